What follows belongs to an exercise in optimizing a design on an open flow for small area and a short achievable clock period; a production flow would make more cautious choices.
The RTL was checked by simulation tests, not by an equivalence proof against the original design.
The runs stand in the order in which they began. Some may have run side by side, so a run need not build on the results above it, and the first need not be the original design.
Some runs may be left out. An edit can pass the tests and still lose a function that they never use.
Power and IR drop assume default switching activity.

$ cat design/flow/design.v
package dds_pkg;
    localparam int SAMPLE_W   = 8;
    localparam int PHASE_W    = 32;
    localparam int GAIN_W     = 16;
    localparam int GAIN_RADIX = 8;
    localparam int ROM_DEPTH  = 256;
    localparam int ROM_AW     = $clog2(ROM_DEPTH);
    typedef enum logic [7:0] {
        CTRL        = 8'h00,
        RAW         = 8'h04,
        STEP        = 8'h08,
        FM_RAW      = 8'h0C,
        FM_GAIN     = 8'h10,
        FM_OFFSET   = 8'h14,
        AM_RAW      = 8'h18,
        AM_GAIN     = 8'h1C,
        AM_OFFSET   = 8'h20,
        NOISE_GAIN  = 8'h24,
        ROM_WR      = 8'h28,
        STAT_CTRL   = 8'h2C,
        STAT_LIMIT  = 8'h30,
        STAT_MINMAX = 8'h34,
        STAT_COUNT  = 8'h38
    } reg_addr_e;
    typedef enum logic [1:0] {
        SRC_RAW = 2'd0,
        SRC_INA = 2'd1,
        SRC_INB = 2'd2
    } src_sel_e;
    typedef enum logic [1:0] {
        OUT_RAW = 2'd0,
        OUT_DDS = 2'd1,
        OUT_INA = 2'd2,
        OUT_INB = 2'd3
    } out_sel_e;
    typedef struct packed {
        logic                       enable;
        logic [PHASE_W-1:0]         step;
        logic [1:0]                   fm_sel;
        logic signed [SAMPLE_W-1:0] fm_raw;
        logic signed [GAIN_W-1:0]   fm_gain;
        logic signed [PHASE_W-1:0]  fm_offset;
    } dds_cfg_t;
    typedef struct packed {
        logic [1:0]                   out_sel;
        logic signed [SAMPLE_W-1:0] raw;
        logic [1:0]                   am_sel;
        logic signed [SAMPLE_W-1:0] am_raw;
        logic signed [GAIN_W-1:0]   am_gain;
        logic signed [GAIN_W-1:0]   am_offset;
        logic signed [SAMPLE_W-1:0] noise_gain;
    } mix_cfg_t;
    typedef struct packed {
        logic                valid;
        logic [ROM_AW-1:0]   addr;
        logic [SAMPLE_W-1:0] data;
    } rom_wr_t;
    typedef struct packed {
        logic        clear;
        logic        enable;
        logic [31:0] limit;
    } stat_cfg_t;
    typedef struct packed {
        logic signed [SAMPLE_W-1:0] min;
        logic signed [SAMPLE_W-1:0] max;
        logic [31:0]                count;
    } stat_res_t;
endpackage
`timescale 1ns/1ps
import dds_pkg::*;
module gain_offset_clamp #(
    parameter int IN_WIDTH     = 8,
    parameter int GAIN_WIDTH   = 16,
    parameter int OFFSET_WIDTH = 8,
    parameter int OUT_WIDTH    = 8
) (
    input  logic                           clk,
    input  logic signed [IN_WIDTH-1:0]     in_data,
    input  logic signed [GAIN_WIDTH-1:0]   gain,
    input  logic signed [OFFSET_WIDTH-1:0] offset,
    output logic signed [OUT_WIDTH-1:0]    out_data
);
    localparam int PROD_W = IN_WIDTH + GAIN_WIDTH;
    localparam int WIDE_W = (PROD_W > OFFSET_WIDTH) ? PROD_W : OFFSET_WIDTH;
    localparam int SUM_W  = ((WIDE_W > OUT_WIDTH) ? WIDE_W : OUT_WIDTH) + 1;
    logic signed [PROD_W-1:0]  prod;
    logic signed [PROD_W-1:0]  scaled;
    logic signed [SUM_W-1:0]   sum;
    logic [SUM_W-OUT_WIDTH:0]  top;
    always_comb begin
        prod   = in_data * gain;
        scaled = prod >>> GAIN_RADIX;
        sum    = scaled + offset;
    end
    assign top = sum[SUM_W-1:OUT_WIDTH-1];
    always_ff @(posedge clk) begin
        if (&top || ~|top) begin
            out_data <= sum[OUT_WIDTH-1:0];
        end else if (sum[SUM_W-1]) begin
            out_data <= {1'b1, {(OUT_WIDTH-1){1'b0}}};
        end else begin
            out_data <= {1'b0, {(OUT_WIDTH-1){1'b1}}};
        end
    end
endmodule
`timescale 1ns/1ps
import dds_pkg::*;
module dds_regs (
    input  logic        clk,
    input  logic        rst_n,
    input  logic        psel,
    input  logic        penable,
    input  logic        pwrite,
    input  logic [31:0] paddr,
    input  logic [31:0] pwdata,
    input  dds_pkg::stat_res_t   stat_res,
    output logic [31:0] prdata,
    output dds_pkg::dds_cfg_t    dds_cfg,
    output dds_pkg::mix_cfg_t    mix_cfg,
    output dds_pkg::rom_wr_t     rom_wr,
    output dds_pkg::stat_cfg_t   stat_cfg
);
    logic [7:0] addr;
    logic      addr_hit;
    logic      wr_en;
    assign addr     = paddr[7:0];
    assign addr_hit = (paddr[31:8] == '0);
    assign wr_en    = psel && penable && pwrite && addr_hit;
    always_ff @(posedge clk) begin
        if (!rst_n) begin
            dds_cfg         <= '0;
            mix_cfg         <= '0;
            rom_wr.valid    <= 1'b0;
            stat_cfg        <= '0;
        end else begin
            rom_wr.valid   <= 1'b0;
            stat_cfg.clear <= 1'b0;
            if (wr_en) begin
                case (addr)
                    CTRL: begin
                        mix_cfg.out_sel <= pwdata[1:0];
                        dds_cfg.enable  <= pwdata[2];
                        dds_cfg.fm_sel  <= pwdata[5:4];
                        mix_cfg.am_sel  <= pwdata[7:6];
                    end
                    RAW:        mix_cfg.raw        <= pwdata[SAMPLE_W-1:0];
                    STEP:       dds_cfg.step       <= pwdata[PHASE_W-1:0];
                    FM_RAW:     dds_cfg.fm_raw     <= pwdata[SAMPLE_W-1:0];
                    FM_GAIN:    dds_cfg.fm_gain    <= pwdata[GAIN_W-1:0];
                    FM_OFFSET:  dds_cfg.fm_offset  <= pwdata[PHASE_W-1:0];
                    AM_RAW:     mix_cfg.am_raw     <= pwdata[SAMPLE_W-1:0];
                    AM_GAIN:    mix_cfg.am_gain    <= pwdata[GAIN_W-1:0];
                    AM_OFFSET:  mix_cfg.am_offset  <= pwdata[GAIN_W-1:0];
                    NOISE_GAIN: mix_cfg.noise_gain <= pwdata[SAMPLE_W-1:0];
                    ROM_WR: begin
                        rom_wr.valid <= 1'b1;
                        rom_wr.addr  <= pwdata[15:8];
                        rom_wr.data  <= pwdata[7:0];
                    end
                    STAT_CTRL: begin
                        stat_cfg.clear  <= pwdata[0];
                        stat_cfg.enable <= pwdata[1];
                    end
                    STAT_LIMIT: stat_cfg.limit     <= pwdata;
                    default: ;
                endcase
            end
        end
    end
    always_comb begin
        prdata = '0;
        if (psel && !pwrite && addr_hit) begin
            case (addr)
                CTRL: begin
                    prdata[7:0] = {mix_cfg.am_sel, dds_cfg.fm_sel, 1'b0,
                                   dds_cfg.enable, mix_cfg.out_sel};
                end
                RAW:         prdata = {24'b0, mix_cfg.raw};
                STEP:        prdata = dds_cfg.step;
                FM_RAW:      prdata = {24'b0, dds_cfg.fm_raw};
                FM_GAIN:     prdata = {16'b0, dds_cfg.fm_gain};
                FM_OFFSET:   prdata = dds_cfg.fm_offset;
                AM_RAW:      prdata = {24'b0, mix_cfg.am_raw};
                AM_GAIN:     prdata = {16'b0, mix_cfg.am_gain};
                AM_OFFSET:   prdata = {16'b0, mix_cfg.am_offset};
                NOISE_GAIN:  prdata = {24'b0, mix_cfg.noise_gain};
                STAT_CTRL:   prdata = {30'b0, stat_cfg.enable, 1'b0};
                STAT_LIMIT:  prdata = stat_cfg.limit;
                STAT_MINMAX: prdata = {16'b0, stat_res.max, stat_res.min};
                STAT_COUNT:  prdata = stat_res.count;
                default:     prdata = '0;
            endcase
        end
    end
endmodule
`timescale 1ns/1ps
import dds_pkg::*;
module dds_core (
    input  logic                       clk,
    input  logic                       rst_n,
    input  dds_pkg::dds_cfg_t                   cfg,
    input  dds_pkg::rom_wr_t                    rom_wr,
    input  logic signed [SAMPLE_W-1:0] ina_data,
    input  logic signed [SAMPLE_W-1:0] inb_data,
    output logic signed [SAMPLE_W-1:0] dds_sample
);
    logic signed [SAMPLE_W-1:0] fm_src;
    logic signed [PHASE_W-1:0]  fm_delta;
    logic [PHASE_W-1:0]         phase;
    logic [ROM_AW-1:0]          rom_addr;
    logic signed [SAMPLE_W-1:0] wave_rom [ROM_DEPTH];
    always_comb begin
        case (cfg.fm_sel)
            SRC_RAW: fm_src = cfg.fm_raw;
            SRC_INA: fm_src = ina_data;
            SRC_INB: fm_src = inb_data;
            default: fm_src = '0;
        endcase
    end
    gain_offset_clamp #(
        .IN_WIDTH     (SAMPLE_W),
        .GAIN_WIDTH   (GAIN_W),
        .OFFSET_WIDTH (PHASE_W),
        .OUT_WIDTH    (PHASE_W)
    ) i_fm_clamp (
        .clk      (clk),
        .in_data  (fm_src),
        .gain     (cfg.fm_gain),
        .offset   (cfg.fm_offset),
        .out_data (fm_delta)
    );
    always_ff @(posedge clk) begin
        if (!rst_n) begin
            phase <= '0;
        end else if (!cfg.enable) begin
            phase <= '0;
        end else begin
            phase <= phase + cfg.step + fm_delta;
        end
    end
    assign rom_addr = phase[PHASE_W-1 -: ROM_AW];
    always_ff @(posedge clk) begin
        if (rom_wr.valid) begin
            wave_rom[rom_wr.addr] <= rom_wr.data;
        end
    end
    always_ff @(posedge clk) begin
        dds_sample <= wave_rom[rom_addr];
    end
endmodule
`timescale 1ns/1ps
import dds_pkg::*;
module signal_mixer (
    input  logic                       clk,
    input  logic                       rst_n,
    input  dds_pkg::mix_cfg_t                   cfg,
    input  logic signed [SAMPLE_W-1:0] dds_sample,
    input  logic signed [SAMPLE_W-1:0] ina_data,
    input  logic signed [SAMPLE_W-1:0] inb_data,
    output logic signed [SAMPLE_W-1:0] dds_data_out
);
    logic signed [SAMPLE_W-1:0]   out_src;
    logic signed [SAMPLE_W-1:0]   am_src;
    logic signed [GAIN_W-1:0]     am_factor;
    logic [SAMPLE_W-1:0]          lfsr;
    logic                         lfsr_fb;
    logic signed [2*SAMPLE_W-1:0] noise_prod;
    logic signed [SAMPLE_W-1:0]   stage1_sample;
    logic signed [SAMPLE_W-1:0]   stage1_noise;
    always_comb begin
        case (cfg.out_sel)
            OUT_RAW: out_src = cfg.raw;
            OUT_DDS: out_src = dds_sample;
            OUT_INA: out_src = ina_data;
            default: out_src = inb_data;
        endcase
        case (cfg.am_sel)
            SRC_RAW: am_src = cfg.am_raw;
            SRC_INA: am_src = ina_data;
            SRC_INB: am_src = inb_data;
            default: am_src = '0;
        endcase
    end
    assign lfsr_fb    = lfsr[7] ^ lfsr[5] ^ lfsr[4] ^ lfsr[3];
    assign noise_prod = $signed(lfsr) * cfg.noise_gain;
    always_ff @(posedge clk) begin
        if (!rst_n) begin
            lfsr          <= '1;
            stage1_sample <= '0;
            stage1_noise  <= '0;
        end else begin
            lfsr          <= {lfsr[SAMPLE_W-2:0], lfsr_fb};
            stage1_sample <= out_src;
            stage1_noise  <= noise_prod[2*SAMPLE_W-1:SAMPLE_W];
        end
    end
    gain_offset_clamp #(
        .IN_WIDTH     (SAMPLE_W),
        .GAIN_WIDTH   (GAIN_W),
        .OFFSET_WIDTH (GAIN_W),
        .OUT_WIDTH    (GAIN_W)
    ) i_am_clamp (
        .clk      (clk),
        .in_data  (am_src),
        .gain     (cfg.am_gain),
        .offset   (cfg.am_offset),
        .out_data (am_factor)
    );
    gain_offset_clamp #(
        .IN_WIDTH     (SAMPLE_W),
        .GAIN_WIDTH   (GAIN_W),
        .OFFSET_WIDTH (SAMPLE_W),
        .OUT_WIDTH    (SAMPLE_W)
    ) i_modulator (
        .clk      (clk),
        .in_data  (stage1_sample),
        .gain     (am_factor),
        .offset   (stage1_noise),
        .out_data (dds_data_out)
    );
endmodule
`timescale 1ns/1ps
import dds_pkg::*;
module sig_stats (
    input  logic                       clk,
    input  logic                       rst_n,
    input  dds_pkg::stat_cfg_t                  cfg,
    input  logic signed [SAMPLE_W-1:0] sample,
    output dds_pkg::stat_res_t                  res
);
    logic take;
    assign take = cfg.enable && (res.count < cfg.limit);
    always_ff @(posedge clk) begin
        if (!rst_n) begin
            res <= '0;
        end else if (cfg.clear) begin
            res.min   <= {1'b0, {(SAMPLE_W-1){1'b1}}};
            res.max   <= {1'b1, {(SAMPLE_W-1){1'b0}}};
            res.count <= '0;
        end else if (take) begin
            res.count <= res.count + 1'b1;
            if (res.count == '0) begin
                res.min <= sample;
                res.max <= sample;
            end else begin
                if (sample < res.min) begin
                    res.min <= sample;
                end
                if (sample > res.max) begin
                    res.max <= sample;
                end
            end
        end
    end
endmodule
`timescale 1ns/1ps
import dds_pkg::*;
module dds_block (
    input  logic                       clk,
    input  logic                       rst_n,
    input  logic                       psel,
    input  logic                       penable,
    input  logic                       pwrite,
    input  logic [31:0]                paddr,
    input  logic [31:0]                pwdata,
    input  logic signed [SAMPLE_W-1:0] ina_data,
    input  logic signed [SAMPLE_W-1:0] inb_data,
    output logic [31:0]                prdata,
    output logic signed [SAMPLE_W-1:0] dds_data_out
);
    dds_pkg::dds_cfg_t                   dds_cfg;
    dds_pkg::mix_cfg_t                   mix_cfg;
    dds_pkg::rom_wr_t                    rom_wr;
    dds_pkg::stat_cfg_t                  stat_cfg;
    dds_pkg::stat_res_t                  stat_res;
    logic signed [SAMPLE_W-1:0] dds_sample;
    dds_regs i_regs (
        .clk      (clk),
        .rst_n    (rst_n),
        .psel     (psel),
        .penable  (penable),
        .pwrite   (pwrite),
        .paddr    (paddr),
        .pwdata   (pwdata),
        .stat_res (stat_res),
        .prdata   (prdata),
        .dds_cfg  (dds_cfg),
        .mix_cfg  (mix_cfg),
        .rom_wr   (rom_wr),
        .stat_cfg (stat_cfg)
    );
    dds_core i_core (
        .clk        (clk),
        .rst_n      (rst_n),
        .cfg        (dds_cfg),
        .rom_wr     (rom_wr),
        .ina_data   (ina_data),
        .inb_data   (inb_data),
        .dds_sample (dds_sample)
    );
    signal_mixer i_mixer (
        .clk          (clk),
        .rst_n        (rst_n),
        .cfg          (mix_cfg),
        .dds_sample   (dds_sample),
        .ina_data     (ina_data),
        .inb_data     (inb_data),
        .dds_data_out (dds_data_out)
    );
    sig_stats i_stats (
        .clk    (clk),
        .rst_n  (rst_n),
        .cfg    (stat_cfg),
        .sample (dds_data_out),
        .res    (stat_res)
    );
endmodule
$ cat design/flow/run.sh
#!/bin/bash
# synth_recipe.tcl (not shown) runs the flow's synth.tcl, then flattens the netlist and writes it again
# the make line also repeats each setting of config.mk as NAME=value (left out here)
make -C /OpenROAD-flow-scripts/flow DESIGN_CONFIG=/design/flow/config.mk WORK_HOME=/design/flow/orfs CLKGATE_MAP_FILE= SYNTH_SCRIPT=/design/flow/synth_recipe.tcl finish
$ cat design/flow/config.mk
export PLATFORM = sky130hd
export DESIGN_NAME = dds_block
export DESIGN_NICKNAME = dds_block
export VERILOG_FILES = /design/flow/design.v
export SDC_FILE = /design/flow/constraint.sdc
export NUM_CORES = 4
export LEC_CHECK = 0
export CAP_MARGIN = 20
export CORE_MARGIN = 2
export CORE_UTILIZATION = 45
export PLACE_DENSITY = 0.6
export SLEW_MARGIN = 20
$ cat design/flow/constraint.sdc
create_clock -name core_clock -period 9.0 [get_ports {clk}]
set_input_delay 1.8000 -clock core_clock [delete_from_list [all_inputs] [get_ports {clk}]]
set_output_delay 1.8000 -clock core_clock [all_outputs]
set_load 0.01 [all_outputs]
==> results of run 1 <==
routing by layer:
metal | global-route usage | up-vias | routed length, um | part of all wire
met1 | 0.326 | 34000 | 127000 | 0.43
met3 | 0.0356 | 432 | 19100 | 0.064
met4 | 0.0682 | 0 | 8520 | 0.029
li1 | - | 28200 | - | -
met2 | 0.371 | 2216 | 143000 | 0.48
met5 | 0 | - | 0 | 0
kinds of logic (layout without fill, tap and decap cells):
family,Yosys count,after routing
AO/OA/AOI/OAI,818,818
XOR/XNOR,164,165
adder cells (fa/ha/maj),696,696
buffers and inverters,902,1428
flip-flops,2418,2418
multiplexers,755,755
other,0,4
AND/OR/NAND/NOR,1586,1586
sequential cells by signal, indices dropped and copies added, names as in the netlist:
| name | flops |
|---|---|
| i_core.wave_rom | 2048 |
| i_regs.dds_cfg | 91 |
| i_regs.mix_cfg | 60 |
| i_stats.res | 48 |
| i_regs.stat_cfg | 34 |
| i_core.i_fm_clamp.out_data | 32 |
| i_core.phase | 32 |
| i_regs.rom_wr | 17 |
| i_mixer.i_am_clamp.out_data | 16 |
| i_core.dds_sample | 8 |
| i_mixer.i_modulator.out_data | 8 |
| i_mixer.lfsr | 8 |
| i_mixer.stage1_noise | 8 |
| i_mixer.stage1_sample | 8 |
worst register-to-register path: cells and delay by family, from the launching register on:
kind,cells,cell delay (ns)
AOI/OAI and AO/OA,14,2.91
and+or+nand+nor,4,0.82
buffers and inverters,5,0.72
xor gates and xnor gates,2,0.23
adders and majority gates,7,3.04
DFF,1,0.34
final timing paths:
path                                                 endpoint
worst max-delay path            i_core.i_fm_clamp.out_data[7]
worst min-delay path                      i_regs.stat_cfg[15]
worst max register to register  i_core.i_fm_clamp.out_data[7]
worst min register to register            i_regs.stat_cfg[15]
layout make-up:
type,count,share of cell area
Antenna cell,4,0.0000772
Clock buffer,346,0.0574
Clock inverter,117,0.00788
Inverter,538,0.0156
Multi-Input combinational cell,4020,0.324
Sequential cell,2418,0.533
Tap cell,3366,0.0325
Timing Repair Buffer,427,0.0296
timing repair:
| action | 4_1_cts | 5_1_grt |
|---|---|---|
| gates resized for setup | 0 | 32 |
| setup buffers | 0 | 3 |
| endpoints found under the setup margin | 0 | 42 |
cell usage in the layout (no fill, tap or decap), types with 15 or more instances in the layout:
| cell type | netlist | final |
|---|---|---|
| buf_12 | 0 | 22 |
| o21ai_0 | 113 | 103 |
| o21ai_1 | 18 | 23 |
| a221oi_1 | 25 | 24 |
| dfxtp_1 | 354 | 348 |
| nor4_1 | 15 | 15 |
| o211ai_1 | 17 | 17 |
| nor3_1 | 32 | 27 |
| nor2_1 | 459 | 452 |
| xnor2_1 | 106 | 105 |
| or3_1 | 16 | 16 |
| fa_1 | 391 | 391 |
| a31oi_1 | 26 | 25 |
| and2_1 | 282 | 282 |
| o21a_1 | 24 | 24 |
| a21oi_1 | 325 | 320 |
| mux2i_1 | 66 | 66 |
| clkbuf_16 | 0 | 285 |
| a21o_1 | 78 | 78 |
| mux4_2 | 688 | 688 |
| nand2b_1 | 45 | 45 |
| clkinv_1 | 1 | 49 |
| a22oi_1 | 65 | 65 |
| ha_1 | 299 | 293 |
| nand3_1 | 73 | 73 |
| clkdlybuf4s50_1 | 0 | 124 |
| nand2_1 | 514 | 513 |
| nor2b_1 | 38 | 38 |
| a22o_1 | 17 | 17 |
| clkinv_2 | 0 | 32 |
| edfxtp_1 | 2064 | 2064 |
| buf_4 | 3 | 274 |
| bufinv_16 | 0 | 16 |
| and3_1 | 31 | 30 |
| nand4_1 | 31 | 31 |
| o21bai_1 | 16 | 16 |
| xor2_1 | 57 | 57 |
| clkbuf_1 | 271 | 52 |
| inv_1 | 536 | 536 |
stage by stage:
| step | area, sq um | util |
|---|---|---|
| detailed placement | 121000 | 0.477 |
| finish | 130000 | 0.512 |
| CTS | 129000 | 0.511 |
| global placement | 121000 | 0.477 |
| floorplan | 114000 | - |
| global route | 130000 | 0.512 |
==> summary.txt, run 1 <==
- Status: timing/DRC/antenna clean
- CP Data Arrival Time: 9.54 ns
- Most frequent CP cell: a21o_1
- Synth Flop Type: edfxtp_1
- GP Congestion: 0.927
- Worst min path class: reg -> reg
- Pre-CTS setup slack: -0.886 ns
- Number of routed nets with antenna violations: 0
- Worst setup margin: 0.215 ns
- I/O Buffers: 124
- EDFF count, synth: 2064
- Delay-heaviest family, CP: adder cells
- Sequential area share after synthesis: 0.604
- Fmax: 114 MHz
- Simple-gate portion of the synthesized area: 0.0650
- Final setup viols: 0
- Clock root cell: clkbuf_16
- CTS tree: done
- Synth top area cells: edfxtp_1, mux4_2, fa_1
- Routed len/inst: 26.5 um
- Final Hold Fails: 0
- Num CTS Buffers: 278
- Final Max Tran Viols: 0
- Share of cells above drive strength 1: 0.182
- Fill count: 20900
- Initial antenna violation count: 4
- Top cells by count, synth: edfxtp_1, mux4_2, inv_1
- Sink Count: 2418
- GR Overflow Total: 0
- Cell Count, Final, Fillers Out: 11200
- Worst-path clk slew: 0.06 ns
- Total track usage: 0.231
- Top-Level Pins: 125
- WP depth: 32
- Post-DP HPWL: 197 mm
- Number of global-route vias before repair: 65600
- CP Capture Type: flip-flop
- Slowest cell delay on critical path: 0.58 ns
- Iteration-0 DRC Markers: 6537
- Post-Place Cells: 10800
- Final Cycle Share: 0.976
- Clk buf depth: 4
- Drt pass-1 iters: 6
- Xor/xnor cell area share of the yosys netlist: 0.0126
- # DRC: 0
- Post-synthesis cell type count: 84
- Post-CTS Hold Buffers: 0
- Worst-Skew Late Latency: 0.93 ns
- Worst hold stages: 2
- Starting Density: 0.451
- Worst Path Buf+Inv: 5
- Final Skew: 0.0652 ns
- Reg-to-Reg Start: i_regs.dds_cfg[57]
- First-pass GRT wire length: 441 mm
- CP required: 9.75 ns
- Max-slew headroom: 0.228
- FF-to-FF path depth: 32
- Syn nets: 8114
- Final hold slack: 0.478 ns
- Register-to-register setup slack: 0.78 ns
- WS Path Type: in -> reg
- Die Width: 508 um
- Vias per inst: 5.77
- Pin count of the biggest net entering global routing: 256
- Max Cap Viol: 0
- CP max FO: 7
- H-tree level count: 5
- Row cnt: 185
- Async SR Flop Fraction: 0
- Critical path's slowest cell: fa_1
- Syn Inst Count: 7339
- Area grow syn2layout: 13.5%
- Die boundary height: 508 um
- Largest family of logic cells by synthesized area: multiplexers
- DRT Wirelength: 297 mm
- Slew @ Worst Pin: 1.15 ns
- Post-synthesis compound-gate area fraction: 0.0449
- YS warnings: 7
- Min-delay src: i_regs.stat_cfg[15]
- Core region area: 0.253 sq mm
- CP startpoint: inb_data[7]
- Setup TNS: 0 ns
- Routed via count: 64900
- Area occupied by multi-input gates: 0.0421 sq mm
- Mux cell area share after synthesis: 0.141
- Adder-cell share of the synthesized area: 0.102
- Syn_area_per_cell: 15.6 sq um
- Most used standard cell by instance count after synthesis: edfxtp_1
- Top cell type's share of synthesized area: 0.542
- Netlist Area Pre-Place: 0.114 sq mm
- Final min period: 8.79 ns
- Area leader, netlist: edfxtp_1
- Die area: 0.258 sq mm
- Synthesis-stage register bit count: 2418
- Final net count: 8458
- Register area: 0.0691 sq mm
- Crit path launch type: input pin
Power of run 1 is not shown: the default activity estimate is doubtful for this run.
==> run 2, diff against run 1 <==
==> design/flow/design.v (replaced) <==
package dds_pkg;
    localparam int SAMPLE_W   = 8;
    localparam int PHASE_W    = 32;
    localparam int GAIN_W     = 16;
    localparam int GAIN_RADIX = 8;
    localparam int ROM_DEPTH  = 256;
    localparam int ROM_AW     = $clog2(ROM_DEPTH);
    typedef enum logic [7:0] {
        CTRL        = 8'h00,
        RAW         = 8'h04,
        STEP        = 8'h08,
        FM_RAW      = 8'h0C,
        FM_GAIN     = 8'h10,
        FM_OFFSET   = 8'h14,
        AM_RAW      = 8'h18,
        AM_GAIN     = 8'h1C,
        AM_OFFSET   = 8'h20,
        NOISE_GAIN  = 8'h24,
        ROM_WR      = 8'h28,
        STAT_CTRL   = 8'h2C,
        STAT_LIMIT  = 8'h30,
        STAT_MINMAX = 8'h34,
        STAT_COUNT  = 8'h38
    } reg_addr_e;
    typedef enum logic [1:0] {
        SRC_RAW = 2'd0,
        SRC_INA = 2'd1,
        SRC_INB = 2'd2
    } src_sel_e;
    typedef enum logic [1:0] {
        OUT_RAW = 2'd0,
        OUT_DDS = 2'd1,
        OUT_INA = 2'd2,
        OUT_INB = 2'd3
    } out_sel_e;
    typedef struct packed {
        logic                       enable;
        logic [PHASE_W-1:0]         step;
        logic [1:0]                   fm_sel;
        logic signed [SAMPLE_W-1:0] fm_raw;
        logic signed [GAIN_W-1:0]   fm_gain;
        logic signed [PHASE_W-1:0]  fm_offset;
    } dds_cfg_t;
    typedef struct packed {
        logic [1:0]                   out_sel;
        logic signed [SAMPLE_W-1:0] raw;
        logic [1:0]                   am_sel;
        logic signed [SAMPLE_W-1:0] am_raw;
        logic signed [GAIN_W-1:0]   am_gain;
        logic signed [GAIN_W-1:0]   am_offset;
        logic signed [SAMPLE_W-1:0] noise_gain;
    } mix_cfg_t;
    typedef struct packed {
        logic                valid;
        logic [ROM_AW-1:0]   addr;
        logic [SAMPLE_W-1:0] data;
    } rom_wr_t;
    typedef struct packed {
        logic        clear;
        logic        enable;
        logic [31:0] limit;
    } stat_cfg_t;
    typedef struct packed {
        logic signed [SAMPLE_W-1:0] min;
        logic signed [SAMPLE_W-1:0] max;
        logic [31:0]                count;
    } stat_res_t;
endpackage
`timescale 1ns/1ps
import dds_pkg::*;
module dds_block (
    input  logic                       clk,
    input  logic                       rst_n,
    input  logic                       psel,
    input  logic                       penable,
    input  logic                       pwrite,
    input  logic [31:0]                paddr,
    input  logic [31:0]                pwdata,
    input  logic signed [SAMPLE_W-1:0] ina_data,
    input  logic signed [SAMPLE_W-1:0] inb_data,
    output logic [31:0]                prdata,
    output logic signed [SAMPLE_W-1:0] dds_data_out
);
    logic [7:0]  addr;
    logic        addr_hit;
    logic        wr_en;
    assign addr     = paddr[7:0];
    assign addr_hit = (paddr[31:8] == '0);
    assign wr_en    = psel && penable && pwrite && addr_hit;
    logic [1:0]  out_sel, fm_sel, am_sel;
    logic        enable;
    logic [7:0]  raw, fm_raw, am_raw, noise_gain;
    logic [31:0] step, fm_offset, stat_limit;
    logic [15:0] fm_gain, am_gain, am_offset;
    logic        stat_clear, stat_en;
    always_ff @(posedge clk) begin
        if (!rst_n) begin
            out_sel    <= '0;
            enable     <= 1'b0;
            fm_sel     <= '0;
            am_sel     <= '0;
            raw        <= '0;
            step       <= '0;
            fm_raw     <= '0;
            fm_gain    <= '0;
            fm_offset  <= '0;
            am_raw     <= '0;
            am_gain    <= '0;
            am_offset  <= '0;
            noise_gain <= '0;
            stat_clear <= 1'b0;
            stat_en    <= 1'b0;
            stat_limit <= '0;
        end else begin
            stat_clear <= 1'b0;
            if (wr_en) begin
                case (addr)
                    CTRL: begin
                        out_sel <= pwdata[1:0];
                        enable  <= pwdata[2];
                        fm_sel  <= pwdata[5:4];
                        am_sel  <= pwdata[7:6];
                    end
                    RAW:        raw        <= pwdata[7:0];
                    STEP:       step       <= pwdata;
                    FM_RAW:     fm_raw     <= pwdata[7:0];
                    FM_GAIN:    fm_gain    <= pwdata[15:0];
                    FM_OFFSET:  fm_offset  <= pwdata;
                    AM_RAW:     am_raw     <= pwdata[7:0];
                    AM_GAIN:    am_gain    <= pwdata[15:0];
                    AM_OFFSET:  am_offset  <= pwdata[15:0];
                    NOISE_GAIN: noise_gain <= pwdata[7:0];
                    STAT_CTRL: begin
                        stat_clear <= pwdata[0];
                        stat_en    <= pwdata[1];
                    end
                    STAT_LIMIT: stat_limit <= pwdata;
                    default: ;
                endcase
            end
        end
    end
    function automatic logic [2:0] booth_dig(input logic [7:0] x, input int j);
        logic [8:0] xe;
        logic b2, b1, b0;
        xe = {x, 1'b0};
        b2 = xe[2*j+2];
        b1 = xe[2*j+1];
        b0 = xe[2*j];
        booth_dig = {b2, (b2 & ~b1 & ~b0) | (~b2 & b1 & b0), b1 ^ b0};
    endfunction
    function automatic logic [24:0] booth_row(input logic [2:0] d, input logic [15:0] m);
        logic [16:0] mag;
        mag = d[0] ? {m[15], m} : d[1] ? {m, 1'b0} : 17'd0;
        booth_row = {{8{mag[16] ^ d[2]}}, mag ^ {17{d[2]}}};
    endfunction
    logic [7:0]  fm_src;
    always_comb begin
        case (fm_sel)
            SRC_RAW: fm_src = fm_raw;
            SRC_INA: fm_src = ina_data;
            SRC_INB: fm_src = inb_data;
            default: fm_src = '0;
        endcase
    end
    logic [24:0] fpp0, fpp1, fpp2, fpp3, frow;
    logic [2:0]  fd0, fd1, fd2, fd3;
    logic [24:0] fs1, fc1, fs2, fc2, fs3, fc3;
    always_comb begin
        fd0  = booth_dig(fm_src, 0);
        fd1  = booth_dig(fm_src, 1);
        fd2  = booth_dig(fm_src, 2);
        fd3  = booth_dig(fm_src, 3);
        fpp0 = booth_row(fd0, fm_gain);
        fpp1 = booth_row(fd1, fm_gain) << 2;
        fpp2 = booth_row(fd2, fm_gain) << 4;
        fpp3 = booth_row(fd3, fm_gain) << 6;
        frow = {2'b0, fm_offset[14:0], 1'b0, fd3[2], 1'b0, fd2[2], 1'b0, fd1[2], 1'b0, fd0[2]};
        fs1  = fpp0 ^ fpp1 ^ fpp2;
        fc1  = ((fpp0 & fpp1) | (fpp0 & fpp2) | (fpp1 & fpp2)) << 1;
        fs2  = fpp3 ^ frow ^ fs1;
        fc2  = ((fpp3 & frow) | (fpp3 & fs1) | (frow & fs1)) << 1;
        fs3  = fc1 ^ fs2 ^ fc2;
        fc3  = ((fc1 & fs2) | (fc1 & fc2) | (fs2 & fc2)) << 1;
    end
    logic [24:0] fm_s, fm_c;      
    logic [16:0] fm_hi;           
    always_ff @(posedge clk) begin
        fm_s  <= fs3;
        fm_c  <= fc3;
        fm_hi <= fm_offset[31:15];
    end
    logic [24:0] fm_sum;
    logic [16:0] fm_q;
    logic        fm_cp, fm_cn, fm_ovp, fm_ovn;
    logic [16:0] fm_hsel;
    logic [31:0] fm_delta;
    logic [31:0] phase;
    always_comb begin
        fm_sum  = fm_s + fm_c;
        fm_q    = fm_sum[24:8];             
        fm_cp   = (fm_q[16:15] == 2'b01);
        fm_cn   = fm_q[16];
        fm_hsel = fm_cp ? fm_hi + 17'd1 : fm_cn ? fm_hi - 17'd1 : fm_hi;
        fm_ovp  = fm_cp && (fm_hi == 17'h0FFFF);
        fm_ovn  = fm_cn && (fm_hi == 17'h10000);
        fm_delta = fm_ovp ? 32'h7FFF_FFFF :
                   fm_ovn ? 32'h8000_0000 : {fm_hsel, fm_q[14:0]};
    end
    always_ff @(posedge clk) begin
        if (!rst_n || !enable) phase <= '0;
        else                   phase <= phase + step + fm_delta;
    end
    logic [2:0]   tick;
    logic [511:0] pos0, pos1, pos2, pos3;
    always_ff @(posedge clk) tick <= tick + 3'd1;
    logic        new_wr;
    logic [7:0]  wa0, wd0, wa1, wd1;
    logic        wv0, wf0, wv1;
    logic [1:0]  kinj;
    logic [2:0]  tinj;
    logic        inj0, inj1;
    logic [7:0]  bus0, bus1;
    assign new_wr = rst_n && wr_en && (addr == ROM_WR);
    assign kinj   = ~tick[1:0];
    assign tinj   = {1'b0, kinj} + tick + 3'd1;
    assign inj0   = wv0 && (wa0[7:6] == kinj);
    assign inj1   = wv1 && (wa1[7:6] == kinj);
    assign bus0   = wd0 ^ {8{~tinj[2]}};
    assign bus1   = wd1 ^ {8{~tinj[2]}};
    always_ff @(posedge clk) begin
        if (new_wr) begin
            wa0 <= pwdata[15:8];
            wd0 <= pwdata[7:0];
        end
        wv0 <= new_wr || (wv0 && !inj0);
        wf0 <= new_wr;
        if (new_wr && wv0 && !inj0) begin
            wa1 <= wa0;
            wd1 <= wd0;
        end
        wv1 <= (new_wr && wv0 && !inj0) || (wv1 && !inj1);
    end
    logic [511:0] head;
    logic [63:0]  sel0, sel1, keep;
    always_comb begin
        for (int r = 0; r < 64; r++) begin
            sel0[r] = inj0 && (wa0[5:0] == r[5:0]);
            sel1[r] = inj1 && (wa1[5:0] == r[5:0]) && !sel0[r];
            keep[r] = !(sel0[r] || sel1[r]);
            head[8*r +: 8] = ~((pos3[8*r +: 8] & {8{keep[r]}}) |
                               (bus0 & {8{sel0[r]}}) | (bus1 & {8{sel1[r]}}));
        end
    end
    always_ff @(posedge clk) begin
        pos0 <= head;
        pos1 <= pos0;
        pos2 <= pos1;
        pos3 <= pos2;
    end
    function automatic logic [7:0] mux64(input logic [511:0] v, input logic [5:0] s);
        logic [7:0] l1 [16];
        logic [7:0] l2 [4];
        for (int i = 0; i < 16; i++) begin
            case (s[1:0])
                2'd0: l1[i] = v[8*(4*i)   +: 8];
                2'd1: l1[i] = v[8*(4*i+1) +: 8];
                2'd2: l1[i] = v[8*(4*i+2) +: 8];
                default: l1[i] = v[8*(4*i+3) +: 8];
            endcase
        end
        for (int i = 0; i < 4; i++) begin
            case (s[3:2])
                2'd0: l2[i] = l1[4*i];
                2'd1: l2[i] = l1[4*i+1];
                2'd2: l2[i] = l1[4*i+2];
                default: l2[i] = l1[4*i+3];
            endcase
        end
        case (s[5:4])
            2'd0: mux64 = l2[0];
            2'd1: mux64 = l2[1];
            2'd2: mux64 = l2[2];
            default: mux64 = l2[3];
        endcase
    endfunction
    logic [7:0]  ra;
    logic [2:0]  rpos;
    logic [7:0]  rc0, rc1, rc2, rc3, rring;
    logic        hit0, hit1;
    logic signed [7:0] dds_sample;
    assign ra   = phase[31:24];
    assign rpos = {1'b0, ra[7:6]} + tick;
    assign rc0  = mux64(pos0, ra[5:0]);
    assign rc1  = mux64(pos1, ra[5:0]);
    assign rc2  = mux64(pos2, ra[5:0]);
    assign rc3  = mux64(pos3, ra[5:0]);
    always_comb begin
        case (rpos[1:0])
            2'd0: rring = rc0;
            2'd1: rring = rc1;
            2'd2: rring = rc2;
            default: rring = rc3;
        endcase
        rring = rring ^ {8{rpos[2]}};
    end
    assign hit0 = wv0 && !wf0 && (wa0 == ra);
    assign hit1 = wv1 && (wa1 == ra);
    always_ff @(posedge clk) begin
        dds_sample <= hit0 ? wd0 : hit1 ? wd1 : rring;
    end
    logic [7:0] out_src, am_src;
    always_comb begin
        case (out_sel)
            OUT_RAW: out_src = raw;
            OUT_DDS: out_src = dds_sample;
            OUT_INA: out_src = ina_data;
            default: out_src = inb_data;
        endcase
        case (am_sel)
            SRC_RAW: am_src = am_raw;
            SRC_INA: am_src = ina_data;
            SRC_INB: am_src = inb_data;
            default: am_src = '0;
        endcase
    end
    logic [7:0]         lfsr;
    logic signed [15:0] noise_prod;
    logic [7:0]         stage1_sample, stage1_noise;
    assign noise_prod = $signed(lfsr) * $signed(noise_gain);
    always_ff @(posedge clk) begin
        if (!rst_n) begin
            lfsr          <= '1;
            stage1_sample <= '0;
            stage1_noise  <= '0;
        end else begin
            lfsr          <= {lfsr[6:0], lfsr[7] ^ lfsr[5] ^ lfsr[4] ^ lfsr[3]};
            stage1_sample <= out_src;
            stage1_noise  <= noise_prod[15:8];
        end
    end
    logic [24:0] app0, app1, app2, app3, arow;
    logic [2:0]  ad0, ad1, ad2, ad3;
    logic [24:0] as1, ac1, as2, ac2, as3, ac3;
    always_comb begin
        ad0  = booth_dig(am_src, 0);
        ad1  = booth_dig(am_src, 1);
        ad2  = booth_dig(am_src, 2);
        ad3  = booth_dig(am_src, 3);
        app0 = booth_row(ad0, am_gain);
        app1 = booth_row(ad1, am_gain) << 2;
        app2 = booth_row(ad2, am_gain) << 4;
        app3 = booth_row(ad3, am_gain) << 6;
        arow = {am_offset[15], am_offset, 1'b0, ad3[2], 1'b0, ad2[2], 1'b0, ad1[2], 1'b0, ad0[2]};
        as1  = app0 ^ app1 ^ app2;
        ac1  = ((app0 & app1) | (app0 & app2) | (app1 & app2)) << 1;
        as2  = app3 ^ arow ^ as1;
        ac2  = ((app3 & arow) | (app3 & as1) | (arow & as1)) << 1;
        as3  = ac1 ^ as2 ^ ac2;
        ac3  = ((ac1 & as2) | (ac1 & ac2) | (as2 & ac2)) << 1;
    end
    logic [24:0] am_s, am_c;
    always_ff @(posedge clk) begin
        am_s <= as3;
        am_c <= ac3;
    end
    logic [24:0] am_sum;
    logic [15:0] am_factor;
    always_comb begin
        am_sum = am_s + am_c;
        if (am_sum[24] == am_sum[23]) am_factor = am_sum[23:8];
        else if (am_sum[24])          am_factor = 16'h8000;
        else                          am_factor = 16'h7FFF;
    end
    logic [23:0] mpp0, mpp1, mpp2, mpp3, mrow;
    logic [2:0]  md0, md1, md2, md3;
    logic [23:0] ms1, mc1, ms2, mc2, ms3, mc3;
    always_comb begin
        md0  = booth_dig(stage1_sample, 0);
        md1  = booth_dig(stage1_sample, 1);
        md2  = booth_dig(stage1_sample, 2);
        md3  = booth_dig(stage1_sample, 3);
        mpp0 = booth_row(md0, am_factor);
        mpp1 = booth_row(md1, am_factor) << 2;
        mpp2 = booth_row(md2, am_factor) << 4;
        mpp3 = booth_row(md3, am_factor) << 6;
        mrow = {{8{stage1_noise[7]}}, stage1_noise, 1'b0, md3[2], 1'b0, md2[2], 1'b0, md1[2], 1'b0, md0[2]};
        ms1  = mpp0 ^ mpp1 ^ mpp2;
        mc1  = ((mpp0 & mpp1) | (mpp0 & mpp2) | (mpp1 & mpp2)) << 1;
        ms2  = mpp3 ^ mrow ^ ms1;
        mc2  = ((mpp3 & mrow) | (mpp3 & ms1) | (mrow & ms1)) << 1;
        ms3  = mc1 ^ ms2 ^ mc2;
        mc3  = ((mc1 & ms2) | (mc1 & mc2) | (ms2 & mc2)) << 1;
    end
    logic [23:0] mod_s, mod_c;
    always_ff @(posedge clk) begin
        mod_s <= ms3;
        mod_c <= mc3;
    end
    logic [23:0] mod_sum;
    always_comb begin
        mod_sum = mod_s + mod_c;
        if (&mod_sum[23:15] || ~|mod_sum[23:15]) dds_data_out = mod_sum[15:8];
        else if (mod_sum[23])                    dds_data_out = 8'h80;
        else                                     dds_data_out = 8'h7F;
    end
    logic signed [7:0] st_min, st_max, st_min_n, st_max_n;
    logic [31:0]       st_count, st_count_n;
    logic              take;
    assign take = stat_en && (st_count < stat_limit);
    always_comb begin
        st_min_n   = st_min;
        st_max_n   = st_max;
        st_count_n = st_count;
        if (!rst_n) begin
            st_min_n   = '0;
            st_max_n   = '0;
            st_count_n = '0;
        end else if (stat_clear) begin
            st_min_n   = 8'sh7F;
            st_max_n   = -8'sd128;
            st_count_n = '0;
        end else if (take) begin
            st_count_n = st_count + 32'd1;
            if (st_count == '0) begin
                st_min_n = dds_data_out;
                st_max_n = dds_data_out;
            end else begin
                if (dds_data_out < st_min) st_min_n = dds_data_out;
                if (dds_data_out > st_max) st_max_n = dds_data_out;
            end
        end
    end
    always_ff @(posedge clk) begin
        st_min   <= st_min_n;
        st_max   <= st_max_n;
        st_count <= st_count_n;
    end
    logic [31:0] rd;
    always_comb begin
        rd = '0;
        if (psel && !pwrite && addr_hit) begin
            case (addr)
                CTRL:        rd = {24'b0, am_sel, fm_sel, 1'b0, enable, out_sel};
                RAW:         rd = {24'b0, raw};
                STEP:        rd = step;
                FM_RAW:      rd = {24'b0, fm_raw};
                FM_GAIN:     rd = {16'b0, fm_gain};
                FM_OFFSET:   rd = fm_offset;
                AM_RAW:      rd = {24'b0, am_raw};
                AM_GAIN:     rd = {16'b0, am_gain};
                AM_OFFSET:   rd = {16'b0, am_offset};
                NOISE_GAIN:  rd = {24'b0, noise_gain};
                STAT_CTRL:   rd = {30'b0, stat_en, 1'b0};
                STAT_LIMIT:  rd = stat_limit;
                STAT_MINMAX: rd = {16'b0, st_max_n, st_min_n};
                STAT_COUNT:  rd = st_count_n;
                default:     rd = '0;
            endcase
        end
    end
    always_ff @(posedge clk) prdata <= rd;
endmodule
--- a/design/flow/config.mk
+++ b/design/flow/config.mk
@@ -9,4 +9,5 @@
 export CORE_MARGIN = 2
 export CORE_UTILIZATION = 45
 export PLACE_DENSITY = 0.6
+export SETUP_SLACK_MARGIN = 4.0
 export SLEW_MARGIN = 20
==> summary.txt, run 2 <==
- Status: timing/DRC/antenna clean
- Slowest cell delay on critical path: 0.38 ns
- Initial antenna violation count: 12
- Final net count: 10200
- Setup TNS: 0 ns
- Pin count of the biggest net entering global routing: 142
- Final Hold Fails: 0
- Final setup viols: 0
- WS Path Type: reg -> reg
- Final Cycle Share: 0.699
- Number of routed nets with antenna violations: 0
- Area grow syn2layout: 16.7%
- GR Overflow Total: 0
- Drt pass-1 iters: 9
- Num CTS Buffers: 281
- Share of cells above drive strength 1: 0.189
- Core region area: 0.232 sq mm
- Fmax: 159 MHz
- YS warnings: 9
- FF-to-FF path depth: 28
- Max Cap Viol: 0
- Worst r2r dst: phase[31]
- Post-synthesis compound-gate area fraction: 0.129
- Synthesis-stage register bit count: 2565
- Most common cell after layout, fill and taps aside: dfxtp_1
- GP Congestion: 0.952
- Syn_area_per_cell: 10.9 sq um
- Final Skew: 0.0778 ns
- Adder-cell share of the synthesized area: 0.0706
- Top-Level Pins: 125
- Xor/xnor cell area share of the yosys netlist: 0.0219
- Worst hold stages: 0
- WHS Endpoint: pos2[229]
- Sequential area share after synthesis: 0.493
- Most used standard cell by instance count after synthesis: dfxtp_1
- RSZ-0062 raised after global routing: true
- Async SR Flop Fraction: 0
- Post-DP HPWL: 229 mm
- # DRC: 0
- Max-slew headroom: 0.144
- Syn nets: 10100
- Synth top area cells: dfxtp_1, mux4_2, fa_1
- Routed via count: 77100
- Starting Density: 0.451
- Crit path launch type: flip-flop
- DRT Wirelength: 348 mm
- Iteration-0 DRC Markers: 8840
- Worst min path class: reg -> reg
- Fill count: 20000
- Most frequent cells in the layout: dfxtp_1, nor2_1, a21oi_1
- Top cell type's share of synthesized area: 0.484
- Sink Count: 2565
- Synth Flop Type: dfxtp_1
- CP required: 9.83 ns
- Clk buf depth: 4
- Total track usage: 0.286
- Simple-gate portion of the synthesized area: 0.0938
- Area leader, netlist: dfxtp_1
- Final Max Tran Viols: 0
- Critical path's slowest cell: fa_2
- First-pass GRT wire length: 505 mm
- CP max FO: 6
- Worst-path clk slew: 0.06 ns
- Top cells by count, synth: dfxtp_1, nor2_1, a21oi_1
- Netlist Area Pre-Place: 0.105 sq mm
- Die boundary height: 486 um
- Clock root cell: clkbuf_16
- Row cnt: 177
- CP Capture Type: flip-flop
- Mux cell area share after synthesis: 0.152
- I/O Buffers: 124
- Number of global-route vias before repair: 75400
- EDFF count, synth: 32
- Final min period: 6.29 ns
- Largest family of logic cells by synthesized area: multiplexers
- Syn Inst Count: 9569
- CP Data Arrival Time: 7.12 ns
- Post-layout util: 0.527
- Worst-Skew Late Latency: 0.94 ns
- Register-to-register setup slack: 2.71 ns
- Slew @ Worst Pin: 1.28 ns
- Routed len/inst: 26.9 um
- Most frequent CP cell: a21o_1
- Die Width: 486 um
- Min-delay src: pos1[229]
- H-tree level count: 5
- Post-synthesis cell type count: 88
- Vias per inst: 5.97
- Reg-to-Reg Start: fm_s[13]
- CTS tree: done
- Die area: 0.237 sq mm
-- run 2: changes by cell type in the layout (fill, tap and decap cells not counted), sizes merged, moves of 105 or more --
cell    change
nor2      +673
nand2     +193
inv       -176
dfxtp    +2179
fa        -152
and2      -215
o21ai     +114
ha        -105
edfxtp   -2032
a21boi    +144
a21oi     +594
a211oi    +344
-- run 2: repair_timing --
item | 4_1_cts | 5_1_grt
cloned | 7 | 3
resized for setup | 296 | 199
hold buffers | 0 | 0
pin swaps | 100 | 120
setup buffers | 101 | 74
setup endpoints to repair | 184 | 170
-- run 2: layout make-up --
class                      count  area [sq um]  area share
antenna                        8          20.0    0.000164
sequential                  2565         51700       0.423
clock buffer                 394          8180      0.0669
inverter                     365          1380      0.0113
timing repair buffer         517          4780      0.0391
tap                         3043          3810      0.0311
clock inverter                84          1130     0.00925
multi-input combinational   5946         51200       0.419
-- run 2: metal layers --
layer | up-vias | global-route usage | part of all wire
met2 | 3717 | 0.455 | 0.46
met1 | 38400 | 0.377 | 0.40
li1 | 34100 | - | -
met4 | 10 | 0.133 | 0.054
met5 | - | 0 | 0.00024
met3 | 867 | 0.0569 | 0.087
-- run 2: cells by family (layout without fill, tap and decap cells) --
| group | after synthesis | after routing |
|---|---|---|
| AOI/OAI and AO/OA | 2144 | 2147 |
| xor gates and xnor gates | 260 | 260 |
| adders and majority gates | 451 | 451 |
| buffers and inverters | 1062 | 1360 |
| DFF | 2565 | 2565 |
| muxes | 769 | 769 |
| other | 0 | 8 |
| and+or+nand+nor | 2318 | 2319 |
-- run 2: worst max path at each step --
stage	startpoint	endpoint	depth (start not counted)
2_1_floorplan	fm_c[13]	phase[31]	28
4_1_cts	fm_s[13]	phase[31]	28
3_3_place_gp	fm_s[4]	phase[30]	27
3_5_place_dp	fm_s[4]	phase[30]	27
6_report	fm_s[13]	phase[31]	28
5_1_grt	fm_c[4]	phase[25]	31
-- run 2: stage by stage --
stage	setup slack, ns	area [sq um]	hold slack, ns	instances
after floorplan	2.91	105000	0.326	9569
after global placement	1.64	109000	0.328	12300
after detailed placement	1.68	109000	0.331	12300
after CTS	2.65	121000	0.287	12800
after global routing	2.49	122000	0.290	12900
final	2.71	122000	0.295	12900
-- run 2: worst max-delay path: cells and delay by family, from the launching register on --
family / cells / cell delay (ns)
buffers and inverters: 1 / 0.05
and+or+nand+nor: 7 / 1.22
adders and majority gates: 4 / 1.00
AOI/OAI and AO/OA: 15 / 3.35
DFF: 1 / 0.33
xor gates and xnor gates: 1 / 0.23
Power of run 2 is not shown: the default activity estimate is doubtful for this run.
==> run 3, diff against run 2 <==
--- a/design/flow/design.v
+++ b/design/flow/design.v
@@ -154,62 +154,101 @@
         mag = d[0] ? {m[15], m} : d[1] ? {m, 1'b0} : 17'd0;
         booth_row = {{8{mag[16] ^ d[2]}}, mag ^ {17{d[2]}}};
     endfunction
-    logic [7:0]  fm_src;
-    always_comb begin
-        case (fm_sel)
-            SRC_RAW: fm_src = fm_raw;
-            SRC_INA: fm_src = ina_data;
-            SRC_INB: fm_src = inb_data;
-            default: fm_src = '0;
+    function automatic logic [4:0] b8_dig(input logic [7:0] x, input int j);
+        logic [9:0] xe;
+        logic b3, b2, b1, b0;
+        xe = {x[7], x, 1'b0};
+        {b3, b2, b1, b0} = xe[3*j +: 4];
+        b8_dig = {b3,
+                  (b2 != b3) && (b2 == b1) && (b1 == b0),
+                  (b2 != b3) && (b1 != b0),
+                  (b2 != b1) && (b1 == b0),
+                  (b2 == b3) && (b1 != b0)};
+    endfunction
+    function automatic logic [4:0] dig_sel(input logic [1:0] sel, input logic [4:0] r,
+                                           input logic [4:0] a, input logic [4:0] b);
+        case (sel)
+            2'd0:    dig_sel = r;
+            2'd1:    dig_sel = a;
+            2'd2:    dig_sel = b;
+            default: dig_sel = 5'd0;
         endcase
-    end
-    logic [24:0] fpp0, fpp1, fpp2, fpp3, frow;
-    logic [2:0]  fd0, fd1, fd2, fd3;
-    logic [24:0] fs1, fc1, fs2, fc2, fs3, fc3;
-    always_comb begin
-        fd0  = booth_dig(fm_src, 0);
-        fd1  = booth_dig(fm_src, 1);
-        fd2  = booth_dig(fm_src, 2);
-        fd3  = booth_dig(fm_src, 3);
-        fpp0 = booth_row(fd0, fm_gain);
-        fpp1 = booth_row(fd1, fm_gain) << 2;
-        fpp2 = booth_row(fd2, fm_gain) << 4;
-        fpp3 = booth_row(fd3, fm_gain) << 6;
-        frow = {2'b0, fm_offset[14:0], 1'b0, fd3[2], 1'b0, fd2[2], 1'b0, fd1[2], 1'b0, fd0[2]};
-        fs1  = fpp0 ^ fpp1 ^ fpp2;
-        fc1  = ((fpp0 & fpp1) | (fpp0 & fpp2) | (fpp1 & fpp2)) << 1;
-        fs2  = fpp3 ^ frow ^ fs1;
-        fc2  = ((fpp3 & frow) | (fpp3 & fs1) | (frow & fs1)) << 1;
-        fs3  = fc1 ^ fs2 ^ fc2;
-        fc3  = ((fc1 & fs2) | (fc1 & fc2) | (fs2 & fc2)) << 1;
+    endfunction
+    function automatic logic [24:0] b8_row(input logic [4:0] d, input logic [15:0] m,
+                                           input logic [17:0] m3);
+        logic [18:0] mag;
+        mag = ({19{d[0]}} & {{3{m[15]}}, m}) |
+              ({19{d[1]}} & {{2{m[15]}}, m, 1'b0}) |
+              ({19{d[2]}} & {m3[17], m3}) |
+              ({19{d[3]}} & {m[15], m, 2'b0});
+        b8_row = {{6{mag[18] ^ d[4]}}, mag ^ {19{d[4]}}};
+    endfunction
+    logic [17:0] fm_g3;
+    logic [4:0]  fd0, fd1, fd2;
+    logic [24:0] fr0, fr1, fr2, fr3, fs1, fc1, fs2, fc2;
+    always_comb begin
+        fm_g3 = {{2{fm_gain[15]}}, fm_gain} + {fm_gain[15], fm_gain, 1'b0};
+        fd0 = dig_sel(fm_sel, b8_dig(fm_raw, 0), b8_dig(ina_data, 0), b8_dig(inb_data, 0));
+        fd1 = dig_sel(fm_sel, b8_dig(fm_raw, 1), b8_dig(ina_data, 1), b8_dig(inb_data, 1));
+        fd2 = dig_sel(fm_sel, b8_dig(fm_raw, 2), b8_dig(ina_data, 2), b8_dig(inb_data, 2));
+        fr0 = b8_row(fd0, fm_gain, fm_g3);
+        fr1 = (b8_row(fd1, fm_gain, fm_g3) << 3) | {24'b0, fd0[4]};
+        fr2 = (b8_row(fd2, fm_gain, fm_g3) << 6) | {21'b0, fd1[4], 3'b0};
+        fr3 = {2'b0, fm_offset[14:0], 1'b0, fd2[4], 6'b0};
+        fs1 = fr0 ^ fr1 ^ fr2;
+        fc1 = ((fr0 & fr1) | (fr0 & fr2) | (fr1 & fr2)) << 1;
+        fs2 = fs1 ^ fc1 ^ fr3;
+        fc2 = ((fs1 & fc1) | (fs1 & fr3) | (fc1 & fr3)) << 1;
     end
     logic [24:0] fm_s, fm_c;      
     logic [16:0] fm_hi;           
+    logic        fm_hmax, fm_hmin;
     always_ff @(posedge clk) begin
-        fm_s  <= fs3;
-        fm_c  <= fc3;
-        fm_hi <= fm_offset[31:15];
-    end
-    logic [24:0] fm_sum;
-    logic [16:0] fm_q;
-    logic        fm_cp, fm_cn, fm_ovp, fm_ovn;
-    logic [16:0] fm_hsel;
-    logic [31:0] fm_delta;
+        fm_s    <= fs2;
+        fm_c    <= fc2;
+        fm_hi   <= fm_offset[31:15];
+        fm_hmax <= (fm_offset[31:15] == 17'h0FFFF);
+        fm_hmin <= (fm_offset[31:15] == 17'h10000);
+    end
+    logic        fm_cin8;
+    logic [17:0] fm_w;
+    logic [1:0]  fm_co;
+    logic        fm_ovp, fm_ovn;
+    logic [31:0] pa0, pa1, pa2, pa3, pa4, corr;
+    logic [31:0] ps1, pc1, ps2, pc2, ps3, pc3, ps4, pc4;
+    logic [31:0] ph_main, ph_ps, ph_psm1, ph_next;
     logic [31:0] phase;
     always_comb begin
-        fm_sum  = fm_s + fm_c;
-        fm_q    = fm_sum[24:8];             
-        fm_cp   = (fm_q[16:15] == 2'b01);
-        fm_cn   = fm_q[16];
-        fm_hsel = fm_cp ? fm_hi + 17'd1 : fm_cn ? fm_hi - 17'd1 : fm_hi;
-        fm_ovp  = fm_cp && (fm_hi == 17'h0FFFF);
-        fm_ovn  = fm_cn && (fm_hi == 17'h10000);
-        fm_delta = fm_ovp ? 32'h7FFF_FFFF :
-                   fm_ovn ? 32'h8000_0000 : {fm_hsel, fm_q[14:0]};
+        fm_cin8 = ({1'b0, fm_s[7:0]} + {1'b0, fm_c[7:0]}) >> 8;
+        fm_w    = {2'b0, fm_s[23:8]} + {2'b0, fm_c[23:8]} + {17'b0, fm_cin8} + 18'h04000;
+        fm_co   = fm_w[17:16];
+        fm_ovp  = fm_hmax && (fm_w[15:14] == 2'b11);
+        fm_ovn  = fm_hmin && (fm_w[15:14] == 2'b00);
+        corr    = (fm_co == 2'd0) ? 32'h0 : (fm_co == 2'd1) ? 32'hFFFF_0000 : 32'hFFFE_0000;
+        pa0 = phase;
+        pa1 = step;
+        pa2 = {fm_hi, 15'b0};
+        pa3 = {16'b0, fm_s[23:8]};
+        pa4 = {16'b0, fm_c[23:8]};
+        ps1 = pa0 ^ pa1 ^ pa2;
+        pc1 = ((pa0 & pa1) | (pa0 & pa2) | (pa1 & pa2)) << 1;
+        ps2 = ps1 ^ pc1 ^ pa3;
+        pc2 = ((ps1 & pc1) | (ps1 & pa3) | (pc1 & pa3)) << 1;
+        ps3 = ps2 ^ pc2 ^ pa4;
+        pc3 = ((ps2 & pc2) | (ps2 & pa4) | (pc2 & pa4)) << 1;
+        ps4 = ps3 ^ pc3 ^ corr;
+        pc4 = (((ps3 & pc3) | (ps3 & corr) | (pc3 & corr)) << 1) | {31'b0, fm_cin8};
+        ph_main = ps4 + pc4;
+        ph_ps   = phase + step;
+        ph_psm1 = (phase ^ step ^ 32'hFFFF_FFFF) +
+                  (((phase & step) | phase | step) << 1);
+        if (fm_ovp)      ph_next = ph_psm1 ^ 32'h8000_0000;
+        else if (fm_ovn) ph_next = ph_ps ^ 32'h8000_0000;
+        else             ph_next = ph_main;
     end
     always_ff @(posedge clk) begin
         if (!rst_n || !enable) phase <= '0;
-        else                   phase <= phase + step + fm_delta;
+        else                   phase <= ph_next;
     end
     logic [2:0]   tick;
     logic [511:0] pos0, pos1, pos2, pos3;
@@ -309,7 +348,7 @@
     always_ff @(posedge clk) begin
         dds_sample <= hit0 ? wd0 : hit1 ? wd1 : rring;
     end
-    logic [7:0] out_src, am_src;
+    logic [7:0] out_src;
     always_comb begin
         case (out_sel)
             OUT_RAW: out_src = raw;
@@ -317,17 +356,29 @@
             OUT_INA: out_src = ina_data;
             default: out_src = inb_data;
         endcase
-        case (am_sel)
-            SRC_RAW: am_src = am_raw;
-            SRC_INA: am_src = ina_data;
-            SRC_INB: am_src = inb_data;
-            default: am_src = '0;
-        endcase
     end
-    logic [7:0]         lfsr;
-    logic signed [15:0] noise_prod;
-    logic [7:0]         stage1_sample, stage1_noise;
-    assign noise_prod = $signed(lfsr) * $signed(noise_gain);
+    logic [7:0]  lfsr;
+    logic [7:0]  stage1_sample, stage1_noise;
+    logic [2:0]  nd0, nd1, nd2, nd3;
+    logic [15:0] nr0, nr1, nr2, nr3, nr4, ns1, nc1, ns2, nc2, ns3, nc3, nprod;
+    always_comb begin
+        nd0 = booth_dig(lfsr, 0);
+        nd1 = booth_dig(lfsr, 1);
+        nd2 = booth_dig(lfsr, 2);
+        nd3 = booth_dig(lfsr, 3);
+        nr0 = 16'(booth_row(nd0, {{8{noise_gain[7]}}, noise_gain}));
+        nr1 = 16'(booth_row(nd1, {{8{noise_gain[7]}}, noise_gain}) << 2);
+        nr2 = 16'(booth_row(nd2, {{8{noise_gain[7]}}, noise_gain}) << 4);
+        nr3 = 16'(booth_row(nd3, {{8{noise_gain[7]}}, noise_gain}) << 6);
+        nr4 = {9'b0, nd3[2], 1'b0, nd2[2], 1'b0, nd1[2], 1'b0, nd0[2]};
+        ns1 = nr0 ^ nr1 ^ nr2;
+        nc1 = ((nr0 & nr1) | (nr0 & nr2) | (nr1 & nr2)) << 1;
+        ns2 = nr3 ^ nr4 ^ ns1;
+        nc2 = ((nr3 & nr4) | (nr3 & ns1) | (nr4 & ns1)) << 1;
+        ns3 = nc1 ^ ns2 ^ nc2;
+        nc3 = ((nc1 & ns2) | (nc1 & nc2) | (ns2 & nc2)) << 1;
+        nprod = ns3 + nc3;
+    end
     always_ff @(posedge clk) begin
         if (!rst_n) begin
             lfsr          <= '1;
@@ -336,33 +387,30 @@
         end else begin
             lfsr          <= {lfsr[6:0], lfsr[7] ^ lfsr[5] ^ lfsr[4] ^ lfsr[3]};
             stage1_sample <= out_src;
-            stage1_noise  <= noise_prod[15:8];
+            stage1_noise  <= nprod[15:8];
         end
     end
-    logic [24:0] app0, app1, app2, app3, arow;
-    logic [2:0]  ad0, ad1, ad2, ad3;
-    logic [24:0] as1, ac1, as2, ac2, as3, ac3;
-    always_comb begin
-        ad0  = booth_dig(am_src, 0);
-        ad1  = booth_dig(am_src, 1);
-        ad2  = booth_dig(am_src, 2);
-        ad3  = booth_dig(am_src, 3);
-        app0 = booth_row(ad0, am_gain);
-        app1 = booth_row(ad1, am_gain) << 2;
-        app2 = booth_row(ad2, am_gain) << 4;
-        app3 = booth_row(ad3, am_gain) << 6;
-        arow = {am_offset[15], am_offset, 1'b0, ad3[2], 1'b0, ad2[2], 1'b0, ad1[2], 1'b0, ad0[2]};
-        as1  = app0 ^ app1 ^ app2;
-        ac1  = ((app0 & app1) | (app0 & app2) | (app1 & app2)) << 1;
-        as2  = app3 ^ arow ^ as1;
-        ac2  = ((app3 & arow) | (app3 & as1) | (arow & as1)) << 1;
-        as3  = ac1 ^ as2 ^ ac2;
-        ac3  = ((ac1 & as2) | (ac1 & ac2) | (as2 & ac2)) << 1;
+    logic [17:0] am_g3;
+    logic [4:0]  ad0, ad1, ad2;
+    logic [24:0] ar0, ar1, ar2, ar3, as1, ac1, as2, ac2;
+    always_comb begin
+        am_g3 = {{2{am_gain[15]}}, am_gain} + {am_gain[15], am_gain, 1'b0};
+        ad0 = dig_sel(am_sel, b8_dig(am_raw, 0), b8_dig(ina_data, 0), b8_dig(inb_data, 0));
+        ad1 = dig_sel(am_sel, b8_dig(am_raw, 1), b8_dig(ina_data, 1), b8_dig(inb_data, 1));
+        ad2 = dig_sel(am_sel, b8_dig(am_raw, 2), b8_dig(ina_data, 2), b8_dig(inb_data, 2));
+        ar0 = b8_row(ad0, am_gain, am_g3);
+        ar1 = (b8_row(ad1, am_gain, am_g3) << 3) | {24'b0, ad0[4]};
+        ar2 = (b8_row(ad2, am_gain, am_g3) << 6) | {21'b0, ad1[4], 3'b0};
+        ar3 = {am_offset[15], am_offset, 1'b0, ad2[4], 6'b0};
+        as1 = ar0 ^ ar1 ^ ar2;
+        ac1 = ((ar0 & ar1) | (ar0 & ar2) | (ar1 & ar2)) << 1;
+        as2 = as1 ^ ac1 ^ ar3;
+        ac2 = ((as1 & ac1) | (as1 & ar3) | (ac1 & ar3)) << 1;
     end
     logic [24:0] am_s, am_c;
     always_ff @(posedge clk) begin
-        am_s <= as3;
-        am_c <= ac3;
+        am_s <= as2;
+        am_c <= ac2;
     end
     logic [24:0] am_sum;
     logic [15:0] am_factor;
@@ -380,10 +428,10 @@
         md1  = booth_dig(stage1_sample, 1);
         md2  = booth_dig(stage1_sample, 2);
         md3  = booth_dig(stage1_sample, 3);
-        mpp0 = booth_row(md0, am_factor);
-        mpp1 = booth_row(md1, am_factor) << 2;
-        mpp2 = booth_row(md2, am_factor) << 4;
-        mpp3 = booth_row(md3, am_factor) << 6;
+        mpp0 = 24'(booth_row(md0, am_factor));
+        mpp1 = 24'(booth_row(md1, am_factor) << 2);
+        mpp2 = 24'(booth_row(md2, am_factor) << 4);
+        mpp3 = 24'(booth_row(md3, am_factor) << 6);
         mrow = {{8{stage1_noise[7]}}, stage1_noise, 1'b0, md3[2], 1'b0, md2[2], 1'b0, md1[2], 1'b0, md0[2]};
         ms1  = mpp0 ^ mpp1 ^ mpp2;
         mc1  = ((mpp0 & mpp1) | (mpp0 & mpp2) | (mpp1 & mpp2)) << 1;
@@ -398,48 +446,60 @@
         mod_c <= mc3;
     end
     logic [23:0] mod_sum;
+    logic [7:0]  y8;
+    logic        in_rng;
     always_comb begin
         mod_sum = mod_s + mod_c;
-        if (&mod_sum[23:15] || ~|mod_sum[23:15]) dds_data_out = mod_sum[15:8];
-        else if (mod_sum[23])                    dds_data_out = 8'h80;
-        else                                     dds_data_out = 8'h7F;
-    end
-    logic signed [7:0] st_min, st_max, st_min_n, st_max_n;
-    logic [31:0]       st_count, st_count_n;
-    logic              take;
+        y8      = mod_sum[15:8];
+        in_rng  = &mod_sum[23:15] || ~|mod_sum[23:15];
+        if (in_rng)           dds_data_out = y8;
+        else if (mod_sum[23]) dds_data_out = 8'h80;
+        else                  dds_data_out = 8'h7F;
+    end
+    logic signed [7:0] st_min, st_max;
+    logic [31:0]       st_count;
+    logic              take, lt_min, gt_max;
     assign take = stat_en && (st_count < stat_limit);
     always_comb begin
-        st_min_n   = st_min;
-        st_max_n   = st_max;
-        st_count_n = st_count;
+        if (in_rng) begin
+            lt_min = $signed(y8) < st_min;
+            gt_max = $signed(y8) > st_max;
+        end else if (mod_sum[23]) begin
+            lt_min = st_min != -8'sd128;
+            gt_max = 1'b0;
+        end else begin
+            lt_min = 1'b0;
+            gt_max = st_max != 8'sd127;
+        end
+    end
+    always_ff @(posedge clk) begin
         if (!rst_n) begin
-            st_min_n   = '0;
-            st_max_n   = '0;
-            st_count_n = '0;
+            st_min   <= '0;
+            st_max   <= '0;
+            st_count <= '0;
         end else if (stat_clear) begin
-            st_min_n   = 8'sh7F;
-            st_max_n   = -8'sd128;
-            st_count_n = '0;
+            st_min   <= 8'sh7F;
+            st_max   <= -8'sd128;
+            st_count <= '0;
         end else if (take) begin
-            st_count_n = st_count + 32'd1;
+            st_count <= st_count + 32'd1;
             if (st_count == '0) begin
-                st_min_n = dds_data_out;
-                st_max_n = dds_data_out;
+                st_min <= dds_data_out;
+                st_max <= dds_data_out;
             end else begin
-                if (dds_data_out < st_min) st_min_n = dds_data_out;
-                if (dds_data_out > st_max) st_max_n = dds_data_out;
+                if (lt_min) st_min <= dds_data_out;
+                if (gt_max) st_max <= dds_data_out;
             end
         end
     end
-    always_ff @(posedge clk) begin
-        st_min   <= st_min_n;
-        st_max   <= st_max_n;
-        st_count <= st_count_n;
-    end
     logic [31:0] rd;
+    logic        rd_en;
+    logic [31:0] rd_q;
+    logic        rd_mm, rd_cnt;
+    assign rd_en = psel && !pwrite && addr_hit;
     always_comb begin
         rd = '0;
-        if (psel && !pwrite && addr_hit) begin
+        if (rd_en) begin
             case (addr)
                 CTRL:        rd = {24'b0, am_sel, fm_sel, 1'b0, enable, out_sel};
                 RAW:         rd = {24'b0, raw};
@@ -453,11 +513,15 @@
                 NOISE_GAIN:  rd = {24'b0, noise_gain};
                 STAT_CTRL:   rd = {30'b0, stat_en, 1'b0};
                 STAT_LIMIT:  rd = stat_limit;
-                STAT_MINMAX: rd = {16'b0, st_max_n, st_min_n};
-                STAT_COUNT:  rd = st_count_n;
                 default:     rd = '0;
             endcase
         end
     end
-    always_ff @(posedge clk) prdata <= rd;
+    always_ff @(posedge clk) begin
+        rd_q   <= rd;
+        rd_mm  <= rd_en && (addr == STAT_MINMAX);
+        rd_cnt <= rd_en && (addr == STAT_COUNT);
+    end
+    assign prdata = rd_q | ({32{rd_mm}} & {16'b0, st_max, st_min}) |
+                    ({32{rd_cnt}} & st_count);
 endmodule
--- a/design/flow/config.mk
+++ b/design/flow/config.mk
@@ -9,5 +9,5 @@
 export CORE_MARGIN = 2
 export CORE_UTILIZATION = 45
 export PLACE_DENSITY = 0.6
-export SETUP_SLACK_MARGIN = 4.0
+export SETUP_SLACK_MARGIN = 4.5
 export SLEW_MARGIN = 20
==> summary.txt, run 3 <==
- Max-slew headroom: 0.172
- First-pass GRT wire length: 561 mm
- Die Width: 498 um
- Fmax: 177 MHz
- YS warnings: 9
- Final Skew: 0.0940 ns
- Max Cap Viol: 0
- FF-to-FF path depth: 19
- Most used standard cell by instance count after synthesis: dfxtp_1
- H-tree level count: 5
- Worst-path clk slew: 0.07 ns
- Clock root cell: clkbuf_16
- Status: timing/DRC/antenna clean
- Core region area: 0.243 sq mm
- Die area: 0.248 sq mm
- Sequential area share after synthesis: 0.470
- VDD IR max: 0.000197 V
- Slew @ Worst Pin: 1.23 ns
- Final setup viols: 0
- Async SR Flop Fraction: 0
- CP max FO: 6
- Drt pass-1 iters: 10
- Post-DP HPWL: 264 mm
- Most common cell after layout, fill and taps aside: dfxtp_1
- Crit path launch type: flip-flop
- PnR Total Power: 0.0241 W
- Post-synthesis cell type count: 114
- Fill count: 21200
- CP Data Arrival Time: 3.86 ns
- Total track usage: 0.303
- Worst-Skew Late Latency: 0.96 ns
- Final Hold Fails: 0
- Iteration-0 DRC Markers: 9222
- Starting Density: 0.452
- Initial antenna violation count: 10
- Critical path's slowest cell: or4_4
- Top-Level Pins: 125
- Syn Inst Count: 10300
- Crit path cell chain: ha_4, and3_1, a32oi_2, a211oi_4, o21a_1, o32a_1, or4_4, a21oi_4, buf_4, a21oi_2, buf_2
- Clk buf depth: 4
- Area grow syn2layout: 16.5%
- # DRC: 0
- Routed len/inst: 28.3 um
- WS Path Type: reg -> out
- Slowest cell delay on critical path: 0.62 ns
- Worst hold stages: 0
- EDFF count, synth: 32
- Worst min path class: reg -> reg
- Pwr/cell area: 188 mW/mm^2
- CP Capture Type: primary output
- Synthesis-stage register bit count: 2564
- Netlist Area Pre-Place: 0.110 sq mm
- Leak Pwr: 48.3 nW
- Final net count: 11000
- Pin count of the biggest net entering global routing: 106
- Most frequent cells in the layout: dfxtp_1, nand2_1, nor2_1
- Row cnt: 181
- Syn_area_per_cell: 10.7 sq um
- Top cells by count, synth: dfxtp_1, nand2_1, nor2_1
- Sink Count: 2564
- Area leader, netlist: dfxtp_1
- Die boundary height: 498 um
- DRT Wirelength: 390 mm
- Synth Flop Type: dfxtp_1
- Syn nets: 10900
- Share of cells above drive strength 1: 0.189
- Final Cycle Share: 0.629
- CTS tree: done
- Routed via count: 84000
- Synth top area cells: dfxtp_1, mux4_2, ha_1
- RSZ-0062 raised after global routing: true
- Final min period: 5.66 ns
- GR Overflow Total: 0
- Setup TNS: 0 ns
- Vias per inst: 6.10
- Top cell type's share of synthesized area: 0.461
- Num CTS Buffers: 287
- I/O Buffers: 124
- CP required: 7.20 ns
- GP Congestion: 0.989
- Number of routed nets with antenna violations: 0
- Number of global-route vias before repair: 82300
- Final Max Tran Viols: 0
-- run 3: logic make-up (layout without fill, tap and decap cells) --
logic type                 Yosys count  after routing  synth area share
AOI/OAI and AO/OA                 2515           2516             0.149
muxes                              733            738             0.138
other                                0              9                 0
adders and majority gates          591            591            0.0808
xor gates and xnor gates           402            403            0.0320
and+or+nand+nor                   2306           2306            0.0893
DFF                               2564           2564             0.470
buffers and inverters             1155           1440            0.0417
-- run 3: repair_timing --
item	in CTS	in global routing
hold buffers	0	0
gates resized for setup	302	239
setup buffers	99	73
pin swaps	120	137
endpoints found under the setup margin	123	151
cloned	11	3
-- run 3: power breakdown --
| group | internal (W) | total, W | leakage [nW] | switching [W] |
|---|---|---|---|---|
| combinational | 0.000394 | 0.000853 | 22.4 | 0.000459 |
| sequential | 0.0114 | 0.0115 | 21.3 | 0.0000742 |
| clock | 0.00702 | 0.0117 | 4.59 | 0.00471 |
| total | 0.0188 | 0.0241 | 48.3 | 0.00524 |
-- run 3: layout make-up --
cell class / count / area (sq um) / area share
timing repair buffer: 501 / 4660 / 0.0364
antenna: 9 / 22.5 / 0.000176
clock buffer: 403 / 8310 / 0.0648
sequential: 2564 / 51800 / 0.404
clock inverter: 82 / 1050 / 0.00819
multi-input combinational: 6554 / 56600 / 0.442
tap: 3202 / 4010 / 0.0313
inverter: 454 / 1720 / 0.0134
-- run 3: critical path: cells and delay by family (launching register included) --
kind / cells / cell delay (ns)
flops: 1 / 0.45
buf+inv: 2 / 0.28
compound gates: 6 / 1.17
simple gates: 2 / 0.80
fa+ha+maj: 1 / 0.27
-- run 3: worst paths after layout --
path | from | to | slack (ns)
worst min register to register | pos0[494] | pos1[494] | 0.27
worst min-delay path | pos0[494] | pos1[494] | 0.27
worst max-delay path | mod_c[11] | dds_data_out[1] | 3.34
worst max register to register | am_s[10] | mod_s[11] | 3.77
-- run 3: metal layers --
metal,track usage,wire (um),share of wire,vias to the layer above
met5,0,164,0.00042,-
met4,0.151,22300,0.057,12
met3,0.0658,35300,0.090,1025
li1,-,-,-,37000
met2,0.475,175000,0.45,4209
met1,0.397,157000,0.40,41700
-- run 3: stage by stage --
step	worst slack [ns]	util	cells	hold slack, ns	instance area [sq um]
2_1_floorplan	4.33	-	10300	0.326	111000
3_3_place_gp	3.38	0.472	13100	0.327	115000
3_5_place_dp	3.38	0.472	13100	0.331	115000
4_1_cts	3.28	0.520	13700	0.261	126000
5_1_grt	3.24	0.527	13800	0.266	128000
6_report	3.34	0.527	13800	0.267	128000
==> run 4, diff against run 3 <==
--- a/design/flow/config.mk
+++ b/design/flow/config.mk
@@ -9,5 +9,4 @@
 export CORE_MARGIN = 2
 export CORE_UTILIZATION = 45
 export PLACE_DENSITY = 0.6
-export SETUP_SLACK_MARGIN = 4.5
 export SLEW_MARGIN = 20
==> summary.txt, run 4 <==
- Die boundary height: 498 um
- WS Path Type: reg -> out
- Netlist Area Pre-Place: 0.110 sq mm
- Worst Path Buf+Inv: 1
- Final Max Tran Viols: 0
- Total track usage: 0.295
- Most used standard cell by instance count after synthesis: dfxtp_1
- Status: timing/DRC/antenna clean
- Drt pass-1 iters: 9
- Final Cycle Share: 0.720
- Die Width: 498 um
- Setup TNS: 0 ns
- Post-CTS Hold Buffers: 0
- Routed via count: 82000
- Critical path's slowest cell: nor4_1
- Crit path cell chain: ha_1, o211ai_1, a21boi_0, nand3_1, a21boi_0, o211ai_1, nor4_1, and4_1, a21oi_1, a21oi_1, clkdlybuf4s50_1
- Register-to-register setup slack: 3.26 ns
- CP Capture Type: primary output
- Post-DP HPWL: 263 mm
- GP Congestion: 0.981
- Number of routed nets with antenna violations: 0
- RSZ-0062 raised after global routing: false
- Seq pwr share: 0.476
- I/O Buffers: 124
- Worst min path class: reg -> reg
- Synth top area cells: dfxtp_1, mux4_2, ha_1
- Pwr/cell area: 194 mW/mm^2
- Area occupied by multi-input gates: 0.0542 sq mm
- Fill count: 21600
- H-tree level count: 5
- Iteration-0 DRC Markers: 8855
- Synth Flop Type: dfxtp_1
- Pint: 0.0189 W
- CP required: 7.20 ns
- Share of cells above drive strength 1: 0.140
- Synthesis-stage register bit count: 2564
- Starting Density: 0.452
- WHS Endpoint: pos1[183]
- # DRC: 0
- Worst r2r dst: mod_s[15]
- CP max FO: 5
- Leak Pwr: 46.9 nW
- Sequential area share after synthesis: 0.470
- Top cells by count, synth: dfxtp_1, nand2_1, nor2_1
- Number of global-route vias before repair: 80600
- Max Cap Viol: 0
- Initial antenna violation count: 15
- YS warnings: 9
- Top cell type's share of synthesized area: 0.461
- Sink Count: 2564
- Slew @ Worst Pin: 1.29 ns
- VDD IR max: 0.000183 V
- Final hold slack: 0.277 ns
- Pin count of the biggest net entering global routing: 182
- Routed len/inst: 27.6 um
- GR Overflow Total: 0
- Syn Inst Count: 10300
- CP Data Arrival Time: 4.68 ns
- Clock power share: 0.493
- Worst-Skew Late Latency: 0.96 ns
- Cell Count, Final, Fillers Out: 13600
- Post-CTS sizing: 0
- Postcts setup bufs: 0
- Worst-path clk slew: 0.06 ns
- Area grow syn2layout: 12.7%
- Delay-heaviest family, CP: compound AO/OA/AOI/OAI gates
- Final Skew: 0.113 ns
- Vias per inst: 6.03
- Syn nets: 10900
- EDFF count, synth: 32
- Most frequent cells in the layout: dfxtp_1, nand2_1, nor2_1
- P_sw: 0.00518 W
- Async SR Flop Fraction: 0
- Final net count: 10800
- DRT Wirelength: 375 mm
- Top-Level Pins: 125
- Min-delay src: pos0[183]
- Fmax: 154 MHz
- Die area: 0.248 sq mm
- Area leader, netlist: dfxtp_1
- Core region area: 0.243 sq mm
- Post-synthesis cell type count: 114
- Max-slew headroom: 0.139
- Clock root cell: clkbuf_16
- Crit path launch type: flip-flop
- Final min period: 6.48 ns
- Clk buf depth: 4
- Row cnt: 181
- Slowest cell delay on critical path: 0.61 ns
- Sw frac: 0.215
- Num CTS Buffers: 284
- Final Hold Fails: 0
- FF-to-FF path depth: 16
- Syn_area_per_cell: 10.7 sq um
- Reg-to-Reg Start: am_s[5]
- Combinational Power Share: 0.030
- Post-Place Cells: 13100
- Final setup viols: 0
- First-pass GRT wire length: 546 mm
- CTS tree: done
- Register area: 0.0517 sq mm
- Worst hold stages: 0
- Most common cell after layout, fill and taps aside: dfxtp_1
run 4: cell counts after synthesis:
Identical to the previous run, type by type.
run 4: final cells by class:
type | instances | share of cell area
clock inverter | 108 | 0.0115
timing repair buffer | 328 | 0.0236
inverter | 454 | 0.0138
tap | 3202 | 0.0323
multi-input combinational | 6547 | 0.437
clock buffer | 381 | 0.0648
sequential | 2564 | 0.417
antenna | 10 | 0.000202
run 4: stage by stage:
stage	power [W]	instance area (sq um)	setup slack, ns	utilization
floorplan	0.0121	110000	3.93	-
global placement	0.0124	114000	3.30	0.471
detailed placement	0.0124	115000	3.24	0.471
CTS	0.0242	124000	2.47	0.510
global route	0.0247	124000	2.21	0.510
finish	0.0240	124000	2.52	0.510
run 4: cells by family (layout without fill, tap and decap cells):
group / Yosys count / count (layout) / synth area share
AOI/OAI and AO/OA: 2515 / 2515 / 0.149
xor gates and xnor gates: 402 / 402 / 0.0320
adders and majority gates: 591 / 591 / 0.0808
buffers and inverters: 1155 / 1271 / 0.0417
DFF: 2564 / 2564 / 0.470
muxes: 733 / 733 / 0.138
other: 0 / 10 / 0
and+or+nand+nor: 2306 / 2306 / 0.0893
run 4: worst max path at each step:
stage                     slack (ns)              end  cells past startpoint        start
after global routing            2.21  dds_data_out[6]                     11     mod_c[8]
final                           2.52  dds_data_out[6]                     11     mod_c[8]
after detailed placement        3.24         fm_s[22]                     10  ina_data[2]
after CTS                       2.47  dds_data_out[4]                     10     mod_c[8]
after floorplan                 3.93        phase[30]                     23     fm_c[13]
after global placement          3.30         am_s[23]                     11  ina_data[0]
run 4: power by group through the flow:
stage	Combinational (W)	Clock (W)	Sequential, W
5_1_grt	0.000794	0.0124	0.0115
2_1_floorplan	0.000445	0	0.0117
3_3_place_gp	0.000709	0	0.0117
6_report	0.000724	0.0119	0.0115
4_1_cts	0.000726	0.0120	0.0115
3_5_place_dp	0.000720	0	0.0117
run 4: layer usage:
layer,track usage,vias to the layer above,share of wire
met2,0.464,3931,0.45
li1,-,36600,-
met3,0.0570,879,0.086
met5,0,-,0.00018
met4,0.139,10,0.053
met1,0.390,40600,0.41
==> run 5, diff against run 4 <==
--- a/design/flow/design.v
+++ b/design/flow/design.v
@@ -200,44 +200,47 @@
         fs2 = fs1 ^ fc1 ^ fr3;
         fc2 = ((fs1 & fc1) | (fs1 & fr3) | (fc1 & fr3)) << 1;
     end
-    logic [24:0] fm_s, fm_c;      
-    logic [16:0] fm_hi;           
-    logic        fm_hmax, fm_hmin;
-    always_ff @(posedge clk) begin
-        fm_s    <= fs2;
-        fm_c    <= fc2;
-        fm_hi   <= fm_offset[31:15];
-        fm_hmax <= (fm_offset[31:15] == 17'h0FFFF);
-        fm_hmin <= (fm_offset[31:15] == 17'h10000);
+    logic        fa_cin8;
+    logic [17:0] fa_w;
+    logic [25:0] fa_sum;
+    always_comb begin
+        fa_sum  = {2'b0, fs2[23:0]} + {2'b0, fc2[23:0]} + 26'h040_0000;
+        fa_cin8 = fs2[8] ^ fc2[8] ^ fa_sum[8];
+        fa_w    = fa_sum[25:8];
     end
+    logic [15:0] fm_s, fm_c;      
     logic        fm_cin8;
-    logic [17:0] fm_w;
     logic [1:0]  fm_co;
     logic        fm_ovp, fm_ovn;
+    logic [16:0] fm_hi;           
+    always_ff @(posedge clk) begin
+        fm_s    <= fs2[23:8];
+        fm_c    <= fc2[23:8];
+        fm_cin8 <= fa_cin8;
+        fm_co   <= fa_w[17:16];
+        fm_ovp  <= (fm_offset[31:15] == 17'h0FFFF) && (fa_w[15:14] == 2'b11);
+        fm_ovn  <= (fm_offset[31:15] == 17'h10000) && (fa_w[15:14] == 2'b00);
+        fm_hi   <= fm_offset[31:15];
+    end
     logic [31:0] pa0, pa1, pa2, pa3, pa4, corr;
     logic [31:0] ps1, pc1, ps2, pc2, ps3, pc3, ps4, pc4;
     logic [31:0] ph_main, ph_ps, ph_psm1, ph_next;
     logic [31:0] phase;
     always_comb begin
-        fm_cin8 = ({1'b0, fm_s[7:0]} + {1'b0, fm_c[7:0]}) >> 8;
-        fm_w    = {2'b0, fm_s[23:8]} + {2'b0, fm_c[23:8]} + {17'b0, fm_cin8} + 18'h04000;
-        fm_co   = fm_w[17:16];
-        fm_ovp  = fm_hmax && (fm_w[15:14] == 2'b11);
-        fm_ovn  = fm_hmin && (fm_w[15:14] == 2'b00);
         corr    = (fm_co == 2'd0) ? 32'h0 : (fm_co == 2'd1) ? 32'hFFFF_0000 : 32'hFFFE_0000;
         pa0 = phase;
         pa1 = step;
         pa2 = {fm_hi, 15'b0};
-        pa3 = {16'b0, fm_s[23:8]};
-        pa4 = {16'b0, fm_c[23:8]};
+        pa3 = {16'b0, fm_s};
+        pa4 = {16'b0, fm_c};
         ps1 = pa0 ^ pa1 ^ pa2;
         pc1 = ((pa0 & pa1) | (pa0 & pa2) | (pa1 & pa2)) << 1;
-        ps2 = ps1 ^ pc1 ^ pa3;
-        pc2 = ((ps1 & pc1) | (ps1 & pa3) | (pc1 & pa3)) << 1;
-        ps3 = ps2 ^ pc2 ^ pa4;
-        pc3 = ((ps2 & pc2) | (ps2 & pa4) | (pc2 & pa4)) << 1;
-        ps4 = ps3 ^ pc3 ^ corr;
-        pc4 = (((ps3 & pc3) | (ps3 & corr) | (pc3 & corr)) << 1) | {31'b0, fm_cin8};
+        ps2 = pa3 ^ pa4 ^ corr;
+        pc2 = (((pa3 & pa4) | (pa3 & corr) | (pa4 & corr)) << 1) | {31'b0, fm_cin8};
+        ps3 = ps1 ^ pc1 ^ ps2;
+        pc3 = ((ps1 & pc1) | (ps1 & ps2) | (pc1 & ps2)) << 1;
+        ps4 = ps3 ^ pc3 ^ pc2;
+        pc4 = ((ps3 & pc3) | (ps3 & pc2) | (pc3 & pc2)) << 1;
         ph_main = ps4 + pc4;
         ph_ps   = phase + step;
         ph_psm1 = (phase ^ step ^ 32'hFFFF_FFFF) +
@@ -407,18 +410,15 @@
         as2 = as1 ^ ac1 ^ ar3;
         ac2 = ((as1 & ac1) | (as1 & ar3) | (ac1 & ar3)) << 1;
     end
-    logic [24:0] am_s, am_c;
-    always_ff @(posedge clk) begin
-        am_s <= as2;
-        am_c <= ac2;
-    end
     logic [24:0] am_sum;
+    logic [16:0] am_x;
+    assign am_sum = as2 + ac2;
+    always_ff @(posedge clk) am_x <= am_sum[24:8];
     logic [15:0] am_factor;
     always_comb begin
-        am_sum = am_s + am_c;
-        if (am_sum[24] == am_sum[23]) am_factor = am_sum[23:8];
-        else if (am_sum[24])          am_factor = 16'h8000;
-        else                          am_factor = 16'h7FFF;
+        if (am_x[16] == am_x[15]) am_factor = am_x[15:0];
+        else if (am_x[16])        am_factor = 16'h8000;
+        else                      am_factor = 16'h7FFF;
     end
     logic [23:0] mpp0, mpp1, mpp2, mpp3, mrow;
     logic [2:0]  md0, md1, md2, md3;
@@ -440,38 +440,19 @@
         ms3  = mc1 ^ ms2 ^ mc2;
         mc3  = ((mc1 & ms2) | (mc1 & mc2) | (ms2 & mc2)) << 1;
     end
-    logic [23:0] mod_s, mod_c;
-    always_ff @(posedge clk) begin
-        mod_s <= ms3;
-        mod_c <= mc3;
-    end
     logic [23:0] mod_sum;
-    logic [7:0]  y8;
-    logic        in_rng;
-    always_comb begin
-        mod_sum = mod_s + mod_c;
-        y8      = mod_sum[15:8];
-        in_rng  = &mod_sum[23:15] || ~|mod_sum[23:15];
-        if (in_rng)           dds_data_out = y8;
-        else if (mod_sum[23]) dds_data_out = 8'h80;
-        else                  dds_data_out = 8'h7F;
+    always_comb mod_sum = ms3 + mc3;
+    always_ff @(posedge clk) begin
+        if (&mod_sum[23:15] || ~|mod_sum[23:15]) dds_data_out <= mod_sum[15:8];
+        else if (mod_sum[23])                    dds_data_out <= 8'h80;
+        else                                     dds_data_out <= 8'h7F;
     end
     logic signed [7:0] st_min, st_max;
     logic [31:0]       st_count;
     logic              take, lt_min, gt_max;
-    assign take = stat_en && (st_count < stat_limit);
-    always_comb begin
-        if (in_rng) begin
-            lt_min = $signed(y8) < st_min;
-            gt_max = $signed(y8) > st_max;
-        end else if (mod_sum[23]) begin
-            lt_min = st_min != -8'sd128;
-            gt_max = 1'b0;
-        end else begin
-            lt_min = 1'b0;
-            gt_max = st_max != 8'sd127;
-        end
-    end
+    assign take   = stat_en && (st_count < stat_limit);
+    assign lt_min = dds_data_out < st_min;
+    assign gt_max = dds_data_out > st_max;
     always_ff @(posedge clk) begin
         if (!rst_n) begin
             st_min   <= '0;
--- a/design/flow/config.mk
+++ b/design/flow/config.mk
@@ -9,4 +9,5 @@
 export CORE_MARGIN = 2
 export CORE_UTILIZATION = 45
 export PLACE_DENSITY = 0.6
+export SETUP_SLACK_MARGIN = 4.5
 export SLEW_MARGIN = 20
==> summary.txt, run 5 <==
- FF-to-FF path depth: 24
- Post-synthesis cell type count: 83
- GR Overflow Total: 0
- Clk buf depth: 4
- YS warnings: 9
- Routed length on met3: 36.5 mm
- Placed instance area: 0.113 sq mm
- Num CTS Buffers: 274
- Final setup viols: 0
- Cell Count, Final, Fillers Out: 13700
- Clock root cell: clkbuf_16
- DRT Wirelength: 370 mm
- Routed via count: 82700
- Pin count of the biggest net entering global routing: 96
- Iteration-0 DRC Markers: 9602
- Final Hold Fails: 0
- Most used standard cell by instance count after synthesis: dfxtp_1
- I/O Buffers: 124
- Die area: 0.243 sq mm
- Area leader, netlist: dfxtp_1
- Met1 wire length: 158 mm
- Worst-Skew Late Latency: 0.96 ns
- Worst min path class: reg -> reg
- Synth top area cells: dfxtp_1, mux4_2, a21oi_1
- H-tree level count: 5
- Crit path launch type: input pin
- Highest routed layer: met5
- GP Congestion: 0.966
- Post-route cell area: 0.126 sq mm
- CTS tree: done
- Most frequent cells in the layout: dfxtp_1, nor2_1, a21oi_1
- Sink Count: 2496
- Post-DP HPWL: 247 mm
- Total track usage: 0.295
- CP max FO: 11
- First-pass GRT wire length: 537 mm
- Async SR Flop Fraction: 0
- CP Capture Type: flip-flop
- Number of routed nets with antenna violations: 0
- Netlist Area Pre-Place: 0.108 sq mm
- Synth Flop Type: dfxtp_1
- Fmax: 172 MHz
- Routed len/inst: 27.0 um
- Share of cells above drive strength 1: 0.200
- Slew @ Worst Pin: 1.21 ns
- EDFF count, synth: 32
- Met2 wire length: 162 mm
- Die boundary height: 493 um
- Number of global-route vias before repair: 80000
- Syn Inst Count: 10200
- Area grow syn2layout: 17.4%
- Syn_area_per_cell: 10.6 sq um
- Top cells by count, synth: dfxtp_1, nor2_1, a21oi_1
- Most common cell after layout, fill and taps aside: dfxtp_1
- Post-CTS Hold Buffers: 0
- Setup TNS: 0 ns
- Vias per inst: 6.03
- CP required: 9.80 ns
- # DRC: 0
- Worst hold stages: 0
- Final Max Tran Viols: 0
- Pwr/cell area: 183 mW/mm^2
- Synthesis-stage register bit count: 2496
- Row cnt: 179
- Final Cycle Share: 0.647
- Worst-path clk slew: 0.06 ns
- Status: timing/DRC/antenna clean
- Leak Pwr: 46.9 nW
- Drt pass-1 iters: 19
- WS Path Type: in -> reg
- Die Width: 493 um
- Max Cap Viol: 0
- Top cell type's share of synthesized area: 0.458
- Final Skew: 0.0564 ns
- Max-slew headroom: 0.194
- Post-Place Cells: 13000
- VDD IR max: 0.000212 V
- Syn nets: 10800
- Final net count: 11000
- RSZ-0062 raised after global routing: true
- Sequential area share after synthesis: 0.467
- Final hold slack: 0.322 ns
- Top-Level Pins: 125
- Core region area: 0.238 sq mm
- Starting Density: 0.453
- Final min period: 5.82 ns
- Initial antenna violation count: 25
- CP Data Arrival Time: 6.62 ns
==> run 5: layer usage <==
layer  vias up  track usage
met2      4052        0.444
met3       795       0.0658
met5         -      0.00509
met1     41200        0.419
li1      36600            -
met4        14        0.102
==> run 5: per-stage QoR <==
stage | power (W) | utilization | worst slack [ns]
after CTS | 0.0232 | 0.525 | 3.18
after global placement | 0.0120 | 0.474 | 1.38
after detailed placement | 0.0120 | 0.474 | 1.25
after global routing | 0.0237 | 0.532 | 2.94
final | 0.0231 | 0.532 | 3.18
after floorplan | 0.0118 | - | 2.83
==> run 5: area by class of cell <==
class | count | area [sq um]
Fill cell | 20500 | 111000
Tap cell | 3167 | 3960
Inverter | 535 | 2040
Sequential cell | 2496 | 50500
Timing Repair Buffer | 610 | 5740
Antenna cell | 11 | 27.5
Multi-Input combinational cell | 6428 | 55300
Clock inverter | 81 | 1080
Clock buffer | 380 | 7830
==> run 5: cells by family after synthesis <==
| kind of cell | Yosys count | share of synthesized area |
|---|---|---|
| XOR/XNOR | 356 | 0.0290 |
| buffers and inverters | 1242 | 0.0448 |
| multiplexers | 753 | 0.145 |
| AO/OA/AOI/OAI | 2413 | 0.139 |
| adder cells (fa/ha/maj) | 620 | 0.0861 |
| AND/OR/NAND/NOR | 2280 | 0.0891 |
| flip-flops | 2496 | 0.467 |
==> run 5: final timing paths <==
kind,start,slack (ns),endpoint
hold reg to reg,pos2[58],0.32,pos3[58]
hold / removal,pos2[58],0.32,pos3[58]
setup reg to reg,am_gain[1],3.26,am_x[16]
setup / recovery,inb_data[2],3.18,am_x[14]
==> run 5: what timing repair did <==
| action | in CTS | in global routing |
|---|---|---|
| endpoints found under the hold margin | 0 | 0 |
| gates resized for setup | 479 | 227 |
| setup buffers | 177 | 62 |
| endpoints found under the setup margin | 93 | 68 |
| pin swaps | 181 | 160 |
| gates cloned | 9 | 9 |
==> run 5: critical path, stage by stage <==
cell and delay [ns]:
buf_12 0.13, xor2_4 0.21, o32ai_2 0.12, o21bai_4 0.23, a222oi_1 0.40, nand2_1 0.15
xnor2_2 0.16, fa_1 0.50, fa_1 0.53, inv_2 0.05, ha_4 0.26, nand4_1 0.09
a211o_1 0.29, a21oi_2 0.17, o2111ai_2 0.20, a21oi_2 0.30, nor4_4 0.07, buf_4 0.16
o31ai_4 0.29, and2_1 0.18, o21a_1 0.15, nor2_2 0.05, xnor2_1 0.11
==> run 5: power breakdown <==
group | switching (W) | leakage [nW] | total [W] | internal, W
Sequential | 0.0000634 | 20.8 | 0.0112 | 0.0111
Combinational | 0.000359 | 21.7 | 0.000675 | 0.000317
Clock | 0.00456 | 4.37 | 0.0113 | 0.00673
Total | 0.00498 | 46.9 | 0.0231 | 0.0181
==> run 6, diff against run 5 <==
--- a/design/flow/design.v
+++ b/design/flow/design.v
@@ -174,14 +174,21 @@
             default: dig_sel = 5'd0;
         endcase
     endfunction
-    function automatic logic [24:0] b8_row(input logic [4:0] d, input logic [15:0] m,
-                                           input logic [17:0] m3);
-        logic [18:0] mag;
+    function automatic logic [18:0] b8_urow(input logic [4:0] d, input logic [15:0] m,
+                                            input logic [17:0] m3);
+        logic [18:0] mag, t;
         mag = ({19{d[0]}} & {{3{m[15]}}, m}) |
               ({19{d[1]}} & {{2{m[15]}}, m, 1'b0}) |
               ({19{d[2]}} & {m3[17], m3}) |
               ({19{d[3]}} & {m[15], m, 2'b0});
-        b8_row = {{6{mag[18] ^ d[4]}}, mag ^ {19{d[4]}}};
+        t = mag ^ {19{d[4]}};
+        b8_urow = {~t[18], t[17:0]};
+    endfunction
+    function automatic logic [17:0] b4_urow(input logic [2:0] d, input logic [15:0] m);
+        logic [17:0] mag, t;
+        mag = d[0] ? {{2{m[15]}}, m} : d[1] ? {m[15], m, 1'b0} : 18'd0;
+        t = mag ^ {18{d[2]}};
+        b4_urow = {~t[17], t[16:0]};
     endfunction
     logic [17:0] fm_g3;
     logic [4:0]  fd0, fd1, fd2;
@@ -191,57 +198,51 @@
         fd0 = dig_sel(fm_sel, b8_dig(fm_raw, 0), b8_dig(ina_data, 0), b8_dig(inb_data, 0));
         fd1 = dig_sel(fm_sel, b8_dig(fm_raw, 1), b8_dig(ina_data, 1), b8_dig(inb_data, 1));
         fd2 = dig_sel(fm_sel, b8_dig(fm_raw, 2), b8_dig(ina_data, 2), b8_dig(inb_data, 2));
-        fr0 = b8_row(fd0, fm_gain, fm_g3);
-        fr1 = (b8_row(fd1, fm_gain, fm_g3) << 3) | {24'b0, fd0[4]};
-        fr2 = (b8_row(fd2, fm_gain, fm_g3) << 6) | {21'b0, fd1[4], 3'b0};
+        fr0 = {6'b0, b8_urow(fd0, fm_gain, fm_g3)};
+        fr1 = {3'b0, b8_urow(fd1, fm_gain, fm_g3), 2'b0, fd0[4]};
+        fr2 = {b8_urow(fd2, fm_gain, fm_g3), 2'b0, fd1[4], 3'b0};
         fr3 = {2'b0, fm_offset[14:0], 1'b0, fd2[4], 6'b0};
         fs1 = fr0 ^ fr1 ^ fr2;
         fc1 = ((fr0 & fr1) | (fr0 & fr2) | (fr1 & fr2)) << 1;
         fs2 = fs1 ^ fc1 ^ fr3;
         fc2 = ((fs1 & fc1) | (fs1 & fr3) | (fc1 & fr3)) << 1;
     end
-    logic        fa_cin8;
-    logic [17:0] fa_w;
-    logic [25:0] fa_sum;
-    always_comb begin
-        fa_sum  = {2'b0, fs2[23:0]} + {2'b0, fc2[23:0]} + 26'h040_0000;
-        fa_cin8 = fs2[8] ^ fc2[8] ^ fa_sum[8];
-        fa_w    = fa_sum[25:8];
+    logic [24:0] fm_s, fm_c;
+    logic [16:0] fm_hm3;          
+    logic        fm_hmax, fm_hmin;
+    always_ff @(posedge clk) begin
+        fm_s    <= fs2;
+        fm_c    <= fc2;
+        fm_hm3  <= fm_offset[31:15] - 17'd3;
+        fm_hmax <= (fm_offset[31:15] == 17'h0FFFF);
+        fm_hmin <= (fm_offset[31:15] == 17'h10000);
     end
-    logic [15:0] fm_s, fm_c;      
     logic        fm_cin8;
-    logic [1:0]  fm_co;
+    logic [17:0] fm_v;
     logic        fm_ovp, fm_ovn;
-    logic [16:0] fm_hi;           
-    always_ff @(posedge clk) begin
-        fm_s    <= fs2[23:8];
-        fm_c    <= fc2[23:8];
-        fm_cin8 <= fa_cin8;
-        fm_co   <= fa_w[17:16];
-        fm_ovp  <= (fm_offset[31:15] == 17'h0FFFF) && (fa_w[15:14] == 2'b11);
-        fm_ovn  <= (fm_offset[31:15] == 17'h10000) && (fa_w[15:14] == 2'b00);
-        fm_hi   <= fm_offset[31:15];
-    end
-    logic [31:0] pa0, pa1, pa2, pa3, pa4, corr;
-    logic [31:0] ps1, pc1, ps2, pc2, ps3, pc3, ps4, pc4;
+    logic [31:0] pa0, pa1, pa2, pa3, pa4;
+    logic [31:0] ps1, pc1, ps2, pc2, ps3, pc3;
     logic [31:0] ph_main, ph_ps, ph_psm1, ph_next;
     logic [31:0] phase;
+    logic [24:0] fm_sum;
     always_comb begin
-        corr    = (fm_co == 2'd0) ? 32'h0 : (fm_co == 2'd1) ? 32'hFFFF_0000 : 32'hFFFE_0000;
+        fm_sum  = fm_s + fm_c;
+        fm_cin8 = fm_s[8] ^ fm_c[8] ^ fm_sum[8];
+        fm_v    = {1'b0, fm_sum[24:8]};
+        fm_ovp  = fm_hmax && (fm_v >= 18'd107520);
+        fm_ovn  = fm_hmin && (fm_v < 18'd74752);
         pa0 = phase;
         pa1 = step;
-        pa2 = {fm_hi, 15'b0};
-        pa3 = {16'b0, fm_s};
-        pa4 = {16'b0, fm_c};
+        pa2 = {fm_hm3, 15'd23552};
+        pa3 = {15'b0, fm_s[24:8]};
+        pa4 = {15'b0, fm_c[24:8]};
         ps1 = pa0 ^ pa1 ^ pa2;
         pc1 = ((pa0 & pa1) | (pa0 & pa2) | (pa1 & pa2)) << 1;
-        ps2 = pa3 ^ pa4 ^ corr;
-        pc2 = (((pa3 & pa4) | (pa3 & corr) | (pa4 & corr)) << 1) | {31'b0, fm_cin8};
-        ps3 = ps1 ^ pc1 ^ ps2;
-        pc3 = ((ps1 & pc1) | (ps1 & ps2) | (pc1 & ps2)) << 1;
-        ps4 = ps3 ^ pc3 ^ pc2;
-        pc4 = ((ps3 & pc3) | (ps3 & pc2) | (pc3 & pc2)) << 1;
-        ph_main = ps4 + pc4;
+        ps2 = ps1 ^ pc1 ^ pa3;
+        pc2 = ((ps1 & pc1) | (ps1 & pa3) | (pc1 & pa3)) << 1;
+        ps3 = ps2 ^ pc2 ^ pa4;
+        pc3 = (((ps2 & pc2) | (ps2 & pa4) | (pc2 & pa4)) << 1) | {31'b0, fm_cin8};
+        ph_main = ps3 + pc3;
         ph_ps   = phase + step;
         ph_psm1 = (phase ^ step ^ 32'hFFFF_FFFF) +
                   (((phase & step) | phase | step) << 1);
@@ -395,64 +396,101 @@
     end
     logic [17:0] am_g3;
     logic [4:0]  ad0, ad1, ad2;
-    logic [24:0] ar0, ar1, ar2, ar3, as1, ac1, as2, ac2;
+    logic [25:0] ar0, ar1, ar2, ar3, as1, ac1, as2, ac2;
     always_comb begin
         am_g3 = {{2{am_gain[15]}}, am_gain} + {am_gain[15], am_gain, 1'b0};
         ad0 = dig_sel(am_sel, b8_dig(am_raw, 0), b8_dig(ina_data, 0), b8_dig(inb_data, 0));
         ad1 = dig_sel(am_sel, b8_dig(am_raw, 1), b8_dig(ina_data, 1), b8_dig(inb_data, 1));
         ad2 = dig_sel(am_sel, b8_dig(am_raw, 2), b8_dig(ina_data, 2), b8_dig(inb_data, 2));
-        ar0 = b8_row(ad0, am_gain, am_g3);
-        ar1 = (b8_row(ad1, am_gain, am_g3) << 3) | {24'b0, ad0[4]};
-        ar2 = (b8_row(ad2, am_gain, am_g3) << 6) | {21'b0, ad1[4], 3'b0};
-        ar3 = {am_offset[15], am_offset, 1'b0, ad2[4], 6'b0};
+        ar0 = {7'b0, b8_urow(ad0, am_gain, am_g3)};
+        ar1 = {4'b0, b8_urow(ad1, am_gain, am_g3), 2'b0, ad0[4]};
+        ar2 = {1'b0, b8_urow(ad2, am_gain, am_g3), 2'b0, ad1[4], 3'b0};
+        ar3 = {2'b0, ~am_offset[15], am_offset[14:0], 1'b0, ad2[4], 6'b0};
         as1 = ar0 ^ ar1 ^ ar2;
         ac1 = ((ar0 & ar1) | (ar0 & ar2) | (ar1 & ar2)) << 1;
         as2 = as1 ^ ac1 ^ ar3;
         ac2 = ((as1 & ac1) | (as1 & ar3) | (ac1 & ar3)) << 1;
     end
-    logic [24:0] am_sum;
-    logic [16:0] am_x;
-    assign am_sum = as2 + ac2;
-    always_ff @(posedge clk) am_x <= am_sum[24:8];
+    logic [25:0] am_s, am_c;
+    always_ff @(posedge clk) begin
+        am_s <= as2;
+        am_c <= ac2;
+    end
+    logic        am_cin8;
+    logic [8:0]  am_lo;
+    logic [16:0] am_ks, am_kc, am_x;
     logic [15:0] am_factor;
     always_comb begin
+        am_lo   = {1'b0, am_s[7:0]} + {1'b0, am_c[7:0]};
+        am_cin8 = am_lo[8];
+        am_ks   = am_s[24:8] ^ am_c[24:8] ^ 17'd23552;
+        am_kc   = (((am_s[24:8] & am_c[24:8]) | (am_s[24:8] & 17'd23552) |
+                    (am_c[24:8] & 17'd23552)) << 1) | {16'b0, am_cin8};
+        am_x    = am_ks + am_kc;
         if (am_x[16] == am_x[15]) am_factor = am_x[15:0];
         else if (am_x[16])        am_factor = 16'h8000;
         else                      am_factor = 16'h7FFF;
     end
-    logic [23:0] mpp0, mpp1, mpp2, mpp3, mrow;
+    logic [17:0] mu0, mu1, mu2, mu3;
     logic [2:0]  md0, md1, md2, md3;
-    logic [23:0] ms1, mc1, ms2, mc2, ms3, mc3;
+    logic [24:0] mr0, mr1, mr2, mr3, mr4;
+    logic [24:0] ms1, mc1, ms2, mc2, ms3, mc3;
     always_comb begin
         md0  = booth_dig(stage1_sample, 0);
         md1  = booth_dig(stage1_sample, 1);
         md2  = booth_dig(stage1_sample, 2);
         md3  = booth_dig(stage1_sample, 3);
-        mpp0 = 24'(booth_row(md0, am_factor));
-        mpp1 = 24'(booth_row(md1, am_factor) << 2);
-        mpp2 = 24'(booth_row(md2, am_factor) << 4);
-        mpp3 = 24'(booth_row(md3, am_factor) << 6);
-        mrow = {{8{stage1_noise[7]}}, stage1_noise, 1'b0, md3[2], 1'b0, md2[2], 1'b0, md1[2], 1'b0, md0[2]};
-        ms1  = mpp0 ^ mpp1 ^ mpp2;
-        mc1  = ((mpp0 & mpp1) | (mpp0 & mpp2) | (mpp1 & mpp2)) << 1;
-        ms2  = mpp3 ^ mrow ^ ms1;
-        mc2  = ((mpp3 & mrow) | (mpp3 & ms1) | (mrow & ms1)) << 1;
+        mu0  = b4_urow(md0, am_factor);
+        mu1  = b4_urow(md1, am_factor);
+        mu2  = b4_urow(md2, am_factor);
+        mu3  = b4_urow(md3, am_factor);
+        mr0  = {7'b0, mu0};
+        mr1  = {5'b0, mu1, 1'b0, md0[2]};
+        mr2  = {3'b0, mu2, 1'b0, md1[2], 2'b0};
+        mr3  = {1'b0, mu3, 1'b0, md2[2], 4'b0};
+        mr4  = 25'h56_0000 | {9'b0, ~stage1_noise[7], stage1_noise[6:0], 1'b0, md3[2], 6'b0};
+        ms1  = mr0 ^ mr1 ^ mr2;
+        mc1  = ((mr0 & mr1) | (mr0 & mr2) | (mr1 & mr2)) << 1;
+        ms2  = mr3 ^ mr4 ^ ms1;
+        mc2  = ((mr3 & mr4) | (mr3 & ms1) | (mr4 & ms1)) << 1;
         ms3  = mc1 ^ ms2 ^ mc2;
         mc3  = ((mc1 & ms2) | (mc1 & mc2) | (ms2 & mc2)) << 1;
     end
-    logic [23:0] mod_sum;
-    always_comb mod_sum = ms3 + mc3;
+    logic [24:0] mod_s, mod_c;
     always_ff @(posedge clk) begin
-        if (&mod_sum[23:15] || ~|mod_sum[23:15]) dds_data_out <= mod_sum[15:8];
-        else if (mod_sum[23])                    dds_data_out <= 8'h80;
-        else                                     dds_data_out <= 8'h7F;
+        mod_s <= ms3;
+        mod_c <= mc3;
+    end
+    logic [24:0] mod_sum;
+    logic [16:0] mv;
+    logic [7:0]  y8;
+    logic        in_rng, sat_neg;
+    always_comb begin
+        mod_sum = mod_s + mod_c;
+        mv      = mod_sum[24:8];
+        y8      = mv[7:0] ^ 8'h80;
+        in_rng  = (mv[16:8] == 9'h100);
+        sat_neg = !mv[16];
+        if (in_rng)       dds_data_out = y8;
+        else if (sat_neg) dds_data_out = 8'h80;
+        else              dds_data_out = 8'h7F;
     end
     logic signed [7:0] st_min, st_max;
     logic [31:0]       st_count;
     logic              take, lt_min, gt_max;
-    assign take   = stat_en && (st_count < stat_limit);
-    assign lt_min = dds_data_out < st_min;
-    assign gt_max = dds_data_out > st_max;
+    assign take = stat_en && (st_count < stat_limit);
+    always_comb begin
+        if (in_rng) begin
+            lt_min = $signed(y8) < st_min;
+            gt_max = $signed(y8) > st_max;
+        end else if (sat_neg) begin
+            lt_min = st_min != -8'sd128;
+            gt_max = 1'b0;
+        end else begin
+            lt_min = 1'b0;
+            gt_max = st_max != 8'sd127;
+        end
+    end
     always_ff @(posedge clk) begin
         if (!rst_n) begin
             st_min   <= '0;
==> summary.txt, run 6 <==
- CP Capture Type: flip-flop
- Final net count: 11000
- CP max FO: 6
- Final Skew: 0.0663 ns
- Final setup viols: 0
- Most frequent cells in the layout: dfxtp_1, a21oi_1, nor2_1
- Async SR Flop Fraction: 0
- CP required: 9.79 ns
- Max Cap Viol: 0
- Syn_area_per_cell: 10.6 sq um
- H-tree level count: 5
- Clk buf depth: 4
- Fmax: 179 MHz
- Worst min path class: reg -> reg
- Slew @ Worst Pin: 1.27 ns
- Top cell type's share of synthesized area: 0.466
- Die area: 0.246 sq mm
- Num CTS Buffers: 284
- Synth Flop Type: dfxtp_1
- Routed len/inst: 27.3 um
- Syn Inst Count: 10200
- Most frequent CP cell: a21o_1
- Number of global-route vias before repair: 81000
- I/O Buffers: 124
- Die Width: 496 um
- CTS tree: done
- Worst Path Buf+Inv: 5
- Vias per inst: 6.05
- GP Congestion: 0.983
- Max-slew headroom: 0.152
- Worst-Skew Late Latency: 0.94 ns
- Netlist Area Pre-Place: 0.109 sq mm
- Row cnt: 180
- Crit path launch type: flip-flop
- Most common cell after layout, fill and taps aside: dfxtp_1
- Area leader, netlist: dfxtp_1
- Slowest cell delay on critical path: 0.55 ns
- Setup TNS: 0 ns
- Top-Level Pins: 125
- First-pass GRT wire length: 540 mm
- EDFF count, synth: 32
- Post-synthesis cell type count: 81
- RSZ-0062 raised after global routing: true
- Sink Count: 2565
- Register area: 0.0518 sq mm
- CP Data Arrival Time: 6.38 ns
- Share of cells above drive strength 1: 0.179
- Sequential area share after synthesis: 0.475
- Leak Pwr: 46.8 nW
- Initial antenna violation count: 17
- WS Path Type: reg -> reg
- Clock root cell: clkbuf_16
- Final Cycle Share: 0.621
- YS warnings: 9
- Critical path's slowest cell: fa_1
- Starting Density: 0.453
- Total track usage: 0.295
- Pin count of the biggest net entering global routing: 145
- Die boundary height: 496 um
- Post-DP HPWL: 250 mm
- Synth top area cells: dfxtp_1, mux4_2, a21oi_1
- Iteration-0 DRC Markers: 9476
- Area grow syn2layout: 16.2%
- Drt pass-1 iters: 10
- Top cells by count, synth: dfxtp_1, a21oi_1, nor2_1
- Fill count: 20900
- Delay-heaviest family, CP: adder cells
- Final Max Tran Viols: 0
- Most used standard cell by instance count after synthesis: dfxtp_1
- Worst-path clk slew: 0.06 ns
- PnR Total Power: 0.0238 W
- Final min period: 5.59 ns
- VDD IR max: 0.000167 V
- # DRC: 0
- DRT Wirelength: 375 mm
- Status: timing/DRC/antenna clean
- Core region area: 0.241 sq mm
- Area occupied by multi-input gates: 0.0550 sq mm
- Routed via count: 83000
- Syn nets: 10900
- Final Hold Fails: 0
- Pwr/cell area: 188 mW/mm^2
- Synthesis-stage register bit count: 2565
- Number of routed nets with antenna violations: 0
- GR Overflow Total: 0
run 6: final cells by class:
type,instances,share of cell area
multi-input cells,6524,0.435
flip-flops and latches,2565,0.410
clock buffers,400,0.0652
repair buffers,496,0.0373
well taps,3185,0.0315
inverters,451,0.0135
clock inverters,82,0.00813
diodes,4,0.0000791
run 6: report_power, final:
group / total, W / internal (W) / switching (W) / leakage [nW]
combinational: 0.000683 / 0.000291 / 0.000391 / 20.9
clock: 0.0117 / 0.00698 / 0.00469 / 4.56
sequential: 0.0114 / 0.0114 / 0.0000332 / 21.3
run 6: worst paths after layout:
path	start	to	slack, ns	cells after the start
min reg2reg	pos1[39]	pos2[39]	0.30	0
max	am_s[5]	mod_s[12]	3.41	25
max reg2reg	am_s[5]	mod_s[12]	3.41	25
min	pos1[39]	pos2[39]	0.30	0
run 6: worst reg2reg max path: stages, from the launching register on:
cell and delay, ns:
dfxtp_1 0.30, ha_1 0.28, and3_1 0.17, a31o_2 0.20, a21o_1 0.15, a21o_1 0.16, ha_2 0.19, fa_2 0.34
a21o_1 0.17, a21oi_2 0.17, o21bai_2 0.10, a31oi_4 0.19, buf_6 0.14, a21oi_4 0.07, o311ai_4 0.27, buf_8 0.15
buf_8 0.12, buf_12 0.11, nor2_4 0.06, nand2_1 0.19, o21ai_0 0.12, a22o_1 0.29, fa_1 0.55, inv_2 0.05
fa_2 0.54, fa_1 0.40
run 6: what timing repair did:
| action | 4_1_cts | 5_1_grt |
|---|---|---|
| hold buffers | 0 | 0 |
| setup buffers | 109 | 44 |
| pin swaps | 91 | 99 |
| gates resized for setup | 328 | 198 |
| endpoints found under the setup margin | 132 | 145 |
| hold endpoints to repair | 0 | 0 |
| cloned | 10 | 4 |
run 6: layer usage:
metal | GRT usage | vias up | part of all wire
met5 | 0.00232 | - | 0.00027
met4 | 0.129 | 6 | 0.047
met3 | 0.0756 | 858 | 0.098
met2 | 0.451 | 4197 | 0.44
met1 | 0.396 | 41200 | 0.41
li1 | - | 36700 | -
run 6: cells by family after synthesis:
group	after synthesis	synth area share
muxes	778	0.146
adders and majority gates	563	0.0767
DFF	2565	0.475
buffers and inverters	1147	0.0419
AOI/OAI and AO/OA	2437	0.138
xor gates and xnor gates	398	0.0320
and+or+nand+nor	2344	0.0900
run 6: per-stage QoR:
step                      instance area (sq um)  setup WS, ns   util  hold slack [ns]  instances
after detailed placement                 113000          2.39  0.472            0.331      13100
after global placement                   113000          2.40  0.472            0.327      13100
after floorplan                          109000          3.70      -            0.326      10200
after CTS                                125000          3.38  0.520            0.310      13700
final                                    127000          3.41  0.526            0.301      13700
after global routing                     127000          3.27  0.526            0.317      13700
==> run 7, diff against run 6 <==
--- a/design/flow/design.v
+++ b/design/flow/design.v
@@ -395,17 +395,19 @@
         end
     end
     logic [17:0] am_g3;
+    logic [16:0] am_offs;         
     logic [4:0]  ad0, ad1, ad2;
     logic [25:0] ar0, ar1, ar2, ar3, as1, ac1, as2, ac2;
     always_comb begin
         am_g3 = {{2{am_gain[15]}}, am_gain} + {am_gain[15], am_gain, 1'b0};
+        am_offs = {am_offset[15], am_offset} + 17'd56320;
         ad0 = dig_sel(am_sel, b8_dig(am_raw, 0), b8_dig(ina_data, 0), b8_dig(inb_data, 0));
         ad1 = dig_sel(am_sel, b8_dig(am_raw, 1), b8_dig(ina_data, 1), b8_dig(inb_data, 1));
         ad2 = dig_sel(am_sel, b8_dig(am_raw, 2), b8_dig(ina_data, 2), b8_dig(inb_data, 2));
         ar0 = {7'b0, b8_urow(ad0, am_gain, am_g3)};
         ar1 = {4'b0, b8_urow(ad1, am_gain, am_g3), 2'b0, ad0[4]};
         ar2 = {1'b0, b8_urow(ad2, am_gain, am_g3), 2'b0, ad1[4], 3'b0};
-        ar3 = {2'b0, ~am_offset[15], am_offset[14:0], 1'b0, ad2[4], 6'b0};
+        ar3 = {1'b0, am_offs, 1'b0, ad2[4], 6'b0};
         as1 = ar0 ^ ar1 ^ ar2;
         ac1 = ((ar0 & ar1) | (ar0 & ar2) | (ar1 & ar2)) << 1;
         as2 = as1 ^ ac1 ^ ar3;
@@ -416,17 +418,12 @@
         am_s <= as2;
         am_c <= ac2;
     end
-    logic        am_cin8;
-    logic [8:0]  am_lo;
-    logic [16:0] am_ks, am_kc, am_x;
+    logic [24:0] am_sum;
+    logic [16:0] am_x;
     logic [15:0] am_factor;
     always_comb begin
-        am_lo   = {1'b0, am_s[7:0]} + {1'b0, am_c[7:0]};
-        am_cin8 = am_lo[8];
-        am_ks   = am_s[24:8] ^ am_c[24:8] ^ 17'd23552;
-        am_kc   = (((am_s[24:8] & am_c[24:8]) | (am_s[24:8] & 17'd23552) |
-                    (am_c[24:8] & 17'd23552)) << 1) | {16'b0, am_cin8};
-        am_x    = am_ks + am_kc;
+        am_sum = am_s[24:0] + am_c[24:0];
+        am_x   = am_sum[24:8];
         if (am_x[16] == am_x[15]) am_factor = am_x[15:0];
         else if (am_x[16])        am_factor = 16'h8000;
         else                      am_factor = 16'h7FFF;
==> summary.txt, run 7 <==
- First-pass GRT wire length: 550 mm
- DRT Wirelength: 381 mm
- Worst min path class: reg -> reg
- Slew @ Worst Pin: 1.23 ns
- CTS tree: done
- Crit path cell chain: ha_2, and4_4, a221o_1, a21oi_4, o21ba_4, o211ai_1, a2111oi_4, buf_4, nand4_1, buf_4, nand2_4, buf_6
- # DRC: 0
- Syn_area_per_cell: 10.7 sq um
- CP required: 7.20 ns
- Sink Count: 2565
- Adder-cell share of the synthesized area: 0.0762
- Sequential area share after synthesis: 0.473
- Final net count: 11000
- Slowest cell delay on critical path: 0.40 ns
- Top-Level Pins: 125
- Worst Path Buf+Inv: 3
- Initial antenna violation count: 13
- Worst-path clk slew: 0.06 ns
- Worst-Skew Late Latency: 0.97 ns
- Area occupied by multi-input gates: 0.0556 sq mm
- Synthesis-stage register bit count: 2565
- YS warnings: 9
- Drt pass-1 iters: 13
- Pin count of the biggest net entering global routing: 96
- Iteration-0 DRC Markers: 9602
- Vias per inst: 6.06
- Largest family of logic cells by synthesized area: compound AO/OA/AOI/OAI gates
- Final Cycle Share: 0.627
- Crit path launch type: flip-flop
- Post-layout util: 0.531
- Final min period: 5.64 ns
- Number of global-route vias before repair: 81800
- Row cnt: 180
- Num CTS Buffers: 287
- Routed len/inst: 27.7 um
- I/O Buffers: 124
- Final Max Tran Viols: 0
- Critical path's slowest cell: a2111oi_4
- Final Hold Fails: 0
- Synth top area cells: dfxtp_1, mux4_2, ha_1
- GR Overflow Total: 0
- Netlist Area Pre-Place: 0.109 sq mm
- Setup TNS: 0 ns
- Most frequent CP cell: buf_4
- Post-CTS Hold Buffers: 0
- Die Width: 496 um
- Die area: 0.246 sq mm
- GP Congestion: 1.02
- Seq pwr share: 0.476
- Post-synthesis cell type count: 93
- Syn Inst Count: 10200
- Simple-gate portion of the synthesized area: 0.0906
- CP Capture Type: primary output
- Register-to-register setup slack: 3.37 ns
- Top cells by count, synth: dfxtp_1, nand2_1, nor2_1
- Starting Density: 0.453
- Area leader, netlist: dfxtp_1
- Pwr/cell area: 188 mW/mm^2
- Async SR Flop Fraction: 0
- Area grow syn2layout: 17.1%
- EDFF count, synth: 32
- Die boundary height: 496 um
- Synth Flop Type: dfxtp_1
- Post-route cell area: 0.128 sq mm
- Top cell type's share of synthesized area: 0.465
- Clock root cell: clkbuf_16
- Combinational Power Share: 0.028
- Clock power share: 0.496
- Most common cell after layout, fill and taps aside: dfxtp_1
- CP Data Arrival Time: 3.84 ns
- Final Skew: 0.0920 ns
- Most frequent cells in the layout: dfxtp_1, nand2_1, nor2_1
- Mux cell area share after synthesis: 0.141
- CP max FO: 6
- Core region area: 0.241 sq mm
- Final setup viols: 0
- Delay-heaviest family, CP: compound AO/OA/AOI/OAI gates
- Max Cap Viol: 0
- Total track usage: 0.301
- Sw frac: 0.213
- Most used standard cell by instance count after synthesis: dfxtp_1
- Leak Pwr: 47.3 nW
- P_sw: 0.00511 W
- Pint: 0.0189 W
- H-tree level count: 5
- Xor/xnor cell area share of the yosys netlist: 0.0308
- WS Path Type: reg -> out
- Max-slew headroom: 0.172
- Fmax: 177 MHz
- VDD IR max: 0.000224 V
- Share of cells above drive strength 1: 0.189
- Post-synthesis compound-gate area fraction: 0.147
- RSZ-0062 raised after global routing: true
- Placed instance area: 0.114 sq mm
- Post-DP HPWL: 253 mm
- Number of routed nets with antenna violations: 0
- Register area: 0.0518 sq mm
- Status: timing/DRC/antenna clean
- Syn nets: 10800
- Clk buf depth: 4
- Routed via count: 83500
- Fill count: 20600
run 7: final cells by class:
class,count,area share
Inverter,413,0.0123
Multi-Input combinational cell,6545,0.435
Tap cell,3185,0.0312
Timing Repair inverter,1,0.0000685
Clock buffer,388,0.0645
Timing Repair Buffer,558,0.0415
Sequential cell,2565,0.405
Clock inverter,104,0.00992
Antenna cell,5,0.0000979
run 7: metal layers:
metal / share of wire / global-route usage
met3: 0.090 / 0.0629
met5: 0.000050 / 0
met4: 0.062 / 0.162
met1: 0.40 / 0.390
met2: 0.45 / 0.471
run 7: timing repair:
item,CTS,global route
setup buffers,162,67
gates resized for setup,406,222
endpoints found under the hold margin,0,0
cloned,10,4
setup endpoints to repair,144,132
pin swaps,123,114
run 7: stage by stage:
stage               power [W]  std cells  hold slack (ns)  worst slack, ns
floorplan              0.0120      10200            0.326             4.33
global placement       0.0122      13000            0.327             3.33
detailed placement     0.0122      13000            0.331             3.33
CTS                    0.0240      13700            0.289             3.43
global route           0.0246      13800            0.292             3.23
finish                 0.0240      13800            0.288             3.36
run 7: final timing paths:
| path | from | cells after the start | endpoint |
|---|---|---|---|
| worst max-delay path | mod_s[13] | 12 | dds_data_out[7] |
| worst min-delay path | pos0[396] | 0 | pos1[396] |
| worst max register to register | mod_s[13] | 32 | st_min[7] |
| worst min register to register | pos0[396] | 0 | pos1[396] |
run 7: cells by family (layout without fill, tap and decap cells):
| kind of cell | after synthesis | in the layout |
|---|---|---|
| AND/OR/NAND/NOR | 2337 | 2339 |
| AO/OA/AOI/OAI | 2505 | 2507 |
| buffers and inverters | 1106 | 1464 |
| XOR/XNOR | 384 | 384 |
| multiplexers | 750 | 750 |
| flip-flops | 2565 | 2565 |
| adder cells (fa/ha/maj) | 564 | 565 |
| other | 0 | 5 |
run 7: power by group through the flow:
stage	clock network [W]	registers, W	logic, W
after CTS	0.0120	0.0114	0.000596
after global routing	0.0125	0.0114	0.000716
after floorplan	0	0.0117	0.000304
after global placement	0	0.0117	0.000475
final	0.0119	0.0114	0.000662
after detailed placement	0	0.0117	0.000488
==> run 8, diff against run 7 <==
--- a/design/flow/config.mk
+++ b/design/flow/config.mk
@@ -8,6 +8,8 @@
 export CAP_MARGIN = 20
 export CORE_MARGIN = 2
 export CORE_UTILIZATION = 45
+export CTS_CLUSTER_DIAMETER = 100
+export CTS_CLUSTER_SIZE = 24
 export PLACE_DENSITY = 0.6
 export SETUP_SLACK_MARGIN = 4.5
 export SLEW_MARGIN = 20
==> summary.txt, run 8 <==
- Worst-path clk slew: 0.09 ns
- Num CTS Buffers: 133
- Most used standard cell by instance count after synthesis: dfxtp_1
- Xor/xnor cell area share of the yosys netlist: 0.0308
- Status: timing/DRC/antenna clean
- Most frequent CP cell: a21o_1
- Most common cell after layout, fill and taps aside: dfxtp_1
- Routed via count: 82000
- Die boundary height: 496 um
- Synth Flop Type: dfxtp_1
- CP required: 7.20 ns
- Row cnt: 180
- Adder-cell share of the synthesized area: 0.0762
- Setup TNS: 0 ns
- Met2 usage in global routing: 0.472
- VDD IR max: 0.000198 V
- DRT Wirelength: 374 mm
- Post-synthesis compound-gate area fraction: 0.147
- Initial antenna violation count: 15
- Grt peak-use layer: met2
- Critical path's slowest cell: a2111oi_4
- Die area: 0.246 sq mm
- H-tree level count: 4
- Iteration-0 DRC Markers: 9535
- YS warnings: 9
- Netlist Area Pre-Place: 0.109 sq mm
- Crit path cell chain: ha_4, a21o_1, a21o_1, a221o_1, a21oi_4, o21ba_4, o211ai_1, a2111oi_4, nand3_2, buf_4, o21a_1, buf_2
- I/O Buffers: 124
- Area leader, netlist: dfxtp_1
- GP Congestion: 1.02
- Starting Density: 0.453
- RSZ-0062 raised after global routing: true
- GR Overflow Total: 0
- Register area: 0.0518 sq mm
- Fmax: 178 MHz
- Top cells by count, synth: dfxtp_1, nand2_1, nor2_1
- Final hold slack: 0.330 ns
- First-pass GRT wire length: 541 mm
- Largest family of logic cells by synthesized area: compound AO/OA/AOI/OAI gates
- Synth top area cells: dfxtp_1, mux4_2, ha_1
- Syn_area_per_cell: 10.7 sq um
- Final Hold Fails: 0
- Syn nets: 10800
- Synthesis-stage register bit count: 2565
- Clk buf depth: 3
- Top cell type's share of synthesized area: 0.465
- Number of routed nets with antenna violations: 0
- Top-Level Pins: 125
- Simple-gate portion of the synthesized area: 0.0906
- Pwr/cell area: 155 mW/mm^2
- Vias per inst: 6.09
- Async SR Flop Fraction: 0
- Clock root cell: clkbuf_16
- Post-DP HPWL: 253 mm
- Max-slew headroom: 0.183
- Post-synthesis cell type count: 93
- Sink Count: 2565
- # DRC: 0
- Worst min path class: reg -> reg
- WS Path Type: reg -> out
- Most frequent cells in the layout: dfxtp_1, nand2_1, nor2_1
- GR Layer Usage met3: 0.0584
- Delay-heaviest family, CP: compound AO/OA/AOI/OAI gates
- Total track usage: 0.296
- CP max FO: 6
- Routed len/inst: 27.8 um
- Mux cell area share after synthesis: 0.141
- Core region area: 0.241 sq mm
- Syn Inst Count: 10200
- Share of cells above drive strength 1: 0.168
- Final setup viols: 0
- Pin count of the biggest net entering global routing: 102
- Slew @ Worst Pin: 1.22 ns
- Met1 Track Usage GR: 0.388
- Slowest cell delay on critical path: 0.36 ns
- Final net count: 10800
- Final Skew: 0.0446 ns
- Max Cap Viol: 0
- Final min period: 5.60 ns
- Die Width: 496 um
- CP Capture Type: primary output
- Fill count: 21100
- CTS tree: done
- Leak Pwr: 44.5 nW
- CP Data Arrival Time: 3.80 ns
- Final Max Tran Viols: 0
- EDFF count, synth: 32
- Final Cycle Share: 0.623
- Area occupied by multi-input gates: 0.0555 sq mm
- Number of global-route vias before repair: 79600
- Worst-Skew Late Latency: 0.86 ns
- Sequential area share after synthesis: 0.473
- Drt pass-1 iters: 13
- Crit path launch type: flip-flop
- Worst Path Buf+Inv: 2
- Area grow syn2layout: 12.0%
==> run 8: changes by cell type in the layout (fill, tap and decap cells not counted), sizes merged, moves of 2 or more <==
cell          before  now
dlygate4sd2        2    4
clkinvlp          11    1
buf              438  448
clkbuf           389  146
diode              5    8
bufinv            26    0
clkinv            65   18
dlymetal6s2s       4    2
inv              416  427
==> run 8: what timing repair did <==
item                                    in CTS  in global routing
pin swaps                                  116                140
setup buffers                              153                 86
gates resized for setup                    374                248
hold endpoints to repair                     0                  0
gates cloned                                 7                  1
endpoints found under the setup margin     150                135
hold buffers                                 0                  0
==> run 8: kinds of logic after synthesis <==
logic type                 after synthesis
AOI/OAI and AO/OA                     2505
xor gates and xnor gates               384
adders and majority gates              564
buffers and inverters                 1106
DFF                                   2565
muxes                                  750
and+or+nand+nor                       2337
==> run 8: layout make-up <==
type / count / area share
multi-input combinational: 6542 / 0.454
sequential: 2565 / 0.424
timing repair buffer: 566 / 0.0438
tap: 3185 / 0.0326
clock buffer: 146 / 0.0280
inverter: 413 / 0.0130
clock inverter: 32 / 0.00451
antenna: 8 / 0.000164
timing repair inverter: 1 / 0.0000717
==> run 8: path summary, 6_finish.rpt <==
path	cells past startpoint	from	slack, ns	to
min reg2reg	0	pos0[444]	0.33	pos1[444]
max	12	mod_s[11]	3.40	dds_data_out[6]
max reg2reg	33	mod_s[11]	3.75	st_min[7]
min	0	pos0[444]	0.33	pos1[444]
==> run 8: where the power goes <==
| part | internal, W | switching [W] | leakage (nW) |
|---|---|---|---|
| Clock | 0.00285 | 0.00397 | 1.92 |
| Combinational | 0.000359 | 0.000346 | 21.3 |
| Sequential | 0.0114 | 0.0000292 | 21.3 |
| Total | 0.0146 | 0.00435 | 44.5 |
==> run 8: through the flow <==
stage | utilization | total power, W | worst slack, ns | instances | instance area, sq um
2_1_floorplan | - | 0.0120 | 4.33 | 10200 | 109000
4_1_cts | 0.500 | 0.0189 | 3.49 | 13400 | 120000
6_report | 0.508 | 0.0189 | 3.40 | 13500 | 122000
5_1_grt | 0.508 | 0.0195 | 3.30 | 13500 | 122000
3_5_place_dp | 0.472 | 0.0122 | 3.33 | 13000 | 114000
3_3_place_gp | 0.472 | 0.0122 | 3.33 | 13000 | 114000
==> run 8: per-layer routing <==
layer  vias up  routed length [um]
li1      36400                   -
met1     40600              150000
met2      4012              171000
met3       862               32900
met4        10               20900
met5         -                 106
==> run 9, diff against run 8 <==
--- a/design/flow/config.mk
+++ b/design/flow/config.mk
@@ -7,9 +7,9 @@
 export LEC_CHECK = 0
 export CAP_MARGIN = 20
 export CORE_MARGIN = 2
-export CORE_UTILIZATION = 45
+export CORE_UTILIZATION = 55
 export CTS_CLUSTER_DIAMETER = 100
 export CTS_CLUSTER_SIZE = 24
-export PLACE_DENSITY = 0.6
+export PLACE_DENSITY = 0.7
 export SETUP_SLACK_MARGIN = 4.5
 export SLEW_MARGIN = 20
==> summary.txt, run 9 <==
- I/O Buffers: 124
- Final setup viols: 0
- Final Cycle Share: 0.615
- Initial antenna violation count: 21
- Most used standard cell by instance count after synthesis: dfxtp_1
- Area leader, netlist: dfxtp_1
- H-tree level count: 4
- Leak Pwr: 44.2 nW
- RSZ-0062 raised after global routing: true
- WS Path Type: reg -> out
- Post-CTS Hold Buffers: 0
- Fmax: 181 MHz
- Setup TNS: 0 ns
- Final min period: 5.53 ns
- Num CTS Buffers: 132
- Worst hold stages: 0
- Synth Flop Type: dfxtp_1
- Fill count: 15800
- GR Overflow Total: 0
- CP Data Arrival Time: 3.73 ns
- Die area: 0.202 sq mm
- Final hold slack: 0.333 ns
- CTS tree: done
- Top cell type's share of synthesized area: 0.465
- Most common cell after layout, fill and taps aside: dfxtp_1
- Worst-path clk slew: 0.10 ns
- Status: timing/DRC/antenna clean
- Final Max Tran Viols: 0
- Final net count: 10800
- EDFF count, synth: 32
- Max Cap Viol: 0
- Delay-heaviest family, CP: compound AO/OA/AOI/OAI gates
- Clk buf depth: 3
- Pre-CTS setup slack: 2.93 ns
- Core region area: 0.197 sq mm
- Worst setup margin: 3.47 ns
- WHS Endpoint: pos1[238]
- Post-synthesis cell type count: 93
- Final Skew: 0.0524 ns
- Top-Level Pins: 125
- Min-delay src: pos0[238]
- Row cnt: 163
- Top cells by count, synth: dfxtp_1, nand2_1, nor2_1
- Clock root cell: clkbuf_16
- Register-to-register setup slack: 4.01 ns
- Reg-to-Reg Start: am_s[6]
- Drt pass-1 iters: 10
- Iteration-0 DRC Markers: 10100
- # DRC: 0
- Slew @ Worst Pin: 1.17 ns
- Most frequent cells in the layout: dfxtp_1, nand2_1, nor2_1
- First-pass GRT wire length: 549 mm
- Number of routed nets with antenna violations: 0
- FF-to-FF path depth: 21
- Sequential area share after synthesis: 0.473
- Async SR Flop Fraction: 0
- Die Width: 449 um
- CP required: 7.20 ns
- PnR Total Power: 0.0187 W
- YS warnings: 9
- Vias per inst: 6.49
- Critical path's slowest cell: a221o_1
- Netlist Area Pre-Place: 0.109 sq mm
- Syn Inst Count: 10200
- Worst-Skew Late Latency: 0.85 ns
- Number of global-route vias before repair: 80600
- Worst min path class: reg -> reg
- Post-layout util: 0.614
- Share of cells above drive strength 1: 0.167
- Pin count of the biggest net entering global routing: 109
- VDD IR max: 0.000198 V
- Starting Density: 0.553
- Max-slew headroom: 0.215
- Routed len/inst: 29.8 um
- CP max FO: 7
- Syn nets: 10800
- CP startpoint: mod_s[13]
- Sink Count: 2565
- Worst Path Buf+Inv: 2
- DRT Wirelength: 383 mm
- Syn_area_per_cell: 10.7 sq um
- Final Hold Fails: 0
- Synth top area cells: dfxtp_1, mux4_2, ha_1
- Synthesis-stage register bit count: 2565
- Die boundary height: 449 um
- Crit path cell chain: ha_4, and4_4, a221o_1, a21oi_4, o21ba_4, o211ai_1, a2111oi_4, buf_6, nand3_4, o21a_1, buf_2
- Slowest cell delay on critical path: 0.40 ns
- Worst r2r dst: mod_s[11]
- CP Capture Type: primary output
- Crit path launch type: flip-flop
- Pwr/cell area: 155 mW/mm^2
- Routed via count: 83500
- GP Congestion: 1.06
- Area grow syn2layout: 11.0%
- Total track usage: 0.367
- Post-DP HPWL: 271 mm
[run 9: cell count changes in the layout (fill, tap and decap cells not counted), moves of 7 or more]
| cell | previous run | this run |
|---|---|---|
| buf_4 | 325 | 310 |
| nor2_1 | 894 | 878 |
| ha_1 | 324 | 312 |
| buf_6 | 90 | 49 |
| nor2_2 | 16 | 27 |
| ha_4 | 25 | 32 |
[run 9: kinds of logic (layout without fill, tap and decap cells)]
| kind of cell | count (synthesis) | in the layout | share of synthesized area |
|---|---|---|---|
| muxes | 750 | 750 | 0.141 |
| buffers and inverters | 1106 | 1099 | 0.0403 |
| DFF | 2565 | 2565 | 0.473 |
| AOI/OAI and AO/OA | 2505 | 2506 | 0.147 |
| xor gates and xnor gates | 384 | 384 | 0.0308 |
| other | 0 | 9 | 0 |
| and+or+nand+nor | 2337 | 2339 | 0.0906 |
| adders and majority gates | 564 | 564 | 0.0762 |
[run 9: where the power goes]
part	total, W	leakage (nW)	switching [W]	internal, W
Sequential	0.0114	21.3	0.0000250	0.0114
Combinational	0.000636	21.0	0.000362	0.000274
Clock	0.00668	1.87	0.00387	0.00281
[run 9: metrics by stage]
stage          cells  area [sq um]
6_report       12900        121000
5_1_grt        12800        121000
4_1_cts        12800        120000
3_5_place_dp   12500        113000
3_3_place_gp   12500        113000
2_1_floorplan  10200        109000
[run 9: per-layer routing]
metal	wire length (um)	up-vias	track usage
li1	-	36400	-
met1	144000	41200	0.467
met2	172000	4793	0.570
met3	37000	1091	0.0743
met4	29800	14	0.240
met5	92	-	0
[run 9: area by class of cell]
cell class,instances,area (sq um),area share
diodes,9,22.5,0.000186
clock buffers,143,3410,0.0281
clock inverters,28,447,0.00369
inverters,413,1570,0.0129
multi-input cells,6543,55800,0.460
flip-flops and latches,2565,51800,0.427
well taps,2640,3300,0.0273
repair buffers,515,4840,0.0399
[run 9: how the worst max path moves through the flow]
stage,endpoint,slack [ns],cells past startpoint
after CTS,dds_data_out[3],3.47,12
final,dds_data_out[1],3.47,11
after global placement,dds_data_out[1],2.81,11
after detailed placement,dds_data_out[1],2.93,11
after floorplan,mod_s[9],4.33,16
after global routing,dds_data_out[1],3.37,12
[run 9: repair_timing]
action                                  in CTS  in global routing
pin swaps                                  147                123
gates resized for setup                    377                227
endpoints found under the setup margin     184                123
setup buffers                              122                 56
gates cloned                                 6                  4
==> run 10, diff against run 9 <==
--- a/design/flow/design.v
+++ b/design/flow/design.v
@@ -458,15 +458,24 @@
         mod_s <= ms3;
         mod_c <= mc3;
     end
+    function automatic logic top_is(input logic [8:0] a, input logic [8:0] b,
+                                    input logic [8:0] k, input logic cin);
+        logic [8:0] need;
+        need   = {(a[7:0] & b[7:0]) | ((a[7:0] ^ b[7:0]) & ~k[7:0]), cin};
+        top_is = &(~(a ^ b ^ k ^ need));
+    endfunction
     logic [24:0] mod_sum;
+    logic [16:0] mod_lo;
     logic [16:0] mv;
     logic [7:0]  y8;
     logic        in_rng, sat_neg;
     always_comb begin
         mod_sum = mod_s + mod_c;
+        mod_lo  = {1'b0, mod_s[15:0]} + {1'b0, mod_c[15:0]};
         mv      = mod_sum[24:8];
         y8      = mv[7:0] ^ 8'h80;
-        in_rng  = (mv[16:8] == 9'h100);
+        in_rng  = mod_lo[16] ? top_is(mod_s[24:16], mod_c[24:16], 9'h100, 1'b1)
+                             : top_is(mod_s[24:16], mod_c[24:16], 9'h100, 1'b0);
         sat_neg = !mv[16];
         if (in_rng)       dds_data_out = y8;
         else if (sat_neg) dds_data_out = 8'h80;
==> summary.txt, run 10 <==
- Number of routed nets with antenna violations: 0
- Routed len/inst: 27.5 um
- # DRC: 0
- Initial antenna violation count: 18
- Pin count of the biggest net entering global routing: 100
- EDFF count, synth: 32
- Drt pass-1 iters: 11
- Netlist Area Pre-Place: 0.109 sq mm
- Critical path's slowest cell: or4_1
- Slew @ Worst Pin: 1.24 ns
- Total track usage: 0.339
- Most frequent cells in the layout: dfxtp_1, a21oi_1, nor2_1
- Fill count: 16000
- Worst-path clk slew: 0.10 ns
- Synthesis-stage register bit count: 2565
- Top cells by count, synth: dfxtp_1, a21oi_1, nor2_1
- PnR Total Power: 0.0186 W
- Starting Density: 0.553
- Top cell type's share of synthesized area: 0.466
- Max Cap Viol: 0
- Register-to-register setup slack: 4.11 ns
- Top-Level Pins: 125
- Area grow syn2layout: 9.83%
- First-pass GRT wire length: 517 mm
- Slowest cell delay on critical path: 0.40 ns
- Worst min path class: reg -> reg
- Most used standard cell by instance count after synthesis: dfxtp_1
- Status: timing/DRC/antenna clean
- Die Width: 449 um
- Die area: 0.202 sq mm
- Synth Flop Type: dfxtp_1
- Routed length on met3: 41.9 mm
- Area leader, netlist: dfxtp_1
- H-tree level count: 4
- Crit path cell chain: inv_2, ha_4, xnor2_2, nor4_2, nand4_1, buf_6, or4_1, or3_4, o311ai_4, buf_6, buf_4, nor2_2, a21o_1, buf_2
- Max-slew headroom: 0.169
- Worst-Skew Late Latency: 0.85 ns
- Final Skew: 0.0434 ns
- Register area: 0.0518 sq mm
- CP Capture Type: primary output
- Area occupied by multi-input gates: 0.0549 sq mm
- Sequential area share after synthesis: 0.475
- Iteration-0 DRC Markers: 11500
- Final net count: 10800
- Pwr/cell area: 155 mW/mm^2
- Final min period: 5.57 ns
- GP Congestion: 1.02
- Pre-CTS setup slack: 3.36 ns
- Syn nets: 10900
- Clk buf depth: 3
- Post-DP HPWL: 240 mm
- Fmax: 180 MHz
- Final hold slack: 0.323 ns
- Setup TNS: 0 ns
- CP max FO: 6
- Die boundary height: 449 um
- Syn_area_per_cell: 10.6 sq um
- Number of global-route vias before repair: 80200
- Routed via count: 83300
- Worst setup margin: 3.43 ns
- Leak Pwr: 43.7 nW
- RSZ-0062 raised after global routing: true
- CTS tree: done
- GR Overflow Total: 0
- Clock root cell: clkbuf_16
- Final Max Tran Viols: 0
- YS warnings: 9
- CP required: 7.20 ns
- Async SR Flop Fraction: 0
- Vias per inst: 6.49
- Post-synthesis cell type count: 89
- CP Data Arrival Time: 3.77 ns
- WS Path Type: reg -> out
- Most frequent CP cell: buf_6
- Final Hold Fails: 0
- Row cnt: 163
- Crit path launch type: flip-flop
- Sink Count: 2565
- I/O Buffers: 124
- Core region area: 0.197 sq mm
- Syn Inst Count: 10300
- Num CTS Buffers: 130
- DRT Wirelength: 353 mm
- VDD IR max: 0.000173 V
- Synth top area cells: dfxtp_1, mux4_2, a21oi_1
- Final setup viols: 0
- Met1 wire length: 140 mm
- Final Cycle Share: 0.619
- Highest routed layer: met5
- Share of cells above drive strength 1: 0.156
- Met2 wire length: 153 mm
- Most common cell after layout, fill and taps aside: dfxtp_1
[run 10: through the flow]
stage          utilization  cells  cell area [sq um]
5_1_grt              0.607  12800             120000
3_3_place_gp         0.571  12500             113000
3_5_place_dp         0.571  12500             113000
4_1_cts              0.599  12800             118000
2_1_floorplan            -  10300             109000
6_report             0.607  12800             120000
[run 10: routing by layer]
metal | up-vias | track usage
met2 | 4936 | 0.505
met1 | 41000 | 0.459
met4 | 10 | 0.153
met5 | - | 0
li1 | 36400 | -
met3 | 972 | 0.0947
[run 10: worst paths after layout]
path,startpoint,endpoint,cells past startpoint
worst min-delay path,pos1[489],pos2[489],0
worst max-delay path,mod_c[21],dds_data_out[2],14
worst max register to register,am_s[9],mod_s[9],18
worst min register to register,pos1[489],pos2[489],0
[run 10: cell families (layout without fill, tap and decap cells)]
family / Yosys count / in the layout / share of synthesized area
flops: 2565 / 2565 / 0.475
compound gates: 2552 / 2554 / 0.146
simple gates: 2304 / 2304 / 0.0892
buf+inv: 1128 / 1045 / 0.0415
mux: 745 / 745 / 0.139
fa+ha+maj: 567 / 567 / 0.0768
xor+xnor: 403 / 403 / 0.0324
other cells: 0 / 5 / 0
[run 10: what timing repair did]
item | CTS | global route
hold buffers | 0 | 0
gates cloned | 3 | 2
setup buffers | 92 | 63
gates resized for setup | 251 | 262
endpoints found under the setup margin | 118 | 126
pin swaps | 88 | 115
[run 10: layout make-up]
type	instances	share of cell area
Inverter	415	0.0132
Clock inverter	29	0.00414
Timing Repair Buffer	465	0.0357
Sequential cell	2565	0.433
Multi-Input combinational cell	6573	0.459
Antenna cell	5	0.000105
Clock buffer	136	0.0276
Tap cell	2640	0.0276
[run 10: critical path: cells and delay by family, from the launching register on]
family	cells	cell delay (ns)
compound gates	2	0.30
buf+inv	5	0.66
flops	1	0.35
simple gates	5	1.24
xor+xnor	1	0.13
fa+ha+maj	1	0.24
[run 10: report_power, final]
part           total (W)  internal (W)  leakage (nW)  switching (W)
clock            0.00664       0.00281          1.85        0.00383
sequential        0.0114        0.0114          21.3      0.0000290
combinational   0.000534      0.000222          20.5       0.000311
total             0.0186        0.0144          43.7        0.00417
==> run 11, diff against run 10 <==
--- a/design/flow/config.mk
+++ b/design/flow/config.mk
@@ -7,9 +7,9 @@
 export LEC_CHECK = 0
 export CAP_MARGIN = 20
 export CORE_MARGIN = 2
-export CORE_UTILIZATION = 55
+export CORE_UTILIZATION = 65
 export CTS_CLUSTER_DIAMETER = 100
 export CTS_CLUSTER_SIZE = 24
-export PLACE_DENSITY = 0.7
+export PLACE_DENSITY = 0.8
 export SETUP_SLACK_MARGIN = 4.5
 export SLEW_MARGIN = 20
==> summary.txt, run 11 <==
- Status: timing/DRC/antenna clean
- Die Width: 413 um
- Synthesis-stage register bit count: 2565
- First-pass GRT wire length: 516 mm
- Number of global-route vias before repair: 81800
- Iteration-0 DRC Markers: 13500
- I/O Buffers: 124
- CP required: 7.20 ns
- Starting Density: 0.653
- Final net count: 10800
- Top cell type's share of synthesized area: 0.466
- EDFF count, synth: 32
- # DRC: 0
- Initial antenna violation count: 18
- Pwr/cell area: 152 mW/mm^2
- Sink Count: 2565
- Post-DP HPWL: 240 mm
- Top-Level Pins: 125
- WS Path Type: reg -> out
- DRT Wirelength: 355 mm
- Clk buf depth: 3
- Fmax: 178 MHz
- CP Capture Type: primary output
- Post-layout util: 0.711
- Final setup viols: 0
- CP max FO: 5
- YS warnings: 9
- Synth top area cells: dfxtp_1, mux4_2, a21oi_1
- H-tree level count: 3
- Max-slew headroom: 0.112
- CP Data Arrival Time: 3.80 ns
- Most common cell after layout, fill and taps aside: dfxtp_1
- Worst min path class: reg -> reg
- Number of routed nets with antenna violations: 0
- Seq pwr share: 0.631
- Final Hold Fails: 0
- Leak Pwr: 43.4 nW
- Setup TNS: 0 ns
- CTS tree: done
- Slew @ Worst Pin: 1.33 ns
- Worst-path clk slew: 0.12 ns
- Syn Inst Count: 10300
- Area leader, netlist: dfxtp_1
- Final Max Tran Viols: 0
- Most frequent cells in the layout: dfxtp_1, a21oi_1, nor2_1
- Async SR Flop Fraction: 0
- Post-synthesis cell type count: 89
- Core region area: 0.167 sq mm
- Drt pass-1 iters: 22
- Num CTS Buffers: 119
- Clock power share: 0.339
- Crit path launch type: flip-flop
- RSZ-0062 raised after global routing: true
- Area grow syn2layout: 8.93%
- Final hold slack: 0.318 ns
- Die area: 0.171 sq mm
- VDD IR max: 0.000172 V
- Sw frac: 0.221
- Max Cap Viol: 0
- GR Overflow Total: 0
- Vias per inst: 6.89
- Routed via count: 85300
- Synth Flop Type: dfxtp_1
- Netlist Area Pre-Place: 0.109 sq mm
- Final Skew: 0.0748 ns
- Final Cycle Share: 0.622
- Share of cells above drive strength 1: 0.155
- Die boundary height: 413 um
- Total track usage: 0.404
- Pin count of the biggest net entering global routing: 128
- Sequential area share after synthesis: 0.475
- Top cells by count, synth: dfxtp_1, a21oi_1, nor2_1
- Routed len/inst: 28.7 um
- Syn nets: 10900
- GP Congestion: 1.06
- Combinational Power Share: 0.030
- Most used standard cell by instance count after synthesis: dfxtp_1
- P_sw: 0.00400 W
- Clock root cell: clkbuf_16
- Syn_area_per_cell: 10.6 sq um
- Final min period: 5.60 ns
- Row cnt: 150
- Worst-Skew Late Latency: 0.87 ns
- Pint: 0.0141 W
-- run 11: logic make-up after synthesis --
family | count (synthesis) | share of synthesized area
muxes | 745 | 0.139
AOI/OAI and AO/OA | 2552 | 0.146
DFF | 2565 | 0.475
buffers and inverters | 1128 | 0.0415
and+or+nand+nor | 2304 | 0.0892
xor gates and xnor gates | 403 | 0.0324
adders and majority gates | 567 | 0.0768
-- run 11: final timing paths --
| path | from | end | slack, ns | cells past startpoint |
|---|---|---|---|---|
| setup reg to reg | am_s[6] | mod_s[11] | 3.93 | 20 |
| hold reg to reg | pos0[253] | pos1[253] | 0.32 | 0 |
| hold / removal | pos0[253] | pos1[253] | 0.32 | 0 |
| setup / recovery | mod_c[17] | dds_data_out[7] | 3.40 | 13 |
-- run 11: power by group through the flow --
stage	clock network, W	registers, W	logic [W]
after floorplan	0	0.0117	0.000282
after global placement	0	0.0117	0.000474
after detailed placement	0	0.0117	0.000487
after CTS	0.00611	0.0114	0.000511
after global routing	0.00649	0.0114	0.000585
final	0.00612	0.0114	0.000542
-- run 11: per-stage QoR --
stage / cells / area [sq um] / setup WS (ns) / total power (W)
floorplan: 10300 / 109000 / 4.46 / 0.0119
global placement: 12100 / 112000 / 3.16 / 0.0122
detailed placement: 12100 / 112000 / 3.10 / 0.0122
CTS: 12300 / 117000 / 3.28 / 0.0180
global route: 12400 / 119000 / 3.29 / 0.0185
finish: 12400 / 119000 / 3.40 / 0.0181
-- run 11: cell type report --
cell class,count,area (sq um)
Fill cell,11500,48200
Sequential cell,2565,51800
Clock buffer,132,3070
Clock inverter,13,195
Inverter,415,1570
Antenna cell,7,17.5
Multi-Input combinational cell,6572,54900
Tap cell,2204,2760
Timing Repair Buffer,463,4370
-- run 11: worst max-delay path, stage by stage (launching register included) --
cell	delay (ns)
dfxtp_2	0.34
inv_2	0.05
ha_4	0.25
xnor2_2	0.14
nor4_1	0.27
nand4_1	0.13
buf_4	0.17
or4_4	0.41
or3_4	0.35
o311ai_4	0.10
buf_6	0.22
buf_6	0.11
mux2_4	0.30
buf_6	0.12
-- run 11: timing repair --
item                                   in CTS  in global routing
endpoints found under the hold margin       0                  0
resized for setup                         291                225
setup buffers                             106                 51
hold buffers                                0                  0
cloned                                      4                  2
pin swaps                                 103                114
setup endpoints to repair                 128                119
-- run 11: layer usage --
| layer | global-route usage | wire, um | vias up |
|---|---|---|---|
| li1 | - | - | 36400 |
| met1 | 0.533 | 132000 | 41700 |
| met2 | 0.591 | 152000 | 5858 |
| met3 | 0.129 | 46900 | 1345 |
| met4 | 0.224 | 23800 | 22 |
| met5 | 0.00509 | 275 | - |
==> run 12, diff against run 11 <==
--- a/design/flow/config.mk
+++ b/design/flow/config.mk
@@ -7,9 +7,9 @@
 export LEC_CHECK = 0
 export CAP_MARGIN = 20
 export CORE_MARGIN = 2
-export CORE_UTILIZATION = 65
+export CORE_UTILIZATION = 55
 export CTS_CLUSTER_DIAMETER = 100
 export CTS_CLUSTER_SIZE = 24
-export PLACE_DENSITY = 0.8
-export SETUP_SLACK_MARGIN = 4.5
+export PLACE_DENSITY = 0.7
+export SETUP_SLACK_MARGIN = 3.6
 export SLEW_MARGIN = 20
==> summary.txt, run 12 <==
- Slew @ Worst Pin: 1.32 ns
- I/O Buffers: 124
- Top cells by count, synth: dfxtp_1, a21oi_1, nor2_1
- VDD IR max: 0.000170 V
- Syn_area_per_cell: 10.6 sq um
- Worst r2r dst: mod_s[12]
- GR Overflow Total: 0
- Initial antenna violation count: 14
- Final setup viols: 0
- Register area: 0.0517 sq mm
- Top-Level Pins: 125
- Post-synthesis cell type count: 89
- Die Width: 449 um
- Number of routed nets with antenna violations: 0
- GP Congestion: 1.02
- Clk buf depth: 3
- Register-to-register setup slack: 3.86 ns
- Pwr/cell area: 156 mW/mm^2
- CP startpoint: mod_c[19]
- Most used standard cell by instance count after synthesis: dfxtp_1
- Clock root cell: clkbuf_16
- Final min period: 5.58 ns
- Synthesis-stage register bit count: 2565
- Most frequent CP cell: buf_6
- WS Path Type: reg -> out
- Worst-Skew Late Latency: 0.87 ns
- Final Hold Fails: 0
- DRT Wirelength: 343 mm
- Netlist Area Pre-Place: 0.109 sq mm
- Post-CTS Hold Buffers: 0
- WHS Endpoint: pos1[511]
- Sequential area share after synthesis: 0.475
- YS warnings: 9
- Post-Place Cells: 12500
- First-pass GRT wire length: 508 mm
- Slowest cell delay on critical path: 0.41 ns
- Cell Count, Final, Fillers Out: 12700
- CTS tree: done
- Post-DP HPWL: 238 mm
- CP max FO: 5
- Row cnt: 163
- Critical path's slowest cell: or4_1
- Worst-path clk slew: 0.09 ns
- Num CTS Buffers: 121
- Setup TNS: 0 ns
- Max-slew headroom: 0.116
- Worst min path class: reg -> reg
- Top cell type's share of synthesized area: 0.466
- Synth Flop Type: dfxtp_1
- Final net count: 10700
- Iteration-0 DRC Markers: 10600
- Crit path launch type: flip-flop
- Most common cell after layout, fill and taps aside: dfxtp_1
- Sink Count: 2565
- FF-to-FF path depth: 17
- Syn Inst Count: 10300
- Leak Pwr: 42.6 nW
- Reg-to-Reg Start: am_s[9]
- CP Capture Type: primary output
- Routed len/inst: 27.0 um
- Syn nets: 10900
- Vias per inst: 6.44
- Pin count of the biggest net entering global routing: 125
- Final Skew: 0.0795 ns
- CP required: 7.20 ns
- Die area: 0.202 sq mm
- Post-layout util: 0.592
- Number of global-route vias before repair: 79200
- Final hold slack: 0.286 ns
- Crit path cell chain: inv_2, ha_4, xnor2_1, nor4_1, nand4_1, buf_6, or4_1, or3_4, o311ai_4, buf_6, buf_4, mux2i_4, clkbuf_2
- Area grow syn2layout: 7.02%
- Total track usage: 0.332
- Min-delay src: pos0[511]
- CP Data Arrival Time: 3.78 ns
- Area occupied by multi-input gates: 0.0533 sq mm
- Fill count: 16300
- Final Max Tran Viols: 0
- Core region area: 0.197 sq mm
- EDFF count, synth: 32
- Final Cycle Share: 0.620
- Starting Density: 0.553
- # DRC: 0
- Routed via count: 81900
- Max Cap Viol: 0
- H-tree level count: 3
- RSZ-0062 raised after global routing: true
- Area leader, netlist: dfxtp_1
- Share of cells above drive strength 1: 0.115
- Die boundary height: 449 um
- Drt pass-1 iters: 12
- Fmax: 179 MHz
- Worst hold stages: 0
- Status: timing/DRC/antenna clean
- Most frequent cells in the layout: dfxtp_1, a21oi_1, nor2_1
- Async SR Flop Fraction: 0
- Synth top area cells: dfxtp_1, mux4_2, a21oi_1
==> run 12: kinds of logic (layout without fill, tap and decap cells) <==
kind of cell	count (synthesis)	count (layout)	synth area share
AOI/OAI and AO/OA	2552	2552	0.146
xor gates and xnor gates	403	403	0.0324
adders and majority gates	567	567	0.0768
buffers and inverters	1128	923	0.0415
DFF	2565	2565	0.475
muxes	745	745	0.139
other	0	19	0
and+or+nand+nor	2304	2304	0.0892
==> run 12: power breakdown <==
group / total (W) / internal (W) / switching [W] / leakage, nW
sequential: 0.0114 / 0.0114 / 0.0000264 / 21.3
combinational: 0.000529 / 0.000222 / 0.000306 / 19.6
clock: 0.00625 / 0.00255 / 0.00369 / 1.67
==> run 12: how the worst max path moves through the flow <==
| stage | endpoint | slack [ns] | cells past startpoint |
|---|---|---|---|
| finish | dds_data_out[0] | 3.42 | 13 |
| global route | dds_data_out[0] | 3.30 | 13 |
| CTS | dds_data_out[0] | 3.28 | 12 |
| detailed placement | mod_s[12] | 3.13 | 15 |
| global placement | am_s[16] | 2.93 | 11 |
| floorplan | am_s[18] | 4.02 | 13 |
==> run 12: repair_timing <==
item / 4_1_cts / 5_1_grt
pin swaps: 9 / 5
gates resized for setup: 48 / 34
setup buffers: 20 / 12
cloned: 0 / 0
setup endpoints to repair: 21 / 33
==> run 12: through the flow <==
| step | total power (W) | setup slack, ns | area [sq um] |
|---|---|---|---|
| detailed placement | 0.0122 | 3.13 | 113000 |
| finish | 0.0182 | 3.42 | 117000 |
| CTS | 0.0182 | 3.28 | 116000 |
| floorplan | 0.0119 | 4.02 | 109000 |
| global route | 0.0187 | 3.30 | 116000 |
| global placement | 0.0122 | 2.93 | 113000 |
==> run 12: routing by layer <==
| layer | vias to the layer above | routed length [um] | GRT usage |
|---|---|---|---|
| met5 | - | 21 | 0 |
| li1 | 36200 | - | - |
| met4 | 4 | 16000 | 0.138 |
| met3 | 818 | 38600 | 0.0911 |
| met1 | 40500 | 139000 | 0.453 |
| met2 | 4463 | 150000 | 0.498 |
==> run 12: cell type report <==
cell class / count / share of cell area
sequential: 2565 / 0.444
clock inverter: 21 / 0.00339
inverter: 415 / 0.0135
multi-input combinational: 6571 / 0.458
timing repair buffer: 361 / 0.0269
clock buffer: 126 / 0.0261
tap: 2640 / 0.0283
antenna: 19 / 0.000408
==> run 12: worst max-delay path, delay by kind of cell (launching register included) <==
family,cells,cell delay (ns)
mux,1,0.26
compound gates,1,0.08
xor+xnor,1,0.12
buf+inv,5,0.76
fa+ha+maj,1,0.24
simple gates,4,1.16
flops,1,0.34
==> run 13, diff against run 12 <==
--- a/design/flow/design.v
+++ b/design/flow/design.v
@@ -222,7 +222,7 @@
     logic        fm_ovp, fm_ovn;
     logic [31:0] pa0, pa1, pa2, pa3, pa4;
     logic [31:0] ps1, pc1, ps2, pc2, ps3, pc3;
-    logic [31:0] ph_main, ph_ps, ph_psm1, ph_next;
+    logic [31:0] ph_main, ph_sv, ph_sat, ph_next;
     logic [31:0] phase;
     logic [24:0] fm_sum;
     always_comb begin
@@ -243,11 +243,10 @@
         ps3 = ps2 ^ pc2 ^ pa4;
         pc3 = (((ps2 & pc2) | (ps2 & pa4) | (pc2 & pa4)) << 1) | {31'b0, fm_cin8};
         ph_main = ps3 + pc3;
-        ph_ps   = phase + step;
-        ph_psm1 = (phase ^ step ^ 32'hFFFF_FFFF) +
-                  (((phase & step) | phase | step) << 1);
-        if (fm_ovp)      ph_next = ph_psm1 ^ 32'h8000_0000;
-        else if (fm_ovn) ph_next = ph_ps ^ 32'h8000_0000;
+        ph_sv   = fm_hmax ? 32'h7FFF_FFFF : 32'h8000_0000;
+        ph_sat  = (phase ^ step ^ ph_sv) +
+                  (((phase & step) | (phase & ph_sv) | (step & ph_sv)) << 1);
+        if (fm_ovp || fm_ovn) ph_next = ph_sat;
         else             ph_next = ph_main;
     end
     always_ff @(posedge clk) begin
--- a/design/flow/config.mk
+++ b/design/flow/config.mk
@@ -11,5 +11,5 @@
 export CTS_CLUSTER_DIAMETER = 100
 export CTS_CLUSTER_SIZE = 24
 export PLACE_DENSITY = 0.7
-export SETUP_SLACK_MARGIN = 3.6
+export SETUP_SLACK_MARGIN = 4.5
 export SLEW_MARGIN = 20
==> summary.txt, run 13 <==
- Post-DP HPWL: 249 mm
- Synth Flop Type: dfxtp_1
- Leak Pwr: 43.4 nW
- Final Max Tran Viols: 0
- Final Hold Fails: 0
- Worst-path clk slew: 0.10 ns
- Combinational Power Share: 0.031
- Register-to-register setup slack: 4.09 ns
- Routed len/inst: 29.2 um
- Num CTS Buffers: 121
- Netlist Area Pre-Place: 0.107 sq mm
- Fmax: 189 MHz
- CP Data Arrival Time: 3.49 ns
- Final setup viols: 0
- Cell Count, Final, Fillers Out: 12500
- Total track usage: 0.357
- Sw frac: 0.222
- Final min period: 5.29 ns
- Area grow syn2layout: 10.7%
- Seq pwr share: 0.626
- Worst r2r dst: mod_s[14]
- Sequential area share after synthesis: 0.481
- Worst hold stages: 0
- Iteration-0 DRC Markers: 11800
- Async SR Flop Fraction: 0
- Final Skew: 0.106 ns
- Pint: 0.0142 W
- Routed via count: 82800
- First-pass GRT wire length: 527 mm
- Crit path launch type: flip-flop
- H-tree level count: 3
- Most common cell after layout, fill and taps aside: dfxtp_1
- Die Width: 446 um
- Reg-to-Reg Start: am_c[6]
- CP Capture Type: primary output
- Top cell type's share of synthesized area: 0.472
- Top-Level Pins: 125
- Min-delay src: pos2[118]
- Worst min path class: reg -> reg
- I/O Buffers: 124
- Sink Count: 2565
- Syn nets: 10600
- Synthesis-stage register bit count: 2565
- Setup TNS: 0 ns
- CP max FO: 4
- DRT Wirelength: 366 mm
- GR Overflow Total: 0
- Post-CTS Hold Buffers: 0
- Row cnt: 162
- Fill count: 15500
- Synth top area cells: dfxtp_1, mux4_2, a21oi_1
- Top cells by count, synth: dfxtp_1, a21oi_1, nor2_1
- Clock root cell: clkbuf_16
- Clock power share: 0.344
- Pin count of the biggest net entering global routing: 106
- Pwr/cell area: 153 mW/mm^2
- RSZ-0062 raised after global routing: true
- Most frequent cells in the layout: dfxtp_1, a21oi_1, nor2_1
- Post-Place Cells: 12100
- Core region area: 0.194 sq mm
- GP Congestion: 1.01
- CP required: 7.20 ns
- Starting Density: 0.552
- YS warnings: 9
- Area leader, netlist: dfxtp_1
- Syn_area_per_cell: 10.8 sq um
- Vias per inst: 6.61
- Number of global-route vias before repair: 78600
- Slew @ Worst Pin: 1.24 ns
- FF-to-FF path depth: 18
- Share of cells above drive strength 1: 0.166
- Worst-Skew Late Latency: 0.87 ns
- Status: timing/DRC/antenna clean
- CTS tree: done
- Number of routed nets with antenna violations: 0
- EDFF count, synth: 32
- WHS Endpoint: pos3[118]
- WS Path Type: reg -> out
- Die area: 0.199 sq mm
- Final net count: 10500
- Syn Inst Count: 9954
- Post-synthesis cell type count: 82
- Die boundary height: 446 um
- Max-slew headroom: 0.168
- VDD IR max: 0.000193 V
- Final Cycle Share: 0.588
- P_sw: 0.00406 W
- Initial antenna violation count: 17
- Clk buf depth: 3
- Most used standard cell by instance count after synthesis: dfxtp_1
- # DRC: 0
- Max Cap Viol: 0
- Drt pass-1 iters: 10
-- run 13: changes by cell type after synthesis, sizes merged, moves of 38 or more --
cell and change:
a21oi +65, nor2 +90, o22ai -38, inv -54
nand2 -155, ha -48, xnor2 -41, o21ai -146
-- run 13: critical path: stages (launching register included) --
cell and delay [ns]:
dfxtp_2 0.34, ha_4 0.25, nand4_1 0.14, a221oi_4 0.43, a311oi_4 0.21, a21oi_4 0.22
a211oi_4 0.09, buf_12 0.15, mux2_4 0.35, mux2_4 0.34, buf_6 0.13
-- run 13: cells by family after synthesis --
family                     after synthesis  share of synthesized area
xor gates and xnor gates               357                     0.0291
and+or+nand+nor                       2252                     0.0890
DFF                                   2565                      0.481
AOI/OAI and AO/OA                     2437                      0.142
adders and majority gates              537                     0.0758
buffers and inverters                 1063                     0.0402
muxes                                  743                      0.142
-- run 13: worst max-delay path by stage --
stage / slack (ns) / to / from / depth (start not counted)
global route: 3.64 / dds_data_out[4] / mod_s[4] / 12
floorplan: 4.45 / am_s[18] / ina_data[2] / 14
detailed placement: 3.26 / dds_data_out[7] / mod_s[5] / 10
CTS: 3.63 / dds_data_out[4] / mod_s[4] / 10
finish: 3.71 / dds_data_out[4] / mod_s[4] / 10
global placement: 3.28 / dds_data_out[7] / mod_s[5] / 10
-- run 13: metrics by stage --
stage          power [W]  setup WS, ns  hold WS, ns  instance area [sq um]   util
4_1_cts           0.0182          3.63        0.291                 117000  0.602
3_5_place_dp      0.0121          3.26        0.331                 111000  0.572
3_3_place_gp      0.0121          3.28        0.327                 111000  0.572
6_report          0.0182          3.71        0.299                 119000  0.612
2_1_floorplan     0.0119          4.45        0.326                 108000      -
5_1_grt           0.0187          3.64        0.306                 119000  0.611
-- run 13: metal layers --
metal / up-vias / part of all wire / global-route usage
met1: 41000 / 0.39 / 0.484
met2: 5177 / 0.44 / 0.537
met4: 12 / 0.054 / 0.169
met5: - / 0.00050 / 0.00195
met3: 975 / 0.12 / 0.0885
li1: 35700 / - / -
-- run 13: what timing repair did --
item | in CTS | in global routing
hold endpoints to repair | 0 | 0
pin swaps | 96 | 114
setup endpoints to repair | 133 | 122
gates cloned | 10 | 7
setup buffers | 101 | 95
resized for setup | 320 | 214
-- run 13: layout make-up --
cell class	instances	area (sq um)	area share
Inverter	364	1380	0.0116
Timing Repair Buffer	556	5220	0.0439
Tap cell	2542	3180	0.0268
Multi-Input combinational cell	6333	53900	0.453
Antenna cell	11	27.5	0.000232
Clock buffer	132	3110	0.0262
Clock inverter	19	300	0.00253
Sequential cell	2565	51800	0.436
-- run 13: power groups by stage --
stage                     Clock, W  Combinational (W)  Sequential, W
after floorplan                  0           0.000278         0.0117
after global placement           0           0.000450         0.0117
after detailed placement         0           0.000458         0.0117
after CTS                  0.00626           0.000525         0.0114
after global routing       0.00668           0.000606         0.0114
final                      0.00627           0.000564         0.0114
==> run 14, diff against run 13 <==
--- a/design/flow/config.mk
+++ b/design/flow/config.mk
@@ -11,5 +11,5 @@
 export CTS_CLUSTER_DIAMETER = 100
 export CTS_CLUSTER_SIZE = 24
 export PLACE_DENSITY = 0.7
-export SETUP_SLACK_MARGIN = 4.5
+export SETUP_SLACK_MARGIN = 3.6
 export SLEW_MARGIN = 20
==> summary.txt, run 14 <==
- Iteration-0 DRC Markers: 11500
- Routed via count: 80900
- Post-DP HPWL: 250 mm
- Highest routed layer: met5
- Delay-heaviest family, CP: compound AO/OA/AOI/OAI gates
- Worst Path Buf+Inv: 4
- Die Width: 446 um
- DRT Wirelength: 356 mm
- Async SR Flop Fraction: 0
- Met2 wire length: 156 mm
- Post-CTS Hold Buffers: 0
- Slowest cell delay on critical path: 0.38 ns
- Mux cell area share after synthesis: 0.142
- Num CTS Buffers: 130
- Number of routed nets with antenna violations: 0
- Worst-path clk slew: 0.09 ns
- Met1 wire length: 140 mm
- Final Cycle Share: 0.596
- Pin count of the biggest net entering global routing: 109
- Vias per inst: 6.56
- YS warnings: 9
- CP max FO: 3
- Die boundary height: 446 um
- Setup TNS: 0 ns
- I/O Buffers: 124
- Synth top area cells: dfxtp_1, mux4_2, a21oi_1
- CP Capture Type: primary output
- Sink Count: 2565
- Share of cells above drive strength 1: 0.125
- Crit path launch type: flip-flop
- Simple-gate portion of the synthesized area: 0.0890
- Slew @ Worst Pin: 1.24 ns
- Synth Flop Type: dfxtp_1
- GP Congestion: 1.01
- Most used standard cell by instance count after synthesis: dfxtp_1
- GR Overflow Total: 0
- Initial antenna violation count: 18
- Area leader, netlist: dfxtp_1
- Number of global-route vias before repair: 77100
- # DRC: 0
- CP Data Arrival Time: 3.57 ns
- VDD IR max: 0.000215 V
- Most common cell after layout, fill and taps aside: dfxtp_1
- Post-synthesis cell type count: 82
- Post-synthesis compound-gate area fraction: 0.142
- Pwr/cell area: 160 mW/mm^2
- EDFF count, synth: 32
- Worst min path class: reg -> reg
- Final min period: 5.37 ns
- Final Max Tran Viols: 0
- Top cells by count, synth: dfxtp_1, a21oi_1, nor2_1
- Top-Level Pins: 125
- Row cnt: 162
- CTS tree: done
- First-pass GRT wire length: 516 mm
- Post-Place Cells: 12100
- Top cell type's share of synthesized area: 0.472
- Final setup viols: 0
- RSZ-0062 raised after global routing: true
- Leak Pwr: 42.1 nW
- Crit path cell chain: ha_4, o21ai_4, a221oi_4, a311oi_4, a21oi_2, buf_4, buf_4, a21o_1, a21oi_1, xor2_2, buf_4, o21a_4, buf_6
- Critical path's slowest cell: a311oi_4
- Area grow syn2layout: 7.49%
- Netlist Area Pre-Place: 0.107 sq mm
- Routed length on met3: 40.5 mm
- Xor/xnor cell area share of the yosys netlist: 0.0291
- Fill count: 15800
- Syn Inst Count: 9954
- Syn_area_per_cell: 10.8 sq um
- CP required: 7.20 ns
- Core region area: 0.194 sq mm
- Max-slew headroom: 0.172
- Die area: 0.199 sq mm
- Status: timing/DRC/antenna clean
- Most frequent CP cell: buf_4
- Starting Density: 0.552
- Clk buf depth: 3
- Clock root cell: clkbuf_16
- Largest family of logic cells by synthesized area: multiplexers
- Cell Count, Final, Fillers Out: 12300
- Max Cap Viol: 0
- WS Path Type: reg -> out
- Fmax: 186 MHz
- Worst-Skew Late Latency: 0.85 ns
- Total track usage: 0.350
- Syn nets: 10600
- Final Hold Fails: 0
- Final Skew: 0.0456 ns
- Sequential area share after synthesis: 0.481
- H-tree level count: 4
- Adder-cell share of the synthesized area: 0.0758
- Most frequent cells in the layout: dfxtp_1, a21oi_1, nor2_1
- Final net count: 10400
- Synthesis-stage register bit count: 2565
- Drt pass-1 iters: 12
- Routed len/inst: 28.8 um
run 14: changes by cell type in the layout (fill, tap and decap cells not counted), moves of 20 or more:
cell     previous run  this run
fa_1              177       197
buf_4             363       225
ha_1              286       313
ha_4               26         4
o21ai_0           208       233
buf_6              37         7
dfxtp_1          2485      2516
fa_2               20         0
dfxtp_2            32        12
a21oi_1          1083      1108
run 14: final cells by class:
type                    count  area, sq um  share of cell area
multi-input cells        6327        52200               0.452
clock inverters            24          299             0.00259
repair buffers            364         3210              0.0278
well taps                2542         3180              0.0276
flip-flops and latches   2565        51700               0.448
diodes                      8         20.0            0.000173
clock buffers             144         3450              0.0299
inverters                 364         1380              0.0119
run 14: cell families (layout without fill, tap and decap cells):
kind of cell	after synthesis	count (layout)
AO/OA/AOI/OAI	2437	2437
XOR/XNOR	357	357
adder cells (fa/ha/maj)	537	537
buffers and inverters	1063	896
flip-flops	2565	2565
multiplexers	743	743
other	0	8
AND/OR/NAND/NOR	2252	2253
run 14: repair_timing:
action | CTS | global route
cloned | 0 | 1
setup buffers | 8 | 13
resized for setup | 50 | 55
pin swaps | 6 | 17
endpoints found under the setup margin | 22 | 35
run 14: worst paths after layout:
check / end / start / cells past startpoint / slack [ns]
setup / recovery: dds_data_out[7] / mod_c[5] / 13 / 3.63
hold / removal: pos3[232] / pos2[232] / 0 / 0.33
setup reg to reg: mod_s[15] / am_s[7] / 14 / 3.69
hold reg to reg: pos3[232] / pos2[232] / 0 / 0.33
run 14: stage by stage:
stage / setup WS [ns] / total power (W) / util / instance area [sq um] / hold slack (ns)
after floorplan: 3.98 / 0.0119 / - / 107000 / 0.326
after global placement: 3.19 / 0.0121 / 0.572 / 111000 / 0.327
after detailed placement: 3.16 / 0.0121 / 0.572 / 111000 / 0.331
after CTS: 3.40 / 0.0185 / 0.592 / 115000 / 0.337
after global routing: 3.52 / 0.0190 / 0.594 / 115000 / 0.342
final: 3.63 / 0.0185 / 0.594 / 115000 / 0.332
run 14: where the power goes:
group / internal (W) / switching [W] / total (W) / leakage, nW
sequential: 0.0114 / 0.0000222 / 0.0114 / 21.3
combinational: 0.000211 / 0.000292 / 0.000503 / 19.0
clock: 0.00280 / 0.00376 / 0.00656 / 1.83
total: 0.0144 / 0.00407 / 0.0185 / 42.1
run 14: per-layer routing:
layer	global-route usage	up-vias
met5	0	-
met4	0.164	18
met3	0.0905	890
met2	0.525	4884
met1	0.475	39900
li1	-	35300
==> run 15, diff against run 14 <==
--- a/design/flow/config.mk
+++ b/design/flow/config.mk
@@ -5,11 +5,12 @@
 export SDC_FILE = /design/flow/constraint.sdc
 export NUM_CORES = 4
 export LEC_CHECK = 0
+export ABC_AREA = 1
 export CAP_MARGIN = 20
 export CORE_MARGIN = 2
 export CORE_UTILIZATION = 55
 export CTS_CLUSTER_DIAMETER = 100
 export CTS_CLUSTER_SIZE = 24
 export PLACE_DENSITY = 0.7
-export SETUP_SLACK_MARGIN = 3.6
+export SETUP_SLACK_MARGIN = 4.0
 export SLEW_MARGIN = 20
==> summary.txt, run 15 <==
- Worst-path clk slew: 0.09 ns
- CP Capture Type: flip-flop
- Area occupied by multi-input gates: 0.0492 sq mm
- Post-CTS Hold Buffers: 0
- Top cell type's share of synthesized area: 0.469
- Crit path cell chain: inv_2, buf_4, buf_4, a21oi_1, o21ai_0, nand4_1, o311ai_1, nand2_1, nor2_1, nand2_1, nand3_1, nand3_1, nand2_1, nand2_1
- Die Width: 448 um
- Fmax: 192 MHz
- Worst-Skew Late Latency: 0.88 ns
- WS Path Type: reg -> reg
- VDD IR max: 0.000207 V
- Syn nets: 13800
- Delay-heaviest family, CP: buffers and inverters
- DRT Wirelength: 448 mm
- Final net count: 13600
- GR Overflow Total: 0
- Min-delay src: pos0[504]
- Max-slew headroom: 0.115
- Starting Density: 0.554
- Most used standard cell by instance count after synthesis: nand2_1
- Final hold slack: 0.332 ns
- Slowest cell delay on critical path: 0.83 ns
- Synthesis-stage register bit count: 2565
- Netlist Area Pre-Place: 0.108 sq mm
- Most frequent cells in the layout: nand2_1, dfxtp_1, inv_1
- H-tree level count: 4
- Sink Count: 2565
- Total track usage: 0.437
- RSZ-0062 raised after global routing: false
- WHS Endpoint: pos1[504]
- First-pass GRT wire length: 639 mm
- CP Data Arrival Time: 5.96 ns
- Post-Place Cells: 15500
- Final Hold Fails: 0
- Post-route cell area: 0.116 sq mm
- Worst Path Buf+Inv: 3
- Async SR Flop Fraction: 0
- Most frequent CP cell: nand2_1
- Drt pass-1 iters: 10
- Initial antenna violation count: 34
- Synth top area cells: dfxtp_1, nand2_1, inv_1
- Worst min path class: reg -> reg
- Number of routed nets with antenna violations: 0
- I/O Buffers: 124
- Final setup viols: 0
- Fill count: 17700
- Pin count of the biggest net entering global routing: 115
- Sequential area share after synthesis: 0.477
- Core region area: 0.195 sq mm
- Post-DP HPWL: 312 mm
- Routed len/inst: 28.6 um
- Placed instance area: 0.112 sq mm
- Vias per inst: 6.36
- Syn Inst Count: 13200
- Final Skew: 0.0474 ns
- Clk buf depth: 3
- Final min period: 5.22 ns
- Num CTS Buffers: 130
- Pwr/cell area: 162 mW/mm^2
- EDFF count, synth: 32
- Leak Pwr: 51.8 nW
- Clock root cell: clkbuf_16
- GP Congestion: 1.07
- Iteration-0 DRC Markers: 15000
- Reg-to-Reg Start: phase[25]
- Status: timing/DRC/antenna clean
- Die area: 0.200 sq mm
- YS warnings: 9
- Row cnt: 162
- Post-synthesis cell type count: 70
- CP max FO: 29
- FF-to-FF path depth: 14
- Slew @ Worst Pin: 1.32 ns
- Cell Count, Final, Fillers Out: 15700
- Final Cycle Share: 0.580
- Syn_area_per_cell: 8.20 sq um
- Number of global-route vias before repair: 93300
- Setup TNS: 0 ns
- Most common cell after layout, fill and taps aside: nand2_1
- Register-to-register setup slack: 3.78 ns
- CP startpoint: phase[25]
- Critical path's slowest cell: inv_2
- CTS tree: done
- Final Max Tran Viols: 0
- # DRC: 0
- Share of cells above drive strength 1: 0.0430
- Worst r2r dst: dds_sample[6]
- Area leader, netlist: dfxtp_1
- Routed via count: 99600
- Crit path launch type: flip-flop
- Synth Flop Type: dfxtp_1
- Register area: 0.0517 sq mm
- Top cells by count, synth: nand2_1, dfxtp_1, inv_1
- Area grow syn2layout: 7.14%
- Max Cap Viol: 0
- Die boundary height: 448 um
- Top-Level Pins: 125
- CP required: 9.75 ns
- Worst hold stages: 0
run 15: changes by cell type after synthesis, sizes merged, moves of 186 or more:
cell,before,now
nand2,713,2816
inv,358,1339
mux4,625,0
o22ai,45,625
nand3,95,578
a21oi,1111,690
o21ai,256,602
a31oi,41,366
nand4,45,313
clkbuf,550,364
run 15: how the worst max path moves through the flow:
stage | endpoint | slack (ns) | cells after the start
floorplan | am_s[18] | 4.45 | 12
global placement | am_s[18] | 3.38 | 15
detailed placement | am_s[18] | 3.33 | 15
CTS | dds_data_out[3] | 3.89 | 12
global route | dds_data_out[5] | 4.01 | 11
finish | dds_sample[6] | 3.78 | 14
run 15: final cells by class:
cell class,count,area share
sequential,2565,0.446
multi-input combinational,8598,0.424
inverter,1370,0.0446
clock buffer,145,0.0295
tap,2624,0.0283
timing repair buffer,308,0.0239
clock inverter,26,0.00326
antenna,22,0.000475
timing repair inverter,1,0.0000432
run 15: cells by family (layout without fill, tap and decap cells):
kind of cell	count (synthesis)	in the layout	share of synthesized area
AO/OA/AOI/OAI	2837	2837	0.158
XOR/XNOR	347	347	0.0281
adder cells (fa/ha/maj)	514	514	0.0731
buffers and inverters	2031	1850	0.0744
flip-flops	2565	2565	0.477
other	0	22	0
AND/OR/NAND/NOR	4899	4900	0.189
run 15: metrics by stage:
step	total power [W]	utilization	worst slack, ns
5_1_grt	0.0192	0.594	4.01
2_1_floorplan	0.0120	-	4.45
3_5_place_dp	0.0122	0.573	3.33
6_report	0.0187	0.594	3.78
4_1_cts	0.0187	0.593	3.89
3_3_place_gp	0.0122	0.573	3.38
run 15: repair_timing:
item / 4_1_cts / 5_1_grt
pin swaps: 5 / 6
resized for setup: 35 / 33
gates cloned: 1 / 1
setup buffers: 6 / 3
setup endpoints to repair: 13 / 25
run 15: where the power goes:
group	switching [W]	leakage, nW	internal (W)
clock	0.00390	1.86	0.00286
combinational	0.000342	28.9	0.000217
sequential	0.0000240	21.0	0.0114
total	0.00426	51.8	0.0145
run 15: layer usage:
metal	share of wire	global-route usage	vias to the layer above	wire length [um]
met1	0.37	0.541	47100	166000
met4	0.093	0.336	14	41700
met2	0.42	0.639	6954	187000
li1	-	-	43800	-
met5	0.00019	0	-	83
met3	0.12	0.127	1727	54100
==> run 16, diff against run 15 <==
--- a/design/flow/config.mk
+++ b/design/flow/config.mk
@@ -12,5 +12,5 @@
 export CTS_CLUSTER_DIAMETER = 100
 export CTS_CLUSTER_SIZE = 24
 export PLACE_DENSITY = 0.7
-export SETUP_SLACK_MARGIN = 4.0
+export SETUP_SLACK_MARGIN = 4.4
 export SLEW_MARGIN = 20
==> summary.txt, run 16 <==
- Met1 Track Usage GR: 0.543
- EDFF count, synth: 32
- Pwr/cell area: 161 mW/mm^2
- Most frequent cells in the layout: nand2_1, dfxtp_1, inv_1
- Synth top area cells: dfxtp_1, nand2_1, inv_1
- Fmax: 208 MHz
- Most frequent CP cell: nand2_1
- Sequential area share after synthesis: 0.477
- Slew @ Worst Pin: 1.24 ns
- Pre-CTS setup slack: 3.33 ns
- Initial antenna violation count: 32
- Share of cells above drive strength 1: 0.0556
- Drt pass-1 iters: 30
- Syn Inst Count: 13200
- Top cells by count, synth: nand2_1, dfxtp_1, inv_1
- Critical path's slowest cell: inv_4
- Leak Pwr: 52.1 nW
- Most used standard cell by instance count after synthesis: nand2_1
- GR Layer Usage met3: 0.125
- Seq pwr share: 0.606
- Area leader, netlist: dfxtp_1
- I/O Buffers: 124
- Final Skew: 0.0481 ns
- Slowest cell delay on critical path: 0.58 ns
- Worst-Skew Late Latency: 0.88 ns
- Total track usage: 0.438
- Post-synthesis cell type count: 70
- Sink Count: 2565
- Grt peak-use layer: met2
- Max Cap Viol: 0
- Syn nets: 13800
- Post-route cell area: 0.117 sq mm
- Combinational Power Share: 0.035
- Starting Density: 0.554
- Final Cycle Share: 0.535
- Clk buf depth: 3
- Die area: 0.200 sq mm
- Final Hold Fails: 0
- GP Congestion: 1.07
- CP max FO: 29
- H-tree level count: 4
- Final hold slack: 0.333 ns
- Crit path cell chain: inv_4, buf_4, buf_4, a21oi_1, o21ai_0, nand4_1, o311ai_1, nand2_1, nor2_1, nand2_1, nand3_1, nand3_1, nand2_1, nand2_1
- Synthesis-stage register bit count: 2565
- Final min period: 4.81 ns
- Top cell type's share of synthesized area: 0.469
- Worst min path class: reg -> reg
- DRT Wirelength: 451 mm
- Placed instance area: 0.112 sq mm
- Status: timing/DRC/antenna clean
- Iteration-0 DRC Markers: 15400
- Post-layout util: 0.599
- Vias per inst: 6.37
- Area grow syn2layout: 8.10%
- YS warnings: 9
- CP required: 9.75 ns
- # DRC: 0
- Routed via count: 99900
- Die boundary height: 448 um
- Netlist Area Pre-Place: 0.108 sq mm
- Met2 usage in global routing: 0.643
- Pin count of the biggest net entering global routing: 115
- Most common cell after layout, fill and taps aside: nand2_1
- Row cnt: 162
- Post-DP HPWL: 312 mm
- Final setup viols: 0
- CP Data Arrival Time: 5.56 ns
- Worst-path clk slew: 0.10 ns
- Number of global-route vias before repair: 93400
- Max-slew headroom: 0.166
- WS Path Type: reg -> reg
- Clock power share: 0.359
- P_sw: 0.00431 W
- Top-Level Pins: 125
- Worst setup margin: 4.19 ns
- Num CTS Buffers: 130
- Async SR Flop Fraction: 0
- Synth Flop Type: dfxtp_1
- GR Overflow Total: 0
- First-pass GRT wire length: 640 mm
- Routed len/inst: 28.8 um
- CTS tree: done
- Core region area: 0.195 sq mm
- Crit path launch type: flip-flop
- Die Width: 448 um
- VDD IR max: 0.000209 V
- Setup TNS: 0 ns
- Syn_area_per_cell: 8.20 sq um
- Pint: 0.0145 W
- Clock root cell: clkbuf_16
- CP Capture Type: flip-flop
- Final net count: 13600
- Sw frac: 0.229
- Final Max Tran Viols: 0
- RSZ-0062 raised after global routing: true
- Number of routed nets with antenna violations: 0
[run 16: cell counts after synthesis]
Identical to the previous run, type by type.
[run 16: worst paths after layout]
check	from	end	slack [ns]	cells after the start
worst max-delay path	phase[25]	dds_sample[6]	4.19	14
worst min-delay path	pos1[202]	pos2[202]	0.33	0
worst max register to register	phase[25]	dds_sample[6]	4.19	14
worst min register to register	pos1[202]	pos2[202]	0.33	0
[run 16: per-layer routing]
metal	wire length [um]	share of wire
met5	102	0.00023
met4	42400	0.094
met1	165000	0.36
met2	187000	0.41
met3	57200	0.13
[run 16: timing repair]
action                     4_1_cts  5_1_grt
hold buffers                     0        0
setup buffers                   24       33
setup endpoints to repair       61       99
pin swaps                       24       47
cloned                           2        0
resized for setup              135      123
[run 16: metrics by stage]
stage               power, W  instances
floorplan             0.0120      13200
global placement      0.0122      15500
detailed placement    0.0122      15500
CTS                   0.0187      15700
global route          0.0193      15700
finish                0.0188      15700
[run 16: cell families (layout without fill, tap and decap cells)]
group	count (synthesis)	after routing	synth area share
XOR/XNOR	347	347	0.0281
buffers and inverters	2031	1898	0.0744
other	0	11	0
flip-flops	2565	2565	0.477
AO/OA/AOI/OAI	2837	2837	0.158
adder cells (fa/ha/maj)	514	514	0.0731
AND/OR/NAND/NOR	4899	4900	0.189
[run 16: critical path: cells and delay by family, from the launching register on]
kind | cells | cell delay [ns]
buf+inv | 3 | 1.64
compound gates | 3 | 0.90
simple gates | 8 | 1.64
flops | 1 | 0.48
[run 16: layout make-up]
cell class                      count  area (sq um)
Clock inverter                     26           378
Inverter                         1370          5190
Timing Repair Buffer              356          3220
Antenna cell                       11          27.5
Fill cell                       17500         78200
Multi-Input combinational cell   8598         49700
Clock buffer                      145          3410
Sequential cell                  2565         51700
Tap cell                         2624          3280
Timing Repair inverter              1          7.51
[run 16: power by group through the flow]
stage | registers, W | clock network [W] | logic (W)
5_1_grt | 0.0114 | 0.00716 | 0.000715
4_1_cts | 0.0114 | 0.00674 | 0.000586
2_1_floorplan | 0.0117 | 0 | 0.000332
3_3_place_gp | 0.0117 | 0 | 0.000516
3_5_place_dp | 0.0117 | 0 | 0.000528
6_report | 0.0114 | 0.00677 | 0.000651
==> run 17, diff against run 16 <==
--- a/design/flow/design.v
+++ b/design/flow/design.v
@@ -224,6 +224,7 @@
     logic [31:0] ps1, pc1, ps2, pc2, ps3, pc3;
     logic [31:0] ph_main, ph_sv, ph_sat, ph_next;
     logic [31:0] phase;
+    logic [5:0]  ring_p, ring_n;
     logic [24:0] fm_sum;
     always_comb begin
         fm_sum  = fm_s + fm_c;
@@ -250,8 +251,15 @@
         else             ph_next = ph_main;
     end
     always_ff @(posedge clk) begin
-        if (!rst_n || !enable) phase <= '0;
-        else                   phase <= ph_next;
+        if (!rst_n || !enable) begin
+            phase  <= '0;
+            ring_p <= '0;
+            ring_n <= '1;
+        end else begin
+            phase  <= ph_next;
+            ring_p <= ph_next[29:24];
+            ring_n <= ~ph_next[29:24];
+        end
     end
     logic [2:0]   tick;
     logic [511:0] pos0, pos1, pos2, pos3;
@@ -333,10 +341,10 @@
     logic signed [7:0] dds_sample;
     assign ra   = phase[31:24];
     assign rpos = {1'b0, ra[7:6]} + tick;
-    assign rc0  = mux64(pos0, ra[5:0]);
-    assign rc1  = mux64(pos1, ra[5:0]);
-    assign rc2  = mux64(pos2, ra[5:0]);
-    assign rc3  = mux64(pos3, ra[5:0]);
+    assign rc0  = mux64(pos0, ring_p);
+    assign rc1  = mux64(pos1, ring_p);
+    assign rc2  = mux64(pos2, ~ring_n);
+    assign rc3  = mux64(pos3, ~ring_n);
     always_comb begin
         case (rpos[1:0])
             2'd0: rring = rc0;
==> summary.txt, run 17 <==
- Most used standard cell by instance count after synthesis: nand2_1
- Pwr/cell area: 162 mW/mm^2
- Top-Level Pins: 125
- Min-delay src: pos2[246]
- Worst min path class: reg -> reg
- GR Overflow Total: 0
- Pint: 0.0145 W
- Slew @ Worst Pin: 1.34 ns
- Vias per inst: 6.51
- Crit path launch type: flip-flop
- RSZ-0062 raised after global routing: true
- Netlist Area Pre-Place: 0.108 sq mm
- Drt pass-1 iters: 12
- Routed via count: 101000
- Core region area: 0.195 sq mm
- Sw frac: 0.234
- Row cnt: 162
- Max-slew headroom: 0.103
- YS warnings: 9
- Fmax: 206 MHz
- Final Cycle Share: 0.540
- First-pass GRT wire length: 670 mm
- Final setup viols: 0
- CTS tree: done
- Top cells by count, synth: nand2_1, dfxtp_1, inv_1
- Async SR Flop Fraction: 0
- Setup TNS: 0 ns
- Pin count of the biggest net entering global routing: 101
- Post-synthesis cell type count: 79
- Top cell type's share of synthesized area: 0.472
- Synthesis-stage register bit count: 2571
- Post-CTS Hold Buffers: 0
- Combinational Power Share: 0.040
- # DRC: 0
- Syn Inst Count: 12900
- Clk buf depth: 3
- Placed instance area: 0.112 sq mm
- CP Capture Type: flip-flop
- Final net count: 13400
- Post-route cell area: 0.117 sq mm
- Seq pwr share: 0.604
- Status: timing/DRC/antenna clean
- Share of cells above drive strength 1: 0.0615
- WS Path Type: reg -> reg
- GP Congestion: 1.10
- Leak Pwr: 52.2 nW
- Routed len/inst: 31.0 um
- Reg-to-Reg Start: ring_n[0]
- CP required: 9.77 ns
- Num CTS Buffers: 131
- I/O Buffers: 124
- Die Width: 447 um
- Final Max Tran Viols: 0
- Max Cap Viol: 0
- Post-DP HPWL: 332 mm
- DRT Wirelength: 481 mm
- Worst-path clk slew: 0.10 ns
- Synth Flop Type: dfxtp_1
- CP startpoint: ring_n[0]
- Syn nets: 13500
- VDD IR max: 0.000203 V
- Synth top area cells: dfxtp_1, nand2_1, inv_1
- Fill count: 17400
- Initial antenna violation count: 29
- Number of routed nets with antenna violations: 0
- Most common cell after layout, fill and taps aside: nand2_1
- Die area: 0.200 sq mm
- Sequential area share after synthesis: 0.481
- Final min period: 4.86 ns
- CP Data Arrival Time: 5.64 ns
- Number of global-route vias before repair: 94100
- Iteration-0 DRC Markers: 16300
- Most frequent cells in the layout: nand2_1, dfxtp_1, inv_1
- Sink Count: 2571
- Die boundary height: 447 um
- Final Hold Fails: 0
- Register-to-register setup slack: 4.14 ns
- CP max FO: 33
- Clock root cell: clkbuf_16
- H-tree level count: 4
- Clock power share: 0.357
- EDFF count, synth: 32
- Area grow syn2layout: 8.73%
- Syn_area_per_cell: 8.33 sq um
- Total track usage: 0.466
- Final Skew: 0.0605 ns
- P_sw: 0.00443 W
- Worst-Skew Late Latency: 0.89 ns
- Area leader, netlist: dfxtp_1
- Starting Density: 0.553
## run 17: area by class of cell
type	instances	area, sq um	area share
clock buffers	143	3390	0.0289
repair buffers	376	3500	0.0299
flip-flops and latches	2571	51800	0.442
diodes	27	67.6	0.000577
well taps	2624	3280	0.0280
clock inverters	27	439	0.00375
repair inverters	2	15.0	0.000128
multi-input cells	8375	49500	0.422
inverters	1364	5180	0.0442
## run 17: stage by stage
step	utilization	instances	worst slack [ns]	total power, W	hold WS, ns
6_report	0.602	15500	4.14	0.0190	0.306
5_1_grt	0.601	15500	4.22	0.0194	0.327
4_1_cts	0.597	15400	4.23	0.0188	0.325
3_5_place_dp	0.573	15200	3.01	0.0123	0.331
3_3_place_gp	0.573	15200	3.16	0.0122	0.327
2_1_floorplan	-	12900	4.43	0.0120	0.326
## run 17: path summary, 6_finish.rpt
kind / cells past startpoint / to
worst max-delay path: 12 / dds_sample[3]
worst min-delay path: 0 / pos3[246]
worst max register to register: 12 / dds_sample[3]
worst min register to register: 0 / pos3[246]
## run 17: power groups by stage
| stage | combinational (W) | sequential [W] | clock [W] |
|---|---|---|---|
| after floorplan | 0.000324 | 0.0117 | 0 |
| after global placement | 0.000549 | 0.0117 | 0 |
| after detailed placement | 0.000560 | 0.0117 | 0 |
| after CTS | 0.000671 | 0.0114 | 0.00670 |
| after global routing | 0.000817 | 0.0114 | 0.00712 |
| final | 0.000756 | 0.0114 | 0.00676 |
## run 17: worst max-delay path: stages (launching register included)
cell	delay, ns
dfxtp_2	0.83
inv_4	0.44
nand2_4	0.52
buf_4	0.56
o22ai_1	0.14
o22ai_1	0.13
o21ai_0	0.24
o21ai_0	0.94
nand4_1	0.22
nand3_1	0.17
nand3_1	0.20
nand2_1	0.13
nand2_1	0.05
## run 17: repair_timing
action | 4_1_cts | 5_1_grt
setup buffers | 42 | 33
pin swaps | 26 | 49
resized for setup | 153 | 115
gates cloned | 2 | 2
hold endpoints to repair | 0 | 0
endpoints found under the setup margin | 70 | 65
## run 17: logic make-up (layout without fill, tap and decap cells)
logic type / count (synthesis) / count (layout) / synth area share
AOI/OAI and AO/OA: 2851 / 2851 / 0.162
xor gates and xnor gates: 364 / 364 / 0.0297
adders and majority gates: 514 / 514 / 0.0734
buffers and inverters: 1989 / 1912 / 0.0730
DFF: 2571 / 2571 / 0.481
muxes: 1 / 1 / 0.000104
other: 0 / 27 / 0
and+or+nand+nor: 4643 / 4645 / 0.182
## run 17: layer usage
metal	up-vias	track usage	routed length, um
met5	-	0	146
met4	22	0.366	47000
met3	2089	0.146	63700
met2	7755	0.680	198000
met1	47800	0.569	172000
li1	43300	-	-
==> run 18, diff against run 17 <==
--- a/design/flow/design.v
+++ b/design/flow/design.v
@@ -224,7 +224,6 @@
     logic [31:0] ps1, pc1, ps2, pc2, ps3, pc3;
     logic [31:0] ph_main, ph_sv, ph_sat, ph_next;
     logic [31:0] phase;
-    logic [5:0]  ring_p, ring_n;
     logic [24:0] fm_sum;
     always_comb begin
         fm_sum  = fm_s + fm_c;
@@ -251,15 +250,8 @@
         else             ph_next = ph_main;
     end
     always_ff @(posedge clk) begin
-        if (!rst_n || !enable) begin
-            phase  <= '0;
-            ring_p <= '0;
-            ring_n <= '1;
-        end else begin
-            phase  <= ph_next;
-            ring_p <= ph_next[29:24];
-            ring_n <= ~ph_next[29:24];
-        end
+        if (!rst_n || !enable) phase <= '0;
+        else                   phase <= ph_next;
     end
     logic [2:0]   tick;
     logic [511:0] pos0, pos1, pos2, pos3;
@@ -341,10 +333,10 @@
     logic signed [7:0] dds_sample;
     assign ra   = phase[31:24];
     assign rpos = {1'b0, ra[7:6]} + tick;
-    assign rc0  = mux64(pos0, ring_p);
-    assign rc1  = mux64(pos1, ring_p);
-    assign rc2  = mux64(pos2, ~ring_n);
-    assign rc3  = mux64(pos3, ~ring_n);
+    assign rc0  = mux64(pos0, ra[5:0]);
+    assign rc1  = mux64(pos1, ra[5:0]);
+    assign rc2  = mux64(pos2, ra[5:0]);
+    assign rc3  = mux64(pos3, ra[5:0]);
     always_comb begin
         case (rpos[1:0])
             2'd0: rring = rc0;
--- a/design/flow/config.mk
+++ b/design/flow/config.mk
@@ -12,5 +12,5 @@
 export CTS_CLUSTER_DIAMETER = 100
 export CTS_CLUSTER_SIZE = 24
 export PLACE_DENSITY = 0.7
-export SETUP_SLACK_MARGIN = 4.4
+export SETUP_SLACK_MARGIN = 4.7
 export SLEW_MARGIN = 20
==> summary.txt, run 18 <==
- Final Hold Fails: 0
- Max-slew headroom: 0.154
- Slowest cell delay on critical path: 0.36 ns
- Syn_area_per_cell: 8.20 sq um
- Number of routed nets with antenna violations: 0
- Critical path's slowest cell: dfxtp_1
- Post-CTS Hold Buffers: 0
- Area leader, netlist: dfxtp_1
- Final min period: 4.59 ns
- EDFF count, synth: 32
- Worst-path clk slew: 0.10 ns
- First-pass GRT wire length: 626 mm
- Row cnt: 162
- Crit path launch type: flip-flop
- Sequential area share after synthesis: 0.477
- Share of cells above drive strength 1: 0.0709
- Synthesis-stage register bit count: 2565
- DRT Wirelength: 442 mm
- Routed len/inst: 28.1 um
- Crit path cell chain: ha_4, nand4_1, inv_1, nand4_1, inv_1, nand2_1, nand2_1, nand2_1, nand2_4, buf_8, nand2_4, nand2_2, inv_4, buf_6
- Slew @ Worst Pin: 1.26 ns
- Setup TNS: 0 ns
- Post-layout util: 0.607
- Routed via count: 100000
- Final net count: 13700
- Pin count of the biggest net entering global routing: 154
- Initial antenna violation count: 16
- Drt pass-1 iters: 10
- VDD IR max: 0.000231 V
- Final Skew: 0.0476 ns
- Most frequent cells in the layout: nand2_1, dfxtp_1, inv_1
- Area grow syn2layout: 9.47%
- Die Width: 448 um
- CP max FO: 8
- Die area: 0.200 sq mm
- Starting Density: 0.554
- Final Cycle Share: 0.510
- Clock root cell: clkbuf_16
- Leak Pwr: 52.6 nW
- GP Congestion: 1.08
- CTS tree: done
- Netlist Area Pre-Place: 0.108 sq mm
- Most used standard cell by instance count after synthesis: nand2_1
- Max Cap Viol: 0
- Final setup viols: 0
- CP Data Arrival Time: 2.79 ns
- Number of global-route vias before repair: 94100
- WS Path Type: reg -> out
- RSZ-0062 raised after global routing: true
- Most common cell after layout, fill and taps aside: nand2_1
- Top-Level Pins: 125
- # DRC: 0
- Vias per inst: 6.37
- Synth top area cells: dfxtp_1, nand2_1, inv_1
- Core region area: 0.195 sq mm
- Sink Count: 2565
- Synth Flop Type: dfxtp_1
- Final Max Tran Viols: 0
- Status: timing/DRC/antenna clean
- Post-synthesis cell type count: 70
- H-tree level count: 4
- Top cell type's share of synthesized area: 0.469
- Fmax: 218 MHz
- Total track usage: 0.423
- Syn nets: 13800
- Clk buf depth: 3
- Worst-Skew Late Latency: 0.87 ns
- Most frequent CP cell: nand2_1
- I/O Buffers: 124
- Post-DP HPWL: 302 mm
- Worst min path class: reg -> reg
- Num CTS Buffers: 130
- Pwr/cell area: 159 mW/mm^2
- Async SR Flop Fraction: 0
- CP Capture Type: primary output
- Top cells by count, synth: nand2_1, dfxtp_1, inv_1
- GR Overflow Total: 0
- CP required: 7.20 ns
- Syn Inst Count: 13200
- Iteration-0 DRC Markers: 14100
- Die boundary height: 448 um
- YS warnings: 9
## run 18: path summary, 6_finish.rpt
kind	start	end	slack, ns	cells after the start
setup / recovery	mod_s[13]	dds_data_out[7]	4.41	14
hold reg to reg	pos0[47]	pos1[47]	0.33	0
hold / removal	pos0[47]	pos1[47]	0.33	0
setup reg to reg	wa0[7]	pos0[138]	4.64	8
## run 18: layout make-up
type	count	area (sq um)
clock inverters	27	372
diodes	12	30.0
repair buffers	407	3800
repair inverters	1	7.51
inverters	1370	5230
multi-input cells	8600	50600
flip-flops and latches	2565	51800
clock buffers	141	3350
well taps	2624	3280
fillers	17400	76700
## run 18: power breakdown
part / total [W] / internal (W) / switching, W
clock: 0.00667 / 0.00279 / 0.00388
combinational: 0.000758 / 0.000322 / 0.000436
sequential: 0.0114 / 0.0114 / 0.0000249
total: 0.0188 / 0.0145 / 0.00434
## run 18: kinds of logic after synthesis
family	synth area share
compound gates	0.158
flops	0.477
fa+ha+maj	0.0731
simple gates	0.189
xor+xnor	0.0281
buf+inv	0.0744
## run 18: critical path, delay by kind of cell, from the launching register on
| family | cells | cell delay (ns) |
|---|---|---|
| and+or+nand+nor | 8 | 0.73 |
| buffers and inverters | 5 | 0.54 |
| DFF | 1 | 0.36 |
| adders and majority gates | 1 | 0.30 |
## run 18: through the flow
step | setup slack [ns] | hold WS (ns) | std cells | cell area, sq um | total power (W)
2_1_floorplan | 4.63 | 0.326 | 13200 | 108000 | 0.0120
3_3_place_gp | 3.39 | 0.327 | 15400 | 112000 | 0.0122
3_5_place_dp | 3.36 | 0.331 | 15400 | 112000 | 0.0122
4_1_cts | 4.43 | 0.333 | 15700 | 117000 | 0.0187
5_1_grt | 4.27 | 0.343 | 15700 | 118000 | 0.0193
6_report | 4.41 | 0.333 | 15700 | 118000 | 0.0188
## run 18: repair_timing
action                     in CTS  in global routing
resized for setup             237                293
pin swaps                      52                136
gates cloned                    2                  5
setup endpoints to repair     132                116
setup buffers                  56                 68
## run 18: metal layers
layer	wire length [um]	vias to the layer above	part of all wire	global-route usage
li1	-	44000	-	-
met1	161000	47300	0.36	0.522
met2	188000	7217	0.43	0.638
met3	52900	1903	0.12	0.108
met5	56	-	0.00013	0.000733
met4	40100	10	0.091	0.314
==> run 19, diff against run 18 <==
--- a/design/flow/design.v
+++ b/design/flow/design.v
@@ -224,6 +224,7 @@
     logic [31:0] ps1, pc1, ps2, pc2, ps3, pc3;
     logic [31:0] ph_main, ph_sv, ph_sat, ph_next;
     logic [31:0] phase;
+    logic [5:0]  ring_p, ring_n;
     logic [24:0] fm_sum;
     always_comb begin
         fm_sum  = fm_s + fm_c;
@@ -250,8 +251,15 @@
         else             ph_next = ph_main;
     end
     always_ff @(posedge clk) begin
-        if (!rst_n || !enable) phase <= '0;
-        else                   phase <= ph_next;
+        if (!rst_n || !enable) begin
+            phase  <= '0;
+            ring_p <= '0;
+            ring_n <= '1;
+        end else begin
+            phase  <= ph_next;
+            ring_p <= ph_next[29:24];
+            ring_n <= ~ph_next[29:24];
+        end
     end
     logic [2:0]   tick;
     logic [511:0] pos0, pos1, pos2, pos3;
@@ -333,10 +341,10 @@
     logic signed [7:0] dds_sample;
     assign ra   = phase[31:24];
     assign rpos = {1'b0, ra[7:6]} + tick;
-    assign rc0  = mux64(pos0, ra[5:0]);
-    assign rc1  = mux64(pos1, ra[5:0]);
-    assign rc2  = mux64(pos2, ra[5:0]);
-    assign rc3  = mux64(pos3, ra[5:0]);
+    assign rc0  = mux64(pos0, ring_p);
+    assign rc1  = mux64(pos1, ring_p);
+    assign rc2  = mux64(pos2, ~ring_n);
+    assign rc3  = mux64(pos3, ~ring_n);
     always_comb begin
         case (rpos[1:0])
             2'd0: rring = rc0;
==> summary.txt, run 19 <==
- CP Capture Type: primary output
- Area occupied by multi-input gates: 0.0502 sq mm
- RSZ-0062 raised after global routing: true
- CP Data Arrival Time: 2.86 ns
- # DRC: 0
- Iteration-0 DRC Markers: 15800
- Num CTS Buffers: 131
- Final net count: 13500
- Final Skew: 0.0544 ns
- CP required: 7.20 ns
- Total track usage: 0.459
- Worst-path clk slew: 0.11 ns
- Synthesis-stage register bit count: 2571
- EDFF count, synth: 32
- Final setup viols: 0
- Netlist Area Pre-Place: 0.108 sq mm
- Crit path launch type: flip-flop
- Core region area: 0.195 sq mm
- First-pass GRT wire length: 664 mm
- Top cells by count, synth: nand2_1, dfxtp_1, inv_1
- Final Max Tran Viols: 0
- Number of routed nets with antenna violations: 0
- Most used standard cell by instance count after synthesis: nand2_1
- GR Overflow Total: 0
- Number of global-route vias before repair: 95100
- Pwr/cell area: 160 mW/mm^2
- Post-route cell area: 0.118 sq mm
- Most common cell after layout, fill and taps aside: nand2_1
- Clock root cell: clkbuf_16
- Area grow syn2layout: 9.73%
- Die Width: 447 um
- Final Hold Fails: 0
- Top-Level Pins: 125
- Post-DP HPWL: 323 mm
- VDD IR max: 0.000230 V
- Max Cap Viol: 0
- Slew @ Worst Pin: 1.23 ns
- Starting Density: 0.553
- Pre-CTS setup slack: 3.45 ns
- Post-synthesis cell type count: 79
- CP max FO: 4
- Final hold slack: 0.330 ns
- H-tree level count: 4
- CTS tree: done
- Async SR Flop Fraction: 0
- Clk buf depth: 3
- WS Path Type: reg -> out
- Register area: 0.0519 sq mm
- Placed instance area: 0.112 sq mm
- Row cnt: 162
- Worst-Skew Late Latency: 0.87 ns
- Synth Flop Type: dfxtp_1
- Setup TNS: 0 ns
- Synth top area cells: dfxtp_1, nand2_1, inv_1
- Leak Pwr: 52.7 nW
- Top cell type's share of synthesized area: 0.472
- Initial antenna violation count: 26
- Max-slew headroom: 0.180
- Post-layout util: 0.607
- Pin count of the biggest net entering global routing: 118
- Routed via count: 101000
- Status: timing/DRC/antenna clean
- Fmax: 215 MHz
- Final Cycle Share: 0.518
- Die boundary height: 447 um
- Syn Inst Count: 12900
- Sink Count: 2571
- Drt pass-1 iters: 13
- Worst setup margin: 4.34 ns
- Vias per inst: 6.49
- Final min period: 4.66 ns
- Area leader, netlist: dfxtp_1
- GP Congestion: 1.07
- I/O Buffers: 124
- Share of cells above drive strength 1: 0.0727
- DRT Wirelength: 474 mm
- Worst min path class: reg -> reg
- Syn nets: 13500
- Sequential area share after synthesis: 0.481
- Die area: 0.200 sq mm
- Syn_area_per_cell: 8.33 sq um
- Fill count: 17300
- YS warnings: 9
- Most frequent cells in the layout: nand2_1, dfxtp_1, inv_1
- Routed len/inst: 30.5 um
[run 19: cell types whose count changed after synthesis, sizes merged, moves of 22 or more]
| cell | delta |
|---|---|
| o22ai | -28 |
| o21ai | -50 |
| xor2 | +25 |
| a21oi | +73 |
| nand3 | -70 |
| a221oi | +24 |
| nand2 | -151 |
| nor2 | -51 |
| o221ai | +52 |
| a31oi | -111 |
| inv | -26 |
| o211ai | +22 |
| buf | -32 |
[run 19: metrics by stage]
step                      cells  total power [W]
final                     15500           0.0190
after CTS                 15400           0.0188
after global placement    15200           0.0122
after global routing      15500           0.0194
after floorplan           12900           0.0120
after detailed placement  15200           0.0123
[run 19: critical path, cell delays in order (launching register included)]
cell	delay, ns
dfxtp_2	0.34
ha_4	0.26
a21oi_4	0.18
nand2_1	0.10
a21oi_2	0.13
nand2_2	0.09
nand2_4	0.11
nand2_8	0.07
nand2_4	0.07
nand2_4	0.06
xor2_4	0.31
nand2_2	0.08
nand2_2	0.11
buf_6	0.11
[run 19: final cells by class]
cell class | instances | share of cell area
Sequential cell | 2571 | 0.439
Multi-Input combinational cell | 8380 | 0.424
Inverter | 1364 | 0.0443
Timing Repair Buffer | 408 | 0.0320
Clock buffer | 143 | 0.0287
Tap cell | 2624 | 0.0278
Clock inverter | 26 | 0.00371
Antenna cell | 18 | 0.000381
Timing Repair inverter | 3 | 0.000180
[run 19: kinds of logic after synthesis]
group,Yosys count,synth area share
compound gates,2851,0.162
fa+ha+maj,514,0.0734
simple gates,4643,0.182
mux,1,0.000104
buf+inv,1989,0.0730
xor+xnor,364,0.0297
flops,2571,0.481
[run 19: final timing paths]
check	slack, ns	start	cells past startpoint	end
hold / removal	0.33	pos1[245]	0	pos2[245]
setup / recovery	4.34	mod_c[6]	13	dds_data_out[6]
setup reg to reg	4.43	ring_n[1]	14	dds_sample[5]
hold reg to reg	0.33	pos1[245]	0	pos2[245]
[run 19: repair_timing]
action / in CTS / in global routing
setup endpoints to repair: 143 / 191
hold buffers: 0 / 0
cloned: 5 / 5
pin swaps: 46 / 90
resized for setup: 271 / 204
setup buffers: 40 / 64
[run 19: power breakdown]
part	switching (W)	internal, W
Clock	0.00396	0.00282
Sequential	0.0000342	0.0114
Combinational	0.000427	0.000300
Total	0.00442	0.0145
[run 19: routing by layer]
| layer | routed length (um) | up-vias | global-route usage |
|---|---|---|---|
| li1 | - | 43400 | - |
| met1 | 168000 | 47500 | 0.555 |
| met2 | 198000 | 7784 | 0.680 |
| met3 | 63700 | 2141 | 0.151 |
| met4 | 44100 | 32 | 0.344 |
| met5 | 432 | - | 0.00464 |

static timing again, ports no longer ideal:
Ports are ideal in the flow. The routed layouts listed here were re-timed in OpenROAD. Step 1: set_driving_cell puts a clkbuf_16 on clk and a buf_2 on each other input, an assumption about the parent block. Step 2 also shifts input and output timing later by t, the mid clock arrival at the registers, as if the neighbouring blocks saw the same clock. a / b / c = no drivers / after step 1 / after step 2; a / b = the first two.
run | t, ns | setup WS [ns] | worst register clock-pin slew, ns | worst slew at a driven data input, ns
run 1 | 0.998 | 0.215 / 0.274 / -0.723 | 0.07 / 0.07 | 0.05
run 2 | 0.979 | 2.712 / 2.712 / 2.712 | 0.07 / 0.07 | 0.09
run 3 | 1.008 | 3.335 / 3.243 / 3.664 | 0.07 / 0.07 | 0.06
run 4 | 0.992 | 2.520 / 2.428 / 3.083 | 0.07 / 0.07 | 0.07
run 5 | 1.015 | 3.176 / 3.119 / 2.104 | 0.07 / 0.07 | 0.20
run 6 | 1.008 | 3.410 / 3.360 / 3.410 | 0.07 / 0.07 | 0.08
run 7 | 1.012 | 3.359 / 3.260 / 3.368 | 0.07 / 0.07 | 0.10
run 8 | 0.941 | 3.397 / 3.297 / 3.734 | 0.12 / 0.12 | 0.09
run 9 | 0.917 | 3.469 / 3.372 / 3.732 | 0.10 / 0.10 | 0.07
run 10 | 0.917 | 3.429 / 3.341 / 3.715 | 0.11 / 0.11 | 0.08
run 11 | 0.914 | 3.398 / 3.314 / 3.771 | 0.12 / 0.12 | 0.08
run 12 | 0.916 | 3.422 / 3.338 / 3.219 | 0.11 / 0.11 | 0.08
run 13 | 0.906 | 3.710 / 3.617 / 3.738 | 0.11 / 0.11 | 0.15
run 14 | 0.922 | 3.633 / 3.538 / 3.280 | 0.11 / 0.11 | 0.10
run 15 | 0.952 | 3.784 / 3.784 / 3.404 | 0.11 / 0.11 | 0.13
run 16 | 0.955 | 4.187 / 4.187 / 3.631 | 0.11 / 0.11 | 0.13
run 17 | 0.956 | 4.136 / 4.136 / 3.543 | 0.11 / 0.11 | 0.18
run 18 | 0.945 | 4.413 / 4.317 / 3.907 | 0.10 / 0.10 | 0.14
run 19 | 0.943 | 4.338 / 4.240 / 3.911 | 0.11 / 0.11 | 0.09
Met with ideal ports but missed after step 2: setup timing in run 1. The setup slack of run 5, which loses most, moves by -0.057 ns with the drivers and by -1.072 ns with both steps.
